From an optimization exercise on the open Yosys and OpenROAD flow, aimed at small area; shortcuts taken in it are not production practice. Where RTL was checked, it was by simulation tests only, not by an equivalence proof against the original. The runs stand in the order in which they began. Some may have run side by side, so a run need not build on the results above it, and the first need not be the original design. Not every run is shown, and edits may drop behaviour that the tests do not exercise. The RTL of run 2 was laid out without a check of its function. Power and IR drop assume default switching activity.

[flow/constraint.sdc]
create_clock -name core_clock -period 6.0 [get_ports {clk}]
set_input_delay 1.2000 -clock core_clock [delete_from_list [all_inputs] [get_ports {clk}]]
set_output_delay 1.2000 -clock core_clock [all_outputs]
set_load 0.01 [all_outputs]
[flow/config.mk]
export PLATFORM = sky130hd
export DESIGN_NAME = regfile_bypass_unit
export DESIGN_NICKNAME = regfile_bypass_unit
export VERILOG_FILES = /design/flow/design.v
export SDC_FILE = /design/flow/constraint.sdc
export NUM_CORES = 8
export LEC_CHECK = 0
export CAP_MARGIN = 20
export CORE_MARGIN = 2
export CORE_UTILIZATION = 40
export SLEW_MARGIN = 20
[flow/design.v]
module regfile_bypass_unit #(
  parameter int XLEN    = 32,
  parameter int NREGS   = 32,
  parameter int NUM_RD  = 2,
  parameter int NUM_STG = 3,
  localparam int AW     = $clog2(NREGS)
) (
  input  logic                      clk,
  input  logic                      rst_n,
  input  logic                      i_stall,
  input  logic                      i_flush,
  input  logic [NUM_RD*AW-1:0]      i_rs_addr_d,
  input  logic [NUM_STG-1:0]        i_stg_we,
  input  logic [NUM_STG*AW-1:0]     i_stg_rd,
  input  logic [NUM_STG*XLEN-1:0]   i_stg_data,
  input  logic [NUM_STG-1:0]        i_stg_dvalid,
  input  logic                      i_wb_we,
  input  logic [AW-1:0]             i_wb_addr,
  input  logic [XLEN-1:0]           i_wb_data,
  output logic [NUM_RD*AW-1:0]      o_rs_addr_e,
  output logic [NUM_RD*XLEN-1:0]    o_rs_data_e,
  output logic [NUM_RD-1:0]         o_rs_ready_e,
  output logic [NUM_RD-1:0]         o_fwd_hit_e
);
  logic [XLEN-1:0]        r_regs [NREGS];
  logic [NUM_RD*AW-1:0]   r_addr_e;
  logic [NUM_RD*XLEN-1:0] r_raw_e;
  logic [NUM_RD*AW-1:0]   w_addr_n;
  logic [NUM_RD*XLEN-1:0] w_raw_n;
  logic [AW-1:0]          w_a;
  always_comb begin
    w_addr_n = i_flush ? '0 : i_stall ? r_addr_e : i_rs_addr_d;
    w_raw_n  = '0;
    for (int i = 0; i < NUM_RD; i++)
      w_raw_n[i*XLEN +: XLEN] = (w_addr_n[i*AW +: AW] == '0) ? '0 :
                                (i_wb_we && i_wb_addr == w_addr_n[i*AW +: AW]) ? i_wb_data :
                                r_regs[w_addr_n[i*AW +: AW]];
  end
  always_ff @(posedge clk or negedge rst_n) begin
    if (!rst_n) begin
      for (int j = 0; j < NREGS; j++) r_regs[j] <= '0;
      r_addr_e <= '0;
      r_raw_e  <= '0;
    end else begin
      if (i_wb_we && i_wb_addr != '0) r_regs[i_wb_addr] <= i_wb_data;
      r_addr_e <= w_addr_n;
      r_raw_e  <= w_raw_n;
    end
  end
  always_comb begin
    o_rs_data_e  = '0;
    o_rs_ready_e = '1;
    o_fwd_hit_e  = '0;
    w_a          = '0;
    for (int i = 0; i < NUM_RD; i++) begin
      w_a = r_addr_e[i*AW +: AW];
      o_rs_data_e[i*XLEN +: XLEN] = (i_wb_we && i_wb_addr == w_a) ? i_wb_data : r_raw_e[i*XLEN +: XLEN];
      for (int k = NUM_STG - 1; k >= 0; k--)
        if (i_stg_we[k] && i_stg_rd[k*AW +: AW] == w_a) begin
          o_rs_data_e[i*XLEN +: XLEN] = i_stg_data[k*XLEN +: XLEN];
          o_rs_ready_e[i]             = i_stg_dvalid[k];
          o_fwd_hit_e[i]              = 1'b1;
        end
      if (w_a == '0) begin
        o_rs_data_e[i*XLEN +: XLEN] = '0;
        o_rs_ready_e[i]             = 1'b1;
        o_fwd_hit_e[i]              = 1'b0;
      end
    end
  end
  assign o_rs_addr_e = r_addr_e;
endmodule
[flow/run.sh]
#!/bin/bash
# synth_recipe.tcl (not shown) runs the flow's synth.tcl, then flattens the netlist and writes it again
# the make line also repeats each setting of config.mk as NAME=value (left out here)
make -C /OpenROAD-flow-scripts/flow DESIGN_CONFIG=/design/flow/config.mk WORK_HOME=/design/flow/orfs CLKGATE_MAP_FILE= SYNTH_SCRIPT=/design/flow/synth_recipe.tcl finish
==> key figures, run 1 <==
Run status
  • Status: finished clean

STA
  • Least-Margin Pin Slew: 1343 ps
  • Tcrit/Tclk final: 0.9262
  • Post-layout minimum cycle time: 5557 ps
  • Slew headroom: 0.1019
  • Clk_skew: 53.54 ps
  • Final setup TNS: 0 ps
  • Final Slew Violations: 0
  • Final setup viols: 0
  • Max Fclk: 179.9 MHz
  • Final Hold Fails: 0
  • Post-route setup slack: 442.9 ps
  • RSZ-0062 raised after global routing: no

Route
  • Post-route antenna net violation count: 0
  • DRC errors left: 0
  • Routed WL: 343800 um
  • Drt wl/cell: 46.76 um
  • Via/cell ratio: 7.702
  • TritonRoute pass-1 iters: 12
  • Via Count: 56636
  • Detailed router's first-iteration violation count: 11345

Floorplan
  • Die height: 380.4 um
  • Starting Density: 0.4018
  • # IOs: 247
  • Core footprint: 141100 um^2
  • Die ar.: 144700 um^2
  • # rows: 138
  • Width of the chip: 380.4 um

Logic synthesis
  • Post-Syn Nets: 5214
  • Mapped Area: 56680 um^2
  • Synth async-reset ratio: 1.000
  • Cell with the most instances after synthesis: mux2_2
  • Synth warnings: 2
  • Post-synth top flop: dfrtp_1
  • Library cells used by synthesis: 81
  • Post-synth EDFFs: 0
  • Post-synthesis sequential area ratio: 0.4706
  • Number of synthesized register bits: 1066
  • Syn Inst Count: 5045
  • Area contributors post-synth: dfrtp_1 (47%), mux2_2 (21%), a22oi_1 (8.0%)
  • Synth top area share: 0.4706
  • Post-synth top area cell: dfrtp_1
  • Syn Area/Cell: 11.24 um^2
  • Commonest cells in the netlist: mux2_2 (1069), dfrtp_1 (1066), a22oi_1 (606)

Setup path
  • Worst-path maximum fanout: 33
  • Worst r2r path cells: 9
  • Reg2reg end: r_raw_e[47]$_DFF_PN0_
  • Crit path kind: flop to primary output
  • Reg2reg setup slack: 1130 ps
  • Buf/Inv on CP: 2
  • Worst r2r src: r_addr_e[9]$_DFF_PN0_
  • Worst EP arrival: 4360 ps
  • Largest stage delay on the critical path: 930 ps
  • Crit-path cells: xor2_1 > nor4_1 > and3_2 > nor2b_4 > buf_4 > o211ai_1 > a21oi_1 > clkdlybuf4s50_1
  • Element type at the critical path end: primary output
  • CP Launch Type: flop
  • Crit path max-delay cell type: dfrtp_1
  • Crit path required time: 4800 ps
  • CP delay by family, top: simple AND/OR/NAND/NOR gates

Cells and area
  • Multi-input combinational cell area: 28840 um^2
  • Fill cells: 12888
  • End-of-flow core utilization: 0.4818
  • FF/Latch Area: 26680 um^2
  • Nets: 5471
  • Share of layout cells above drive strength 1: 0.3360
  • P&R area growth vs syn: 19.90%

Clock tree
  • H-tree levels: 3
  • Post-CTS Repair Setup Buffers: 0
  • CTS Buf Count: 111
  • # clock sinks: 1066
  • # resized after CTS: 0
  • Root Buffer Master: clkbuf_16
  • CTS tree: done
  • Clk slew on worst S/H paths: 60 ps
  • Hold_buf cts: 0
  • Clk Latency, worst-skew pair: 810 ps
  • CTS max path bufs: 3

Global routing
  • Gr usage total: 0.4607
  • Pin count of the biggest net entering global routing: 154
  • First-pass GRT wire length: 457500 um
  • Initial antenna violation count: 47
  • Vias in the first global route: 52233
  • Grt ovf: 0

Worst hold path
  • Worst hold path class: input port to asynchronous set/reset pin

Flow run
  • MaxCap Viol Count: 0

Power and ir drop
  • Leakage: 28.58 nW
  • Peak supply drop: 0.0002346 V
  • Tot Pwr: 21.34 mW
  • Pwr dens: 314.0 nW/um^2

Placed design
  • Post-DP HPWL: 214300 um
  • # port buffers: 246
  • Routability cong.: 1.076
  • Dpl ws: 490.2 ps
## worst max path at each step
stage / cells after the start / slack (ps) / end / start
6_report: 8 / 440 / o_rs_data_e[11] / r_addr_e[0]$_DFF_PN0_
5_1_grt: 8 / 300 / o_rs_data_e[61] / r_addr_e[5]$_DFF_PN0_
4_1_cts: 8 / 460 / o_rs_data_e[59] / r_addr_e[5]$_DFF_PN0_
3_5_place_dp: 9 / 490 / o_rs_data_e[11] / i_stg_rd[9]
3_3_place_gp: 9 / 500 / o_rs_data_e[11] / i_stg_rd[9]
2_1_floorplan: 8 / 1830 / o_rs_data_e[35] / i_stg_rd[6]
## per-layer routing
| metal | wire (um) | global-route usage | part of all wire |
|---|---|---|---|
| met1 | 120000 | 0.5435 | 0.35 |
| met2 | 129600 | 0.5985 | 0.38 |
| met3 | 60700 | 0.2854 | 0.18 |
| met4 | 32740 | 0.3363 | 0.095 |
| met5 | 784 | 0.02116 | 0.0023 |
## cell usage in the layout, fill, tap and decap left out, types with 16 or more instances in the layout
cell type,netlist,layout
clkinv_2,0,21
a21oi_1,141,137
o211ai_1,106,106
a2111oi_0,29,29
bufinv_16,0,17
xor2_1,33,33
o22ai_1,28,24
and3_1,48,42
nor3_1,59,53
nand3_1,57,51
a31oi_1,20,20
mux2i_1,90,90
clkdlybuf4s50_1,0,243
buf_12,0,44
a22o_1,121,121
buf_4,6,338
a221o_1,19,19
a22oi_1,606,606
mux2_2,1069,1069
a32oi_1,29,29
nand4_1,92,92
o21ai_0,76,75
dfrtp_1,1066,1066
diode_2,0,67
clkbuf_16,0,112
o2bb2ai_1,43,43
nor2_4,0,56
clkbuf_8,0,19
nor4_1,57,56
a222oi_1,17,17
a221oi_1,49,49
clkbuf_1,345,16
nor2_1,154,88
nand2_1,353,342
## state kept, by name, summed over array words and instances (netlist names)
name / count
r_addr_e: 10
r_raw_e: 64
r_regs: 992
## cells by family (layout without fill, tap and decap cells)
group	after synthesis	in the layout	share of synthesized area
mux	1162	1162	0.2292
xor+xnor	42	42	0.006490
simple gates	924	924	0.08017
flops	1066	1066	0.4706
compound gates	1354	1354	0.1785
other cells	0	67	0
buf+inv	497	848	0.03510
## metrics by stage
stage	hold WS, ps	instance area, um^2	cells
global route	512.8	67810	7290
CTS	504.7	67700	7283
floorplan	490.6	56680	5045
detailed placement	513.5	63770	7076
global placement	505.0	63730	7075
finish	460.3	67970	7353
## where the power goes
group / switching [mW] / total (mW) / internal (mW)
clock network: 3.24 / 7.64 / 4.39
registers: 1.41 / 9.97 / 8.56
logic: 2.01 / 3.74 / 1.73
total: 6.66 / 21.3 / 14.7
## cell type report
type	count	share of cell area
Multi-Input combinational cell	3482	0.4243
Sequential cell	1066	0.3925
Timing Repair Buffer	631	0.08766
Clock buffer	147	0.04597
Tap cell	1890	0.03479
Clock inverter	60	0.01182
Antenna cell	67	0.002467
Inverter	10	0.0005523
==> run 2, diff against run 1 <==
==> flow/design.v (replaced) <==
module rbu_wdec (
  input  logic        we,
  input  logic [4:0]  addr,
  output logic [31:1] en,
  output logic [31:1] en_n
);
  always_comb
    for (int r = 1; r < 32; r++) begin
      en[r]   = we && (addr == 5'(r));
      en_n[r] = !(we && (addr == 5'(r)));
    end
endmodule
module rbu_rdec (
  input  logic [4:0]  a,
  input  logic [31:1] valid,
  output logic [31:1] sel
);
  always_comb
    for (int r = 1; r < 32; r++) sel[r] = (a == 5'(r)) && valid[r];
endmodule
module rbu_rdmux (
  input  logic [31:1]      sel,
  input  logic [31*32-1:0] d,
  output logic [31:0]      q
);
  always_comb begin
    q = '0;
    for (int r = 1; r < 32; r++) q = q | (d[(r-1)*32 +: 32] & {32{sel[r]}});
  end
endmodule
module regfile_bypass_unit #(
  parameter int XLEN    = 32,
  parameter int NREGS   = 32,
  parameter int NUM_RD  = 2,
  parameter int NUM_STG = 3,
  localparam int AW     = $clog2(NREGS)
) (
  input  logic                      clk,
  input  logic                      rst_n,
  input  logic                      i_stall,
  input  logic                      i_flush,
  input  logic [NUM_RD*AW-1:0]      i_rs_addr_d,
  input  logic [NUM_STG-1:0]        i_stg_we,
  input  logic [NUM_STG*AW-1:0]     i_stg_rd,
  input  logic [NUM_STG*XLEN-1:0]   i_stg_data,
  input  logic [NUM_STG-1:0]        i_stg_dvalid,
  input  logic                      i_wb_we,
  input  logic [AW-1:0]             i_wb_addr,
  input  logic [XLEN-1:0]           i_wb_data,
  output logic [NUM_RD*AW-1:0]      o_rs_addr_e,
  output logic [NUM_RD*XLEN-1:0]    o_rs_data_e,
  output logic [NUM_RD-1:0]         o_rs_ready_e,
  output logic [NUM_RD-1:0]         o_fwd_hit_e
);
  logic [XLEN-1:0]        r_regs [1:NREGS-1];    
  logic [NREGS-1:1]       r_valid;
  logic                   r_phase;
  logic [NUM_RD*AW-1:0]   r_addr_e;
  logic [NREGS-1:1]       w_en, w_en_n;
  logic [XLEN-1:0]        w_col;
  logic [(NREGS-1)*XLEN-1:0] w_flat;
  logic [NREGS-1:1]       w_sel [NUM_RD];
  logic [XLEN-1:0]        w_rd  [NUM_RD];
  always_comb
    for (int r = 1; r < NREGS; r++) w_flat[(r-1)*XLEN +: XLEN] = r_regs[r];
  for (genvar i = 0; i < NUM_RD; i++) begin : g_rd
    rbu_rdec  u_rdec  (.a(r_addr_e[i*AW +: AW]), .valid(r_valid), .sel(w_sel[i]));
    rbu_rdmux u_rdmux (.sel(w_sel[i]), .d(w_flat), .q(w_rd[i]));
  end
  rbu_wdec u_wdec (.we(i_wb_we), .addr(i_wb_addr), .en(w_en), .en_n(w_en_n));
  assign w_col = i_wb_data ^ {XLEN{r_phase}};
  always_ff @(posedge clk) begin
    for (int r = 1; r < NREGS; r++)
      for (int j = 0; j < XLEN; j++)
        r_regs[r][j] <= !((r_regs[r][j] | w_en[r]) & (w_en_n[r] | w_col[j]));
  end
  always_ff @(posedge clk or negedge rst_n) begin
    if (!rst_n) begin
      r_valid  <= '0;
      r_phase  <= 1'b0;
      r_addr_e <= '0;
    end else begin
      r_valid  <= r_valid | w_en;
      r_phase  <= !r_phase;
      r_addr_e <= i_flush ? '0 : i_stall ? r_addr_e : i_rs_addr_d;
    end
  end
  always_comb begin
    logic [AW-1:0]   a;
    logic [XLEN-1:0] rf;
    o_rs_data_e  = '0;
    o_rs_ready_e = '1;
    o_fwd_hit_e  = '0;
    for (int i = 0; i < NUM_RD; i++) begin
      a  = r_addr_e[i*AW +: AW];
      rf = w_rd[i] ^ {XLEN{r_phase && (|w_sel[i])}};
      o_rs_data_e[i*XLEN +: XLEN] = (i_wb_we && i_wb_addr == a) ? i_wb_data : rf;
      for (int k = NUM_STG - 1; k >= 0; k--)
        if (i_stg_we[k] && i_stg_rd[k*AW +: AW] == a) begin
          o_rs_data_e[i*XLEN +: XLEN] = i_stg_data[k*XLEN +: XLEN];
          o_rs_ready_e[i]             = i_stg_dvalid[k];
          o_fwd_hit_e[i]              = 1'b1;
        end
      if (a == '0) begin
        o_rs_data_e[i*XLEN +: XLEN] = '0;
        o_rs_ready_e[i]             = 1'b1;
        o_fwd_hit_e[i]              = 1'b0;
      end
    end
  end
  assign o_rs_addr_e = r_addr_e;
endmodule
--- a/flow/config.mk
+++ b/flow/config.mk
@@ -5,7 +5,9 @@
 export SDC_FILE = /design/flow/constraint.sdc
 export NUM_CORES = 8
 export LEC_CHECK = 0
+export ABC_AREA = 1
 export CAP_MARGIN = 20
 export CORE_MARGIN = 2
 export CORE_UTILIZATION = 40
 export SLEW_MARGIN = 20
+export SYNTH_HIERARCHICAL = 1
==> key figures, run 2 <==
Run status
  • Status: finished clean

Floorplan
  • Width of the chip: 364.5 um
  • # rows: 132
  • # IOs: 247
  • Die ar.: 132900 um^2
  • Die height: 364.5 um
  • Core footprint: 129300 um^2
  • Starting Density: 0.4020

STA
  • Post-layout minimum cycle time: 5901 ps
  • Clk_skew: 17.83 ps
  • Slew headroom: 0.1650
  • Least-Margin Pin Slew: 1250 ps
  • Final setup viols: 0
  • Tcrit/Tclk final: 0.9835
  • Final Slew Violations: 0
  • Post-route setup slack: 99.13 ps
  • Hold WS: 466.4 ps
  • Final setup TNS: 0 ps
  • Max Fclk: 169.5 MHz
  • RSZ-0062 raised after global routing: no
  • Final Hold Fails: 0

Clock tree
  • Post-CTS Repair Setup Buffers: 0
  • CTS Buf Count: 111
  • Hold_buf cts: 0
  • # clock sinks: 1034
  • CTS tree: done
  • Root Buffer Master: clkbuf_16
  • H-tree levels: 3
  • # resized after CTS: 0
  • Clk slew on worst S/H paths: 60 ps
  • Clk Latency, worst-skew pair: 750 ps
  • CTS max path bufs: 3

Setup path
  • Element type at the critical path end: primary output
  • Worst-path maximum fanout: 32
  • CP Launch Type: flop
  • Crit path kind: flop to primary output
  • Worst EP arrival: 4700 ps
  • Crit path required time: 4800 ps

Placed design
  • Post-DP HPWL: 166100 um
  • # port buffers: 246
  • Routability cong.: 1.014
  • Dpl ws: 798.0 ps

Logic synthesis
  • Post-synthesis sequential area ratio: 0.4022
  • Synth async-reset ratio: 0.04062
  • Syn Area/Cell: 6.420 um^2
  • Commonest cells in the netlist: nand2_1 (3689), o22ai_1 (1006), dfxtp_1 (992)
  • Post-synth EDFFs: 0
  • Post-Syn Nets: 8267
  • Synth warnings: 14
  • Number of synthesized register bits: 1034
  • Synth top area share: 0.3820
  • Syn Inst Count: 8098
  • Post-synth top area cell: dfxtp_1
  • Mapped Area: 51990 um^2
  • Library cells used by synthesis: 35
  • Area contributors post-synth: dfxtp_1 (38%), nand2_1 (27%), o22ai_1 (12%)
  • Cell with the most instances after synthesis: nand2_1
  • Post-synth top flop: dfxtp_1

Global routing
  • Gr usage total: 0.3625
  • Pin count of the biggest net entering global routing: 61
  • First-pass GRT wire length: 353900 um
  • Vias in the first global route: 51191
  • Grt ovf: 0
  • Initial antenna violation count: 15

Cells and area
  • Commonest non-fill, non-tap cell in the layout: nand2_1
  • P&R area growth vs syn: 15.50%
  • Largest regs: r_regs: 992 flops, r_valid: 31 flops, r_addr_e: 10 flops
  • Max reg flops: 992
  • Share of layout cells above drive strength 1: 0.07694
  • End-of-flow core utilization: 0.4643
  • Largest Register: r_regs
  • Most frequent cells in the layout: nand2_1 (3672), o22ai_1 (1006), dfxtp_1 (992)
  • Nets: 8239

Route
  • Detailed router's first-iteration violation count: 6538
  • TritonRoute pass-1 iters: 8
  • Via/cell ratio: 5.703
  • Routed WL: 249600 um
  • Via Count: 56492
  • Post-route antenna net violation count: 0
  • DRC errors left: 0
  • Drt wl/cell: 25.19 um

Power and ir drop
  • Sequential share of power: 0.488
  • Pwr dens: 332.9 nW/um^2
  • Clk pwr share: 0.341
  • Sw Pwr: 6.120 mW
  • Internal power: 13.87 mW
  • Sw Ratio: 0.3061
  • Peak supply drop: 0.0002598 V
  • Leakage: 28.90 nW
  • Gate power share: 0.171

Worst hold path
  • Worst hold path class: flop to flop

Flow run
  • MaxCap Viol Count: 0
-- run 2: kinds of logic (layout without fill, tap and decap cells) --
group           Yosys count  in the layout  share of synthesized area
buf+inv                 881            932                    0.08106
compound gates         1298           1298                     0.1527
simple gates           4849           4849                     0.3579
flops                  1034           1034                     0.4022
other cells               0             15                          0
xor+xnor                 36             36                   0.006065
-- run 2: per-stage QoR --
| step | instance area [um^2] | total power [mW] | std cells |
|---|---|---|---|
| 2_1_floorplan | 51990 | 11.59 | 8098 |
| 3_3_place_gp | 56400 | 13.04 | 9697 |
| 3_5_place_dp | 56430 | 13.17 | 9698 |
| 4_1_cts | 59960 | 19.90 | 9890 |
| 5_1_grt | 60030 | 20.75 | 9901 |
| 6_report | 60050 | 19.99 | 9906 |
-- run 2: routing by layer --
metal  wire (um)  vias up  global-route usage
met5           0        -                   0
met4       21700        0              0.2816
met3       25590      760             0.09160
met2      105900     3064              0.5388
met1       96350    26528              0.4482
li1            -    26140                   -
-- run 2: per-module statistics from Yosys (local to each module, per instance) --
| module | cells | flops+latches | copies in the design |
|---|---|---|---|
| rbu_wdec | 120 | 0 | 1 |
| regfile_bypass_unit | 3632 | 1034 | 1 |
| rbu_rdmux | 2077 | 0 | 2 |
| rbu_rdec | 96 | 0 | 2 |
-- run 2: worst paths after layout --
kind	slack (ps)	cells past startpoint	startpoint	endpoint
max in group asynchronous	4750	2	rst_n	r_phase$_DFF_PN0_
worst min register to register	470	1	r_regs[22][6]$_DFF_P_	r_regs[22][6]$_DFF_P_
worst max-delay path	100	17	r_addr_e[6]$_DFFE_PN0P_	o_rs_data_e[62]
min in group asynchronous	620	2	rst_n	r_valid[15]$_DFF_PN0_
worst max register to register	2940	4	r_phase$_DFF_PN0_	r_regs[3][2]$_DFF_P_
worst min-delay path	470	1	r_regs[22][6]$_DFF_P_	r_regs[22][6]$_DFF_P_
-- run 2: power by group through the flow --
stage	sequential, mW	combinational (mW)	clock (mW)
after detailed placement	9.84	3.33	0
after global placement	9.78	3.26	0
after CTS	9.71	3.33	6.86
final	9.76	3.42	6.81
after global routing	9.96	3.66	7.13
after floorplan	9.59	2.00	0
-- run 2: critical path, stage by stage, from the launching register on --
cell,delay [ps]
dfrtp_1,360
buf_4,250
nor2_2,130
nand2_1,180
nor2_2,80
buf_4,290
nand2_1,110
nand2_1,50
nor2_1,260
nand2_1,230
nor2_1,700
nand2_1,170
nand3_1,130
nand3_1,90
nand2_1,80
nand2_1,60
a21oi_2,160
clkdlybuf4s50_1,570
-- run 2: final cells by class --
type                       instances  area [um^2]
fill                           13236        69270
multi-input combinational       6183        27790
sequential                      1034        20920
timing repair buffer             447         4487
clock buffer                     174         3329
tap                             1742         2180
inverter                         293         1110
clock inverter                    18        195.2
antenna                           15        37.54
==> run 3, diff against run 2 <==
--- a/flow/design.v
+++ b/flow/design.v
@@ -18,15 +18,37 @@
   always_comb
     for (int r = 1; r < 32; r++) sel[r] = (a == 5'(r)) && valid[r];
 endmodule
+module rbu_aoi3 (
+  input  logic        s0, s1, s2,
+  input  logic [31:0] d0, d1, d2,
+  output logic [31:0] y
+);
+  assign y = ~(({32{s0}} & d0) | ({32{s1}} & d1) | ({32{s2}} & d2));
+endmodule
 module rbu_rdmux (
   input  logic [31:1]      sel,
   input  logic [31*32-1:0] d,
   output logic [31:0]      q
 );
+  logic [31:0] y [11];
+  for (genvar g = 0; g < 10; g++) begin : g_aoi
+    rbu_aoi3 u_aoi (.s0(sel[3*g+1]), .s1(sel[3*g+2]), .s2(sel[3*g+3]),
+                    .d0(d[(3*g)*32 +: 32]), .d1(d[(3*g+1)*32 +: 32]), .d2(d[(3*g+2)*32 +: 32]),
+                    .y(y[g]));
+  end
+  assign y[10] = ~(d[30*32 +: 32] & {32{sel[31]}});
   always_comb begin
     q = '0;
-    for (int r = 1; r < 32; r++) q = q | (d[(r-1)*32 +: 32] & {32{sel[r]}});
+    for (int g = 0; g < 11; g++) q = q | ~y[g];
   end
+endmodule
+module rbu_omux (
+  input  logic        s0, s1, s2, sw, sr, pv,
+  input  logic [31:0] d0, d1, d2, w, rd,
+  output logic [31:0] q
+);
+  assign q = ({32{s0}} & d0) | ({32{s1}} & d1) | ({32{s2}} & d2) | ({32{sw}} & w) |
+             ({32{sr}} & (rd ^ {32{pv}}));
 endmodule
 module regfile_bypass_unit #(
   parameter int XLEN    = 32,
@@ -85,28 +107,28 @@
       r_addr_e <= i_flush ? '0 : i_stall ? r_addr_e : i_rs_addr_d;
     end
   end
-  always_comb begin
-    logic [AW-1:0]   a;
-    logic [XLEN-1:0] rf;
-    o_rs_data_e  = '0;
-    o_rs_ready_e = '1;
-    o_fwd_hit_e  = '0;
-    for (int i = 0; i < NUM_RD; i++) begin
-      a  = r_addr_e[i*AW +: AW];
-      rf = w_rd[i] ^ {XLEN{r_phase && (|w_sel[i])}};
-      o_rs_data_e[i*XLEN +: XLEN] = (i_wb_we && i_wb_addr == a) ? i_wb_data : rf;
-      for (int k = NUM_STG - 1; k >= 0; k--)
-        if (i_stg_we[k] && i_stg_rd[k*AW +: AW] == a) begin
-          o_rs_data_e[i*XLEN +: XLEN] = i_stg_data[k*XLEN +: XLEN];
-          o_rs_ready_e[i]             = i_stg_dvalid[k];
-          o_fwd_hit_e[i]              = 1'b1;
-        end
-      if (a == '0) begin
-        o_rs_data_e[i*XLEN +: XLEN] = '0;
-        o_rs_ready_e[i]             = 1'b1;
-        o_fwd_hit_e[i]              = 1'b0;
-      end
-    end
+  for (genvar i = 0; i < NUM_RD; i++) begin : g_out
+    logic [AW-1:0]      a;
+    logic               z, wbm, s0, s1, s2, sw, sr;
+    logic [NUM_STG-1:0] m;
+    assign a = r_addr_e[i*AW +: AW];
+    assign z = (a == '0);
+    for (genvar k = 0; k < NUM_STG; k++)
+      assign m[k] = i_stg_we[k] && (i_stg_rd[k*AW +: AW] == a);
+    assign wbm = i_wb_we && (i_wb_addr == a);
+    assign s0  = !z && m[0];
+    assign s1  = !z && !m[0] && m[1];
+    assign s2  = !z && !m[0] && !m[1] && m[2];
+    assign sw  = !z && !(|m) && wbm;
+    assign sr  = !(|m) && !wbm;
+    assign o_fwd_hit_e[i]  = !z && (|m);
+    assign o_rs_ready_e[i] = z || (m[0] ? i_stg_dvalid[0] : m[1] ? i_stg_dvalid[1] :
+                                   m[2] ? i_stg_dvalid[2] : 1'b1);
+    rbu_omux u_omux (.s0(s0), .s1(s1), .s2(s2), .sw(sw), .sr(sr),
+                     .pv(r_phase && (|w_sel[i])),
+                     .d0(i_stg_data[0 +: XLEN]), .d1(i_stg_data[XLEN +: XLEN]),
+                     .d2(i_stg_data[2*XLEN +: XLEN]), .w(i_wb_data), .rd(w_rd[i]),
+                     .q(o_rs_data_e[i*XLEN +: XLEN]));
   end
   assign o_rs_addr_e = r_addr_e;
 endmodule
==> flow/flow/run.sh (new file) <==
#!/bin/bash
# Standard ORFS layout (standard.sh), with two settings changed:
#  - port buffers use the smallest buffer cell instead of the flow's default pick;
#  - clock tree synthesis without dummy loads, leaf clusters of up to 30 sinks.
set -e
cp standard.sh standard.sh.txt
cat >> config.mk <<'EOC'
export BUFFER_PORTS_ARGS = -buffer_cell sky130_fd_sc_hd__buf_1
export CTS_ARGS = -sink_clustering_enable -repair_clock_nets -dont_use_dummy_load -sink_clustering_size 30 -sink_clustering_max_diameter 80 -buf_list sky130_fd_sc_hd__clkbuf_16
EOC
bash standard.sh > standard.log 2>&1
==> flow/standard.sh (new file) <==
#!/bin/bash
# synth_recipe.tcl (not shown) runs the flow's synth.tcl, then flattens the netlist and writes it again
# the make line also repeats each setting of config.mk as NAME=value (left out here)
make -C /OpenROAD-flow-scripts/flow DESIGN_CONFIG=/design/flow/config.mk WORK_HOME=/design/flow/orfs CLKGATE_MAP_FILE= SYNTH_SCRIPT=/design/flow/synth_recipe.tcl "${@:-finish}"
==> flow/config.mk (replaced) <==
export PLATFORM = sky130hd
export DESIGN_NAME = regfile_bypass_unit
export DESIGN_NICKNAME = regfile_bypass_unit
export VERILOG_FILES = /design/flow/design.v
export SDC_FILE = /design/flow/constraint.sdc
export NUM_CORES = 8
export LEC_CHECK = 0
export CAP_MARGIN = 5
export CORE_MARGIN = 2
export CORE_UTILIZATION = 65
export CTS_BUF_LIST = sky130_fd_sc_hd__clkbuf_16
export CTS_CLUSTER_DIAMETER = 80
export CTS_CLUSTER_SIZE = 30
export SLEW_MARGIN = 5
export SYNTH_HIERARCHICAL = 1
export BUFFER_PORTS_ARGS = -buffer_cell sky130_fd_sc_hd__buf_1
export CTS_ARGS = -sink_clustering_enable -repair_clock_nets -dont_use_dummy_load -sink_clustering_size 30 -sink_clustering_max_diameter 80 -buf_list sky130_fd_sc_hd__clkbuf_16
removed: flow/run.sh
==> key figures, run 3 <==
Placed design
  • Dpl ws: 737.1 ps
  • Routability cong.: 1.016
  • # port buffers: 246
  • Post-DP HPWL: 121500 um
  • Placed Cells: 4875

Floorplan
  • Die height: 261.5 um
  • # IOs: 247
  • Starting Density: 0.6556
  • Core footprint: 65750 um^2
  • Width of the chip: 261.5 um
  • # rows: 94
  • Die ar.: 68380 um^2

Logic synthesis
  • Syn Inst Count: 4128
  • Area contributors post-synth: dfxtp_1 (46%), a222oi_1 (15%), o22ai_1 (14%)
  • Number of synthesized register bits: 1034
  • Synth async-reset ratio: 0.04062
  • Library cells used by synthesis: 55
  • Post-synth top flop: dfxtp_1
  • Post-synth top area cell: dfxtp_1
  • Synth warnings: 16
  • Mapped Area: 43100 um^2
  • Synth top area share: 0.4608
  • Commonest cells in the netlist: dfxtp_1 (992), o22ai_1 (992), a222oi_1 (642)
  • Post-synthesis sequential area ratio: 0.4851
  • Post-synth EDFFs: 0
  • Post-Syn Nets: 4297
  • Syn Area/Cell: 10.44 um^2

STA
  • Post-layout minimum cycle time: 6180 ps
  • RSZ-0062 raised after global routing: no
  • Tcrit/Tclk final: 1.030
  • Final Hold Fails: 0
  • Post-route setup slack: -180.2 ps
  • Max Fclk: 161.8 MHz
  • Clk_skew: 31.07 ps
  • Slew headroom: -0.07225
  • Least-Margin Pin Slew: 1608 ps
  • Hold WS: 474.7 ps
  • Final Slew Violations: 133
  • Final setup viols: 8

Route
  • Routed WL: 197300 um
  • Detailed router's first-iteration violation count: 14233
  • Post-route antenna net violation count: 0
  • Via Count: 45574
  • Drt wl/cell: 39.99 um
  • DRC errors left: 0
  • TritonRoute pass-1 iters: 17
  • Via/cell ratio: 9.239

Setup path
  • Reg2reg setup slack: 3050 ps
  • CP Capture Point: o_rs_data_e[7]
  • Largest stage delay on the critical path: 690 ps
  • Crit-path cells: and3_2 > and3_1 > buf_12 > a222oi_1 > nand4_1 > a2111o_1 > xnor2_1 > o211ai_1 > buf_1
  • Crit path required time: 4800 ps
  • Crit path from: r_addr_e[2]$_DFFE_PN0P_
  • CP Launch Type: flop
  • Worst-path maximum fanout: 20
  • Crit path kind: flop to primary output
  • Worst r2r src: r_phase$_DFF_PN0_
  • Worst r2r path cells: 3
  • Worst EP arrival: 4980 ps
  • Crit path max-delay cell type: and3_1
  • Reg2reg end: r_regs[19][27]$_DFF_P_
  • Element type at the critical path end: primary output

Clock tree
  • Root Buffer Master: clkbuf_16
  • Clk slew on worst S/H paths: 110 ps
  • # clock sinks: 1034
  • CTS Buf Count: 43
  • Clk Latency, worst-skew pair: 650 ps
  • CTS tree: done
  • CTS max path bufs: 3
  • H-tree levels: 2

Power and ir drop
  • Peak supply drop: 0.0002834 V
  • Leakage: 16.00 nW
  • Tot Pwr: 16.16 mW
  • Pwr dens: 358.7 nW/um^2

Run status
  • Fail Reasons: max-capacitance violations, max-slew violations, negative setup slack
  • Status: complete, but fails checks

Global routing
  • Pin count of the biggest net entering global routing: 43
  • Met3 usage: 0.3059
  • Vias in the first global route: 42892
  • Grt ovf: 0
  • Grt peak-use layer: met2
  • Met2 GRT Util: 0.7465
  • Gr usage total: 0.5460
  • First-pass GRT wire length: 277700 um
  • Met1 Use GR: 0.6413
  • Initial antenna violation count: 19

Worst hold path
  • Worst hold path class: flop to flop

Cells and area
  • Max reg flops: 992
  • Largest Register: r_regs
  • Most frequent cells in the layout: o22ai_1 (992), dfxtp_1 (992), a222oi_1 (642)
  • Fin cells: 4933
  • Nets: 4226
  • Share of layout cells above drive strength 1: 0.09396
  • Largest regs: r_regs: 992 flops, r_valid: 31 flops, r_addr_e: 10 flops
  • P&R area growth vs syn: 4.500%

Flow run
  • MaxCap Viol Count: 6
[run 3: per-stage QoR]
stage	util	setup TNS [ps]	area, um^2
global placement	0.6676	0	43890
floorplan	-	0	43100
finish	0.6851	-708.2	45040
CTS	0.6840	0	44970
global route	0.6846	0	45010
detailed placement	0.6676	0	43890
[run 3: worst min path at each step]
stage / cells past startpoint / slack, ps / to / start
6_report: 1 / 470 / r_regs[30][17]$_DFF_P_ / r_regs[30][17]$_DFF_P_
5_1_grt: 1 / 490 / r_regs[20][0]$_DFF_P_ / r_regs[20][0]$_DFF_P_
4_1_cts: 1 / 470 / r_regs[14][28]$_DFF_P_ / r_regs[14][28]$_DFF_P_
3_5_place_dp: 1 / 460 / r_regs[15][13]$_DFF_P_ / r_regs[15][13]$_DFF_P_
3_3_place_gp: 1 / 450 / r_regs[1][30]$_DFF_P_ / r_regs[1][30]$_DFF_P_
2_1_floorplan: 1 / 440 / r_regs[10][30]$_DFF_P_ / r_regs[10][30]$_DFF_P_
[run 3: power by group]
group | switching, mW | total (mW) | leakage (nW) | internal, mW
sequential | 1.39 | 9.92 | 9.01 | 8.52
clock | 2.17 | 3.47 | 0.530 | 1.30
combinational | 1.53 | 2.77 | 6.46 | 1.24
[run 3: cells by family after synthesis]
logic type,share of synthesized area
compound gates,0.3459
xor+xnor,0.02560
buf+inv,0.07701
flops,0.4851
mux,0.002555
simple gates,0.06383
[run 3: per-module statistics from Yosys, one instance, submodules excluded]
module / copies in the design / flip-flops and latches / area [um^2] / cells
rbu_omux: 2 / 0 / 1141 / 148
regfile_bypass_unit: 1 / 1034 / 29800 / 2560
rbu_aoi3: 20 / 0 / 402.9 / 41
rbu_wdec: 1 / 0 / 491.7 / 96
rbu_rdmux: 2 / 0 / 914.6 / 131
rbu_rdec: 2 / 0 / 317.8 / 47
[run 3: layout make-up]
class | count | area (um^2)
antenna | 14 | 35.03
sequential | 1034 | 20910
fill | 5010 | 20700
inverter | 13 | 48.80
timing repair buffer | 445 | 2539
multi-input combinational | 2520 | 19350
clock buffer | 43 | 1076
tap | 864 | 1081
[run 3: routing by layer]
| metal | vias to the layer above | part of all wire |
|---|---|---|
| met5 | - | 0.0015 |
| met4 | 24 | 0.090 |
| met3 | 1546 | 0.20 |
| met2 | 5083 | 0.39 |
| met1 | 21445 | 0.32 |
| li1 | 17476 | - |
[run 3: critical path, delay by kind of cell (launching register included)]
family | cells | cell delay [ps]
flip-flops | 1 | 640
AO/OA/AOI/OAI | 3 | 1060
XOR/XNOR | 1 | 430
buffers and inverters | 2 | 570
AND/OR/NAND/NOR | 3 | 1610
[run 3: what timing repair did]
item                                    in CTS  in global routing
gates resized for setup                      0                  2
hold buffers                                 0                  0
setup buffers                                0                  0
endpoints found under the setup margin       0                  1
==> run 4, diff against run 3 <==
--- a/flow/design.v
+++ b/flow/design.v
@@ -28,7 +28,7 @@
 module rbu_rdmux (
   input  logic [31:1]      sel,
   input  logic [31*32-1:0] d,
-  output logic [31:0]      q
+  output logic [95:0]      t
 );
   logic [31:0] y [11];
   for (genvar g = 0; g < 10; g++) begin : g_aoi
@@ -37,18 +37,21 @@
                     .y(y[g]));
   end
   assign y[10] = ~(d[30*32 +: 32] & {32{sel[31]}});
-  always_comb begin
-    q = '0;
-    for (int g = 0; g < 11; g++) q = q | ~y[g];
-  end
+  assign t[31:0]  = ~(y[0] & y[1] & y[2] & y[3]);
+  assign t[63:32] = ~(y[4] & y[5] & y[6] & y[7]);
+  assign t[95:64] = ~(y[8] & y[9] & y[10]);
 endmodule
 module rbu_omux (
-  input  logic        s0, s1, s2, sw, sr, pv,
-  input  logic [31:0] d0, d1, d2, w, rd,
+  input  logic        s0, s1, s2, sw, sra, srb,
+  input  logic [31:0] d0, d1, d2, w,
+  input  logic [95:0] t,
   output logic [31:0] q
 );
+  logic [31:0] u;
+  assign u = ~(t[31:0] | t[63:32] | t[95:64]);
   assign q = ({32{s0}} & d0) | ({32{s1}} & d1) | ({32{s2}} & d2) | ({32{sw}} & w) |
-             ({32{sr}} & (rd ^ {32{pv}}));
+             ({32{sra}} & t[31:0]) | ({32{sra}} & t[63:32]) | ({32{sra}} & t[95:64]) |
+             ({32{srb}} & u);
 endmodule
 module regfile_bypass_unit #(
   parameter int XLEN    = 32,
@@ -82,12 +85,12 @@
   logic [XLEN-1:0]        w_col;
   logic [(NREGS-1)*XLEN-1:0] w_flat;
   logic [NREGS-1:1]       w_sel [NUM_RD];
-  logic [XLEN-1:0]        w_rd  [NUM_RD];
+  logic [3*XLEN-1:0]      w_rd  [NUM_RD];
   always_comb
     for (int r = 1; r < NREGS; r++) w_flat[(r-1)*XLEN +: XLEN] = r_regs[r];
   for (genvar i = 0; i < NUM_RD; i++) begin : g_rd
     rbu_rdec  u_rdec  (.a(r_addr_e[i*AW +: AW]), .valid(r_valid), .sel(w_sel[i]));
-    rbu_rdmux u_rdmux (.sel(w_sel[i]), .d(w_flat), .q(w_rd[i]));
+    rbu_rdmux u_rdmux (.sel(w_sel[i]), .d(w_flat), .t(w_rd[i]));
   end
   rbu_wdec u_wdec (.we(i_wb_we), .addr(i_wb_addr), .en(w_en), .en_n(w_en_n));
   assign w_col = i_wb_data ^ {XLEN{r_phase}};
@@ -109,7 +112,7 @@
   end
   for (genvar i = 0; i < NUM_RD; i++) begin : g_out
     logic [AW-1:0]      a;
-    logic               z, wbm, s0, s1, s2, sw, sr;
+    logic               z, wbm, s0, s1, s2, sw, sr, pv;
     logic [NUM_STG-1:0] m;
     assign a = r_addr_e[i*AW +: AW];
     assign z = (a == '0);
@@ -124,10 +127,10 @@
     assign o_fwd_hit_e[i]  = !z && (|m);
     assign o_rs_ready_e[i] = z || (m[0] ? i_stg_dvalid[0] : m[1] ? i_stg_dvalid[1] :
                                    m[2] ? i_stg_dvalid[2] : 1'b1);
-    rbu_omux u_omux (.s0(s0), .s1(s1), .s2(s2), .sw(sw), .sr(sr),
-                     .pv(r_phase && (|w_sel[i])),
+    assign pv = r_phase && (|w_sel[i]);
+    rbu_omux u_omux (.s0(s0), .s1(s1), .s2(s2), .sw(sw), .sra(sr && !pv), .srb(sr && pv),
                      .d0(i_stg_data[0 +: XLEN]), .d1(i_stg_data[XLEN +: XLEN]),
-                     .d2(i_stg_data[2*XLEN +: XLEN]), .w(i_wb_data), .rd(w_rd[i]),
+                     .d2(i_stg_data[2*XLEN +: XLEN]), .w(i_wb_data), .t(w_rd[i]),
                      .q(o_rs_data_e[i*XLEN +: XLEN]));
   end
   assign o_rs_addr_e = r_addr_e;
--- a/flow/config.mk
+++ b/flow/config.mk
@@ -5,13 +5,14 @@
 export SDC_FILE = /design/flow/constraint.sdc
 export NUM_CORES = 8
 export LEC_CHECK = 0
-export CAP_MARGIN = 5
+export CAP_MARGIN = 20
 export CORE_MARGIN = 2
-export CORE_UTILIZATION = 65
+export CORE_UTILIZATION = 45
 export CTS_BUF_LIST = sky130_fd_sc_hd__clkbuf_16
 export CTS_CLUSTER_DIAMETER = 80
 export CTS_CLUSTER_SIZE = 30
-export SLEW_MARGIN = 5
+export SETUP_SLACK_MARGIN = 0.25
+export SLEW_MARGIN = 20
 export SYNTH_HIERARCHICAL = 1
 export BUFFER_PORTS_ARGS = -buffer_cell sky130_fd_sc_hd__buf_1
 export CTS_ARGS = -sink_clustering_enable -repair_clock_nets -dont_use_dummy_load -sink_clustering_size 30 -sink_clustering_max_diameter 80 -buf_list sky130_fd_sc_hd__clkbuf_16
==> key figures, run 4 <==
Power and ir drop
  • Sequential share of power: 0.610
  • Sw Pwr: 5.004 mW
  • Internal power: 11.09 mW
  • Pwr dens: 353.5 nW/um^2
  • Gate power share: 0.163
  • Leakage: 15.64 nW
  • Clk pwr share: 0.227
  • Sw Ratio: 0.3109
  • Peak supply drop: 0.0002462 V

STA
  • Post-route setup slack: 254.0 ps
  • Hold WS: 475.3 ps
  • RSZ-0062 raised after global routing: no
  • Least-Margin Pin Slew: 1268 ps
  • Clk_skew: 68.70 ps
  • Post-layout minimum cycle time: 5746 ps
  • Max Fclk: 174.0 MHz
  • Final setup TNS: 0 ps
  • Final setup viols: 0
  • Final Slew Violations: 0
  • Final Hold Fails: 0
  • Tcrit/Tclk final: 0.9577
  • Slew headroom: 0.1528

Setup path
  • Element type at the critical path end: primary output
  • Worst EP arrival: 4550 ps
  • Largest stage delay on the critical path: 780 ps
  • Crit path required time: 4800 ps
  • Worst-path maximum fanout: 18
  • Crit path max-delay cell type: dfrtp_1
  • Crit path kind: flop to primary output
  • CP most frequent cell: nand4_1
  • CP Launch Type: flop
  • Crit-path cells: nor2_1 > and3_1 > buf_4 > a222oi_1 > nand4_1 > or4b_1 > nand4_1 > buf_1
  • Reg2reg setup slack: 3400 ps

Route
  • TritonRoute pass-1 iters: 13
  • Via/cell ratio: 8.178
  • Metal1 wirelength: 74970 um
  • DRC errors left: 0
  • DR WL met2: 85130 um
  • Metal3 WL: 33840 um
  • Drt wl/cell: 39.13 um
  • Top layer in use: met5
  • Detailed router's first-iteration violation count: 10211
  • Routed WL: 208900 um
  • Via Count: 43656
  • Post-route antenna net violation count: 0

Floorplan
  • Die ar.: 98460 um^2
  • Starting Density: 0.4545
  • Core footprint: 95010 um^2
  • Width of the chip: 313.8 um
  • Die height: 313.8 um
  • # rows: 113
  • # IOs: 247

Global routing
  • Gr usage total: 0.4023
  • Pin count of the biggest net entering global routing: 43
  • Vias in the first global route: 40792
  • Initial antenna violation count: 5
  • First-pass GRT wire length: 292100 um
  • Grt ovf: 0

Logic synthesis
  • Syn Area/Cell: 10.33 um^2
  • Synth warnings: 16
  • Post-Syn Nets: 4351
  • Post-synth top flop: dfxtp_1
  • Library cells used by synthesis: 53
  • Commonest cells in the netlist: dfxtp_1 (992), o22ai_1 (992), a222oi_1 (640)
  • Post-synth top area cell: dfxtp_1
  • Area contributors post-synth: dfxtp_1 (46%), a222oi_1 (15%), o22ai_1 (14%)
  • Mapped Area: 43190 um^2
  • Post-synthesis sequential area ratio: 0.4842
  • Syn Inst Count: 4182
  • Synth top area share: 0.4599
  • Synth async-reset ratio: 0.04062
  • Number of synthesized register bits: 1034
  • Post-synth EDFFs: 0

Cells and area
  • Fill cells: 8976
  • Share of layout cells above drive strength 1: 0.09560
  • Largest regs: r_regs: 992 flops, r_valid: 31 flops, r_addr_e: 10 flops
  • Max reg flops: 992
  • Nets: 4240
  • Most frequent cells in the layout: o22ai_1 (992), dfxtp_1 (992), a222oi_1 (640)
  • P&R area growth vs syn: 5.435%
  • Largest Register: r_regs

Run status
  • Status: finished clean

Clock tree
  • Clk slew on worst S/H paths: 110 ps
  • Clk Latency, worst-skew pair: 650 ps
  • Root Buffer Master: clkbuf_16
  • CTS max path bufs: 3
  • CTS Buf Count: 47
  • H-tree levels: 2
  • # clock sinks: 1034
  • CTS tree: done

Flow run
  • MaxCap Viol Count: 0

Placed design
  • Post-DP HPWL: 125900 um
  • # port buffers: 246
  • Routability cong.: 0.9512
  • Dpl ws: 826.5 ps

Worst hold path
  • Worst hold path class: flop to flop
-- run 4: cell count changes in the layout (fill, tap and decap cells not counted), moves of 43 or more --
| cell | delta |
|---|---|
| nand3_1 | +65 |
| a2111o_1 | -63 |
| o31ai_1 | +65 |
| nand4_1 | +63 |
| and3_1 | -43 |
| buf_4 | -45 |
| or4b_1 | +64 |
| o211ai_1 | -64 |
| xnor2_1 | -66 |
-- run 4: layout make-up --
cell class / instances / area (um^2) / share of cell area
clock buffers: 47 / 1176 / 0.02583
inverters: 5 / 18.77 / 0.0004122
diodes: 4 / 10.01 / 0.0002198
flip-flops and latches: 1034 / 20920 / 0.4594
well taps: 1265 / 1583 / 0.03476
repair buffers: 401 / 2251 / 0.04944
multi-input cells: 2582 / 19580 / 0.4299
-- run 4: final timing paths --
check,cells after the start,startpoint,endpoint
worst max-delay path,8,r_addr_e[8]$_DFFE_PN0P_,o_rs_data_e[52]
worst min-delay path,1,r_regs[31][18]$_DFF_P_,r_regs[31][18]$_DFF_P_
worst max register to register,4,r_phase$_DFF_PN0_,r_regs[4][28]$_DFF_P_
worst min register to register,1,r_regs[31][18]$_DFF_P_,r_regs[31][18]$_DFF_P_
max in group asynchronous,2,rst_n,r_addr_e[5]$_DFFE_PN0P_
min in group asynchronous,2,rst_n,r_valid[28]$_DFF_PN0_
-- run 4: metrics by stage --
stage               instance area (um^2)  total power [mW]  std cells    util
finish                             45530             16.09       5338  0.4792
global route                       45530             16.63       5336  0.4792
CTS                                45440             15.89       5331  0.4782
detailed placement                 44260             12.41       5284  0.4658
global placement                   44180             12.30       5281  0.4650
floorplan                          43190             11.29       4182       -
-- run 4: Yosys stat by module, one instance, submodules excluded --
module               cells inside  copies in the design
rbu_rdec                       47                     2
rbu_rdmux                     131                     2
regfile_bypass_unit          2554                     1
rbu_omux                      178                     2
rbu_wdec                       96                     1
rbu_aoi3                       41                    20
-- run 4: cells by family after synthesis --
kind of cell / share of synthesized area
buffers and inverters: 0.07684
DFF: 0.4842
and+or+nand+nor: 0.09584
muxes: 0.002318
AOI/OAI and AO/OA: 0.3274
xor gates and xnor gates: 0.01339
-- run 4: power by group through the flow --
stage	Clock, mW	Sequential, mW	Combinational, mW
global placement	0	9.84	2.46
finish	3.66	9.81	2.62
detailed placement	0	9.87	2.55
global route	3.85	9.98	2.80
CTS	3.63	9.73	2.54
floorplan	0	9.56	1.72
-- run 4: worst max-delay path, delay by kind of cell, from the launching register on --
kind / cells / cell delay (ps)
AND/OR/NAND/NOR: 5 / 2190
flip-flops: 1 / 780
AO/OA/AOI/OAI: 1 / 350
buffers and inverters: 2 / 580
-- run 4: timing repair --
action | CTS | global route
setup buffers | 0 | 1
resized for setup | 1 | 6
setup endpoints to repair | 16 | 31
cloned | 0 | 0
pin swaps | 0 | 2
hold buffers | 0 | 0
-- run 4: metal layers --
metal / vias to the layer above / track usage
met5: - / 0.01209
met3: 817 / 0.1617
met1: 21175 / 0.5028
met4: 6 / 0.2448
met2: 3964 / 0.5781
li1: 17694 / -
==> run 5, diff against run 4 <==
==> flow/run.sh (new file) <==
#!/bin/bash
# synth_recipe.tcl (not shown) runs the flow's synth.tcl, then flattens the netlist and writes it again
# the make line also repeats each setting of config.mk as NAME=value (left out here)
make -C /OpenROAD-flow-scripts/flow DESIGN_CONFIG=/design/flow/config.mk WORK_HOME=/design/flow/orfs CLKGATE_MAP_FILE= SYNTH_SCRIPT=/design/flow/synth_recipe.tcl finish
--- a/flow/config.mk
+++ b/flow/config.mk
@@ -14,5 +14,3 @@
 export SETUP_SLACK_MARGIN = 0.25
 export SLEW_MARGIN = 20
 export SYNTH_HIERARCHICAL = 1
-export BUFFER_PORTS_ARGS = -buffer_cell sky130_fd_sc_hd__buf_1
-export CTS_ARGS = -sink_clustering_enable -repair_clock_nets -dont_use_dummy_load -sink_clustering_size 30 -sink_clustering_max_diameter 80 -buf_list sky130_fd_sc_hd__clkbuf_16
removed: flow/flow/run.sh
removed: flow/standard.sh
==> key figures, run 5 <==
Run status
  • Status: finished clean

Cells and area
  • Nets: 4281
  • Max reg flops: 992
  • Share of layout cells above drive strength 1: 0.1060
  • Most frequent cells in the layout: o22ai_1 (992), dfxtp_1 (992), a222oi_1 (640)
  • End-of-flow core utilization: 0.5032
  • Largest regs: r_regs: 992 flops, r_valid: 31 flops, r_addr_e: 10 flops
  • P&R area growth vs syn: 10.71%
  • Largest Register: r_regs

Clock tree
  • Hold_buf cts: 0
  • Clk slew on worst S/H paths: 90 ps
  • Root Buffer Master: clkbuf_16
  • H-tree levels: 2
  • Clk Latency, worst-skew pair: 670 ps
  • CTS Buf Count: 47
  • # clock sinks: 1034
  • CTS tree: done
  • CTS max path bufs: 3

STA
  • Least-Margin Pin Slew: 1292 ps
  • Max Fclk: 173.2 MHz
  • Final setup viols: 0
  • Slew headroom: 0.1367
  • Clk_skew: 35.24 ps
  • Tcrit/Tclk final: 0.9621
  • RSZ-0062 raised after global routing: yes
  • Post-layout minimum cycle time: 5773 ps
  • Final setup TNS: 0 ps
  • Final Hold Fails: 0
  • Final Slew Violations: 0

Power and ir drop
  • Leakage: 16.66 nW
  • Pwr dens: 351.2 nW/um^2
  • Tot Pwr: 16.79 mW
  • Sw Pwr: 5.236 mW
  • Sequential share of power: 0.583
  • Gate power share: 0.176
  • Sw Ratio: 0.3118
  • Internal power: 11.55 mW
  • Peak supply drop: 0.0002363 V
  • Clk pwr share: 0.241

Logic synthesis
  • Post-synthesis sequential area ratio: 0.4842
  • Synth top area share: 0.4599
  • Synth async-reset ratio: 0.04062
  • Syn Area/Cell: 10.33 um^2
  • Post-Syn Nets: 4351
  • Post-synth EDFFs: 0
  • Mapped Area: 43190 um^2
  • Synth warnings: 16
  • Post-synth top area cell: dfxtp_1
  • Commonest cells in the netlist: dfxtp_1 (992), o22ai_1 (992), a222oi_1 (640)
  • Area contributors post-synth: dfxtp_1 (46%), a222oi_1 (15%), o22ai_1 (14%)
  • Library cells used by synthesis: 53
  • Syn Inst Count: 4182
  • Post-synth top flop: dfxtp_1
  • Number of synthesized register bits: 1034

Setup path
  • Worst-path maximum fanout: 25
  • Element type at the critical path end: primary output
  • Worst r2r path cells: 4
  • CP most frequent cell: nand4_1
  • Crit path from: r_addr_e[9]$_DFFE_PN0P_
  • Crit-path cells: nor2b_1 > and3_1 > buf_4 > a222oi_1 > nand4_1 > or4b_1 > nand4_1 > clkdlybuf4s50_1
  • Reg2reg end: r_regs[9][13]$_DFF_P_
  • Crit path kind: flop to primary output
  • Reg2reg setup slack: 3190 ps
  • Largest stage delay on the critical path: 690 ps
  • Crit path required time: 4800 ps
  • Crit path max-delay cell type: or4b_1
  • Worst r2r src: r_phase$_DFF_PN0_
  • CP Launch Type: flop
  • CP Capture Point: o_rs_data_e[62]
  • Worst EP arrival: 4570 ps

Route
  • Routed WL: 213900 um
  • Detailed router's first-iteration violation count: 11062
  • Post-route antenna net violation count: 0
  • Via Count: 44423
  • DRC errors left: 0
  • TritonRoute pass-1 iters: 13
  • Drt wl/cell: 39.51 um
  • Via/cell ratio: 8.205

Worst hold path
  • Worst hold path class: flop to flop

Placed design
  • Routability cong.: 0.9561
  • Post-DP HPWL: 126300 um
  • # port buffers: 246

Floorplan
  • Width of the chip: 313.8 um
  • Starting Density: 0.4545
  • # IOs: 247
  • Die height: 313.8 um
  • Die ar.: 98460 um^2
  • # rows: 113
  • Core footprint: 95010 um^2

Flow run
  • MaxCap Viol Count: 0

Global routing
  • Grt ovf: 0
  • Pin count of the biggest net entering global routing: 43
  • Vias in the first global route: 41372
  • First-pass GRT wire length: 298600 um
  • Initial antenna violation count: 11
  • Gr usage total: 0.4117
[run 5: changes by cell type in the layout (fill, tap and decap cells not counted), sizes merged]
cell           before  now
buf               400  197
inv                 5   18
clkinv              0   17
clkinvlp            0    2
bufinv              0    1
clkbuf             48   47
clkdlybuf4s50       0  245
diode               4    6
[run 5: critical path: cells and delay by family (launching register included)]
family          cells  cell delay, ps
flops               1             620
compound gates      1             390
simple gates        5            1960
buf+inv             2             930
[run 5: modules after synthesis (local to each module, per instance)]
module,copies in the design,cells,flip-flops and latches,area (um^2)
rbu_aoi3,20,41,0,402.9
rbu_rdec,2,47,0,317.8
regfile_bypass_unit,1,2554,1034,29930
rbu_omux,2,178,0,1320
rbu_wdec,1,96,0,491.7
rbu_rdmux,2,131,0,714.4
[run 5: timing repair]
action                     CTS  global route
setup buffers                5             1
hold endpoints to repair     0             0
gates resized for setup     17            12
pin swaps                    5             2
setup endpoints to repair   48            59
[run 5: how the worst min path moves through the flow]
stage                      startpoint                     end  cells after the start
3_5_place_dp    r_regs[16][1]$_DFF_P_   r_regs[16][1]$_DFF_P_                      1
4_1_cts         r_regs[3][21]$_DFF_P_   r_regs[3][21]$_DFF_P_                      1
2_1_floorplan  r_regs[10][30]$_DFF_P_  r_regs[10][30]$_DFF_P_                      1
6_report        r_regs[9][16]$_DFF_P_   r_regs[9][16]$_DFF_P_                      1
5_1_grt         r_regs[3][21]$_DFF_P_   r_regs[3][21]$_DFF_P_                      1
3_3_place_gp    r_regs[19][6]$_DFF_P_   r_regs[19][6]$_DFF_P_                      1
[run 5: cell families after synthesis]
kind of cell | Yosys count | share of synthesized area
AOI/OAI and AO/OA | 1837 | 0.3274
xor gates and xnor gates | 66 | 0.01339
buffers and inverters | 566 | 0.07684
DFF | 1034 | 0.4842
muxes | 10 | 0.002318
and+or+nand+nor | 669 | 0.09584
[run 5: through the flow]
step	worst slack (ps)	instances	instance area, um^2	hold WS (ps)
floorplan	1845	4182	43190	441.5
global placement	407.0	5312	45910	450.4
detailed placement	369.9	5314	45970	459.3
CTS	267.6	5399	47580	475.0
global route	247.6	5413	47810	482.5
finish	227.4	5414	47810	474.5
[run 5: power groups by stage]
stage | logic (mW) | registers, mW | clock network, mW
6_report | 2.95 | 9.80 | 4.04
5_1_grt | 3.11 | 9.98 | 4.27
4_1_cts | 2.86 | 9.71 | 4.03
3_5_place_dp | 2.84 | 9.86 | 0
3_3_place_gp | 2.76 | 9.81 | 0
2_1_floorplan | 1.72 | 9.56 | 0
[run 5: final cells by class]
cell class / instances / area, um^2
Tap cell: 1265 / 1583
Clock buffer: 47 / 1176
Inverter: 5 / 18.77
Sequential cell: 1034 / 20930
Clock inverter: 33 / 357.8
Multi-Input combinational cell: 2582 / 19560
Fill cell: 8799 / 47200
Antenna cell: 6 / 15.01
Timing Repair Buffer: 442 / 4178
[run 5: routing by layer]
metal  wire, um  track usage
met1      75840       0.5141
met2      85180       0.5772
met3      36700       0.1864
met4      15820       0.2505
met5        375     0.002901
==> run 6, diff against run 5 <==
--- a/flow/design.v
+++ b/flow/design.v
@@ -41,17 +41,32 @@
   assign t[63:32] = ~(y[4] & y[5] & y[6] & y[7]);
   assign t[95:64] = ~(y[8] & y[9] & y[10]);
 endmodule
+module rbu_rsel (
+  input  logic        sa, sb,
+  input  logic [31:0] r,
+  output logic [31:0] y
+);
+  assign y = ~((r & {32{sa}}) | (~r & {32{sb}}));
+endmodule
+module rbu_nand2 (
+  input  logic        s,
+  input  logic [31:0] w,
+  output logic [31:0] y
+);
+  assign y = ~(w & {32{s}});
+endmodule
 module rbu_omux (
   input  logic        s0, s1, s2, sw, sra, srb,
   input  logic [31:0] d0, d1, d2, w,
   input  logic [95:0] t,
   output logic [31:0] q
 );
-  logic [31:0] u;
-  assign u = ~(t[31:0] | t[63:32] | t[95:64]);
-  assign q = ({32{s0}} & d0) | ({32{s1}} & d1) | ({32{s2}} & d2) | ({32{sw}} & w) |
-             ({32{sra}} & t[31:0]) | ({32{sra}} & t[63:32]) | ({32{sra}} & t[95:64]) |
-             ({32{srb}} & u);
+  logic [31:0] rd, g1, g2, g3;
+  assign rd = t[31:0] | t[63:32] | t[95:64];
+  rbu_aoi3  u_g1 (.s0(s0), .s1(s1), .s2(s2), .d0(d0), .d1(d1), .d2(d2), .y(g1));
+  rbu_nand2 u_g2 (.s(sw), .w(w), .y(g2));
+  rbu_rsel  u_g3 (.sa(sra), .sb(srb), .r(rd), .y(g3));
+  assign q = ~(g1 & g2 & g3);
 endmodule
 module regfile_bypass_unit #(
   parameter int XLEN    = 32,
==> flow/flow/run.sh (new file) <==
#!/bin/bash
# Standard ORFS layout (standard.sh), with two settings changed:
#  - port buffers use the smallest buffer cell instead of the flow's default pick;
#  - clock tree synthesis without dummy loads, leaf clusters of up to 16 sinks on clkbuf_8.
set -e
cat >> config.mk <<'EOC'
export BUFFER_PORTS_ARGS = -buffer_cell sky130_fd_sc_hd__buf_1
export CTS_ARGS = -sink_clustering_enable -repair_clock_nets -dont_use_dummy_load -sink_clustering_size 16 -sink_clustering_max_diameter 60 -buf_list sky130_fd_sc_hd__clkbuf_8
EOC
bash standard.sh > standard.log 2>&1
==> flow/standard.sh (new file) <==
#!/bin/bash
# synth_recipe.tcl (not shown) runs the flow's synth.tcl, then flattens the netlist and writes it again
# the make line also repeats each setting of config.mk as NAME=value (left out here)
make -C /OpenROAD-flow-scripts/flow DESIGN_CONFIG=/design/flow/config.mk WORK_HOME=/design/flow/orfs CLKGATE_MAP_FILE= SYNTH_SCRIPT=/design/flow/synth_recipe.tcl "${@:-finish}"
--- a/flow/config.mk
+++ b/flow/config.mk
@@ -14,3 +14,5 @@
 export SETUP_SLACK_MARGIN = 0.25
 export SLEW_MARGIN = 20
 export SYNTH_HIERARCHICAL = 1
+export BUFFER_PORTS_ARGS = -buffer_cell sky130_fd_sc_hd__buf_1
+export CTS_ARGS = -sink_clustering_enable -repair_clock_nets -dont_use_dummy_load -sink_clustering_size 16 -sink_clustering_max_diameter 60 -buf_list sky130_fd_sc_hd__clkbuf_8
removed: flow/run.sh
==> key figures, run 6 <==
Run status
  • Status: finished clean

Logic synthesis
  • Number of synthesized register bits: 1034
  • Adder-cell share of the synthesized area: 0
  • Fraction of synthesized cell area in xor and xnor cells: 0.01340
  • Post-synth top flop: dfxtp_1
  • Post-synthesis sequential area ratio: 0.4846
  • Multiplexer area fraction after synthesis: 0.01717
  • Library cells used by synthesis: 50
  • Synth top area share: 0.4602
  • Main combinational cell family by area after synthesis: compound AO/OA/AOI/OAI gates
  • Area contributors post-synth: dfxtp_1 (46%), a222oi_1 (16%), o22ai_1 (14%)
  • Post-synth EDFFs: 0
  • Synth warnings: 16
  • Compound-Gate Fraction of Synth Area: 0.3091
  • Post-Syn Nets: 4351
  • Mapped Area: 43150 um^2
  • Commonest cells in the netlist: dfxtp_1 (992), o22ai_1 (992), a222oi_1 (704)
  • Syn Inst Count: 4182
  • Synth async-reset ratio: 0.04062
  • Syn Area/Cell: 10.32 um^2
  • Post-synthesis simple-gate area fraction: 0.09404
  • Post-synth top area cell: dfxtp_1

Setup path
  • Reg2reg end: r_regs[17][9]$_DFF_P_
  • Element type at the critical path end: primary output
  • Reg2reg setup slack: 3600 ps
  • Worst-path maximum fanout: 18
  • CP Capture Point: o_rs_data_e[37]
  • Worst EP arrival: 4430 ps
  • Crit path kind: flop to primary output
  • Crit path from: r_addr_e[6]$_DFFE_PN0P_
  • Crit path required time: 4800 ps
  • Worst r2r path cells: 4
  • Worst r2r src: r_phase$_DFF_PN0_
  • CP Launch Type: flop

Route
  • Metal3 WL: 30060 um
  • Metal1 wirelength: 73970 um
  • Top layer in use: met5
  • TritonRoute pass-1 iters: 14
  • Drt wl/cell: 36.98 um
  • Post-route antenna net violation count: 0
  • DRC errors left: 0
  • DR WL met2: 80410 um
  • Via Count: 42824
  • Routed WL: 198100 um
  • Detailed router's first-iteration violation count: 10016
  • Via/cell ratio: 7.996

STA
  • RSZ-0062 raised after global routing: no
  • Tcrit/Tclk final: 0.9383
  • Final Slew Violations: 0
  • Final setup TNS: 0 ps
  • Clk_skew: 61.45 ps
  • Least-Margin Pin Slew: 1293 ps
  • Post-route setup slack: 370.4 ps
  • Slew headroom: 0.1358
  • Final setup viols: 0
  • Final Hold Fails: 0
  • Max Fclk: 177.6 MHz
  • Post-layout minimum cycle time: 5630 ps

Floorplan
  • Die ar.: 98380 um^2
  • Starting Density: 0.4542
  • Core footprint: 95010 um^2
  • # rows: 113
  • Die height: 313.7 um
  • Width of the chip: 313.7 um
  • # IOs: 247

Placed design
  • Placed Cells: 5250
  • Routability cong.: 0.9928
  • # port buffers: 246
  • Dpl ws: 908.7 ps
  • Area post-placement: 43630 um^2
  • Post-DP HPWL: 116300 um

Cells and area
  • P&R area growth vs syn: 4.579%
  • Fill cells: 9104
  • Finished Cell Area: 45130 um^2
  • Multi-input combinational cell area: 19380 um^2
  • Most frequent cells in the layout: o22ai_1 (992), dfxtp_1 (992), a222oi_1 (704)
  • Largest regs: r_regs: 992 flops, r_valid: 31 flops, r_addr_e: 10 flops
  • Fin cells: 5356
  • Nets: 4247
  • Share of layout cells above drive strength 1: 0.09568
  • Max reg flops: 992
  • Largest Register: r_regs
  • FF/Latch Area: 20920 um^2

Clock tree
  • # clock sinks: 1034
  • H-tree levels: 3
  • CTS Buf Count: 83
  • Root Buffer Master: clkbuf_8
  • Clk slew on worst S/H paths: 70 ps
  • CTS max path bufs: 3
  • Clk Latency, worst-skew pair: 760 ps
  • CTS tree: done
  • Hold_buf cts: 0

Flow run
  • MaxCap Viol Count: 0

Global routing
  • Vias in the first global route: 39766
  • Initial antenna violation count: 9
  • Gr usage total: 0.3820
  • Pin count of the biggest net entering global routing: 43
  • Grt ovf: 0
  • First-pass GRT wire length: 279100 um

Power and ir drop
  • Tot Pwr: 15.96 mW
  • Leakage: 15.64 nW
  • Pwr dens: 353.6 nW/um^2
  • Peak supply drop: 0.0001798 V

Worst hold path
  • Worst hold path class: flop to flop
run 6: worst min-delay path by stage:
stage	cells past startpoint	from	slack, ps	end
2_1_floorplan	1	r_regs[10][30]$_DFF_P_	440	r_regs[10][30]$_DFF_P_
3_3_place_gp	1	r_regs[28][15]$_DFF_P_	450	r_regs[28][15]$_DFF_P_
3_5_place_dp	1	r_regs[13][17]$_DFF_P_	460	r_regs[13][17]$_DFF_P_
4_1_cts	1	r_regs[15][7]$_DFF_P_	470	r_regs[15][7]$_DFF_P_
5_1_grt	1	r_regs[21][13]$_DFF_P_	480	r_regs[21][13]$_DFF_P_
6_report	1	r_regs[30][22]$_DFF_P_	470	r_regs[30][22]$_DFF_P_
run 6: cells by family (layout without fill, tap and decap cells):
kind of cell,after synthesis,after routing
compound gates,1709,1709
flops,1034,1034
simple gates,733,733
buf+inv,566,460
mux,74,74
xor+xnor,66,66
other cells,0,15
run 6: report_power, final:
part / switching (mW) / internal, mW / total (mW) / leakage, nW
Combinational: 1.47 / 1.16 / 2.63 / 6.04
Sequential: 1.28 / 8.53 / 9.81 / 9.00
Clock: 2.28 / 1.24 / 3.52 / 0.597
Total: 5.03 / 10.9 / 16.0 / 15.6
run 6: per-stage QoR:
stage | util | hold slack [ps]
finish | 0.4750 | 471.2
global placement | 0.4593 | 451.0
detailed placement | 0.4593 | 459.4
global route | 0.4747 | 485.0
CTS | 0.4716 | 471.4
floorplan | - | 441.5
run 6: timing repair:
action	4_1_cts	5_1_grt
endpoints found under the setup margin	38	64
resized for setup	11	18
pin swaps	0	0
setup buffers	0	0
run 6: layout make-up:
cell class	count	area share
flip-flops and latches	1034	0.4636
multi-input cells	2582	0.4294
repair buffers	372	0.04536
well taps	1265	0.03507
clock buffers	83	0.02531
diodes	15	0.0008318
inverters	5	0.0004159
run 6: routing by layer:
layer  vias up  global-route usage
met5         -           0.0009671
met4         8              0.2292
met3       660              0.1326
met2      3780              0.5447
met1     20890              0.4965
li1      17486                   -
run 6: Yosys stat by module (local to each module, per instance):
module               flip-flops and latches  times used
rbu_rdec                                  0           2
rbu_omux                                  0           2
rbu_wdec                                  0           1
rbu_rsel                                  0           2
rbu_aoi3                                  0          22
regfile_bypass_unit                    1034           1
rbu_nand2                                 0           2
rbu_rdmux                                 0           2
run 6: critical path: stages (launching register included):
cell and delay (ps):
dfrtp_1 680, and3b_2 320, and3_2 500, buf_4 360, a222oi_1 550, nand4_1 320, or3_1 550, mux2i_1 160
nand3_1 130, buf_1 160
==> run 7, diff against run 6 <==
--- a/flow/config.mk
+++ b/flow/config.mk
@@ -8,9 +8,7 @@
 export CAP_MARGIN = 20
 export CORE_MARGIN = 2
 export CORE_UTILIZATION = 45
-export CTS_BUF_LIST = sky130_fd_sc_hd__clkbuf_16
-export CTS_CLUSTER_DIAMETER = 80
-export CTS_CLUSTER_SIZE = 30
+export GPL_ROUTABILITY_DRIVEN = 0
 export SETUP_SLACK_MARGIN = 0.25
 export SLEW_MARGIN = 20
 export SYNTH_HIERARCHICAL = 1
==> key figures, run 7 <==
STA
  • Least-Margin Pin Slew: 1292 ps
  • Post-route setup slack: 276.9 ps
  • Max Fclk: 174.7 MHz
  • Slew headroom: 0.1368
  • Clk_skew: 63.65 ps
  • RSZ-0062 raised after global routing: yes
  • Tcrit/Tclk final: 0.9538
  • Final setup TNS: 0 ps
  • Hold WS: 465.0 ps
  • Final Slew Violations: 0
  • Final Hold Fails: 0
  • Final setup viols: 0
  • Post-layout minimum cycle time: 5723 ps

Logic synthesis
  • Number of synthesized register bits: 1034
  • Synth async-reset ratio: 0.04062
  • Synth warnings: 16
  • Post-synth top flop: dfxtp_1
  • Multiplexer area fraction after synthesis: 0.01717
  • Post-synth EDFFs: 0
  • Post-synthesis simple-gate area fraction: 0.09404
  • Mapped Area: 43150 um^2
  • Area contributors post-synth: dfxtp_1 (46%), a222oi_1 (16%), o22ai_1 (14%)
  • Post-synth top area cell: dfxtp_1
  • Post-synthesis sequential area ratio: 0.4846
  • Main combinational cell family by area after synthesis: compound AO/OA/AOI/OAI gates
  • Syn Area/Cell: 10.32 um^2
  • Syn Inst Count: 4182
  • Compound-Gate Fraction of Synth Area: 0.3091
  • Post-Syn Nets: 4351
  • Commonest cells in the netlist: dfxtp_1 (992), o22ai_1 (992), a222oi_1 (704)
  • Synth top area share: 0.4602
  • Library cells used by synthesis: 50
  • Adder-cell share of the synthesized area: 0
  • Fraction of synthesized cell area in xor and xnor cells: 0.01340

Power and ir drop
  • Leakage: 15.59 nW
  • Tot Pwr: 15.91 mW
  • Internal power: 10.89 mW
  • Sequential share of power: 0.616
  • Sw Pwr: 5.019 mW
  • Peak supply drop: 0.0001397 V
  • Clk pwr share: 0.219
  • Gate power share: 0.164
  • Sw Ratio: 0.3154
  • Pwr dens: 354.0 nW/um^2

Floorplan
  • Starting Density: 0.4542
  • Core footprint: 95010 um^2
  • # IOs: 247
  • Die height: 313.7 um
  • # rows: 113
  • Die ar.: 98380 um^2
  • Width of the chip: 313.7 um

Cells and area
  • Fill cells: 9164
  • Most frequent cells in the layout: o22ai_1 (992), dfxtp_1 (992), a222oi_1 (704)
  • Finished Cell Area: 44940 um^2
  • Largest regs: r_regs: 992 flops, r_valid: 31 flops, r_addr_e: 10 flops
  • P&R area growth vs syn: 4.149%
  • Max reg flops: 992
  • Nets: 4237
  • Largest Register: r_regs
  • Fin cells: 5337
  • End-of-flow core utilization: 0.4730
  • Share of layout cells above drive strength 1: 0.09444

Route
  • Via Count: 42448
  • Via/cell ratio: 7.954
  • Routed WL: 195900 um
  • DRC errors left: 0
  • Detailed router's first-iteration violation count: 9939
  • Post-route antenna net violation count: 0
  • Drt wl/cell: 36.70 um
  • TritonRoute pass-1 iters: 14

Clock tree
  • H-tree levels: 3
  • Root Buffer Master: clkbuf_8
  • Clk Latency, worst-skew pair: 740 ps
  • # clock sinks: 1034
  • # resized after CTS: 2
  • Clk slew on worst S/H paths: 80 ps
  • CTS max path bufs: 3
  • CTS tree: done
  • CTS Buf Count: 81
  • Post-CTS Repair Setup Buffers: 0
  • Hold_buf cts: 0

Setup path
  • Largest stage delay on the critical path: 1020 ps
  • CP Depth: 10
  • Buf/Inv on CP: 2
  • Worst r2r path cells: 4
  • Crit path kind: flop to primary output
  • Worst r2r src: r_phase$_DFF_PN0_
  • Worst-path maximum fanout: 33
  • Element type at the critical path end: primary output
  • Crit path from: r_addr_e[0]$_DFFE_PN0P_
  • Crit path required time: 4800 ps
  • CP Launch Type: flop
  • Reg2reg setup slack: 3550 ps
  • Crit path max-delay cell type: and3_2
  • Reg2reg end: r_regs[22][2]$_DFF_P_
  • Crit-path cells: nor2b_1 > and3_2 > nor4_1 > nand4_1 > o21ai_0 > nor3b_2 > buf_4 > mux2i_1 > nand3_1 > buf_1
  • CP Capture Point: o_rs_data_e[0]
  • Worst EP arrival: 4520 ps
  • CP delay by family, top: simple AND/OR/NAND/NOR gates

Global routing
  • Initial antenna violation count: 9
  • Gr usage total: 0.3752
  • First-pass GRT wire length: 274900 um
  • Vias in the first global route: 39324
  • Grt ovf: 0
  • Pin count of the biggest net entering global routing: 43

Worst hold path
  • Hold path depth: 1
  • Min-delay src: r_regs[18][9]$_DFF_P_
  • Worst hold path class: flop to flop

Placed design
  • Placed Cells: 5247
  • Dpl ws: 1004 ps
  • # port buffers: 246
  • Post-DP HPWL: 115600 um
  • Area post-placement: 43700 um^2

Flow run
  • MaxCap Viol Count: 0

Run status
  • Status: finished clean
-- run 7: cell counts after synthesis --
No cell type changed its count.
-- run 7: worst min-delay path by stage --
| stage | to | slack [ps] |
|---|---|---|
| final | r_regs[18][9]$_DFF_P_ | 470 |
| after detailed placement | r_regs[1][11]$_DFF_P_ | 460 |
| after global routing | r_regs[18][9]$_DFF_P_ | 490 |
| after floorplan | r_regs[10][30]$_DFF_P_ | 440 |
| after CTS | r_regs[6][3]$_DFF_P_ | 470 |
| after global placement | r_regs[28][23]$_DFF_P_ | 450 |
-- run 7: Yosys stat by module, one instance, submodules excluded --
module	flip-flops and latches	area, um^2	cells	copies in the design
rbu_omux	0	360.3	64	2
rbu_rdec	0	317.8	47	2
rbu_wdec	0	491.7	96	1
rbu_rdmux	0	714.4	131	2
rbu_aoi3	0	402.9	41	22
regfile_bypass_unit	1034	29930	2554	1
rbu_nand2	0	153.9	35	2
rbu_rsel	0	387.9	38	2
-- run 7: per-layer routing --
layer,vias up,global-route usage,share of wire
li1,17469,-,-
met1,20536,0.4905,0.37
met2,3732,0.5321,0.40
met3,705,0.1325,0.15
met4,6,0.2206,0.068
met5,-,0,0.0011
-- run 7: power groups by stage --
stage          logic (mW)  clock network, mW  registers [mW]
2_1_floorplan        1.79                  0            9.56
3_3_place_gp         2.44                  0            9.82
3_5_place_dp         2.53                  0            9.86
4_1_cts              2.52               3.48            9.72
5_1_grt              2.78               3.71            9.98
6_report             2.62               3.49            9.81
-- run 7: cell type report --
type | count | area [um^2] | share of cell area
inverters | 5 | 18.77 | 0.0004176
flip-flops and latches | 1034 | 20930 | 0.4656
well taps | 1265 | 1583 | 0.03522
repair buffers | 364 | 1961 | 0.04363
diodes | 6 | 15.01 | 0.0003341
multi-input cells | 2582 | 19320 | 0.4300
clock buffers | 81 | 1115 | 0.02481
-- run 7: logic make-up (layout without fill, tap and decap cells) --
kind of cell,after synthesis,after routing
AND/OR/NAND/NOR,733,733
flip-flops,1034,1034
AO/OA/AOI/OAI,1709,1709
XOR/XNOR,66,66
multiplexers,74,74
buffers and inverters,566,450
other,0,6
==> run 8, diff against run 7 <==
--- a/flow/design.v
+++ b/flow/design.v
@@ -1,22 +1,22 @@
 module rbu_wdec (
   input  logic        we,
+  input  logic        clr,
   input  logic [4:0]  addr,
   output logic [31:1] en,
   output logic [31:1] en_n
 );
   always_comb
     for (int r = 1; r < 32; r++) begin
-      en[r]   = we && (addr == 5'(r));
+      en[r]   = clr || (we && (addr == 5'(r)));
       en_n[r] = !(we && (addr == 5'(r)));
     end
 endmodule
 module rbu_rdec (
   input  logic [4:0]  a,
-  input  logic [31:1] valid,
   output logic [31:1] sel
 );
   always_comb
-    for (int r = 1; r < 32; r++) sel[r] = (a == 5'(r)) && valid[r];
+    for (int r = 1; r < 32; r++) sel[r] = (a == 5'(r));
 endmodule
 module rbu_aoi3 (
   input  logic        s0, s1, s2,
@@ -93,7 +93,7 @@
   output logic [NUM_RD-1:0]         o_fwd_hit_e
 );
   logic [XLEN-1:0]        r_regs [1:NREGS-1];    
-  logic [NREGS-1:1]       r_valid;
+  logic                   r_init;
   logic                   r_phase;
   logic [NUM_RD*AW-1:0]   r_addr_e;
   logic [NREGS-1:1]       w_en, w_en_n;
@@ -104,11 +104,11 @@
   always_comb
     for (int r = 1; r < NREGS; r++) w_flat[(r-1)*XLEN +: XLEN] = r_regs[r];
   for (genvar i = 0; i < NUM_RD; i++) begin : g_rd
-    rbu_rdec  u_rdec  (.a(r_addr_e[i*AW +: AW]), .valid(r_valid), .sel(w_sel[i]));
+    rbu_rdec  u_rdec  (.a(r_addr_e[i*AW +: AW]), .sel(w_sel[i]));
     rbu_rdmux u_rdmux (.sel(w_sel[i]), .d(w_flat), .t(w_rd[i]));
   end
-  rbu_wdec u_wdec (.we(i_wb_we), .addr(i_wb_addr), .en(w_en), .en_n(w_en_n));
-  assign w_col = i_wb_data ^ {XLEN{r_phase}};
+  rbu_wdec u_wdec (.we(i_wb_we), .clr(!r_init), .addr(i_wb_addr), .en(w_en), .en_n(w_en_n));
+  assign w_col = i_wb_data ^ {XLEN{!r_phase}};
   always_ff @(posedge clk) begin
     for (int r = 1; r < NREGS; r++)
       for (int j = 0; j < XLEN; j++)
@@ -116,11 +116,11 @@
   end
   always_ff @(posedge clk or negedge rst_n) begin
     if (!rst_n) begin
-      r_valid  <= '0;
+      r_init   <= 1'b0;
       r_phase  <= 1'b0;
       r_addr_e <= '0;
     end else begin
-      r_valid  <= r_valid | w_en;
+      r_init   <= 1'b1;
       r_phase  <= !r_phase;
       r_addr_e <= i_flush ? '0 : i_stall ? r_addr_e : i_rs_addr_d;
     end
@@ -142,7 +142,7 @@
     assign o_fwd_hit_e[i]  = !z && (|m);
     assign o_rs_ready_e[i] = z || (m[0] ? i_stg_dvalid[0] : m[1] ? i_stg_dvalid[1] :
                                    m[2] ? i_stg_dvalid[2] : 1'b1);
-    assign pv = r_phase && (|w_sel[i]);
+    assign pv = !r_phase && !z;
     rbu_omux u_omux (.s0(s0), .s1(s1), .s2(s2), .sw(sw), .sra(sr && !pv), .srb(sr && pv),
                      .d0(i_stg_data[0 +: XLEN]), .d1(i_stg_data[XLEN +: XLEN]),
                      .d2(i_stg_data[2*XLEN +: XLEN]), .w(i_wb_data), .t(w_rd[i]),
==> key figures, run 8 <==
Floorplan
  • Starting Density: 0.4517
  • Width of the chip: 309.4 um
  • # rows: 112
  • Die height: 309.4 um
  • Core footprint: 92910 um^2
  • # IOs: 247
  • Die ar.: 95730 um^2

STA
  • Least-Margin Pin Slew: 1283 ps
  • Final Slew Violations: 0
  • Clk_skew: 48.91 ps
  • Post-layout minimum cycle time: 5840 ps
  • Final Hold Fails: 0
  • RSZ-0062 raised after global routing: yes
  • Final setup viols: 0
  • Tcrit/Tclk final: 0.9733
  • Final setup TNS: 0 ps
  • Slew headroom: 0.1425
  • Hold WS: 470.7 ps
  • Max Fclk: 171.2 MHz

Setup path
  • Crit path kind: flop to primary output
  • Worst EP arrival: 4640 ps
  • Element type at the critical path end: primary output
  • Worst-path maximum fanout: 32
  • CP Launch Type: flop
  • Crit path from: r_addr_e[6]$_DFFE_PN0P_
  • Worst r2r src: r_phase$_DFF_PN0_
  • Crit path required time: 4800 ps

Cells and area
  • Largest Register: r_regs
  • Max reg flops: 992
  • Largest regs: r_regs: 992 flops, r_addr_e: 10 flops
  • Share of layout cells above drive strength 1: 0.1053
  • Most frequent cells in the layout: o22ai_1 (992), dfxtp_1 (992), a222oi_1 (704)
  • Nets: 4244
  • P&R area growth vs syn: 6.135%

Clock tree
  • H-tree levels: 3
  • Root Buffer Master: clkbuf_8
  • # clock sinks: 1004
  • CTS Buf Count: 84
  • Post-CTS Repair Setup Buffers: 0
  • CTS tree: done
  • CTS max path bufs: 3
  • Clk slew on worst S/H paths: 70 ps
  • Clk Latency, worst-skew pair: 720 ps
  • Hold_buf cts: 0

Logic synthesis
  • Post-Syn Nets: 4238
  • Syn Area/Cell: 10.31 um^2
  • Synth top area share: 0.4732
  • Post-synth top area cell: dfxtp_1
  • Post-synth top flop: dfxtp_1
  • Post-synthesis simple-gate area fraction: 0.07915
  • Area contributors post-synth: dfxtp_1 (47%), a222oi_1 (17%), o22ai_1 (15%)
  • Post-synthesis sequential area ratio: 0.4803
  • Compound-Gate Fraction of Synth Area: 0.3232
  • Number of synthesized register bits: 1004
  • Syn Inst Count: 4069
  • Multiplexer area fraction after synthesis: 0.01765
  • Synth warnings: 16
  • Fraction of synthesized cell area in xor and xnor cells: 0.01538
  • Mapped Area: 41970 um^2
  • Post-synth EDFFs: 0
  • Commonest cells in the netlist: dfxtp_1 (992), o22ai_1 (992), a222oi_1 (704)
  • Main combinational cell family by area after synthesis: compound AO/OA/AOI/OAI gates
  • Library cells used by synthesis: 51
  • Synth async-reset ratio: 0.01195
  • Adder-cell share of the synthesized area: 0

Worst hold path
  • Worst hold path class: flop to flop
  • Min-delay src: r_regs[12][26]$_DFF_P_

Global routing
  • First-pass GRT wire length: 269300 um
  • Pin count of the biggest net entering global routing: 33
  • Grt ovf: 0
  • Initial antenna violation count: 17
  • Vias in the first global route: 38952
  • Gr usage total: 0.3784

Power and ir drop
  • Peak supply drop: 0.0001388 V
  • Pwr dens: 290.4 nW/um^2
  • Leakage: 15.76 nW

Placed design
  • Post-DP HPWL: 116800 um
  • # port buffers: 246

Route
  • Routed WL: 190700 um
  • Post-route antenna net violation count: 0
  • DRC errors left: 0
  • TritonRoute pass-1 iters: 15
  • Drt wl/cell: 35.68 um
  • Via/cell ratio: 7.932
  • Detailed router's first-iteration violation count: 11163
  • Via Count: 42389

Flow run
  • MaxCap Viol Count: 0

Run status
  • Status: finished clean
## run 8: cell types whose count changed after synthesis, sizes merged, moves of 10 or more
cell	before	now
xor2	58	24
nor2	52	83
xnor2	8	48
or2	32	2
and3b	10	0
and3	69	2
nor4	20	5
clkbuf	239	210
buf	322	333
a21o	0	32
dfrtp	42	12
## run 8: power breakdown
part | switching (mW) | internal (mW) | leakage [nW] | total [mW]
combinational | 1.14 | 0.634 | 6.67 | 1.78
clock | 2.24 | 1.25 | 0.604 | 3.49
sequential | 0.437 | 7.22 | 8.48 | 7.66
total | 3.83 | 9.11 | 15.8 | 12.9
## run 8: modules after synthesis (local to each module, per instance)
module / area [um^2] / flops+latches
rbu_rsel: 387.9 / 0
regfile_bypass_unit: 28860 / 1004
rbu_aoi3: 402.9 / 0
rbu_nand2: 153.9 / 0
rbu_rdec: 217.7 / 0
rbu_omux: 360.3 / 0
rbu_wdec: 581.8 / 0
rbu_rdmux: 714.4 / 0
## run 8: metal layers
metal / global-route usage / wire (um)
met5: 0.001517 / 58
met4: 0.2537 / 14820
met3: 0.1170 / 28110
met2: 0.5413 / 77620
met1: 0.4886 / 70090
## run 8: worst paths after layout
check,end,slack [ps],depth (start not counted)
worst max register to register,r_regs[1][4]$_DFF_P_,3560,4
worst min register to register,r_regs[12][26]$_DFF_P_,470,1
worst max-delay path,o_rs_data_e[47],160,8
min in group asynchronous,r_addr_e[7]$_DFFE_PN0P_,510,1
max in group asynchronous,r_phase$_DFF_PN0_,4900,1
worst min-delay path,r_regs[12][26]$_DFF_P_,470,1
## run 8: cells by family after synthesis
kind of cell	Yosys count
other	1
flip-flops	1004
XOR/XNOR	72
AND/OR/NAND/NOR	633
buffers and inverters	547
multiplexers	74
AO/OA/AOI/OAI	1738
## run 8: area by class of cell
| cell class | count | area [um^2] |
|---|---|---|
| fill | 8660 | 48360 |
| sequential | 1004 | 20160 |
| multi-input combinational | 2518 | 19020 |
| timing repair buffer | 463 | 2580 |
| tap | 1254 | 1569 |
| clock buffer | 84 | 1156 |
| antenna | 17 | 42.54 |
| inverter | 4 | 15.01 |
## run 8: worst max-delay path, cell delays in order (launching register included)
cell and delay, ps:
dfrtp_1 730, nand3b_1 550, nor2_4 1100, a222oi_1 270
nand4_1 230, or3_1 150, mux2i_1 550, nand3_1 160
buf_1 160
## run 8: repair_timing
item | in CTS | in global routing
hold endpoints to repair | 0 | 0
setup endpoints to repair | 0 | 3
gates resized for setup | 0 | 0
## run 8: through the flow
step / std cells / utilization / area, um^2 / setup WS, ps / power, mW
2_1_floorplan: 4069 / - / 41970 / 2097 / 8.736
3_3_place_gp: 5241 / 0.4660 / 43300 / 831.1 / 9.440
3_5_place_dp: 5241 / 0.4660 / 43300 / 841.5 / 9.478
4_1_cts: 5325 / 0.4785 / 44450 / 410.4 / 12.81
5_1_grt: 5335 / 0.4792 / 44520 / 209.0 / 13.28
6_report: 5344 / 0.4794 / 44550 / 160.3 / 12.93
==> run 9, diff against run 8 <==
--- a/flow/design.v
+++ b/flow/design.v
@@ -1,3 +1,39 @@
+module rbu_rowand (
+  input  logic [3:0]  lo,
+  input  logic [7:0]  hi,
+  output logic [31:1] y
+);
+  always_comb
+    for (int r = 1; r < 32; r++) y[r] = lo[r % 4] && hi[r / 4];
+endmodule
+module rbu_rowor (
+  input  logic [3:0]  lo,
+  input  logic [7:0]  hi,
+  output logic [31:1] y
+);
+  always_comb
+    for (int r = 1; r < 32; r++) y[r] = lo[r % 4] || hi[r / 4];
+endmodule
+module rbu_wpre (
+  input  logic        we,
+  input  logic        clr,
+  input  logic [4:0]  addr,
+  output logic [3:0]  lo_a,
+  output logic [7:0]  hi_a,
+  output logic [3:0]  lo_b,
+  output logic [7:0]  hi_b
+);
+  always_comb begin
+    for (int k = 0; k < 4; k++) begin
+      lo_a[k] = clr || (we && (addr[1:0] == 2'(k)));
+      lo_b[k] = !(we && (addr[1:0] == 2'(k)));
+    end
+    for (int m = 0; m < 8; m++) begin
+      hi_a[m] = clr || (addr[4:2] == 3'(m));
+      hi_b[m] = !(addr[4:2] == 3'(m));
+    end
+  end
+endmodule
 module rbu_wdec (
   input  logic        we,
   input  logic        clr,
@@ -5,18 +41,31 @@
   output logic [31:1] en,
   output logic [31:1] en_n
 );
-  always_comb
-    for (int r = 1; r < 32; r++) begin
-      en[r]   = clr || (we && (addr == 5'(r)));
-      en_n[r] = !(we && (addr == 5'(r)));
-    end
+  logic [3:0] lo_a, lo_b;
+  logic [7:0] hi_a, hi_b;
+  rbu_wpre  u_pre (.we(we), .clr(clr), .addr(addr), .lo_a(lo_a), .hi_a(hi_a), .lo_b(lo_b),
+                   .hi_b(hi_b));
+  rbu_rowand u_en  (.lo(lo_a), .hi(hi_a), .y(en));
+  rbu_rowor  u_enn (.lo(lo_b), .hi(hi_b), .y(en_n));
+endmodule
+module rbu_rpre (
+  input  logic [4:0]  a,
+  output logic [3:0]  lo,
+  output logic [7:0]  hi
+);
+  always_comb begin
+    for (int k = 0; k < 4; k++) lo[k] = (a[1:0] == 2'(k));
+    for (int m = 0; m < 8; m++) hi[m] = (a[4:2] == 3'(m));
+  end
 endmodule
 module rbu_rdec (
   input  logic [4:0]  a,
   output logic [31:1] sel
 );
-  always_comb
-    for (int r = 1; r < 32; r++) sel[r] = (a == 5'(r));
+  logic [3:0] lo;
+  logic [7:0] hi;
+  rbu_rpre   u_pre (.a(a), .lo(lo), .hi(hi));
+  rbu_rowand u_sel (.lo(lo), .hi(hi), .y(sel));
 endmodule
 module rbu_aoi3 (
   input  logic        s0, s1, s2,
==> key figures, run 9 <==
STA
  • Slew headroom: 0.1852
  • Final Hold Fails: 0
  • Tcrit/Tclk final: 0.9649
  • Clk_skew: 78.09 ps
  • Final setup TNS: 0 ps
  • Least-Margin Pin Slew: 1222 ps
  • Final setup viols: 0
  • Post-route setup slack: 210.3 ps
  • Post-layout minimum cycle time: 5790 ps
  • Final Slew Violations: 0
  • Max Fclk: 172.7 MHz
  • RSZ-0062 raised after global routing: yes

Clock tree
  • Post-CTS Repair Setup Buffers: 0
  • H-tree levels: 3
  • # resized after CTS: 1
  • CTS max path bufs: 3
  • CTS Buf Count: 83
  • Hold_buf cts: 0
  • Clk Latency, worst-skew pair: 760 ps
  • # clock sinks: 1004
  • CTS tree: done
  • Clk slew on worst S/H paths: 80 ps
  • Root Buffer Master: clkbuf_8

Floorplan
  • Die ar.: 95950 um^2
  • Starting Density: 0.4521
  • Width of the chip: 309.8 um
  • # rows: 112
  • Die height: 309.8 um
  • Core footprint: 93050 um^2
  • # IOs: 247

Power and ir drop
  • Internal power: 9.780 mW
  • Sw Ratio: 0.3094
  • Pwr dens: 321.3 nW/um^2
  • Tot Pwr: 14.16 mW
  • Peak supply drop: 0.0001457 V
  • Sw Pwr: 4.382 mW
  • Leakage: 15.57 nW
  • Sequential share of power: 0.596
  • Gate power share: 0.157
  • Clk pwr share: 0.247

Global routing
  • First-pass GRT wire length: 269000 um
  • Initial antenna violation count: 8
  • Pin count of the biggest net entering global routing: 33
  • Gr usage total: 0.3792
  • Vias in the first global route: 39242
  • Grt ovf: 0

Logic synthesis
  • Adder-cell share of the synthesized area: 0
  • Commonest cells in the netlist: dfxtp_1 (992), o22ai_1 (992), a222oi_1 (704)
  • Synth warnings: 18
  • Post-synth EDFFs: 0
  • Fraction of synthesized cell area in xor and xnor cells: 0.01535
  • Post-synth top area cell: dfxtp_1
  • Post-synthesis simple-gate area fraction: 0.08984
  • Syn Inst Count: 4060
  • Mapped Area: 42070 um^2
  • Library cells used by synthesis: 50
  • Compound-Gate Fraction of Synth Area: 0.3171
  • Multiplexer area fraction after synthesis: 0.01761
  • Number of synthesized register bits: 1004
  • Post-synth top flop: dfxtp_1
  • Syn Area/Cell: 10.36 um^2
  • Area contributors post-synth: dfxtp_1 (47%), a222oi_1 (17%), o22ai_1 (15%)
  • Synth async-reset ratio: 0.01195
  • Post-synthesis sequential area ratio: 0.4792
  • Post-Syn Nets: 4229
  • Main combinational cell family by area after synthesis: compound AO/OA/AOI/OAI gates
  • Synth top area share: 0.4720

Setup path
  • Worst-path maximum fanout: 20
  • Worst r2r path cells: 5
  • Element type at the critical path end: primary output
  • CP Launch Type: flop
  • Reg2reg setup slack: 3180 ps
  • Crit path from: r_addr_e[1]$_DFFE_PN0P_
  • CP Capture Point: o_rs_data_e[24]
  • Crit path required time: 4800 ps
  • Crit path kind: flop to primary output
  • Worst r2r src: r_init$_DFF_PN0_
  • Reg2reg end: r_regs[22][18]$_DFF_P_
  • Worst EP arrival: 4590 ps

Cells and area
  • Fill cells: 8984
  • P&R area growth vs syn: 4.782%
  • Largest regs: r_regs: 992 flops, r_addr_e: 10 flops
  • Nets: 4216
  • Share of layout cells above drive strength 1: 0.08752
  • Largest Register: r_regs
  • End-of-flow core utilization: 0.4738
  • Max reg flops: 992
  • Most frequent cells in the layout: o22ai_1 (992), dfxtp_1 (992), a222oi_1 (704)

Route
  • Drt wl/cell: 36.10 um
  • Post-route antenna net violation count: 0
  • Via/cell ratio: 7.925
  • Detailed router's first-iteration violation count: 10331
  • Routed WL: 191400 um
  • DRC errors left: 0
  • TritonRoute pass-1 iters: 14
  • Via Count: 42016

Placed design
  • Dpl ws: 716.5 ps
  • # port buffers: 246
  • Post-DP HPWL: 111000 um

Worst hold path
  • Worst hold path class: flop to flop

Flow run
  • MaxCap Viol Count: 0

Run status
  • Status: finished clean
==> run 9: changes by cell type after synthesis, moves of 7 or more <==
cell	before	now
nor2_1	82	22
and2_1	3	97
clkbuf_1	207	199
or2_1	0	31
nand2_1	164	132
a21o_1	32	2
nand2b_1	4	11
==> run 9: worst min-delay path by stage <==
stage / start / endpoint / slack [ps] / cells after the start
CTS: r_regs[3][21]$_DFF_P_ / r_regs[3][21]$_DFF_P_ / 470 / 1
global route: r_regs[21][20]$_DFF_P_ / r_regs[21][20]$_DFF_P_ / 480 / 1
detailed placement: r_regs[3][11]$_DFF_P_ / r_regs[3][11]$_DFF_P_ / 460 / 1
global placement: r_regs[11][27]$_DFF_P_ / r_regs[11][27]$_DFF_P_ / 450 / 1
floorplan: r_regs[10][30]$_DFF_P_ / r_regs[10][30]$_DFF_P_ / 440 / 1
finish: r_regs[24][20]$_DFF_P_ / r_regs[24][20]$_DFF_P_ / 470 / 1
==> run 9: worst max-delay path: stages, from the launching register on <==
cell	delay (ps)
dfrtp_2	540
nor2_1	760
and2_1	710
buf_4	480
a222oi_1	180
nand4_1	320
or3_1	290
mux2i_1	260
nand3_1	140
buf_1	160
==> run 9: power by group through the flow <==
| stage | clock network, mW | logic [mW] | registers (mW) |
|---|---|---|---|
| after floorplan | 0 | 1.40 | 8.36 |
| final | 3.49 | 2.22 | 8.45 |
| after global routing | 3.72 | 2.31 | 8.55 |
| after CTS | 3.49 | 2.13 | 8.40 |
| after global placement | 0 | 2.09 | 8.52 |
| after detailed placement | 0 | 2.13 | 8.54 |
==> run 9: final cells by class <==
class / instances / area [um^2] / share of cell area
antenna: 3 / 7.507 / 0.0001703
tap: 1254 / 1569 / 0.03559
sequential: 1004 / 20170 / 0.4574
timing repair buffer: 423 / 2302 / 0.05222
multi-input combinational: 2531 / 18880 / 0.4283
inverter: 4 / 15.01 / 0.0003406
clock buffer: 83 / 1142 / 0.02591
==> run 9: logic make-up (layout without fill, tap and decap cells) <==
kind of cell	after synthesis	in the layout
AND/OR/NAND/NOR	676	676
other	1	4
buffers and inverters	525	510
flip-flops	1004	1004
XOR/XNOR	72	72
multiplexers	74	74
AO/OA/AOI/OAI	1708	1708
==> run 9: modules after synthesis, one instance, submodules excluded, excerpt <==
module / cells / flops+latches
rbu_nand2: 35 / 0
regfile_bypass_unit: 2448 / 1004
rbu_rowor: 31 / 0
rbu_rowand: 31 / 0
rbu_rdmux: 131 / 0
rbu_omux: 64 / 0
rbu_rpre: 12 / 0
rbu_wpre: 26 / 0
rbu_aoi3: 41 / 0
==> run 9: metal layers <==
metal	track usage	share of wire
met5	0	0.00030
met2	0.5356	0.41
met3	0.1113	0.15
met1	0.4970	0.37
met4	0.2595	0.076
==> run 9: per-stage QoR <==
| stage | area (um^2) | cells | hold WS, ps |
|---|---|---|---|
| after floorplan | 42070 | 4060 | 441.5 |
| after global placement | 42910 | 5216 | 450.1 |
| after detailed placement | 42910 | 5216 | 459.6 |
| after CTS | 44060 | 5299 | 469.4 |
| after global routing | 44080 | 5300 | 480.2 |
| final | 44080 | 5302 | 468.7 |
==> run 10, diff against run 9 <==
--- a/flow/design.v
+++ b/flow/design.v
@@ -1,3 +1,17 @@
+module rbu_colmux (
+  input  logic        p,
+  input  logic [31:0] d,
+  input  logic [31:0] dn,
+  output logic [31:0] c
+);
+  assign c = p ? dn : d;
+endmodule
+module rbu_inv (
+  input  logic [31:0] d,
+  output logic [31:0] y
+);
+  assign y = ~d;
+endmodule
 module rbu_rowand (
   input  logic [3:0]  lo,
   input  logic [7:0]  hi,
@@ -146,7 +160,7 @@
   logic                   r_phase;
   logic [NUM_RD*AW-1:0]   r_addr_e;
   logic [NREGS-1:1]       w_en, w_en_n;
-  logic [XLEN-1:0]        w_col;
+  logic [XLEN-1:0]        w_col, w_wb_n;
   logic [(NREGS-1)*XLEN-1:0] w_flat;
   logic [NREGS-1:1]       w_sel [NUM_RD];
   logic [3*XLEN-1:0]      w_rd  [NUM_RD];
@@ -157,7 +171,8 @@
     rbu_rdmux u_rdmux (.sel(w_sel[i]), .d(w_flat), .t(w_rd[i]));
   end
   rbu_wdec u_wdec (.we(i_wb_we), .clr(!r_init), .addr(i_wb_addr), .en(w_en), .en_n(w_en_n));
-  assign w_col = i_wb_data ^ {XLEN{!r_phase}};
+  rbu_inv    u_wbn (.d(i_wb_data), .y(w_wb_n));
+  rbu_colmux u_col (.p(!r_phase), .d(i_wb_data), .dn(w_wb_n), .c(w_col));
   always_ff @(posedge clk) begin
     for (int r = 1; r < NREGS; r++)
       for (int j = 0; j < XLEN; j++)
==> flow/flow/run.sh (replaced) <==
#!/bin/bash
# Standard ORFS layout (standard.sh), with these settings changed:
#  - port buffers use the smallest buffer cell instead of the flow's default pick;
#  - clock tree synthesis without dummy loads, leaf clusters of up to 16 sinks on clkbuf_8;
#  - before global placement, flow/upsize.tcl gives the long register-line nets a strong
#    driver of the same function (instead of letting the resizer split them with buffers).
# The make output goes to standard.log; each ORFS step keeps its own log under orfs/logs.
set -e
cat >> config.mk <<EOC
export BUFFER_PORTS_ARGS = -buffer_cell sky130_fd_sc_hd__buf_1
export CTS_ARGS = -sink_clustering_enable -repair_clock_nets -dont_use_dummy_load -sink_clustering_size 16 -sink_clustering_max_diameter 60 -buf_list sky130_fd_sc_hd__clkbuf_8
export PRE_GLOBAL_PLACE_TCL = $(pwd)/flow/upsize.tcl
EOC
bash standard.sh > standard.log 2>&1
==> flow/flow/upsize.tcl (new file) <==
# Sourced by ORFS before global placement (PRE_GLOBAL_PLACE_TCL).
# Give the long register-line nets (row enables, row selects, column data) a strong driver of
# the same function before placement, so that they are not split up with buffers.
remove_buffers
set upsized 0
foreach net [[ord::get_db_block] getNets] {
  if {[$net getSigType] ne "SIGNAL"} continue
  set iterms [$net getITerms]
  if {[llength $iterms] < 21} continue
  foreach it $iterms {
    if {![$it isOutputSignal]} continue
    set inst [$it getInst]
    set m [[$inst getMaster] getName]
    if {[regexp {^(sky130_fd_sc_hd__(and2|or2|and3|or3|mux2))_[0-9]+$} $m -> base]} {
      set target "${base}_4"
      if {$target ne $m} {
        replace_cell [$inst getName] $target
        incr upsized
      }
    }
  }
}
puts "Upsized $upsized line drivers"
--- a/flow/config.mk
+++ b/flow/config.mk
@@ -14,3 +14,4 @@
 export SYNTH_HIERARCHICAL = 1
 export BUFFER_PORTS_ARGS = -buffer_cell sky130_fd_sc_hd__buf_1
 export CTS_ARGS = -sink_clustering_enable -repair_clock_nets -dont_use_dummy_load -sink_clustering_size 16 -sink_clustering_max_diameter 60 -buf_list sky130_fd_sc_hd__clkbuf_8
+export PRE_GLOBAL_PLACE_TCL = /design/flow/flow/upsize.tcl
==> key figures, run 10 <==
Logic synthesis
  • Post-synthesis sequential area ratio: 0.4774
  • Syn Area/Cell: 10.32 um^2
  • Synth top area share: 0.4703
  • Synth warnings: 18
  • Synth async-reset ratio: 0.01195
  • Commonest cells in the netlist: dfxtp_1 (992), o22ai_1 (992), a222oi_1 (704)
  • Number of synthesized register bits: 1004
  • Post-synth top flop: dfxtp_1
  • Syn Inst Count: 4090
  • Post-synth EDFFs: 0
  • Mapped Area: 42230 um^2
  • Post-synth top area cell: dfxtp_1
  • Library cells used by synthesis: 52
  • Area contributors post-synth: dfxtp_1 (47%), a222oi_1 (17%), o22ai_1 (15%)
  • Post-Syn Nets: 4259

Setup path
  • CP Launch Type: flop
  • Crit path max-delay cell type: nor2b_1
  • Worst-path maximum fanout: 32
  • Worst r2r src: r_init$_DFF_PN0_
  • Element type at the critical path end: primary output
  • Crit path from: r_addr_e[1]$_DFFE_PN0P_
  • Crit path kind: flop to primary output
  • Crit path required time: 4800 ps
  • Largest stage delay on the critical path: 810 ps
  • Worst EP arrival: 4370 ps
  • Crit-path cells: nor2b_1 > and2_4 > a222oi_1 > nand4_1 > or3_1 > mux2i_1 > nand3_1 > buf_1

STA
  • Final Hold Fails: 0
  • Final setup viols: 0
  • Final Slew Violations: 0
  • Hold WS: 450.9 ps
  • Slew headroom: 0.3815
  • Least-Margin Pin Slew: 925.8 ps
  • RSZ-0062 raised after global routing: no
  • Clk_skew: 108.1 ps
  • Final setup TNS: 0 ps
  • Tcrit/Tclk final: 0.9280
  • Post-layout minimum cycle time: 5568 ps
  • Max Fclk: 179.6 MHz

Global routing
  • Vias in the first global route: 39351
  • Gr usage total: 0.3898
  • Pin count of the biggest net entering global routing: 34
  • Initial antenna violation count: 12
  • Grt ovf: 0
  • First-pass GRT wire length: 274900 um

Run status
  • Status: finished clean

Route
  • TritonRoute pass-1 iters: 14
  • Via/cell ratio: 8.108
  • Routed WL: 197900 um
  • Via Count: 41960
  • DRC errors left: 0
  • Post-route antenna net violation count: 0
  • Detailed router's first-iteration violation count: 10455
  • Drt wl/cell: 38.24 um

Floorplan
  • Core footprint: 93190 um^2
  • Die height: 310.3 um
  • # rows: 112
  • Starting Density: 0.4531
  • Width of the chip: 310.3 um
  • Die ar.: 96300 um^2
  • # IOs: 247

Clock tree
  • # clock sinks: 1004
  • H-tree levels: 3
  • CTS max path bufs: 3
  • Clk Latency, worst-skew pair: 750 ps
  • # resized after CTS: 0
  • CTS tree: done
  • CTS Buf Count: 81
  • Root Buffer Master: clkbuf_8
  • Clk slew on worst S/H paths: 100 ps
  • Hold_buf cts: 0
  • Post-CTS Repair Setup Buffers: 0

Cells and area
  • Largest regs: r_regs: 992 flops, r_addr_e: 10 flops
  • Most frequent cells in the layout: o22ai_1 (992), dfxtp_1 (992), a222oi_1 (704)
  • Fill cells: 8791
  • Share of layout cells above drive strength 1: 0.07057
  • Nets: 4082
  • P&R area growth vs syn: 2.048%
  • Max reg flops: 992
  • Finished Cell Area: 43090 um^2
  • Largest Register: r_regs

Power and ir drop
  • Sw Pwr: 4.398 mW
  • Clk pwr share: 0.246
  • Sw Ratio: 0.3124
  • Sequential share of power: 0.600
  • Internal power: 9.681 mW
  • Leakage: 15.12 nW
  • Gate power share: 0.154
  • Pwr dens: 326.7 nW/um^2
  • Peak supply drop: 0.0001250 V

Placed design
  • # port buffers: 246
  • Post-DP HPWL: 107100 um
  • Area post-placement: 41920 um^2

Flow run
  • MaxCap Viol Count: 0

Worst hold path
  • Worst hold path class: input port to asynchronous set/reset pin
[run 10: changes by cell type in the layout (fill, tap and decap cells not counted), sizes merged, moves of 2 or more]
cell / before / now
buf: 423 / 261
inv: 4 / 37
mux2: 0 / 32
xnor2: 48 / 18
diode: 3 / 10
clkbuf: 83 / 81
nor2: 23 / 21
nor3: 8 / 6
o21ai: 4 / 2
or4: 1 / 3
xor2: 24 / 22
[run 10: power groups by stage]
stage | Combinational, mW | Sequential (mW) | Clock, mW
3_5_place_dp | 2.06 | 8.53 | 0
4_1_cts | 2.05 | 8.40 | 3.42
6_report | 2.17 | 8.44 | 3.47
2_1_floorplan | 1.35 | 8.36 | 0
5_1_grt | 2.24 | 8.55 | 3.68
3_3_place_gp | 2.01 | 8.53 | 0
[run 10: routing by layer]
metal	track usage	wire length [um]
met5	0.001011	42
met4	0.2693	15380
met3	0.1366	32010
met2	0.5479	79820
met1	0.4981	70660
[run 10: worst paths after layout]
kind	slack, ps	end	cells after the start
max	430	o_rs_data_e[30]	8
max in group asynchronous	5110	r_addr_e[0]$_DFFE_PN0P_	1
max reg2reg	3600	r_regs[4][11]$_DFF_P_	4
min reg2reg	480	r_regs[24][22]$_DFF_P_	1
min	450	r_addr_e[9]$_DFFE_PN0P_	1
min in group core_clock	480	r_regs[24][22]$_DFF_P_	1
[run 10: cell type report]
class | count | area, um^2 | area share
diodes | 10 | 25.02 | 0.0005807
clock buffers | 81 | 1115 | 0.02587
inverters | 37 | 138.9 | 0.003223
multi-input cells | 2528 | 19030 | 0.4416
flip-flops and latches | 1004 | 20160 | 0.4678
well taps | 1254 | 1569 | 0.03641
repair buffers | 261 | 1056 | 0.02451
[run 10: worst max-delay path: cells and delay by family, from the launching register on]
| kind | cells | cell delay (ps) |
|---|---|---|
| flops | 1 | 590 |
| compound gates | 1 | 240 |
| mux | 1 | 320 |
| simple gates | 5 | 2250 |
| buf+inv | 1 | 170 |
[run 10: logic make-up after synthesis]
family | share of synthesized area
AO/OA/AOI/OAI | 0.3161
multiplexers | 0.02874
AND/OR/NAND/NOR | 0.08821
flip-flops | 0.4774
other | 0.00008881
buffers and inverters | 0.08113
XOR/XNOR | 0.008297
[run 10: Yosys stat by module, one instance, submodules excluded, a selection]
module	cells	flip-flops and latches	cell area (um^2)	copies in the design
regfile_bypass_unit	2410	1004	28350	1
rbu_rpre	12	0	87.58	2
rbu_rowor	31	0	193.9	1
rbu_inv	32	0	120.1	1
rbu_rdmux	131	0	714.4	2
rbu_rowand	31	0	193.9	3
rbu_colmux	36	0	544.3	1
rbu_nand2	35	0	153.9	2
rbu_omux	64	0	360.3	2
rbu_aoi3	41	0	402.9	22
rbu_wpre	26	0	167.7	1
rbu_rsel	38	0	387.9	2
[run 10: per-stage QoR]
stage / util / worst slack [ps] / power [mW] / instances
floorplan: - / 2086 / 9.709 / 4090
global placement: 0.4499 / 1265 / 10.54 / 5083
detailed placement: 0.4499 / 1202 / 10.59 / 5083
CTS: 0.4618 / 585.8 / 13.87 / 5164
global route: 0.4623 / 429.6 / 14.47 / 5171
finish: 0.4624 / 431.7 / 14.08 / 5175
==> run 11, diff against run 10 <==
--- a/flow/design.v
+++ b/flow/design.v
@@ -130,6 +130,30 @@
   rbu_nand2 u_g2 (.s(sw), .w(w), .y(g2));
   rbu_rsel  u_g3 (.sa(sra), .sb(srb), .r(rd), .y(g3));
   assign q = ~(g1 & g2 & g3);
+endmodule
+module rbu_osel (
+  input  logic        z,       
+  input  logic [2:0]  m,       
+  input  logic        wbm,     
+  input  logic        ph,      
+  output logic        s0, s1, s2, sw, sra, srb
+);
+  logic [5:0] a, b;
+  always_comb begin
+    a[0] = !z;                     b[0] = m[0];
+    a[1] = !z && !m[0];            b[1] = m[1];
+    a[2] = !z && !m[0] && !m[1];   b[2] = m[2];
+    a[3] = !z && !(|m);            b[3] = wbm;
+    a[4] = !(|m) && !wbm;          b[4] = !(ph && !z);
+    a[5] = !(|m) && !wbm;          b[5] = ph && !z;
+  end
+  rbu_and6 u_and (.a(a), .b(b), .y({srb, sra, sw, s2, s1, s0}));
+endmodule
+module rbu_and6 (
+  input  logic [5:0] a, b,
+  output logic [5:0] y
+);
+  assign y = a & b;
 endmodule
 module regfile_bypass_unit #(
   parameter int XLEN    = 32,
@@ -191,23 +215,19 @@
   end
   for (genvar i = 0; i < NUM_RD; i++) begin : g_out
     logic [AW-1:0]      a;
-    logic               z, wbm, s0, s1, s2, sw, sr, pv;
+    logic               z, wbm, s0, s1, s2, sw, sra, srb;
     logic [NUM_STG-1:0] m;
     assign a = r_addr_e[i*AW +: AW];
     assign z = (a == '0);
     for (genvar k = 0; k < NUM_STG; k++)
       assign m[k] = i_stg_we[k] && (i_stg_rd[k*AW +: AW] == a);
     assign wbm = i_wb_we && (i_wb_addr == a);
-    assign s0  = !z && m[0];
-    assign s1  = !z && !m[0] && m[1];
-    assign s2  = !z && !m[0] && !m[1] && m[2];
-    assign sw  = !z && !(|m) && wbm;
-    assign sr  = !(|m) && !wbm;
+    rbu_osel u_osel (.z(z), .m(m), .wbm(wbm), .ph(!r_phase), .s0(s0), .s1(s1), .s2(s2),
+                     .sw(sw), .sra(sra), .srb(srb));
     assign o_fwd_hit_e[i]  = !z && (|m);
     assign o_rs_ready_e[i] = z || (m[0] ? i_stg_dvalid[0] : m[1] ? i_stg_dvalid[1] :
                                    m[2] ? i_stg_dvalid[2] : 1'b1);
-    assign pv = !r_phase && !z;
-    rbu_omux u_omux (.s0(s0), .s1(s1), .s2(s2), .sw(sw), .sra(sr && !pv), .srb(sr && pv),
+    rbu_omux u_omux (.s0(s0), .s1(s1), .s2(s2), .sw(sw), .sra(sra), .srb(srb),
                      .d0(i_stg_data[0 +: XLEN]), .d1(i_stg_data[XLEN +: XLEN]),
                      .d2(i_stg_data[2*XLEN +: XLEN]), .w(i_wb_data), .t(w_rd[i]),
                      .q(o_rs_data_e[i*XLEN +: XLEN]));
==> key figures, run 11 <==
STA
  • Clk_skew: 56.03 ps
  • Final Hold Fails: 0
  • Final Slew Violations: 0
  • Final setup viols: 0
  • Post-route setup slack: 420.1 ps
  • Final setup TNS: 0 ps
  • Post-layout minimum cycle time: 5580 ps
  • RSZ-0062 raised after global routing: no
  • Least-Margin Pin Slew: 935.4 ps
  • Tcrit/Tclk final: 0.9300
  • Max Fclk: 179.2 MHz
  • Slew headroom: 0.3764

Global routing
  • Initial antenna violation count: 8
  • Vias in the first global route: 39483
  • Met2 GRT Util: 0.5285
  • First-pass GRT wire length: 274700 um
  • Grt ovf: 0
  • Grt peak-use layer: met2
  • Met3 usage: 0.1196
  • Pin count of the biggest net entering global routing: 33
  • Gr usage total: 0.3803
  • Met1 Use GR: 0.4982

Setup path
  • Element type at the critical path end: primary output
  • Buf/Inv on CP: 1
  • CP delay by family, top: simple AND/OR/NAND/NOR gates
  • CP Launch Type: flop
  • Crit path max-delay cell type: dfrtp_1
  • Worst r2r path cells: 4
  • Crit path required time: 4800 ps
  • Worst r2r src: r_phase$_DFF_PN0_
  • Crit-path cells: and3b_2 > and2_4 > a222oi_1 > nand4_1 > or3_1 > mux2i_1 > nand3_1 > buf_1
  • Largest stage delay on the critical path: 960 ps
  • Crit path kind: flop to primary output
  • Worst EP arrival: 4380 ps
  • Worst-path maximum fanout: 32
  • Reg2reg end: r_regs[23][18]$_DFF_P_
  • Reg2reg setup slack: 3730 ps

Route
  • Drt wl/cell: 37.93 um
  • DRC errors left: 0
  • Routed WL: 196200 um
  • Via/cell ratio: 8.133
  • Detailed router's first-iteration violation count: 9913
  • Post-route antenna net violation count: 0
  • Via Count: 42062
  • TritonRoute pass-1 iters: 13

Placed design
  • Placed Cells: 5082
  • Area post-placement: 41870 um^2
  • # port buffers: 246
  • Dpl ws: 1100 ps
  • Post-DP HPWL: 105400 um

Logic synthesis
  • Mapped Area: 42300 um^2
  • Area contributors post-synth: dfxtp_1 (47%), a222oi_1 (17%), o22ai_1 (15%)
  • Synth top area share: 0.4694
  • Post-synth top flop: dfxtp_1
  • Cell with the most instances after synthesis: o22ai_1
  • Post-synth EDFFs: 0
  • Syn Area/Cell: 10.32 um^2
  • Syn Inst Count: 4098
  • Commonest cells in the netlist: o22ai_1 (994), dfxtp_1 (992), a222oi_1 (704)
  • Synth async-reset ratio: 0.01195
  • Post-Syn Nets: 4267
  • Synth warnings: 19
  • Post-synthesis sequential area ratio: 0.4765
  • Post-synth top area cell: dfxtp_1
  • Library cells used by synthesis: 40
  • Number of synthesized register bits: 1004

Cells and area
  • Max reg flops: 992
  • Fin cells: 5172
  • End-of-flow core utilization: 0.4617
  • Largest regs: r_regs: 992 flops, r_addr_e: 10 flops
  • P&R area growth vs syn: 1.698%
  • Commonest non-fill, non-tap cell in the layout: o22ai_1
  • Nets: 4081
  • Fill cells: 8924
  • Largest Register: r_regs
  • Most frequent cells in the layout: o22ai_1 (994), dfxtp_1 (992), a222oi_1 (704)
  • Share of layout cells above drive strength 1: 0.06880
  • Finished Cell Area: 43020 um^2

Clock tree
  • CTS tree: done
  • CTS max path bufs: 3
  • # clock sinks: 1004
  • H-tree levels: 3
  • Post-CTS Repair Setup Buffers: 0
  • # resized after CTS: 0
  • Hold_buf cts: 0
  • Clk Latency, worst-skew pair: 760 ps
  • Root Buffer Master: clkbuf_8
  • Clk slew on worst S/H paths: 80 ps
  • CTS Buf Count: 82

Power and ir drop
  • Leakage: 15.15 nW
  • Pwr dens: 327.0 nW/um^2
  • Peak supply drop: 0.0001290 V

Floorplan
  • Starting Density: 0.4540
  • Core footprint: 93190 um^2
  • Width of the chip: 310.6 um
  • # rows: 112
  • Die ar.: 96480 um^2
  • # IOs: 247
  • Die height: 310.6 um

Worst hold path
  • Hold path depth: 1
  • Min-delay src: r_regs[3][26]$_DFF_P_
  • Worst hold path class: flop to flop
  • Hold worst-path end: r_regs[3][26]$_DFF_P_

Run status
  • Status: finished clean

Flow run
  • MaxCap Viol Count: 0
[run 11: cell count changes after synthesis, sizes merged, moves of 4 or more]
cell	change
and2	+13
xnor2	-6
xor2	+6
buf	-4
clkbuf	+4
nand2	-4
nand3	-4
nor2	-4
nor2b	+4
nor4	+4
[run 11: cell type report]
cell class,count,area (um^2),share of cell area
multi-input cells,2535,19040,0.4426
flip-flops and latches,1004,20160,0.4686
clock buffers,82,1129,0.02623
well taps,1254,1569,0.03647
repair buffers,251,960.9,0.02234
inverters,38,142.6,0.003315
diodes,8,20.02,0.0004653
[run 11: per-module statistics from Yosys (local to each module, per instance), excerpt]
module / area [um^2] / flip-flops and latches
rbu_and6: 37.54 / 0
rbu_rowor: 193.9 / 0
rbu_rsel: 387.9 / 0
regfile_bypass_unit: 28260 / 1004
rbu_rpre: 87.58 / 0
rbu_inv: 120.1 / 0
rbu_wpre: 167.7 / 0
rbu_nand2: 153.9 / 0
rbu_osel: 43.79 / 0
rbu_rdmux: 714.4 / 0
rbu_aoi3: 402.9 / 0
rbu_rowand: 193.9 / 0
[run 11: metal layers]
metal / vias up / routed length, um
met5: - / 97
met4: 7 / 15330
met3: 880 / 30800
met2: 4154 / 79100
met1: 20029 / 70860
li1: 16992 / -
[run 11: worst register-to-register path, delay by kind of cell (launching register included)]
kind / cells / cell delay, ps
AO/OA/AOI/OAI: 1 / 170
buffers and inverters: 2 / 900
flip-flops: 1 / 380
multiplexers: 1 / 660
[run 11: per-stage QoR]
stage | hold slack (ps) | total power, mW
floorplan | 431.5 | 9.711
global placement | 448.1 | 10.52
detailed placement | 458.0 | 10.57
CTS | 471.0 | 13.90
global route | 482.1 | 14.47
finish | 473.1 | 14.07
[run 11: logic make-up after synthesis]
group,count (synthesis),share of synthesized area
AO/OA/AOI/OAI,1705,0.3149
other,1,0.00008864
AND/OR/NAND/NOR,683,0.08973
XOR/XNOR,40,0.008459
multiplexers,106,0.02869
flip-flops,1004,0.4765
buffers and inverters,559,0.08157
[run 11: power breakdown]
| group | internal [mW] | switching [mW] | total (mW) |
|---|---|---|---|
| logic | 0.800 | 1.35 | 2.15 |
| clock network | 1.22 | 2.25 | 3.48 |
| registers | 7.67 | 0.768 | 8.44 |
| total | 9.69 | 4.37 | 14.1 |
[run 11: how the worst max path moves through the flow]
stage / from / endpoint / slack [ps] / depth (start not counted)
floorplan: i_stg_rd[8] / o_rs_data_e[10] / 1930 / 9
global placement: i_stg_rd[7] / o_rs_data_e[32] / 1150 / 10
detailed placement: i_stg_rd[7] / o_rs_data_e[32] / 1100 / 10
CTS: r_addr_e[7]$_DFFE_PN0P_ / o_rs_data_e[33] / 680 / 8
global route: r_addr_e[9]$_DFFE_PN0P_ / o_rs_data_e[62] / 430 / 8
finish: r_addr_e[9]$_DFFE_PN0P_ / o_rs_data_e[62] / 420 / 8
==> run 12, diff against run 11 <==
==> flow/flow/run.sh (replaced) <==
#!/bin/bash
# Standard ORFS layout (standard.sh), with these settings changed:
#  - port buffers use the smallest buffer cell instead of the flow's default pick;
#  - clock tree synthesis without dummy loads, leaf clusters of up to 16 sinks within 70 um on clkbuf_8;
#  - before global placement, flow/upsize.tcl gives the long register-line nets a strong
#    driver of the same function (instead of letting the resizer split them with buffers).
# The make output goes to standard.log; each ORFS step keeps its own log under orfs/logs.
set -e
cat >> config.mk <<EOC
export BUFFER_PORTS_ARGS = -buffer_cell sky130_fd_sc_hd__buf_1
export CTS_ARGS = -sink_clustering_enable -repair_clock_nets -dont_use_dummy_load -sink_clustering_size 16 -sink_clustering_max_diameter 70 -buf_list sky130_fd_sc_hd__clkbuf_8
export PRE_GLOBAL_PLACE_TCL = $(pwd)/flow/upsize.tcl
EOC
bash standard.sh > standard.log 2>&1
--- a/flow/config.mk
+++ b/flow/config.mk
@@ -13,5 +13,5 @@
 export SLEW_MARGIN = 20
 export SYNTH_HIERARCHICAL = 1
 export BUFFER_PORTS_ARGS = -buffer_cell sky130_fd_sc_hd__buf_1
-export CTS_ARGS = -sink_clustering_enable -repair_clock_nets -dont_use_dummy_load -sink_clustering_size 16 -sink_clustering_max_diameter 60 -buf_list sky130_fd_sc_hd__clkbuf_8
+export CTS_ARGS = -sink_clustering_enable -repair_clock_nets -dont_use_dummy_load -sink_clustering_size 16 -sink_clustering_max_diameter 70 -buf_list sky130_fd_sc_hd__clkbuf_8
 export PRE_GLOBAL_PLACE_TCL = /design/flow/flow/upsize.tcl
==> key figures, run 12 <==
STA
  • RSZ-0062 raised after global routing: no
  • Least-Margin Pin Slew: 904.6 ps
  • Slew headroom: 0.3969
  • Final Slew Violations: 0
  • Final setup viols: 0
  • Max Fclk: 179.4 MHz
  • Final setup TNS: 0 ps
  • Final Hold Fails: 0
  • Tcrit/Tclk final: 0.9288
  • Clk_skew: 55.04 ps
  • Post-layout minimum cycle time: 5573 ps

Cells and area
  • Most frequent cells in the layout: o22ai_1 (994), dfxtp_1 (992), a222oi_1 (704)
  • P&R area growth vs syn: 1.437%
  • Finished Cell Area: 42910 um^2
  • Fin cells: 5164
  • Multi-input combinational cell area: 19040 um^2
  • End-of-flow core utilization: 0.4605
  • Largest Register: r_regs
  • FF/Latch Area: 20160 um^2
  • Largest regs: r_regs: 992 flops, r_addr_e: 10 flops
  • Max reg flops: 992
  • Fill cells: 8942
  • Commonest non-fill, non-tap cell in the layout: o22ai_1
  • Nets: 4073
  • Share of layout cells above drive strength 1: 0.06689

Clock tree
  • # resized after CTS: 0
  • CTS Buf Count: 74
  • # clock sinks: 1004
  • Root Buffer Master: clkbuf_8
  • Post-CTS Repair Setup Buffers: 0
  • Hold_buf cts: 0
  • H-tree levels: 3
  • CTS tree: done
  • CTS max path bufs: 3
  • Clk Latency, worst-skew pair: 760 ps
  • Clk slew on worst S/H paths: 110 ps

Power and ir drop
  • Internal power: 9.579 mW
  • Gate power share: 0.154
  • Clk pwr share: 0.241
  • Sequential share of power: 0.605
  • Sw Ratio: 0.3136
  • Sw Pwr: 4.376 mW
  • Leakage: 15.09 nW
  • Pwr dens: 325.2 nW/um^2
  • Tot Pwr: 13.95 mW
  • Peak supply drop: 0.0001465 V

Logic synthesis
  • Post-Syn Nets: 4267
  • Area contributors post-synth: dfxtp_1 (47%), a222oi_1 (17%), o22ai_1 (15%)
  • Main combinational cell family by area after synthesis: compound AO/OA/AOI/OAI gates
  • Post-synth EDFFs: 0
  • Synth top area share: 0.4694
  • Number of synthesized register bits: 1004
  • Compound-Gate Fraction of Synth Area: 0.3149
  • Post-synth top flop: dfxtp_1
  • Syn Area/Cell: 10.32 um^2
  • Synth async-reset ratio: 0.01195
  • Mapped Area: 42300 um^2
  • Cell with the most instances after synthesis: o22ai_1
  • Synth warnings: 19
  • Post-synthesis sequential area ratio: 0.4765
  • Fraction of synthesized cell area in xor and xnor cells: 0.008459
  • Commonest cells in the netlist: o22ai_1 (994), dfxtp_1 (992), a222oi_1 (704)
  • Post-synth top area cell: dfxtp_1
  • Adder-cell share of the synthesized area: 0
  • Post-synthesis simple-gate area fraction: 0.08973
  • Syn Inst Count: 4098
  • Multiplexer area fraction after synthesis: 0.02869
  • Library cells used by synthesis: 40

Route
  • Detailed router's first-iteration violation count: 9521
  • Drt wl/cell: 37.98 um
  • Post-route antenna net violation count: 0
  • DRC errors left: 0
  • TritonRoute pass-1 iters: 17
  • Via Count: 41807
  • Routed WL: 196100 um
  • Via/cell ratio: 8.096

Global routing
  • Grt ovf: 0
  • Initial antenna violation count: 7
  • Vias in the first global route: 39386
  • First-pass GRT wire length: 274800 um
  • Pin count of the biggest net entering global routing: 33
  • Gr usage total: 0.3804

Floorplan
  • Starting Density: 0.4540
  • # rows: 112
  • # IOs: 247
  • Core footprint: 93190 um^2
  • Die ar.: 96480 um^2
  • Die height: 310.6 um
  • Width of the chip: 310.6 um

Setup path
  • Worst-path maximum fanout: 32
  • Worst EP arrival: 4370 ps
  • Worst r2r src: r_phase$_DFF_PN0_
  • Crit path from: r_addr_e[9]$_DFFE_PN0P_
  • Reg2reg end: r_regs[7][16]$_DFF_P_
  • Worst r2r path cells: 4
  • Element type at the critical path end: primary output
  • Crit path required time: 4800 ps
  • CP Capture Point: o_rs_data_e[59]
  • CP Launch Type: flop
  • Crit path kind: flop to primary output
  • Reg2reg setup slack: 3760 ps

Flow run
  • MaxCap Viol Count: 0

Run status
  • Status: finished clean

Placed design
  • Area post-placement: 41870 um^2
  • Post-DP HPWL: 105400 um
  • Placed Cells: 5082
  • # port buffers: 246

Worst hold path
  • Worst hold path class: flop to flop
[run 12: cell families after synthesis]
| kind of cell | count (synthesis) |
|---|---|
| buffers and inverters | 559 |
| AND/OR/NAND/NOR | 683 |
| XOR/XNOR | 40 |
| multiplexers | 106 |
| other | 1 |
| AO/OA/AOI/OAI | 1705 |
| flip-flops | 1004 |
[run 12: worst min-delay path by stage]
| stage | start | to | slack [ps] | cells after the start |
|---|---|---|---|---|
| finish | r_regs[3][31]$_DFF_P_ | r_regs[3][31]$_DFF_P_ | 480 | 1 |
| global route | r_regs[4][9]$_DFF_P_ | r_regs[4][9]$_DFF_P_ | 490 | 1 |
| CTS | r_regs[27][0]$_DFF_P_ | r_regs[27][0]$_DFF_P_ | 470 | 1 |
| detailed placement | r_regs[16][6]$_DFF_P_ | r_regs[16][6]$_DFF_P_ | 460 | 1 |
| global placement | r_regs[7][16]$_DFF_P_ | r_regs[7][16]$_DFF_P_ | 450 | 1 |
| floorplan | r_phase$_DFF_PN0_ | r_phase$_DFF_PN0_ | 430 | 1 |
[run 12: per-layer routing]
| layer | GRT usage | up-vias | wire length [um] |
|---|---|---|---|
| met4 | 0.2539 | 8 | 14760 |
| li1 | - | 16993 | - |
| met5 | 0.01038 | - | 126 |
| met1 | 0.4949 | 19899 | 70660 |
| met3 | 0.1273 | 797 | 31420 |
| met2 | 0.5315 | 4110 | 79180 |
[run 12: power by group through the flow]
stage          clock, mW  combinational, mW  sequential [mW]
6_report            3.36               2.15             8.44
5_1_grt             3.58               2.23             8.55
4_1_cts             3.34               2.04             8.39
3_5_place_dp           0               2.05             8.52
3_3_place_gp           0               1.99             8.52
2_1_floorplan          0               1.35             8.36
[run 12: final cells by class]
type,instances,share of cell area
Tap cell,1254,0.03656
Sequential cell,1004,0.4698
Inverter,38,0.003324
Clock buffer,74,0.02373
Antenna cell,8,0.0004665
Multi-Input combinational cell,2535,0.4437
Timing Repair Buffer,251,0.02239
[run 12: stage by stage]
step	worst slack (ps)	hold WS (ps)
finish	427.2	477.6
global route	453.2	490.4
CTS	675.9	474.3
detailed placement	1100	458.0
global placement	1153	448.1
floorplan	1929	431.5
[run 12: Yosys stat by module, one instance, submodules excluded, a selection]
module               area [um^2]  times used  flops+latches  cells inside
rbu_and6                   37.54           2              0             6
rbu_aoi3                   402.9          22              0            41
rbu_colmux                 544.3           1              0            36
rbu_inv                    120.1           1              0            32
rbu_nand2                  153.9           2              0            35
rbu_omux                   360.3           2              0            64
rbu_osel                   43.79           2              0             7
rbu_rdmux                  714.4           2              0           131
rbu_rowand                 193.9           3              0            31
rbu_rowor                  193.9           1              0            31
rbu_rpre                   87.58           2              0            12
rbu_rsel                   387.9           2              0            38
rbu_wpre                   167.7           1              0            26
regfile_bypass_unit        28260           1           1004          2392
[run 12: worst max-delay path: stages (launching register included)]
cell and delay [ps]:
dfrtp_1 940, nor3b_1 220, and2_4 440, a222oi_1 460, nand4_1 450, or3_1 610, mux2i_1 260, nand3_1 110
buf_1 140
==> run 13, diff against run 12 <==
--- a/flow/flow/run.sh
+++ b/flow/flow/run.sh
@@ -2,8 +2,9 @@
 # Standard ORFS layout (standard.sh), with these settings changed:
 #  - port buffers use the smallest buffer cell instead of the flow's default pick;
 #  - clock tree synthesis without dummy loads, leaf clusters of up to 16 sinks within 70 um on clkbuf_8;
-#  - before global placement, flow/upsize.tcl gives the long register-line nets a strong
-#    driver of the same function (instead of letting the resizer split them with buffers).
+#  - before global placement, flow/upsize.tcl gives the long register-line nets one driver
+#    of the same function and a fixed strength (instead of letting the resizer split them
+#    with buffers).
 # The make output goes to standard.log; each ORFS step keeps its own log under orfs/logs.
 set -e
 cat >> config.mk <<EOC
==> flow/flow/upsize.tcl (replaced) <==
# Sourced by ORFS before global placement (PRE_GLOBAL_PLACE_TCL).
# Give each long register-line net (row selects, row enables, column data, operand selects)
# one driver of the same function and a fixed drive strength before placement, so that the
# resizer does not split these nets up with buffers: drive 4 on the read side, where the
# lines are on the timing-critical paths, drive 2 on the write side (w_en, w_en_n, w_col).
remove_buffers
set sized 0
foreach net [[ord::get_db_block] getNets] {
  if {[$net getSigType] ne "SIGNAL"} continue
  set iterms [$net getITerms]
  if {[llength $iterms] < 21} continue
  set drive 4
  if {[regexp {^w_(en|en_n|col)\[} [$net getName]]} { set drive 2 }
  foreach it $iterms {
    if {![$it isOutputSignal]} continue
    set inst [$it getInst]
    set m [[$inst getMaster] getName]
    if {[regexp {^(sky130_fd_sc_hd__(and2|or2|and3|or3|mux2))_[0-9]+$} $m -> base]} {
      set target "${base}_${drive}"
      if {$target ne $m} {
        replace_cell [$inst getName] $target
        incr sized
      }
    }
  }
}
puts "Resized $sized line drivers"
==> key figures, run 13 <==
Setup path
  • Crit path from: r_addr_e[9]$_DFFE_PN0P_
  • Element type at the critical path end: primary output
  • Worst EP arrival: 4370 ps
  • Worst-path maximum fanout: 32
  • CP delay by family, top: simple AND/OR/NAND/NOR gates
  • Crit-path cells: nor3b_1 > and2_4 > a222oi_1 > nand4_1 > or3_1 > mux2i_1 > nand3_1 > buf_1
  • CP Launch Type: flop
  • Crit path max-delay cell type: dfrtp_1
  • Crit path kind: flop to primary output
  • Crit path required time: 4800 ps
  • Buf/Inv on CP: 1
  • Largest stage delay on the critical path: 940 ps
  • Worst r2r src: r_phase$_DFF_PN0_

Floorplan
  • Core footprint: 93190 um^2
  • # IOs: 247
  • # rows: 112
  • Die ar.: 96480 um^2
  • Starting Density: 0.4540
  • Die height: 310.6 um
  • Width of the chip: 310.6 um

Clock tree
  • CTS Buf Count: 74
  • # resized after CTS: 0
  • H-tree levels: 3
  • Hold_buf cts: 0
  • Post-CTS Repair Setup Buffers: 0
  • Clk Latency, worst-skew pair: 760 ps
  • Clk slew on worst S/H paths: 110 ps
  • CTS max path bufs: 3
  • CTS tree: done
  • # clock sinks: 1004
  • Root Buffer Master: clkbuf_8

STA
  • Tcrit/Tclk final: 0.9288
  • Least-Margin Pin Slew: 904.6 ps
  • Clk_skew: 55.04 ps
  • Post-layout minimum cycle time: 5573 ps
  • Final setup viols: 0
  • Final Hold Fails: 0
  • RSZ-0062 raised after global routing: no
  • Max Fclk: 179.4 MHz
  • Final setup TNS: 0 ps
  • Slew headroom: 0.3969
  • Final Slew Violations: 0

Logic synthesis
  • Post-synth top area cell: dfxtp_1
  • Commonest cells in the netlist: o22ai_1 (994), dfxtp_1 (992), a222oi_1 (704)
  • Post-synth top flop: dfxtp_1
  • Syn Area/Cell: 10.32 um^2
  • Post-synth EDFFs: 0
  • Synth async-reset ratio: 0.01195
  • Post-synthesis sequential area ratio: 0.4765
  • Cell with the most instances after synthesis: o22ai_1
  • Area contributors post-synth: dfxtp_1 (47%), a222oi_1 (17%), o22ai_1 (15%)
  • Synth top area share: 0.4694
  • Number of synthesized register bits: 1004
  • Post-Syn Nets: 4267
  • Library cells used by synthesis: 40
  • Mapped Area: 42300 um^2
  • Synth warnings: 19
  • Syn Inst Count: 4098

Power and ir drop
  • Pwr dens: 325.2 nW/um^2
  • Peak supply drop: 0.0001465 V
  • Leakage: 15.09 nW
  • Tot Pwr: 13.95 mW

Worst hold path
  • Worst hold path class: flop to flop
  • Min-delay src: r_regs[3][31]$_DFF_P_

Cells and area
  • Share of layout cells above drive strength 1: 0.06689
  • FF/Latch Area: 20160 um^2
  • Most frequent cells in the layout: o22ai_1 (994), dfxtp_1 (992), a222oi_1 (704)
  • Multi-input combinational cell area: 19040 um^2
  • Nets: 4073
  • Commonest non-fill, non-tap cell in the layout: o22ai_1
  • Fill cells: 8942
  • Max reg flops: 992
  • Largest Register: r_regs
  • Largest regs: r_regs: 992 flops, r_addr_e: 10 flops
  • P&R area growth vs syn: 1.437%

Route
  • Via Count: 41807
  • Post-route antenna net violation count: 0
  • Drt wl/cell: 37.98 um
  • Top layer in use: met5
  • Routed WL: 196100 um
  • Detailed router's first-iteration violation count: 9521
  • Via/cell ratio: 8.096
  • TritonRoute pass-1 iters: 17
  • DR WL met2: 79180 um
  • DRC errors left: 0
  • Metal3 WL: 31420 um
  • Metal1 wirelength: 70660 um

Global routing
  • Vias in the first global route: 39386
  • First-pass GRT wire length: 274800 um
  • Gr usage total: 0.3804
  • Initial antenna violation count: 7
  • Pin count of the biggest net entering global routing: 33
  • Grt ovf: 0

Flow run
  • MaxCap Viol Count: 0

Placed design
  • # port buffers: 246
  • Post-DP HPWL: 105400 um

Run status
  • Status: finished clean
run 13: cell counts after synthesis:
No cell type changed its count.
run 13: final timing paths:
check	to	slack, ps	cells past startpoint
min in group asynchronous	r_addr_e[4]$_DFFE_PN0P_	490	1
max in group asynchronous	r_init$_DFF_PN0_	4980	1
min	r_regs[3][31]$_DFF_P_	480	1
max	o_rs_data_e[59]	430	8
min reg2reg	r_regs[3][31]$_DFF_P_	480	1
max reg2reg	r_regs[7][16]$_DFF_P_	3760	4
run 13: metal layers:
layer,global-route usage,up-vias
met2,0.5315,4110
met3,0.1273,797
li1,-,16993
met1,0.4949,19899
met5,0.01038,-
met4,0.2539,8
run 13: cells by family after synthesis:
kind of cell | Yosys count | share of synthesized area
flip-flops | 1004 | 0.4765
AND/OR/NAND/NOR | 683 | 0.08973
buffers and inverters | 559 | 0.08157
multiplexers | 106 | 0.02869
other | 1 | 0.00008864
XOR/XNOR | 40 | 0.008459
AO/OA/AOI/OAI | 1705 | 0.3149
run 13: modules after synthesis (local to each module, per instance), a selection:
| module | copies in the design | flip-flops and latches |
|---|---|---|
| regfile_bypass_unit | 1 | 1004 |
| rbu_rdmux | 2 | 0 |
| rbu_colmux | 1 | 0 |
| rbu_aoi3 | 22 | 0 |
| rbu_rsel | 2 | 0 |
| rbu_omux | 2 | 0 |
| rbu_rowand | 3 | 0 |
| rbu_rowor | 1 | 0 |
| rbu_wpre | 1 | 0 |
| rbu_nand2 | 2 | 0 |
| rbu_inv | 1 | 0 |
| rbu_rpre | 2 | 0 |
| rbu_osel | 2 | 0 |
| rbu_and6 | 2 | 0 |
run 13: area by class of cell:
cell class,instances,share of cell area
Antenna cell,8,0.0004665
Inverter,38,0.003324
Clock buffer,74,0.02373
Tap cell,1254,0.03656
Timing Repair Buffer,251,0.02239
Sequential cell,1004,0.4698
Multi-Input combinational cell,2535,0.4437
run 13: per-stage QoR:
| step | cells | cell area (um^2) | utilization | worst slack (ps) | hold WS (ps) |
|---|---|---|---|---|---|
| after floorplan | 4098 | 42300 | - | 1929 | 431.5 |
| after global placement | 5082 | 41870 | 0.4493 | 1153 | 448.1 |
| after detailed placement | 5082 | 41870 | 0.4493 | 1100 | 458.0 |
| after CTS | 5156 | 42890 | 0.4603 | 675.9 | 474.3 |
| after global routing | 5161 | 42900 | 0.4604 | 453.2 | 490.4 |
| final | 5164 | 42910 | 0.4605 | 427.2 | 477.6 |
run 13: power by group:
group,total [mW],switching (mW),internal (mW)
Combinational,2.15,1.35,0.800
Clock,3.36,2.25,1.11
Sequential,8.44,0.769,7.67
==> run 14, diff against run 13 <==
--- a/flow/flow/upsize.tcl
+++ b/flow/flow/upsize.tcl
@@ -10,7 +10,7 @@
   set iterms [$net getITerms]
   if {[llength $iterms] < 21} continue
   set drive 4
-  if {[regexp {^w_(en|en_n|col)\[} [$net getName]]} { set drive 2 }
+  if {[regexp {^w_(en|en_n|col)\\?\[} [$net getName]]} { set drive 2 }
   foreach it $iterms {
     if {![$it isOutputSignal]} continue
     set inst [$it getInst]
--- a/flow/config.mk
+++ b/flow/config.mk
@@ -8,7 +8,6 @@
 export CAP_MARGIN = 20
 export CORE_MARGIN = 2
 export CORE_UTILIZATION = 45
-export GPL_ROUTABILITY_DRIVEN = 0
 export SETUP_SLACK_MARGIN = 0.25
 export SLEW_MARGIN = 20
 export SYNTH_HIERARCHICAL = 1
==> key figures, run 14 <==
Cells and area
  • Commonest non-fill, non-tap cell in the layout: o22ai_1
  • P&R area growth vs syn: 0.9523%
  • FF/Latch Area: 20160 um^2
  • Share of layout cells above drive strength 1: 0.06761
  • Largest regs: r_regs: 992 flops, r_addr_e: 10 flops
  • Nets: 4076
  • Largest Register: r_regs
  • Max reg flops: 992
  • Fill cells: 8840
  • Most frequent cells in the layout: o22ai_1 (994), dfxtp_1 (992), a222oi_1 (704)
  • Finished Cell Area: 42710 um^2
  • End-of-flow core utilization: 0.4583
  • Multi-input combinational cell area: 18810 um^2

Clock tree
  • CTS Buf Count: 74
  • CTS tree: done
  • # clock sinks: 1004
  • Hold_buf cts: 0
  • Clk Latency, worst-skew pair: 760 ps
  • # resized after CTS: 0
  • CTS max path bufs: 3
  • Post-CTS Repair Setup Buffers: 0
  • H-tree levels: 3
  • Root Buffer Master: clkbuf_8
  • Clk slew on worst S/H paths: 110 ps

Route
  • DRC errors left: 0
  • Routed WL: 198300 um
  • Detailed router's first-iteration violation count: 9619
  • TritonRoute pass-1 iters: 14
  • Via Count: 41969
  • Drt wl/cell: 38.36 um
  • Via/cell ratio: 8.118
  • Post-route antenna net violation count: 0

STA
  • Final setup viols: 0
  • RSZ-0062 raised after global routing: no
  • Tcrit/Tclk final: 0.9481
  • Final Slew Violations: 0
  • Least-Margin Pin Slew: 1314 ps
  • Max Fclk: 175.8 MHz
  • Final setup TNS: 0 ps
  • Post-layout minimum cycle time: 5689 ps
  • Final Hold Fails: 0
  • Slew headroom: 0.1237
  • Clk_skew: 69.06 ps

Floorplan
  • # IOs: 247
  • Core footprint: 93190 um^2
  • Width of the chip: 310.6 um
  • Die height: 310.6 um
  • Die ar.: 96480 um^2
  • Starting Density: 0.4540
  • # rows: 112

Logic synthesis
  • Number of synthesized register bits: 1004
  • Post-Syn Nets: 4267
  • Synth warnings: 19
  • Commonest cells in the netlist: o22ai_1 (994), dfxtp_1 (992), a222oi_1 (704)
  • Post-synthesis sequential area ratio: 0.4765
  • Synth top area share: 0.4694
  • Post-synth EDFFs: 0
  • Syn Inst Count: 4098
  • Mapped Area: 42300 um^2
  • Post-synth top area cell: dfxtp_1
  • Library cells used by synthesis: 40
  • Area contributors post-synth: dfxtp_1 (47%), a222oi_1 (17%), o22ai_1 (15%)
  • Syn Area/Cell: 10.32 um^2
  • Post-synth top flop: dfxtp_1
  • Synth async-reset ratio: 0.01195
  • Cell with the most instances after synthesis: o22ai_1

Placed design
  • # port buffers: 246
  • Post-DP HPWL: 107100 um
  • Routability cong.: 0.9635
  • Area post-placement: 41660 um^2

Worst hold path
  • Worst hold path class: input port to asynchronous set/reset pin

Global routing
  • Vias in the first global route: 39687
  • Grt ovf: 0
  • Initial antenna violation count: 12
  • First-pass GRT wire length: 276600 um
  • Pin count of the biggest net entering global routing: 33
  • Gr usage total: 0.3855

Power and ir drop
  • Peak supply drop: 0.0001322 V
  • Tot Pwr: 13.90 mW
  • Leakage: 14.92 nW
  • Pwr dens: 325.4 nW/um^2

Setup path
  • Crit path kind: flop to primary output
  • Crit path required time: 4800 ps
  • Element type at the critical path end: primary output
  • Worst EP arrival: 4490 ps
  • Worst-path maximum fanout: 32
  • CP Launch Type: flop

Run status
  • Status: finished clean

Flow run
  • MaxCap Viol Count: 0
==> run 14: cell count changes in the layout (fill, tap and decap cells not counted), sizes merged <==
cell,change
buf,+3
diode,+3
==> run 14: cells by family after synthesis <==
group,Yosys count,synth area share
AOI/OAI and AO/OA,1705,0.3149
xor gates and xnor gates,40,0.008459
buffers and inverters,559,0.08157
DFF,1004,0.4765
muxes,106,0.02869
other,1,0.00008864
and+or+nand+nor,683,0.08973
==> run 14: power breakdown <==
group	switching (mW)	leakage (nW)	internal (mW)
sequential	0.768	8.51	7.67
combinational	1.35	5.88	0.789
clock	2.21	0.532	1.11
total	4.32	14.9	9.57
==> run 14: cell type report <==
type | instances | area share
Timing Repair Buffer | 254 | 0.02303
Antenna cell | 11 | 0.0006445
Multi-Input combinational cell | 2535 | 0.4404
Tap cell | 1254 | 0.03674
Inverter | 38 | 0.003340
Sequential cell | 1004 | 0.4720
Clock buffer | 74 | 0.02385
==> run 14: routing by layer <==
metal	global-route usage	part of all wire	up-vias
met5	0.01186	0.00043	-
met1	0.4844	0.36	20072
li1	-	-	16966
met4	0.2786	0.086	6
met2	0.5398	0.40	3996
met3	0.1416	0.15	929
==> run 14: final timing paths <==
kind                                               from                endpoint  slack [ps]  cells after the start
min in group core_clock          r_regs[15][13]$_DFF_P_  r_regs[15][13]$_DFF_P_         470                      1
worst max-delay path            r_addr_e[8]$_DFFE_PN0P_         o_rs_data_e[41]         310                      8
max in group asynchronous                         rst_n       r_phase$_DFF_PN0_        5080                      1
worst max register to register         r_init$_DFF_PN0_   r_regs[3][26]$_DFF_P_        3370                      4
worst min register to register   r_regs[15][13]$_DFF_P_  r_regs[15][13]$_DFF_P_         470                      1
worst min-delay path                              rst_n        r_init$_DFF_PN0_         450                      1
==> run 14: stage by stage <==
step           std cells  hold slack (ps)  worst slack, ps
2_1_floorplan       4098            431.5             1929
3_3_place_gp        5085            448.3             1146
3_5_place_dp        5085            459.2             1117
4_1_cts             5159            474.8            631.0
5_1_grt             5164            490.2            336.6
6_report            5170            453.4            311.3
==> run 14: Yosys stat by module (local to each module, per instance), excerpt <==
module	cells	copies in the design
rbu_rowor	31	1
rbu_rpre	12	2
rbu_rsel	38	2
rbu_osel	7	2
rbu_wpre	26	1
rbu_omux	64	2
rbu_inv	32	1
rbu_and6	6	2
rbu_aoi3	41	22
==> run 14: critical path: stages (launching register included) <==
cell,delay [ps]
dfrtp_1,950
and3b_2,320
and2_4,370
a222oi_1,470
nand4_1,480
or3_1,530
mux2i_1,310
nand3_1,120
buf_1,140

==> separate check: timing with driven ports <==
In the flow no input, the clock included, has a driving cell. The finished layouts below were timed again as built, in two steps.
Step 1 (the two cells are an assumption about what drives the block):
set clk [get_ports {clk}]
set_driving_cell -lib_cell sky130_fd_sc_hd__clkbuf_16 $clk
set_driving_cell -lib_cell sky130_fd_sc_hd__buf_2 [delete_from_list [all_inputs] $clk]
Step 2 also shifts input and output timing later by t, the mid clock arrival at the registers, as if the neighbouring blocks saw the same clock.
Slacks: no drivers / after step 1 / after step 2; pairs: no drivers / after step 1.
| run | shift t [ns] | setup WS [ns] | pins driven straight from the clock port |
|---|---|---|---|
| run 1 | 0.863 | 0.443 / 0.367 / 0.148 | 1 |
| run 2 | 0.820 | 0.099 / 0.012 / 0.631 | 1 |
| run 3 | 0.712 | -0.180 / -0.251 / 0.371 | 1 |
| run 4 | 0.709 | 0.254 / 0.175 / 0.615 | 1 |
| run 5 | 0.730 | 0.227 / 0.151 / 0.308 | 1 |
| run 6 | 0.787 | 0.370 / 0.301 / 0.783 | 1 |
| run 7 | 0.772 | 0.277 / 0.209 / 0.963 | 1 |
| run 8 | 0.791 | 0.160 / 0.083 / 0.842 | 1 |
| run 9 | 0.785 | 0.210 / 0.141 / 0.667 | 1 |
| run 10 | 0.773 | 0.432 / 0.360 / 1.133 | 1 |
| run 11 | 0.788 | 0.420 / 0.347 / 1.011 | 1 |
| run 12 | 0.802 | 0.427 / 0.356 / 0.879 | 1 |
| run 13 | 0.802 | 0.427 / 0.356 / 0.879 | 1 |
| run 14 | 0.801 | 0.311 / 0.237 / 0.865 | 1 |
The setup slack of run 1, which loses most, moves by -0.076 ns with the drivers and by -0.295 ns with both steps.
